This design comes from an exercise in tuning for small area on the open sky130 flow, not from production work. RTL that was checked went through simulation tests only; none was proved equivalent to the original. The runs stand in the order in which they began. Some may have run side by side, so a run need not build on the results above it, and the first need not be the original design. Not every run is shown, and edits may drop behaviour that the tests do not exercise. Only the layout flow was run in runs 6 and 15; the RTL was not checked for function there.

==> flow/design.v <==
package sha256_pkg;
    typedef enum logic [1:0] {
        IDLE   = 2'd0,
        ROUND  = 2'd1,
        UPDATE = 2'd2
    } state_e;
    typedef struct packed {
        logic [31:0] a;
        logic [31:0] b;
        logic [31:0] c;
        logic [31:0] d;
        logic [31:0] e;
        logic [31:0] f;
        logic [31:0] g;
        logic [31:0] h;
    } work_t;
    localparam work_t IV_WORK = work_t'(256'h6a09e667_bb67ae85_3c6ef372_a54ff53a_510e527f_9b05688c_1f83d9ab_5be0cd19);
    function automatic logic [31:0] k_const(input logic [5:0] t);
        case (t)
            6'd0: k_const = 32'h428a2f98;
            6'd1: k_const = 32'h71374491;
            6'd2: k_const = 32'hb5c0fbcf;
            6'd3: k_const = 32'he9b5dba5;
            6'd4: k_const = 32'h3956c25b;
            6'd5: k_const = 32'h59f111f1;
            6'd6: k_const = 32'h923f82a4;
            6'd7: k_const = 32'hab1c5ed5;
            6'd8: k_const = 32'hd807aa98;
            6'd9: k_const = 32'h12835b01;
            6'd10: k_const = 32'h243185be;
            6'd11: k_const = 32'h550c7dc3;
            6'd12: k_const = 32'h72be5d74;
            6'd13: k_const = 32'h80deb1fe;
            6'd14: k_const = 32'h9bdc06a7;
            6'd15: k_const = 32'hc19bf174;
            6'd16: k_const = 32'he49b69c1;
            6'd17: k_const = 32'hefbe4786;
            6'd18: k_const = 32'h0fc19dc6;
            6'd19: k_const = 32'h240ca1cc;
            6'd20: k_const = 32'h2de92c6f;
            6'd21: k_const = 32'h4a7484aa;
            6'd22: k_const = 32'h5cb0a9dc;
            6'd23: k_const = 32'h76f988da;
            6'd24: k_const = 32'h983e5152;
            6'd25: k_const = 32'ha831c66d;
            6'd26: k_const = 32'hb00327c8;
            6'd27: k_const = 32'hbf597fc7;
            6'd28: k_const = 32'hc6e00bf3;
            6'd29: k_const = 32'hd5a79147;
            6'd30: k_const = 32'h06ca6351;
            6'd31: k_const = 32'h14292967;
            6'd32: k_const = 32'h27b70a85;
            6'd33: k_const = 32'h2e1b2138;
            6'd34: k_const = 32'h4d2c6dfc;
            6'd35: k_const = 32'h53380d13;
            6'd36: k_const = 32'h650a7354;
            6'd37: k_const = 32'h766a0abb;
            6'd38: k_const = 32'h81c2c92e;
            6'd39: k_const = 32'h92722c85;
            6'd40: k_const = 32'ha2bfe8a1;
            6'd41: k_const = 32'ha81a664b;
            6'd42: k_const = 32'hc24b8b70;
            6'd43: k_const = 32'hc76c51a3;
            6'd44: k_const = 32'hd192e819;
            6'd45: k_const = 32'hd6990624;
            6'd46: k_const = 32'hf40e3585;
            6'd47: k_const = 32'h106aa070;
            6'd48: k_const = 32'h19a4c116;
            6'd49: k_const = 32'h1e376c08;
            6'd50: k_const = 32'h2748774c;
            6'd51: k_const = 32'h34b0bcb5;
            6'd52: k_const = 32'h391c0cb3;
            6'd53: k_const = 32'h4ed8aa4a;
            6'd54: k_const = 32'h5b9cca4f;
            6'd55: k_const = 32'h682e6ff3;
            6'd56: k_const = 32'h748f82ee;
            6'd57: k_const = 32'h78a5636f;
            6'd58: k_const = 32'h84c87814;
            6'd59: k_const = 32'h8cc70208;
            6'd60: k_const = 32'h90befffa;
            6'd61: k_const = 32'ha4506ceb;
            6'd62: k_const = 32'hbef9a3f7;
            6'd63: k_const = 32'hc67178f2;
            default: k_const = 32'h0;
        endcase
    endfunction
    function automatic logic [31:0] rotr(input logic [31:0] x, input int n);
        rotr = (x >> n) | (x << (32 - n));
    endfunction
    function automatic logic [31:0] big_sigma0(input logic [31:0] x);
        big_sigma0 = {x[1:0], x[31:2]} ^ {x[12:0], x[31:13]} ^ {x[21:0], x[31:22]};
    endfunction
    function automatic logic [31:0] big_sigma1(input logic [31:0] x);
        big_sigma1 = {x[5:0], x[31:6]} ^ {x[10:0], x[31:11]} ^ {x[24:0], x[31:25]};
    endfunction
    function automatic logic [31:0] small_sigma0(input logic [31:0] x);
        small_sigma0 = {x[6:0], x[31:7]} ^ {x[17:0], x[31:18]} ^ (x >> 3);
    endfunction
    function automatic logic [31:0] small_sigma1(input logic [31:0] x);
        small_sigma1 = {x[16:0], x[31:17]} ^ {x[18:0], x[31:19]} ^ (x >> 10);
    endfunction
    function automatic logic [31:0] ch(input logic [31:0] x, input logic [31:0] y,
                                       input logic [31:0] z);
        ch = (x & y) ^ (~x & z);
    endfunction
    function automatic logic [31:0] maj(input logic [31:0] x, input logic [31:0] y,
                                        input logic [31:0] z);
        maj = (x & y) ^ (x & z) ^ (y & z);
    endfunction
    function automatic logic [255:0] add_work(input logic [255:0] x, input logic [255:0] y);
        add_work = {
            x[255:224] + y[255:224],
            x[223:192] + y[223:192],
            x[191:160] + y[191:160],
            x[159:128] + y[159:128],
            x[127:96] + y[127:96],
            x[95:64] + y[95:64],
            x[63:32] + y[63:32],
            x[31:0] + y[31:0]
        };
    endfunction
endpackage
module sha256_round_comb
(
    input  logic [31:0] a,
    input  logic [31:0] b,
    input  logic [31:0] c,
    input  logic [31:0] d,
    input  logic [31:0] e,
    input  logic [31:0] f,
    input  logic [31:0] g,
    input  logic [31:0] h,
    input  logic [31:0] k_t,
    input  logic [31:0] w_t,
    output logic [31:0] a_n,
    output logic [31:0] b_n,
    output logic [31:0] c_n,
    output logic [31:0] d_n,
    output logic [31:0] e_n,
    output logic [31:0] f_n,
    output logic [31:0] g_n,
    output logic [31:0] h_n
);
    logic [31:0] t1;
    logic [31:0] t2;
    assign t1  = h + sha256_pkg::big_sigma1(e) + sha256_pkg::ch(e, f, g) + k_t + w_t;
    assign t2  = sha256_pkg::big_sigma0(a) + sha256_pkg::maj(a, b, c);
    assign a_n = t1 + t2;
    assign b_n = a;
    assign c_n = b;
    assign d_n = c;
    assign e_n = d + t1;
    assign f_n = e;
    assign g_n = f;
    assign h_n = g;
endmodule
module sha256_main_round
#(
    parameter int P_ROUNDS = 64
) (
    input  logic         clk,
    input  logic         reset_n,
    input  logic         msg_init,
    input  logic         w_vld,
    input  logic [5:0]   w_cnt,
    input  logic [31:0]  Wt,
    output logic         busy,
    output logic         blk_done,
    output logic         seq_err,
    output logic [255:0] digest
);
    localparam logic [5:0] LAST_CNT = 6'(P_ROUNDS - 1);
    sha256_pkg::state_e      state;
    sha256_pkg::state_e      state_nxt;
    sha256_pkg::work_t       work;
    sha256_pkg::work_t       hash;
    sha256_pkg::work_t       src;
    logic [5:0]  cnt;
    logic        accept;
    logic        last;
    logic        bad_beat;
    logic [31:0] a_n, b_n, c_n, d_n, e_n, f_n, g_n, h_n;
    assign src = (state == sha256_pkg::IDLE) ? hash : work;
    sha256_round_comb u_round (
        .a   (src.a),
        .b   (src.b),
        .c   (src.c),
        .d   (src.d),
        .e   (src.e),
        .f   (src.f),
        .g   (src.g),
        .h   (src.h),
        .k_t (sha256_pkg::k_const(w_cnt)),
        .w_t (Wt),
        .a_n (a_n),
        .b_n (b_n),
        .c_n (c_n),
        .d_n (d_n),
        .e_n (e_n),
        .f_n (f_n),
        .g_n (g_n),
        .h_n (h_n)
    );
    always_comb begin
        accept    = 1'b0;
        state_nxt = state;
        unique case (state)
            sha256_pkg::IDLE:    accept = w_vld && !msg_init && (w_cnt == 6'd0);
            sha256_pkg::ROUND:   accept = w_vld && !msg_init && (w_cnt == cnt);
            default: accept = 1'b0;
        endcase
        if (msg_init) begin
            state_nxt = sha256_pkg::IDLE;
        end else begin
            unique case (state)
                sha256_pkg::IDLE:    if (accept) state_nxt = sha256_pkg::ROUND;
                sha256_pkg::ROUND:   if (accept && (w_cnt == LAST_CNT)) state_nxt = sha256_pkg::UPDATE;
                default: state_nxt = sha256_pkg::IDLE;
            endcase
        end
    end
    assign last     = accept && (w_cnt == LAST_CNT);
    assign bad_beat = w_vld && !msg_init && !accept;
    always_ff @(posedge clk or negedge reset_n) begin
        if (!reset_n) begin
            state    <= sha256_pkg::IDLE;
            work     <= '0;
            hash     <= sha256_pkg::IV_WORK;
            cnt      <= '0;
            blk_done <= 1'b0;
            seq_err  <= 1'b0;
        end else begin
            state    <= state_nxt;
            blk_done <= last;
            if (msg_init) begin
                work    <= '0;
                cnt     <= '0;
                hash    <= sha256_pkg::IV_WORK;
                seq_err <= 1'b0;
            end else begin
                if (accept) begin
                    work <= sha256_pkg::work_t'({a_n, b_n, c_n, d_n, e_n, f_n, g_n, h_n});
                    cnt  <= cnt + 6'd1;   
                end
                if (state == sha256_pkg::UPDATE) begin
                    hash <= sha256_pkg::add_work(hash, work);
                end
                if (bad_beat) begin
                    seq_err <= 1'b1;
                end
            end
        end
    end
    assign busy   = (state != sha256_pkg::IDLE);
    assign digest = hash;
endmodule
==> flow/run.sh <==
#!/bin/bash
# synth_recipe.tcl (not shown) runs the flow's synth.tcl, then flattens the netlist and writes it again
# the make line also repeats each setting of config.mk as NAME=value (left out here)
make -C /OpenROAD-flow-scripts/flow DESIGN_CONFIG=/design/flow/config.mk WORK_HOME=/design/flow/orfs CLKGATE_MAP_FILE= SYNTH_SCRIPT=/design/flow/synth_recipe.tcl finish
==> flow/config.mk <==
export PLATFORM = sky130hd
export DESIGN_NAME = sha256_main_round
export DESIGN_NICKNAME = sha256_main_round
export VERILOG_FILES = /design/flow/design.v
export SDC_FILE = /design/flow/constraint.sdc
export NUM_CORES = 4
export LEC_CHECK = 0
export CAP_MARGIN = 20
export CORE_MARGIN = 2
export CORE_UTILIZATION = 40
export SLEW_MARGIN = 20
==> flow/constraint.sdc <==
create_clock -name core_clock -period 8.0 [get_ports {clk}]
set_input_delay 1.6000 -clock core_clock [delete_from_list [all_inputs] [get_ports {clk}]]
set_output_delay 1.6000 -clock core_clock [all_outputs]
set_load 0.01 [all_outputs]
==> out/qor.csv, run 1 <==
metric,value,unit
synth.area.top_cells,"dfrtp_1 (20%), ha_1 (9.2%), dfstp_2 (7.3%), nand2_1 (6.5%), fa_1 (5.5%)",
cts_num_sinks,522,
dp.cells,8203,
drc_errors,0,
dr_total_vias,49400,
cap_viol_max_count,0,
synth_cells,6026,
hold_ws,0.504,ns
yosysSeqAreaShare,0.271,
skew,0.0516,ns
port_buffers,300,
antenna_found_initial,1,
cp_data_arrival_time,8.41,ns
required,8.60,ns
syn_area_per_cell,8.11,sq um
area_growth_syn_to_layout,23.5,%
min_path_type,register to register,
yosysWarnings,2,
finalMaxSlewViolations,0,
nNetsFinal,7187,
holdBufCountCts,0,
synth_xor_area_frac,0.0884,
synth_flop_cell,dfrtp_1,
ys_ff_latch,522,
min_from,seq_err,
core_area,122000,sq um
pre_cts_ws,-1.44,ns
yosysMostFrequentCell,nand2_1,
min_period,7.81,ns
synth_mux_area_frac,0.0373,
crit_path_start_kind,input port,
io_pins,301,
cp_max_fo,4,
stdcell_count,8335,
crit_start,Wt[7],
die_x,354,microns
path_clk_slew,0.06,ns
fin_util,0.497,
gp_congestion,1.03,
synth-simple-area-share,0.170,
cts-buffers-inserted,69,
syn_nets,6562,
synth_comb_area_leader,compound AO/OA/AOI/OAI gates,
grt_pass1_vias,45600,
vias_per_cell,5.93,
status,timing/DRC/antenna clean,
cts_max_level,3,
fmax,128,MHz
grtUsageTotal,0.348,
r2r_start,state[1],
start_util,0.402,
async_flop_share,1.00,
layout-drive-gt1-share,0.153,
dieArea,125000,sq um
grt_max_degree,233,
synth_fa_ha_area_frac,0.154,
ctsLongestPathBuffers,3,
setup_viol,0,
ys_types,97,
cts.root.buffer_cell,clkbuf_16,
synth-edff-count,0,
dieHeight,354,microns
yosysTopAreaCell,dfrtp_1,
cts_tree,built,
drt_iter0_drc,5394,
critPathKind,input port to register,
syn_area,48900,sq um
synth_compound_area_frac,0.231,
worstSkewPairLatency,0.69,ns
synth_common_cells,"nand2_1 (850), a21oi_1 (532), o21ai_0 (459)",
firstDrtPassIters,6,
hpwl,174,mm
worst_slack,0.193,ns
hold_viol_final,0,
synth.top_cell.area_share,0.198,
worstSetupEndpointType,register,
avgRoutedWirePerCell,26.9,microns
ant_nets,0,
fin_crit_sh,0.976,
tightest_slew,1.16,ns
grt_pass1_wl,323,mm
rsz0062_at_grt,true,
overflow,0,
slew_headroom,0.224,
totalWireLength,224,mm
rows,128,
-- worst max-delay path, stage by stage --
cell	delay, ns
clkdlybuf4s50_1	0.49
fa_1	0.62
fa_1	0.52
inv_1	0.11
fa_1	0.49
inv_1	0.05
ha_1	0.19
buf_4	0.15
or3_1	0.40
o211ai_1	0.28
nand3_1	0.17
a21oi_2	0.21
nor3b_2	0.07
o21ai_1	0.14
nand2b_1	0.14
xor2_4	0.20
fa_1	0.59
ha_4	0.21
nor2b_1	0.13
or3_1	0.33
o31ai_2	0.28
o21bai_1	0.15
a221o_1	0.36
a21oi_2	0.15
xnor3_1	0.22
o21ai_1	0.13
-- final timing paths --
kind,end,slack (ns),cells past startpoint
min in group asynchronous,hash[7],0.94,1
setup reg to reg,work[255],0.27,31
max in group asynchronous,hash[122],5.65,2
hold / removal,seq_err,0.50,2
setup / recovery,work[255],0.19,26
hold reg to reg,seq_err,0.50,2
-- stage by stage --
step,setup TNS (ns),cell area [sq um]
final,0,60400
after global routing,-0.0384,60400
after CTS,0,60200
after detailed placement,-35.49,57600
after global placement,-30.66,57600
after floorplan,0,48900
-- area by class of cell --
| cell class | count | area [sq um] |
|---|---|---|
| fillers | 11800 | 61200 |
| multi-input cells | 4869 | 33600 |
| flip-flops and latches | 522 | 13200 |
| repair buffers | 937 | 8120 |
| clock buffers | 104 | 2050 |
| well taps | 1625 | 2030 |
| inverters | 252 | 965 |
| clock inverters | 24 | 388 |
| diodes | 2 | 5.00 |
-- sequential cells by signal, summed over array words and instances, names as in the netlist --
| signal | cells |
|---|---|
| hash | 256 |
| work | 256 |
| cnt | 6 |
| state | 2 |
| blk_done | 1 |
| seq_err | 1 |
-- logic make-up (layout without fill, tap and decap cells) --
family / after synthesis / in the layout
xor+xnor: 492 / 492
mux: 172 / 172
flops: 522 / 522
simple gates: 1888 / 1888
other cells: 0 / 2
compound gates: 1791 / 1791
buf+inv: 635 / 1317
fa+ha+maj: 526 / 526
-- layer usage --
| metal | GRT usage | vias to the layer above | part of all wire |
|---|---|---|---|
| met5 | 0 | - | 0 |
| met4 | 0.147 | 0 | 0.049 |
| met3 | 0.0634 | 407 | 0.083 |
| met2 | 0.519 | 2258 | 0.43 |
| met1 | 0.494 | 24200 | 0.44 |
| li1 | - | 22600 | - |
-- timing repair --
action                     4_1_cts  5_1_grt
setup endpoints to repair       29       23
resized for setup               20       69
setup buffers                    1        1
pin swaps                        1       28
-- cells in the final DEF, fill, tap and decap left out, types with 103 or more instances in the layout --
cell type / netlist / routed
dfrtp_1: 386 / 386
clkdlybuf4s50_1: 0 / 289
a21oi_1: 532 / 522
o211ai_1: 105 / 105
mux2i_1: 157 / 156
dfstp_2: 136 / 136
nand2_1: 850 / 849
ha_1: 360 / 353
a211oi_1: 105 / 103
nor2_1: 423 / 415
buf_4: 0 / 609
o21ai_0: 459 / 447
inv_1: 248 / 245
xor2_1: 197 / 195
fa_1: 134 / 122
xnor2_1: 294 / 289
nand3_1: 230 / 230
a21o_1: 141 / 141
Power of run 1 is not shown: the default activity estimate is doubtful for this run.
==> run 2, diff against run 1 <==
==> flow/design.v (replaced) <==
package sha256_pkg;
    localparam logic [255:0] IV = 256'h6a09e667_bb67ae85_3c6ef372_a54ff53a_510e527f_9b05688c_1f83d9ab_5be0cd19;
    function automatic logic [31:0] k_twohot(input logic [7:0] lo, input logic [7:0] hi);
        k_twohot[0] = (hi[0] & (lo[1] | lo[2] | lo[3] | lo[4] | lo[5] | lo[7])) |
            (hi[1] & (lo[1] | lo[3] | lo[6])) |
            (hi[2] & (lo[0] | lo[4])) |
            (hi[3] & (lo[1] | lo[3] | lo[4] | lo[5] | lo[6] | lo[7])) |
            (hi[4] & (lo[0] | lo[3] | lo[5] | lo[7])) |
            (hi[5] & (lo[0] | lo[1] | lo[3] | lo[4] | lo[6])) |
            (hi[6] & (lo[3] | lo[4] | lo[6] | lo[7])) |
            (hi[7] & (lo[1] | lo[5] | lo[6]));
        k_twohot[1] = (hi[0] & (lo[2] | lo[4])) |
            (hi[1] & (lo[2] | lo[3] | lo[5] | lo[6])) |
            (hi[2] & (lo[1] | lo[2] | lo[4] | lo[5] | lo[7])) |
            (hi[3] & (lo[0] | lo[3] | lo[4] | lo[5] | lo[7])) |
            (hi[4] & (lo[3] | lo[5] | lo[6])) |
            (hi[5] & (lo[1] | lo[3])) |
            (hi[6] & (lo[0] | lo[4] | lo[5] | lo[6] | lo[7])) |
            (hi[7] & (lo[0] | lo[1] | lo[4] | lo[5] | lo[6] | lo[7]));
        k_twohot[2] = (hi[0] & (lo[2] | lo[3] | lo[6] | lo[7])) |
            (hi[1] & (lo[2] | lo[4] | lo[5] | lo[6] | lo[7])) |
            (hi[2] & (lo[1] | lo[2] | lo[3] | lo[4] | lo[6])) |
            (hi[3] & (lo[1] | lo[3] | lo[5] | lo[7])) |
            (hi[4] & (lo[0] | lo[2] | lo[4] | lo[6] | lo[7])) |
            (hi[5] & (lo[5] | lo[6])) |
            (hi[6] & (lo[0] | lo[2] | lo[3] | lo[6])) |
            (hi[7] & (lo[0] | lo[1] | lo[2] | lo[6]));
        k_twohot[3] = (hi[0] & (lo[0] | lo[2] | lo[4])) |
            (hi[1] & (lo[0] | lo[2] | lo[5])) |
            (hi[2] & (lo[3] | lo[4] | lo[5] | lo[6] | lo[7])) |
            (hi[3] & (lo[1] | lo[2])) |
            (hi[4] & (lo[1] | lo[2] | lo[5] | lo[6])) |
            (hi[5] & (lo[1] | lo[4])) |
            (hi[6] & (lo[1] | lo[2] | lo[5] | lo[6])) |
            (hi[7] & (lo[0] | lo[1] | lo[3] | lo[4] | lo[5]));
        k_twohot[4] = (hi[0] & (lo[0] | lo[1] | lo[4] | lo[5] | lo[7])) |
            (hi[1] & (lo[0] | lo[2] | lo[4] | lo[5] | lo[7])) |
            (hi[2] & (lo[6] | lo[7])) |
            (hi[3] & (lo[0] | lo[4] | lo[6])) |
            (hi[4] & (lo[1] | lo[2] | lo[3] | lo[4] | lo[5])) |
            (hi[5] & (lo[2] | lo[4] | lo[7])) |
            (hi[6] & (lo[0] | lo[3] | lo[4] | lo[7])) |
            (hi[7] & (lo[2] | lo[4] | lo[6] | lo[7]));
        k_twohot[5] = (hi[0] & (lo[3] | lo[5] | lo[6])) |
            (hi[1] & (lo[2] | lo[4] | lo[5] | lo[6] | lo[7])) |
            (hi[2] & (lo[4] | lo[5])) |
            (hi[3] & (lo[1] | lo[4] | lo[7])) |
            (hi[4] & (lo[1] | lo[2] | lo[5] | lo[6])) |
            (hi[5] & (lo[0] | lo[2] | lo[3] | lo[5] | lo[7])) |
            (hi[6] & (lo[3] | lo[4] | lo[7])) |
            (hi[7] & (lo[0] | lo[1] | lo[4] | lo[5] | lo[6] | lo[7]));
        k_twohot[6] = (hi[0] & (lo[2] | lo[4] | lo[5] | lo[7])) |
            (hi[1] & (lo[3] | lo[4] | lo[5] | lo[7])) |
            (hi[2] & (lo[0] | lo[2] | lo[3] | lo[4] | lo[6] | lo[7])) |
            hi[3] |
            (hi[4] & (lo[2] | lo[4])) |
            (hi[5] & (lo[1] | lo[2] | lo[7])) |
            (hi[6] & (lo[2] | lo[5] | lo[6] | lo[7])) |
            (hi[7] & (lo[0] | lo[1] | lo[4] | lo[5] | lo[6] | lo[7]));
        k_twohot[7] = (hi[0] & (lo[0] | lo[1] | lo[2] | lo[3] | lo[5] | lo[6] | lo[7])) |
            (hi[1] & (lo[0] | lo[2] | lo[3] | lo[5] | lo[6])) |
            (hi[2] & (lo[0] | lo[1] | lo[2] | lo[3] | lo[5] | lo[6] | lo[7])) |
            (hi[3] & (lo[2] | lo[3] | lo[4])) |
            (hi[4] & (lo[0] | lo[2] | lo[5] | lo[7])) |
            (hi[5] & (lo[0] | lo[3] | lo[6])) |
            (hi[6] & (lo[3] | lo[4] | lo[7])) |
            (hi[7] & (lo[0] | lo[4] | lo[5] | lo[6] | lo[7]));
        k_twohot[8] = (hi[0] & (lo[0] | lo[2] | lo[3] | lo[5])) |
            (hi[1] & (lo[1] | lo[2] | lo[3] | lo[4] | lo[5] | lo[7])) |
            (hi[2] & (lo[0] | lo[1] | lo[2] | lo[3] | lo[6])) |
            (hi[3] & (lo[0] | lo[2] | lo[3] | lo[4] | lo[5] | lo[6] | lo[7])) |
            (hi[4] & (lo[1] | lo[2] | lo[3] | lo[4] | lo[6])) |
            (hi[5] & (lo[2] | lo[3] | lo[6])) |
            (hi[6] & (lo[0] | lo[2] | lo[7])) |
            (hi[7] & (lo[1] | lo[4] | lo[6]));
        k_twohot[9] = (hi[0] & (lo[0] | lo[2] | lo[3] | lo[4] | lo[6] | lo[7])) |
            (hi[1] & (lo[0] | lo[1] | lo[6])) |
            (hi[2] & (lo[1])) |
            (hi[3] & (lo[1] | lo[2] | lo[3] | lo[4] | lo[6])) |
            (hi[4] & (lo[0] | lo[4] | lo[5])) |
            (hi[5] & (lo[1] | lo[2] | lo[5])) |
            (hi[6] & (lo[2] | lo[5] | lo[6] | lo[7])) |
            (hi[7] & (lo[0] | lo[1] | lo[3] | lo[4] | lo[6]));
        k_twohot[10] = (hi[0] & (lo[0] | lo[1] | lo[7])) |
            (hi[1] & (lo[2] | lo[3] | lo[4] | lo[6])) |
            (hi[2] & (lo[1] | lo[2] | lo[4] | lo[5])) |
            (hi[3] & (lo[1] | lo[2] | lo[3])) |
            (hi[4] & (lo[2] | lo[3] | lo[7])) |
            (hi[5] & (lo[1] | lo[5] | lo[6])) |
            (hi[6] & (lo[1] | lo[2] | lo[3] | lo[4] | lo[7])) |
            (hi[7] & (lo[4] | lo[5]));
        k_twohot[11] = (hi[0] & (lo[0] | lo[2] | lo[3] | lo[7])) |
            (hi[1] & (lo[0] | lo[1] | lo[3] | lo[4])) |
            (hi[2] & (lo[0] | lo[2] | lo[4] | lo[6] | lo[7])) |
            (hi[3] & (lo[3] | lo[4] | lo[7])) |
            (hi[4] & (lo[0] | lo[2] | lo[3] | lo[5] | lo[6] | lo[7])) |
            (hi[5] & (lo[0] | lo[2] | lo[4])) |
            (hi[6] & (lo[1] | lo[3] | lo[4] | lo[5] | lo[6] | lo[7])) |
            (hi[7] & (lo[2] | lo[4] | lo[5] | lo[7]));
        k_twohot[12] = (hi[0] & (lo[2] | lo[3] | lo[5] | lo[7])) |
            (hi[1] & (lo[1] | lo[3] | lo[4] | lo[5] | lo[7])) |
            (hi[2] & (lo[2])) |
            (hi[3] & (lo[0] | lo[3] | lo[5])) |
            (hi[4] & (lo[4])) |
            (hi[5] & (lo[3] | lo[6])) |
            (hi[6] & (lo[2] | lo[3])) |
            (hi[7] & (lo[2] | lo[4] | lo[7]));
        k_twohot[13] = (hi[0] & (lo[0] | lo[2])) |
            (hi[1] & (lo[0] | lo[3] | lo[5] | lo[7])) |
            (hi[2] & (lo[0] | lo[3] | lo[4] | lo[6])) |
            (hi[3] & (lo[2] | lo[3] | lo[6] | lo[7])) |
            (hi[4] & (lo[1] | lo[2] | lo[4] | lo[7])) |
            (hi[5] & (lo[0] | lo[1] | lo[4] | lo[6] | lo[7])) |
            (hi[6] & (lo[1] | lo[2] | lo[3] | lo[5] | lo[7])) |
            (hi[7] & (lo[1] | lo[2] | lo[4] | lo[5] | lo[6] | lo[7]));
        k_twohot[14] = (hi[0] & (lo[1] | lo[2] | lo[3] | lo[4] | lo[7])) |
            (hi[1] & (lo[1] | lo[3] | lo[4] | lo[7])) |
            (hi[2] & (lo[0] | lo[1])) |
            (hi[3] & (lo[0] | lo[1] | lo[3] | lo[6])) |
            (hi[4] & (lo[2] | lo[4] | lo[6])) |
            (hi[5] & (lo[0] | lo[1] | lo[3] | lo[4])) |
            (hi[6] & (lo[0] | lo[1] | lo[2] | lo[6] | lo[7])) |
            (hi[7] & (lo[1] | lo[2] | lo[4] | lo[5] | lo[7]));
        k_twohot[15] = (hi[0] & (lo[2] | lo[3] | lo[4] | lo[6])) |
            (hi[1] & (lo[0] | lo[2] | lo[5] | lo[7])) |
            (hi[2] & (lo[2] | lo[3] | lo[5] | lo[6] | lo[7])) |
            (hi[3] & (lo[1] | lo[5])) |
            (hi[4] & (lo[6])) |
            (hi[5] & (lo[0] | lo[2] | lo[4] | lo[7])) |
            (hi[6] & (lo[0] | lo[3] | lo[5] | lo[6])) |
            (hi[7] & (lo[0] | lo[4] | lo[6]));
        k_twohot[16] = (hi[0] & (lo[1] | lo[3] | lo[5] | lo[6])) |
            (hi[1] & (lo[0] | lo[1] | lo[2] | lo[7])) |
            (hi[2] & (lo[0] | lo[2] | lo[4] | lo[7])) |
            (hi[3] & (lo[1] | lo[2] | lo[3] | lo[5] | lo[7])) |
            (hi[4] & (lo[0] | lo[1])) |
            (hi[5] & (lo[0] | lo[2] | lo[5])) |
            (hi[6] & (lo[1])) |
            (hi[7] & (lo[0] | lo[1] | lo[3] | lo[6] | lo[7]));
        k_twohot[17] = (hi[0] & (lo[0] | lo[1] | lo[4] | lo[6])) |
            (hi[1] & (lo[0] | lo[1] | lo[4] | lo[5] | lo[7])) |
            (hi[2] & (lo[0] | lo[1])) |
            (hi[3] & (lo[0] | lo[2] | lo[5] | lo[6])) |
            (hi[4] & (lo[0] | lo[1] | lo[4] | lo[5] | lo[6] | lo[7])) |
            (hi[5] & (lo[0] | lo[1] | lo[2] | lo[4] | lo[6] | lo[7])) |
            (hi[6] & (lo[1] | lo[7])) |
            (hi[7] & (lo[0] | lo[3] | lo[4]));
        k_twohot[18] = (hi[0] & (lo[1] | lo[3] | lo[4] | lo[6] | lo[7])) |
            (hi[1] & (lo[0] | lo[3] | lo[4] | lo[5] | lo[6])) |
            (hi[2] & (lo[1] | lo[3] | lo[5])) |
            (hi[3] & (lo[0] | lo[5])) |
            (hi[4] & (lo[0] | lo[2])) |
            (hi[5] & (lo[0] | lo[3] | lo[6])) |
            (hi[6] & (lo[0] | lo[1] | lo[4] | lo[6] | lo[7])) |
            (hi[7] & (lo[0] | lo[1] | lo[3] | lo[4]));
        k_twohot[19] = (hi[0] & (lo[0] | lo[6] | lo[7])) |
            (hi[1] & (lo[3] | lo[4] | lo[5] | lo[6] | lo[7])) |
            (hi[2] & (lo[0] | lo[1] | lo[3] | lo[4] | lo[7])) |
            (hi[3] & (lo[0] | lo[3] | lo[6] | lo[7])) |
            (hi[4] & (lo[1] | lo[2] | lo[3] | lo[4] | lo[5])) |
            (hi[5] & (lo[0] | lo[1] | lo[2] | lo[3] | lo[5] | lo[6] | lo[7])) |
            (hi[6] & (lo[2] | lo[4] | lo[5] | lo[6] | lo[7])) |
            (hi[7] & (lo[0] | lo[2] | lo[4] | lo[6]));
        k_twohot[20] = (hi[0] & (lo[1] | lo[3] | lo[4] | lo[5] | lo[6] | lo[7])) |
            (hi[1] & (lo[2] | lo[4] | lo[5] | lo[6] | lo[7])) |
            (hi[2] & (lo[0] | lo[1] | lo[5] | lo[6] | lo[7])) |
            (hi[3] & (lo[0] | lo[1] | lo[3])) |
            (hi[4] & (lo[0] | lo[1] | lo[3] | lo[7])) |
            (hi[5] & (lo[0] | lo[1] | lo[4] | lo[5])) |
            (hi[6] & (lo[1] | lo[3] | lo[4] | lo[5] | lo[6])) |
            (hi[7] & (lo[4] | lo[5] | lo[6] | lo[7]));
        k_twohot[21] = (hi[0] & (lo[1] | lo[3] | lo[5] | lo[6])) |
            (hi[1] & (lo[2] | lo[4])) |
            (hi[2] & (lo[1] | lo[4] | lo[5] | lo[6] | lo[7])) |
            (hi[3] & (lo[0] | lo[1] | lo[4] | lo[5] | lo[7])) |
            (hi[4] & (lo[0] | lo[2] | lo[3] | lo[5] | lo[7])) |
            (hi[5] & (lo[0] | lo[3] | lo[7])) |
            (hi[6] & (lo[0] | lo[1] | lo[3] | lo[7])) |
            (hi[7] & (lo[1] | lo[4] | lo[6] | lo[7]));
        k_twohot[22] = (hi[0] & (lo[2] | lo[4] | lo[5])) |
            (hi[1] & (lo[5] | lo[6])) |
            (hi[2] & (lo[2] | lo[4] | lo[5] | lo[7])) |
            (hi[3] & (lo[3] | lo[4] | lo[6])) |
            (hi[4] & (lo[5] | lo[6] | lo[7])) |
            (hi[5] & (lo[2] | lo[3] | lo[7])) |
            (hi[6] & (lo[2] | lo[5])) |
            (hi[7] & (lo[2] | lo[3] | lo[5] | lo[6] | lo[7]));
        k_twohot[23] = (hi[0] & (lo[0] | lo[2] | lo[3] | lo[5])) |
            (hi[1] & (lo[1] | lo[4] | lo[5] | lo[6] | lo[7])) |
            (hi[2] & (lo[0] | lo[1] | lo[2] | lo[4] | lo[6] | lo[7])) |
            (hi[3] & (lo[4] | lo[5] | lo[6])) |
            (hi[4] & (lo[0] | lo[6])) |
            (hi[5] & (lo[0] | lo[4] | lo[5])) |
            (hi[6] & (lo[0] | lo[3] | lo[5] | lo[6])) |
            (hi[7] & (lo[0] | lo[1] | lo[2] | lo[3] | lo[4] | lo[6]));
        k_twohot[24] = (hi[0] & (lo[1] | lo[2] | lo[3] | lo[4] | lo[5] | lo[7])) |
            (hi[1] & (lo[3] | lo[6] | lo[7])) |
            (hi[2] & (lo[1] | lo[2] | lo[4])) |
            (hi[3] & (lo[3] | lo[5])) |
            (hi[4] & (lo[0] | lo[2] | lo[3] | lo[4] | lo[6])) |
            (hi[5] & (lo[3] | lo[4])) |
            (hi[6] & (lo[0] | lo[2] | lo[4] | lo[6]));
        k_twohot[25] = (hi[0] & (lo[0] | lo[6] | lo[7])) |
            (hi[1] & (lo[1] | lo[4] | lo[6])) |
            (hi[2] & (lo[1] | lo[2] | lo[5] | lo[7])) |
            (hi[3] & (lo[3] | lo[4] | lo[6])) |
            (hi[4] & (lo[0] | lo[1] | lo[3] | lo[5] | lo[7])) |
            (hi[5] & (lo[0] | lo[2] | lo[3] | lo[5])) |
            (hi[6] & (lo[1] | lo[2] | lo[5] | lo[6])) |
            (hi[7] & (lo[6] | lo[7]));
        k_twohot[26] = (hi[0] & (lo[2])) |
            (hi[1] & (lo[2] | lo[3])) |
            (hi[2] & (lo[0] | lo[1] | lo[2] | lo[3] | lo[4] | lo[6] | lo[7])) |
            (hi[3] & (lo[3] | lo[4] | lo[5] | lo[6] | lo[7])) |
            (hi[4] & (lo[0] | lo[1] | lo[2] | lo[4] | lo[5])) |
            (hi[5] & (lo[3] | lo[5] | lo[6])) |
            (hi[6] & (lo[1] | lo[2] | lo[3] | lo[5])) |
            (hi[7] & (lo[0] | lo[2] | lo[3] | lo[5] | lo[6] | lo[7]));
        k_twohot[27] = (hi[0] & (lo[3] | lo[4] | lo[5] | lo[7])) |
            (hi[1] & (lo[0] | lo[6])) |
            (hi[2] & (lo[1] | lo[2] | lo[4] | lo[5] | lo[6])) |
            (hi[3] & (lo[0] | lo[1] | lo[3])) |
            (hi[4] & (lo[1] | lo[2])) |
            (hi[5] & (lo[1])) |
            (hi[6] & (lo[0] | lo[1] | lo[4] | lo[5] | lo[6] | lo[7])) |
            (hi[7] & (lo[1] | lo[3] | lo[6]));
        k_twohot[28] = (hi[0] & (lo[1] | lo[2] | lo[4] | lo[5] | lo[6])) |
            (hi[1] & (lo[0] | lo[1] | lo[3] | lo[4] | lo[6])) |
            (hi[2] & (lo[6] | lo[7])) |
            (hi[3] & (lo[0] | lo[2] | lo[3] | lo[5] | lo[7])) |
            (hi[4] & (lo[3] | lo[5] | lo[7])) |
            (hi[5] & (lo[4] | lo[5] | lo[6] | lo[7])) |
            (hi[6] & (lo[0] | lo[1] | lo[3] | lo[4] | lo[6])) |
            (hi[7] & (lo[0] | lo[1] | lo[4] | lo[6]));
        k_twohot[29] = (hi[0] & (lo[1] | lo[2] | lo[3] | lo[4] | lo[7])) |
            (hi[1] & (lo[2] | lo[4])) |
            (hi[2] & (lo[0] | lo[1] | lo[3] | lo[4] | lo[7])) |
            (hi[3] & (lo[1] | lo[2] | lo[3])) |
            (hi[4] & (lo[0] | lo[1] | lo[4] | lo[5])) |
            (hi[5] & (lo[0] | lo[1] | lo[6])) |
            (hi[6] & (lo[2] | lo[3] | lo[4] | lo[7])) |
            (hi[7] & (lo[0] | lo[1] | lo[5] | lo[6]));
        k_twohot[30] = (hi[0] & (lo[0] | lo[1] | lo[3] | lo[5])) |
            (hi[1] & (lo[0] | lo[3] | lo[4] | lo[7])) |
            (hi[2] & (lo[0] | lo[1] | lo[5] | lo[6] | lo[7])) |
            (hi[3] & (lo[4] | lo[5])) |
            (hi[4] & (lo[2] | lo[3] | lo[4] | lo[5])) |
            (hi[5] & (lo[2] | lo[3] | lo[4] | lo[5] | lo[6])) |
            (hi[6] & (lo[5] | lo[6] | lo[7])) |
            (hi[7] & (lo[0] | lo[1] | lo[7]));
        k_twohot[31] = (hi[0] & (lo[2] | lo[3] | lo[6] | lo[7])) |
            (hi[1] & (lo[0] | lo[5] | lo[6] | lo[7])) |
            (hi[2] & (lo[0] | lo[1])) |
            (hi[3] & (lo[0] | lo[1] | lo[2] | lo[3] | lo[4] | lo[5])) |
            (hi[4] & (lo[6] | lo[7])) |
            (hi[5] & (lo[0] | lo[1] | lo[2] | lo[3] | lo[4] | lo[5] | lo[6])) |
            (hi[7] & (lo[2] | lo[3] | lo[4] | lo[5] | lo[6] | lo[7]));
    endfunction
    function automatic logic [31:0] big_sigma0(input logic [31:0] x);
        big_sigma0 = {x[1:0], x[31:2]} ^ {x[12:0], x[31:13]} ^ {x[21:0], x[31:22]};
    endfunction
    function automatic logic [31:0] big_sigma1(input logic [31:0] x);
        big_sigma1 = {x[5:0], x[31:6]} ^ {x[10:0], x[31:11]} ^ {x[24:0], x[31:25]};
    endfunction
    function automatic logic [31:0] ch(input logic [31:0] x, input logic [31:0] y,
                                       input logic [31:0] z);
        ch = (x & y) | (~x & z);
    endfunction
    function automatic logic [31:0] maj(input logic [31:0] x, input logic [31:0] y,
                                        input logic [31:0] z);
        maj = (x & y) | (x & z) | (y & z);
    endfunction
    function automatic logic [63:0] csa(input logic [31:0] x, input logic [31:0] y,
                                        input logic [31:0] z);
        logic [31:0] s;
        logic [31:0] c;
        s = x ^ y ^ z;
        c = (x & y) | (x & z) | (y & z);
        csa = {s, c[30:0], 1'b0};
    endfunction
    function automatic logic [31:0] add_bk(input logic [31:0] x, input logic [31:0] y);
        logic [31:0] p;
        logic [31:0] gg;
        logic [31:0] pp;
        p  = x ^ y;
        gg = x & y;
        pp = p;
        for (int d = 1; d < 32; d = d * 2) begin
            for (int i = 2 * d - 1; i < 32; i = i + 2 * d) begin
                gg[i] = gg[i] | (pp[i] & gg[i - d]);
                pp[i] = pp[i] & pp[i - d];
            end
        end
        for (int d = 8; d >= 1; d = d / 2) begin
            for (int i = 3 * d - 1; i < 32; i = i + 2 * d) begin
                gg[i] = gg[i] | (pp[i] & gg[i - d]);
                pp[i] = pp[i] & pp[i - d];
            end
        end
        add_bk = p ^ {gg[30:0], 1'b0};
    endfunction
endpackage
module sha256_round_comb
(
    input  logic [31:0] a,
    input  logic [31:0] b,
    input  logic [31:0] c,
    input  logic [31:0] d,
    input  logic [31:0] e,
    input  logic [31:0] f,
    input  logic [31:0] g,
    input  logic [31:0] h,
    input  logic [31:0] k_t,
    input  logic [31:0] w_t,
    output logic [31:0] a_n,
    output logic [31:0] e_n
);
    logic [63:0] r1, r2, r3, re, ra1, ra2;
    assign r1  = sha256_pkg::csa(h, sha256_pkg::big_sigma1(e), sha256_pkg::ch(e, f, g));
    assign r2  = sha256_pkg::csa(r1[63:32], r1[31:0], k_t);
    assign r3  = sha256_pkg::csa(r2[63:32], r2[31:0], w_t);
    assign re  = sha256_pkg::csa(r3[63:32], r3[31:0], d);
    assign ra1 = sha256_pkg::csa(r3[63:32], r3[31:0], sha256_pkg::big_sigma0(a));
    assign ra2 = sha256_pkg::csa(ra1[63:32], ra1[31:0], sha256_pkg::maj(a, b, c));
    assign e_n = sha256_pkg::add_bk(re[63:32], re[31:0]);
    assign a_n = sha256_pkg::add_bk(ra2[63:32], ra2[31:0]);
endmodule
module sha256_add_ci
#(
    parameter int B = 11
) (
    input  logic [31:0] x,
    input  logic [31:0] y,
    output logic [31:0] s
);
    always_comb begin
        logic [31:0] s0;
        logic        c;
        logic        cb;
        logic        pp;
        cb = 1'b0;
        for (int lo = 0; lo < 32; lo = lo + B) begin
            c = 1'b0;
            for (int i = lo; i < lo + B && i < 32; i++) begin
                s0[i] = x[i] ^ y[i] ^ c;
                c     = (x[i] & y[i]) | (x[i] & c) | (y[i] & c);
            end
            pp = 1'b1;
            for (int i = lo; i < lo + B && i < 32; i++) begin
                s[i] = s0[i] ^ (cb & pp);
                pp   = pp & s0[i];
            end
            cb = c | (cb & pp);
        end
    end
endmodule
module sha256_main_round
(
    input  logic         clk,
    input  logic         reset_n,
    input  logic         msg_init,
    input  logic         w_vld,
    input  logic [5:0]   w_cnt,
    input  logic [31:0]  Wt,
    output logic         busy,
    output logic         blk_done,
    output logic         seq_err,
    output logic [255:0] digest
);
    logic         st_round;    
    logic         st_update;   
    logic [7:0]   cnt_lo;      
    logic [7:0]   cnt_hi;      
    logic         hvld;
    logic [255:0] hreg;
    logic [255:0] work;
    logic         accept;
    logic         last;
    logic [255:0] hcur;
    logic [255:0] hsum;
    logic [255:0] src;
    logic [31:0]  a_n, e_n;
    assign accept = w_vld && !msg_init && !st_update && cnt_lo[w_cnt[2:0]] && cnt_hi[w_cnt[5:3]];
    assign last   = accept && cnt_lo[7] && cnt_hi[7];
    assign hcur = hvld ? hreg : sha256_pkg::IV;
    assign src  = (st_round || st_update) ? work : hcur;
    for (genvar i = 0; i < 8; i++) begin : g_hadd
        sha256_add_ci #(.B(11)) u_add (
            .x (hcur[32*i +: 32]),
            .y (work[32*i +: 32] & {32{st_update}}),
            .s (hsum[32*i +: 32])
        );
    end
    sha256_round_comb u_round (
        .a   (src[255:224]),
        .b   (src[223:192]),
        .c   (src[191:160]),
        .d   (src[159:128]),
        .e   (src[127:96]),
        .f   (src[95:64]),
        .g   (src[63:32]),
        .h   (src[31:0]),
        .k_t (sha256_pkg::k_twohot(cnt_lo, cnt_hi)),
        .w_t (Wt),
        .a_n (a_n),
        .e_n (e_n)
    );
    always_ff @(posedge clk or negedge reset_n) begin
        if (!reset_n) begin
            st_round  <= 1'b0;
            st_update <= 1'b0;
            cnt_lo    <= 8'd1;
            cnt_hi    <= 8'd1;
            hvld      <= 1'b0;
            blk_done  <= 1'b0;
            seq_err   <= 1'b0;
        end else begin
            st_round  <= !msg_init && (st_round ? !last : accept);
            st_update <= !msg_init && last;
            blk_done  <= last;
            hvld      <= !msg_init;
            if (msg_init) begin
                cnt_lo  <= 8'd1;
                cnt_hi  <= 8'd1;
                seq_err <= 1'b0;
            end else begin
                if (accept) begin   
                    cnt_lo <= {cnt_lo[6:0], cnt_lo[7]};
                    if (cnt_lo[7]) cnt_hi <= {cnt_hi[6:0], cnt_hi[7]};
                end
                if (w_vld && !accept) seq_err <= 1'b1;
            end
        end
    end
    always_ff @(posedge clk) begin
        hreg <= hsum;
        if (accept) work <= {a_n, src[255:160], e_n, src[127:32]};
    end
    assign busy   = st_round || st_update;
    assign digest = hcur;
endmodule
==> flow/flow/run.sh (new file) <==
#!/bin/bash
# Own layout flow: the standard flow, plus two netlist-level changes.
#  1. After the standard synthesis, flow/fixinv.py removes inverters around
#     full-adder cells (a full adder is self-dual, so a cell can take all its
#     inputs and give all its outputs complemented), and folds an inverter into
#     its driving gate where every load wants the complement. Registers are
#     untouched.
#  2. Port buffers are the smallest buffer, sky130_fd_sc_hd__buf_1.
# Each tool's output goes to a log of its own in this folder.
set -euo pipefail
R=orfs/results/${FLOW_PLATFORM}/sha256_main_round/base
bash standard.sh "$PWD/$R/1_2_yosys.v" > synth.log 2>&1
cp "$R/1_2_yosys.v" 1_2_yosys.orig.v
python3 flow/fixinv.py 1_2_yosys.orig.v "$R/1_2_yosys.v" > fixinv.log 2>&1
bash standard.sh "BUFFER_PORTS_ARGS=-buffer_cell sky130_fd_sc_hd__buf_1" finish > layout.log 2>&1
==> flow/flow/fixinv.py (new file) <==
#!/usr/bin/env python3
"""Remove inverters around full-adder cells in a flat Yosys netlist.

A full adder is self-dual: fa(~a, ~b, ~c) = (~sum, ~cout). So any fa cell may
be "flipped": all three inputs complemented and both outputs complemented,
with the same cell. This pass picks a flip for each fa cell to minimise the
number of inverters needed, then rebuilds the inverters: one per source net
that some load needs complemented.

usage: fixinv.py IN.v OUT.v
Only sky130_fd_sc_hd__inv_* cells are treated as removable inverters. Cells
whose outputs drive a module port are never flipped, and inverters that drive
a port are kept as they are.
"""
import re
import sys
import random
from collections import defaultdict

P = "sky130_fd_sc_hd__"
LIB = "/OpenROAD-flow-scripts/flow/platforms/sky130hd/lib/sky130_fd_sc_hd__tt_025C_1v80.lib"
OUT_PINS = {"X", "Y", "Q", "Q_N", "SUM", "COUT", "HI", "LO"}

src = open(sys.argv[1]).read()
m = re.search(r"^module\s+(\w+)\s*\((.*?)\);", src, re.S | re.M)
top = m.group(1)
body_start = m.end()
endm = src.rindex("endmodule")

# ports
ports = {}
for d, w, names in re.findall(r"^\s*(input|output)\s+(\[\d+:\d+\])?\s*([^;]+);", src, re.M):
    for n in names.split(","):
        ports[n.strip()] = (d, w)


def port_bits(name):
    d, w = ports[name]
    if not w:
        return [name]
    hi, lo = map(int, w[1:-1].split(":"))
    return [f"{name}[{i}]" for i in range(min(hi, lo), max(hi, lo) + 1)]


port_nets = set()
for n in ports:
    port_nets.update(port_bits(n))

cell_re = re.compile(r"^\s*(" + P + r"\w+)\s+(\S+)\s*\((.*?)\);\s*$", re.S | re.M)
pin_re = re.compile(r"\.(\w+)\(\s*(.*?)\s*\)\s*(?:,|$)", re.S)

text = src[body_start:endm]
cells = []
other = []  # non-cell lines (wire declarations etc.)
pos = 0
for cm in cell_re.finditer(text):
    other.append(text[pos:cm.start()])
    pos = cm.end()
    pins = {}
    for p, n in pin_re.findall(cm.group(3)):
        n = n.strip()
        # normalise escaped identifiers: "\foo[3] " -> "\foo[3] "
        pins[p] = n
    cells.append([cm.group(1), cm.group(2), pins])
other.append(text[pos:])
if any(re.search(r"\bassign\b", o) for o in other):
    sys.exit("fixinv: netlist has assign statements; not handled")


def norm(n):
    return n.strip()


driver = {}
for i, (t, name, pins) in enumerate(cells):
    for p, n in pins.items():
        if p in OUT_PINS and n:
            driver[norm(n)] = (i, p)

is_inv = [t.startswith(P + "inv_") for t, _, _ in cells]
is_fa = [t.startswith(P + "fa_") for t, _, _ in cells]

# inverters that drive a port, or whose input is unknown, stay as ordinary cells
fixed_inv = set()
for i, (t, name, pins) in enumerate(cells):
    if is_inv[i]:
        if norm(pins["Y"]) in port_nets or not pins.get("A"):
            fixed_inv.add(i)
removable = [is_inv[i] and i not in fixed_inv for i in range(len(cells))]


def trace(net):
    """(root net, parity) through removable inverters."""
    par = 0
    seen = 0
    while True:
        d = driver.get(net)
        if d is None or not removable[d[0]]:
            return net, par
        net = norm(cells[d[0]][2]["A"])
        par ^= 1
        seen += 1
        if seen > 100:
            sys.exit("fixinv: inverter loop")


# loads: every input pin of a non-removable cell, plus output ports
loads = []  # (cell index or -1 for port, pin, root, parity)
for i, (t, name, pins) in enumerate(cells):
    if removable[i]:
        continue
    for p, n in pins.items():
        if p in OUT_PINS or not n:
            continue
        n = norm(n)
        if n.startswith("1'b") or n.startswith("1'h"):
            continue
        r, par = trace(n)
        loads.append((i, p, r, par))
for pn in port_nets:
    if ports[re.sub(r"\[\d+\]$", "", pn)][0] == "output":
        d = driver.get(pn)
        if d is not None and removable[d[0]]:
            sys.exit("fixinv: port driven by removable inverter")

# flippable fa cells: outputs must not be ports
flippable = []
for i in range(len(cells)):
    if is_fa[i]:
        pins = cells[i][2]
        if any(norm(pins.get(p, "")) in port_nets for p in ("SUM", "COUT")):
            continue
        flippable.append(i)
fl_set = set(flippable)
f = defaultdict(int)


def phys(root):
    d = driver.get(root)
    if d is None:
        return 0
    return f[d[0]] if d[0] in fl_set else 0


by_root = defaultdict(list)
for k, (i, p, r, par) in enumerate(loads):
    by_root[r].append(k)
fa_roots = defaultdict(set)  # roots touched by an fa (as driver or load)
for k, (i, p, r, par) in enumerate(loads):
    if i in fl_set:
        fa_roots[i].add(r)
for i in flippable:
    for p in ("SUM", "COUT"):
        n = cells[i][2].get(p)
        if n:
            fa_roots[i].add(norm(n))


def root_cost(r):
    ph = phys(r)
    for k in by_root.get(r, ()):
        i, p, _, par = loads[k]
        fc = f[i] if i in fl_set else 0
        if par ^ fc ^ ph:
            return 1
    return 0


def total():
    return sum(root_cost(r) for r in by_root)


before = sum(1 for x in removable if x)
cur = total()
import math
rng = random.Random(1)
best = cur
best_f = dict(f)
n_iter = 1500 * max(1, len(flippable))
T0 = 1.5
for step in range(n_iter):
    T = T0 * (1 - step / n_iter) + 0.02
    i = flippable[rng.randrange(len(flippable))]
    rs = fa_roots[i]
    old = sum(root_cost(r) for r in rs)
    f[i] ^= 1
    new = sum(root_cost(r) for r in rs)
    d = new - old
    if d <= 0 or rng.random() < math.exp(-d / T):
        cur += d
        if cur < best:
            best = cur
            best_f = dict(f)
    else:
        f[i] ^= 1
f = defaultdict(int, best_f)
# final greedy polish
improved = True
while improved:
    improved = False
    for i in flippable:
        rs = fa_roots[i]
        old = sum(root_cost(r) for r in rs)
        f[i] ^= 1
        new = sum(root_cost(r) for r in rs)
        if new < old:
            improved = True
        else:
            f[i] ^= 1

# rebuild
new_cells = []
new_wires = []
inv_of = {}
uid = 0
for i, (t, name, pins) in enumerate(cells):
    if removable[i]:
        continue
    new_cells.append([t, name, dict(pins)])
idx_map = {}
j = 0
for i in range(len(cells)):
    if not removable[i]:
        idx_map[i] = j
        j += 1


def inv_net(r):
    global uid
    if r not in inv_of:
        uid += 1
        w = f"_fixinv_{uid}_"
        new_wires.append(w)
        new_cells.append([P + "inv_1", f"_fixinv_c{uid}_", {"A": r, "Y": w}])
        inv_of[r] = w
    return inv_of[r]


# Absorb an inverter into its driver when every load of the root wants the
# complement and the driver has a complementary cell with the same pins.
lib = open(LIB).read()
AREA = {m.group(1): float(m.group(2)) for m in re.finditer(
    r'cell\s*\(\s*"?(sky130_fd_sc_hd__\w+)"?\s*\)\s*\{.*?area\s*:\s*([\d.]+)', lib, re.S)}
COMP = {"nand2": "and2", "nor2": "or2", "nand3": "and3", "nor3": "or3", "nand4": "and4",
        "nor4": "or4", "a21oi": "a21o", "o21ai": "o21a", "a22oi": "a22o", "o22ai": "o22a",
        "a211oi": "a211o", "o211ai": "o211a", "a31oi": "a31o", "o31ai": "o31a",
        "a32oi": "a32o", "o32ai": "o32a", "a221oi": "a221o", "o221ai": "o221a",
        "xor2": "xnor2", "mux2i": "mux2", "nand2b": "and2b", "nor2b": "or2b",
        "a21boi": "a21bo", "o21bai": "o21ba", "xor3": "xnor3", "a2bb2oi": "a2bb2o",
        "o2bb2ai": "o2bb2a", "a311oi": "a311o", "o311ai": "o311a", "a2111oi": "a2111o",
        "o2111ai": "o2111a", "a41oi": "a41o", "o41ai": "o41a", "nand4b": "and4b",
        "nor4b": "or4b", "nand3b": "and3b", "nor3b": "or3b"}
COMP.update({v: k for k, v in list(COMP.items())})
INV_OUT = {"X": "Y", "Y": "X"}
flipdrv = set()
n_abs = 0
for r, ks in by_root.items():
    if r in port_nets or r not in driver:
        continue
    di, dp = driver[r]
    if di in fl_set or removable[di] or dp not in ("X", "Y"):
        continue
    needs = []
    for k in ks:
        i, p, _, par = loads[k]
        fc = f[i] if i in fl_set else 0
        needs.append(par ^ fc ^ phys(r))
    if not needs or not all(needs):
        continue
    t = cells[di][0]
    mm = re.match(P + r"(\w+?)_(\d+)$", t)
    if not mm or mm.group(1) not in COMP:
        continue
    nt = None
    for sz in (mm.group(2), "1", "2"):
        cand = P + COMP[mm.group(1)] + "_" + sz
        if cand in AREA:
            nt = cand
            break
    if nt is None or AREA[nt] > AREA.get(t, 0) + 3.7536 - 0.01:
        continue
    flipdrv.add(r)
    n_abs += 1
    c = new_cells[idx_map[di]]
    # output pin name of the new cell, from the liberty text
    cb = lib[lib.index('cell ("' + nt + '")'):]
    cb = cb[:cb.index("cell (", 10)] if "cell (" in cb[10:] else cb
    outs = re.findall(r'pin\s*\(\s*"?(\w+)"?\s*\)\s*\{[^{}]*?direction\s*:\s*"?output', cb)
    op = outs[0]
    c[0] = nt
    c[2][op] = c[2].pop(dp)
sys.stderr.write(f"fixinv: absorbed {n_abs} inverters into drivers\n")


def phys2(r):
    return phys(r) ^ (1 if r in flipdrv else 0)


for (i, p, r, par) in loads:
    fc = f[i] if i in fl_set else 0
    need = par ^ fc ^ phys2(r)
    net = inv_net(r) if need else r
    new_cells[idx_map[i]][2][p] = net

after = sum(1 for c in new_cells if c[0].startswith(P + "inv_") and c[1].startswith("_fixinv_c"))
nflip = sum(1 for i in flippable if f[i])
sys.stderr.write(f"fixinv: {before} removable inverters -> {after}; flipped {nflip} of {len(flippable)} fa cells\n")

out = [src[:body_start]]
assert all(not o.strip() for o in other[1:]), "text between cells"
out.append("".join(other[:1]))
for w in new_wires:
    out.append(f"  wire {w};\n")
for t, name, pins in new_cells:
    pl = ",\n".join(f"    .{p}({n} )" for p, n in pins.items())
    out.append(f"  {t} {name} (\n{pl}\n  );\n")
out.append("\nendmodule\n")
open(sys.argv[2], "w").write("".join(out))
==> flow/standard.sh (new file) <==
#!/bin/bash
# synth_recipe.tcl (not shown) runs the flow's synth.tcl, then flattens the netlist and writes it again
# the make line also repeats each setting of config.mk as NAME=value (left out here)
make -C /OpenROAD-flow-scripts/flow DESIGN_CONFIG=/design/flow/config.mk WORK_HOME=/design/flow/orfs CLKGATE_MAP_FILE= SYNTH_SCRIPT=/design/flow/synth_recipe.tcl "${@:-finish}"
--- a/flow/config.mk
+++ b/flow/config.mk
@@ -7,5 +7,8 @@
 export LEC_CHECK = 0
 export CAP_MARGIN = 20
 export CORE_MARGIN = 2
-export CORE_UTILIZATION = 40
+export CORE_UTILIZATION = 65
+export CTS_CLUSTER_DIAMETER = 80
+export CTS_CLUSTER_SIZE = 18
+export SETUP_SLACK_MARGIN = 0.05
 export SLEW_MARGIN = 20
removed: flow/run.sh
==> out/qor.csv, run 2 <==
metric,value,unit,change
grtUsageTotal,0.421,,+0.0727
core_area,58800,sq um,-52%
reg_top3,"hreg x256, work x256",,
layout_commonest_cell,fa_1,,
grt_pass1_vias,29400,,-35%
hold_end,seq_err,,
worstSkewPairLatency,0.60,ns,-0.09 ns
r2r-end,work[255],,
ctsLongestPathBuffers,3,,unchanged
ff2ff_path_depth,27,,-13%
nNetsFinal,4595,,-36%
die_x,247,microns,-30%
skew,0.0301,ns,-0.0215 ns
status,timing/DRC/antenna clean,,
cts_max_level,2,,-1
fin_area,42800,sq um,-29%
avgRoutedWirePerCell,26.5,microns,-1.2%
r2r_setup_slack,0.25,ns,-0.02 ns
finalMaxSlewViolations,0,,unchanged
rows,89,,-30%
path_buf_inv,6,,+2
overflow,0,,unchanged
antenna_found_initial,5,,+4
required,8.33,ns,-0.27 ns
dr_total_vias,29700,,-40%
gp_congestion,1.10,,+6.8%
drt_iter0_drc,3452,,-36%
yosysWarnings,3,,+1
worstSetupEndpointType,register,,
drc_errors,0,,unchanged
dieHeight,247,microns,-30%
crit_path_start_kind,register,,
area_growth_syn_to_layout,11.3,%,
placed_cell_area,41500,sq um,-28%
setup_tns,0,ns,unchanged
fillers,4190,,-64%
fin_crit_sh,0.969,,-0.00692
hold_ws,0.508,ns,+0.00421 ns
grt_max_degree,145,,-38%
syn_area,38500,sq um,-21%
hpwl,102,mm,-41%
cts_setup_buffers,0,,-1
path_clk_slew,0.07,ns,about the same
pre_cts_ws,-0.0716,ns,+1.37 ns
critPathMaxStageDelay,0.56,ns,-0.06 ns
syn_area_per_cell,10.6,sq um,+30%
crit_path_frequent_cell,fa_1,,
vias_per_cell,6.17,,+4.1%
cts_num_sinks,533,,+2.1%
tightest_slew,1.01,ns,-0.152 ns
io_pins,301,,unchanged
worst_slack,0.248,ns,+0.0554 ns
firstDrtPassIters,7,,+1
critPathKind,register to register,,
cap_viol_max_count,0,,unchanged
grt_pass1_wl,187,mm,-42%
start_util,0.655,,+0.252
synth_cells,3639,,-40%
holdBufCountCts,0,,unchanged
min_from,seq_err,,
hold_viol_final,0,,unchanged
cpLargestDelayFamily,adder cells,,
setup_viol,0,,unchanged
rsz0062_at_grt,true,,
port_buffers,300,,unchanged
cts-buffers-inserted,39,,-43%
cts.root.buffer_cell,clkbuf_16,,
syn_nets,4219,,-36%
cts_tree,built,,
layout-drive-gt1-share,0.0890,,-0.0642
cp_data_arrival_time,8.09,ns,-0.32 ns
dieArea,61200,sq um,-51%
slew_headroom,0.326,,+0.101
critPathSlowestCell,fa_1,,
fmax,129,MHz,+0.71%
min_path_cells,2,,unchanged
totalWireLength,128,mm,-43%
final_cell_mix,"fa_1 (435), nand2_1 (397), inv_1 (375)",,
min_path_type,register to register,,
ant_nets,0,,unchanged
min_period,7.75,ns,-0.0554 ns
r2r_start,st_update,,
cp_max_fo,28,,+24
## run 2: layout make-up
| cell class | instances | area [sq um] | share of cell area |
|---|---|---|---|
| Timing Repair Buffer | 499 | 2730 | 0.0638 |
| Sequential cell | 533 | 13300 | 0.312 |
| Tap cell | 773 | 967 | 0.0226 |
| Antenna cell | 2 | 5.00 | 0.000117 |
| Multi-Input combinational cell | 2566 | 23200 | 0.540 |
| Clock buffer | 58 | 1100 | 0.0257 |
| Inverter | 376 | 1420 | 0.0331 |
| Clock inverter | 12 | 123 | 0.00286 |
## run 2: how the worst max path moves through the flow
stage | from | end | slack, ns | cells past startpoint
4_1_cts | st_update | work[255] | 0.05 | 26
3_3_place_gp | st_update | work[255] | -0.06 | 25
6_report | st_update | work[255] | 0.25 | 27
2_1_floorplan | st_update | work[255] | 0.37 | 25
5_1_grt | st_update | work[255] | 0.05 | 27
3_5_place_dp | st_update | work[255] | -0.07 | 25
## run 2: worst reg2reg max path: stages, from the launching register on
cell and delay [ns]:
dfrtp_4 0.51, nor2_4 0.19, buf_12 0.21, inv_6 0.09, buf_4 0.23, buf_4 0.24, nand2_1 0.09, o21ai_0 0.09
buf_4 0.15, mux2i_1 0.48, fa_1 0.56, fa_1 0.52, inv_1 0.08, fa_1 0.56, fa_1 0.45, fa_1 0.47
ha_1 0.30, nor2b_1 0.13, o21ai_0 0.12, o21ai_0 0.12, a211oi_2 0.30, o31a_1 0.22, o21ai_2 0.09, fa_1 0.44
xnor2_1 0.20, xnor2_1 0.15, xnor2_1 0.17, xnor3_1 0.33
## run 2: stage by stage
step,instances,utilization
floorplan,3639,-
global placement,4746,0.707
detailed placement,4746,0.707
CTS,4816,0.728
global route,4817,0.729
finish,4819,0.729
## run 2: repair_timing
item	4_1_cts	5_1_grt
resized for setup	3	11
gates cloned	0	1
pin swaps	0	0
setup endpoints to repair	1	2
endpoints found under the hold margin	0	0
## run 2: layer usage
| layer | track usage | part of all wire | up-vias |
|---|---|---|---|
| li1 | - | - | 12600 |
| met1 | 0.593 | 0.39 | 14900 |
| met2 | 0.620 | 0.44 | 1915 |
| met3 | 0.133 | 0.14 | 332 |
| met4 | 0.144 | 0.040 | 6 |
| met5 | 0 | 0.00059 | - |
Power of run 2 is not shown: the default activity estimate is doubtful for this run.
==> run 3, diff against run 2 <==
--- a/flow/config.mk
+++ b/flow/config.mk
@@ -8,7 +8,7 @@
 export CAP_MARGIN = 20
 export CORE_MARGIN = 2
 export CORE_UTILIZATION = 65
-export CTS_CLUSTER_DIAMETER = 80
-export CTS_CLUSTER_SIZE = 18
+export CTS_CLUSTER_DIAMETER = 100
+export CTS_CLUSTER_SIZE = 25
 export SETUP_SLACK_MARGIN = 0.05
 export SLEW_MARGIN = 20
==> out/qor.csv, run 3 <==
metric,value,unit,change
status,timing/DRC/antenna clean,,
cts_max_level,1,,-1
r2r_start,st_update,,
syn_nets,4219,,unchanged
grtUsageMet3,0.135,,+0.00270
ff2ff_path_depth,24,,-11%
totalWireLength,127,mm,-0.67%
worstSkewPairLatency,0.65,ns,+0.05 ns
slew_headroom,0.277,,-0.0484
synth_cells,3639,,unchanged
cp_data_arrival_time,8.25,ns,+0.16 ns
dieHeight,247,microns,unchanged
grt_pass1_vias,29200,,-0.67%
grt_max_degree,145,,unchanged
worst_slack,0.154,ns,-0.0945 ns
die_x,247,microns,unchanged
setup_viol,0,,unchanged
layout_commonest_cell,fa_1,,
cap_viol_max_count,0,,unchanged
final_cell_mix,"fa_1 (435), nand2_1 (397), inv_1 (375)",,
min_path_type,register to register,,
hpwl,102,mm,unchanged
crit_start,st_update,,
cts.root.buffer_cell,clkbuf_16,,
firstDrtPassIters,9,,+2
layout-drive-gt1-share,0.0862,,-0.00283
avgRoutedWirePerCell,26.4,microns,-0.36%
hold_viol_final,0,,unchanged
cts_num_sinks,533,,unchanged
worstSetupEndpointType,register,,
dp.cells,4746,,unchanged
skew,0.0341,ns,+0.00392 ns
overflow,0,,unchanged
drt_iter0_drc,3446,,-0.17%
rsz0062_at_grt,true,,
nNetsFinal,4584,,-0.24%
cts_tree,built,,
io_pins,301,,unchanged
finalMaxSlewViolations,0,,unchanged
tightest_slew,1.08,ns,+0.0726 ns
min_period,7.85,ns,+0.0945 ns
path_clk_slew,0.11,ns,+0.04 ns
dr_total_vias,29500,,-0.88%
syn_area,38500,sq um,unchanged
reg_top3,"hreg x256, work x256",,
grt.met2_usage,0.616,,-0.00403
drc_errors,0,,unchanged
cts_setup_buffers,0,,unchanged
gp_congestion,1.10,,unchanged
grtUsageTotal,0.417,,-0.00407
syn_area_per_cell,10.6,sq um,unchanged
stdcell_count,4804,,-0.31%
required,8.41,ns,+0.08 ns
area_growth_syn_to_layout,10.5,%,
crit_path_start_kind,register,,
core_area,58800,sq um,unchanged
grt_pass1_wl,186,mm,-0.76%
holdBufCountCts,0,,unchanged
port_buffers,300,,unchanged
ctsLongestPathBuffers,3,,unchanged
antenna_found_initial,5,,unchanged
critPathKind,register to register,,
hold_ws,0.512,ns,+0.00414 ns
min_from,seq_err,,
start_util,0.655,,unchanged
fin_crit_sh,0.981,,+0.0118
use_met1,0.591,,-0.00267
cp_max_fo,12,,-57%
yosysWarnings,3,,unchanged
cts-buffers-inserted,28,,-28%
rows,89,,unchanged
ant_nets,0,,unchanged
vias_per_cell,6.14,,-0.57%
pre_cts_ws,-0.0716,ns,unchanged
dieArea,61200,sq um,unchanged
top_usage_layer,met2,,
fmax,127,MHz,-1.2%
min_path_cells,2,,unchanged
==> run 3: metrics by stage <==
stage,setup TNS [ns],utilization,cell area (sq um)
detailed placement,-0.0716,0.707,41500
floorplan,0,-,38500
global placement,-0.0619,0.707,41500
CTS,0,0.722,42500
global route,0,0.723,42500
finish,0,0.724,42500
==> run 3: repair_timing <==
item / 4_1_cts / 5_1_grt
gates cloned: 0 / 1
endpoints found under the setup margin: 1 / 2
pin swaps: 0 / 0
resized for setup: 2 / 10
==> run 3: path summary, 6_finish.rpt <==
| check | end | slack (ns) |
|---|---|---|
| min in group asynchronous | cnt_lo[6] | 0.93 |
| worst max register to register | work[255] | 0.15 |
| max in group asynchronous | hvld | 6.70 |
| worst min-delay path | seq_err | 0.51 |
| worst max-delay path | work[255] | 0.15 |
| worst min register to register | seq_err | 0.51 |
==> run 3: cell type report <==
class                   instances  area (sq um)
multi-input cells            2566         23100
fillers                      4235         16200
flip-flops and latches        533         13300
repair buffers                499          2730
inverters                     376          1420
well taps                     773           967
clock buffers                  43           790
clock inverters                 9           134
diodes                          5          12.5
==> run 3: critical path, stage by stage, from the launching register on <==
cell and delay (ns):
dfrtp_4 0.51, nor2_4 0.19, buf_12 0.21, mux2i_1 0.47
inv_1 0.31, xnor2_1 0.29, fa_1 0.51, fa_1 0.63
inv_1 0.08, fa_1 0.45, fa_1 0.48, fa_1 0.50
ha_1 0.34, nand2_1 0.08, or3_1 0.41, a211oi_1 0.32
nand2b_4 0.22, a211oi_2 0.10, o31a_1 0.33, o21ai_2 0.18
fa_1 0.21, xnor2_1 0.14, xnor2_1 0.15, xnor2_1 0.17
xnor3_1 0.33
==> run 3: per-layer routing <==
layer  part of all wire  routed length (microns)
met1               0.39                    49300
met2               0.44                    55400
met3               0.14                    17900
met4              0.035                     4450
met5           0.000079                       10
Power of run 3 is not shown: the default activity estimate is doubtful for this run.
==> run 4, diff against run 3 <==
==> flow/flow/run.sh (replaced) <==
#!/bin/bash
# Own layout flow: the standard flow with these changes.
#  1. After the standard synthesis, flow/fixinv.py cleans up polarity: it
#     removes inverters around full-adder cells (a full adder is self-dual, so
#     a cell can take all its inputs and give all its outputs complemented) and
#     swaps gates for their complements (nand2 <-> and2, ...) where that saves
#     area. Registers are untouched.
#  2. Port buffers are the smallest buffer, sky130_fd_sc_hd__buf_1.
# Each tool's output goes to a log of its own in this folder.
set -euo pipefail
R=orfs/results/${FLOW_PLATFORM}/sha256_main_round/base
bash standard.sh "$PWD/$R/1_2_yosys.v" > synth.log 2>&1
cp "$R/1_2_yosys.v" 1_2_yosys.orig.v
python3 flow/fixinv.py 1_2_yosys.orig.v "$R/1_2_yosys.v" > fixinv.log 2>&1
bash standard.sh "BUFFER_PORTS_ARGS=-buffer_cell sky130_fd_sc_hd__buf_1" finish > layout.log 2>&1
==> flow/flow/fixinv.py (replaced) <==
#!/usr/bin/env python3
"""Polarity clean-up of a flat, mapped Yosys netlist (sky130hd cells).

Yosys's extract_fa leaves many inverters on the inputs and outputs of the
full-adder cells it places. This pass removes most of them by choosing a
polarity for each cell:
  * a full adder is self-dual, fa(~a, ~b, ~c) = (~sum, ~cout), so the same
    cell can take all its inputs complemented and give complemented outputs;
  * a simple gate can be swapped for its complement with the same pins
    (nand2 <-> and2, a21oi <-> a21o, xor2 <-> xnor2, mux2i <-> mux2, ...),
    which complements its output at a known change of area.
It minimises 3.75 um2 per needed inverter plus the area change of swapped
gates (simulated annealing, then a greedy pass), and then rebuilds the
inverters: one inv_1 per source net that some load needs complemented.
Registers, ports and cells that drive ports keep their polarity.

usage: fixinv.py IN.v OUT.v
"""
import math
import random
import re
import sys
from collections import defaultdict

P = "sky130_fd_sc_hd__"
LIB = "/OpenROAD-flow-scripts/flow/platforms/sky130hd/lib/sky130_fd_sc_hd__tt_025C_1v80.lib"
OUT_PINS = {"X", "Y", "Q", "Q_N", "SUM", "COUT", "HI", "LO"}
INV_AREA = 3.7536

lib = open(LIB).read()
AREA = {m.group(1): float(m.group(2)) for m in re.finditer(
    r'cell\s*\(\s*"?(sky130_fd_sc_hd__\w+)"?\s*\)\s*\{.*?area\s*:\s*([\d.]+)', lib, re.S)}

COMP = {"nand2": "and2", "nor2": "or2", "nand3": "and3", "nor3": "or3", "nand4": "and4",
        "nor4": "or4", "a21oi": "a21o", "o21ai": "o21a", "a22oi": "a22o", "o22ai": "o22a",
        "a211oi": "a211o", "o211ai": "o211a", "a31oi": "a31o", "o31ai": "o31a",
        "a32oi": "a32o", "o32ai": "o32a", "a221oi": "a221o", "o221ai": "o221a",
        "xor2": "xnor2", "mux2i": "mux2", "nand2b": "and2b", "nor2b": "or2b",
        "a21boi": "a21bo", "o21bai": "o21ba", "xor3": "xnor3", "a2bb2oi": "a2bb2o",
        "o2bb2ai": "o2bb2a", "a311oi": "a311o", "o311ai": "o311a", "a2111oi": "a2111o",
        "o2111ai": "o2111a", "a41oi": "a41o", "o41ai": "o41a", "nand4b": "and4b",
        "nor4b": "or4b", "nand3b": "and3b", "nor3b": "or3b"}
COMP.update({v: k for k, v in list(COMP.items())})


def out_pin_of(cell):
    i = lib.index('cell ("' + cell + '")')
    j = lib.find('\n    cell (', i + 10)
    names = re.findall(r'\n\s+pin\s*\(\s*"?(\w+)"?\s*\)', lib[i:j if j > 0 else len(lib)])
    outs = [p for p in names if p in ("X", "Y")]
    assert len(outs) == 1, cell
    return outs[0]


def comp_cell(t):
    m = re.match(P + r"(\w+?)_(\d+)$", t)
    if not m or m.group(1) not in COMP:
        return None
    for sz in (m.group(2), "1", "2", "0"):
        c = P + COMP[m.group(1)] + "_" + sz
        if c in AREA:
            return c
    return None


src = open(sys.argv[1]).read()
m = re.search(r"^module\s+(\w+)\s*\((.*?)\);", src, re.S | re.M)
body_start = m.end()
endm = src.rindex("endmodule")

ports = {}
for d, w, names in re.findall(r"^\s*(input|output)\s+(\[\d+:\d+\])?\s*([^;]+);", src, re.M):
    for n in names.split(","):
        ports[n.strip()] = (d, w)
port_nets = set()
for n, (d, w) in ports.items():
    if not w:
        port_nets.add(n)
    else:
        hi, lo = map(int, w[1:-1].split(":"))
        port_nets.update(f"{n}[{i}]" for i in range(min(hi, lo), max(hi, lo) + 1))

cell_re = re.compile(r"^\s*(" + P + r"\w+)\s+(\S+)\s*\((.*?)\);\s*$", re.S | re.M)
pin_re = re.compile(r"\.(\w+)\(\s*(.*?)\s*\)\s*(?:,|$)", re.S)
text = src[body_start:endm]
cells = []
other = []
pos = 0
for cm in cell_re.finditer(text):
    other.append(text[pos:cm.start()])
    pos = cm.end()
    cells.append([cm.group(1), cm.group(2), {p: n.strip() for p, n in pin_re.findall(cm.group(3))}])
other.append(text[pos:])
if any(re.search(r"\bassign\b", o) for o in other):
    sys.exit("fixinv: netlist has assign statements; not handled")
assert all(not o.strip() for o in other[1:]), "text between cells"

driver = {}
for i, (t, name, pins) in enumerate(cells):
    for p, n in pins.items():
        if p in OUT_PINS and n:
            driver[n] = (i, p)

is_inv = [t.startswith(P + "inv_") for t, _, _ in cells]
removable = [is_inv[i] and cells[i][2].get("Y") not in port_nets and bool(cells[i][2].get("A"))
             for i in range(len(cells))]


def trace(net):
    par = 0
    for _ in range(100):
        d = driver.get(net)
        if d is None or not removable[d[0]]:
            return net, par
        net = cells[d[0]][2]["A"]
        par ^= 1
    sys.exit("fixinv: inverter loop")


loads = []  # (cell, pin, root, parity)
for i, (t, name, pins) in enumerate(cells):
    if removable[i]:
        continue
    for p, n in pins.items():
        if p in OUT_PINS or not n or n.startswith("1'"):
            continue
        r, par = trace(n)
        loads.append((i, p, r, par))

# variables: fa cells (flip inputs and outputs) and complementable gates
var_kind = {}
var_delta = {}
comp_to = {}
for i, (t, name, pins) in enumerate(cells):
    if removable[i]:
        continue
    outs = [n for p, n in pins.items() if p in OUT_PINS]
    if any(n in port_nets for n in outs):
        continue
    if t.startswith(P + "fa_"):
        var_kind[i] = "fa"
        var_delta[i] = 0.0
    elif t.startswith(P + "inv_") or t.startswith(P + "buf_"):
        continue
    else:
        c = comp_cell(t)
        op = [p for p in pins if p in OUT_PINS]
        if c and len(op) == 1 and op[0] in ("X", "Y"):
            var_kind[i] = "gate"
            var_delta[i] = AREA[c] - AREA[t]
            comp_to[i] = c
f = defaultdict(int)


def phys(r):
    d = driver.get(r)
    if d is None or d[0] not in var_kind:
        return 0
    return f[d[0]]


by_root = defaultdict(list)
for k, (i, p, r, par) in enumerate(loads):
    by_root[r].append(k)
touch = defaultdict(set)
for k, (i, p, r, par) in enumerate(loads):
    if var_kind.get(i) == "fa":
        touch[i].add(r)
for i in var_kind:
    for p, n in cells[i][2].items():
        if p in OUT_PINS and n:
            touch[i].add(n)


def root_cost(r):
    ph = phys(r)
    for k in by_root.get(r, ()):
        i, p, _, par = loads[k]
        fc = f[i] if var_kind.get(i) == "fa" else 0
        if par ^ fc ^ ph:
            return INV_AREA
    return 0.0


def var_cost(i):
    return sum(root_cost(r) for r in touch[i]) + (var_delta[i] if f[i] else 0.0)


before = sum(1 for x in removable if x)
vars_ = sorted(var_kind)
rng = random.Random(1)
cur = sum(root_cost(r) for r in by_root)
best = cur
best_f = dict(f)
n_iter = 300 * max(1, len(vars_))
for step in range(n_iter):
    T = 2.0 * (1 - step / n_iter) + 0.05
    i = vars_[rng.randrange(len(vars_))]
    old = var_cost(i)
    f[i] ^= 1
    d = var_cost(i) - old
    if d <= 0 or rng.random() < math.exp(-d / T):
        cur += d
        if cur < best - 1e-9:
            best = cur
            best_f = dict(f)
    else:
        f[i] ^= 1
f = defaultdict(int, best_f)
improved = True
while improved:
    improved = False
    for i in vars_:
        old = var_cost(i)
        f[i] ^= 1
        if var_cost(i) < old - 1e-9:
            improved = True
        else:
            f[i] ^= 1

# rebuild
keep = [i for i in range(len(cells)) if not removable[i]]
idx = {i: j for j, i in enumerate(keep)}
new_cells = [[cells[i][0], cells[i][1], dict(cells[i][2])] for i in keep]
n_swap = 0
for i in keep:
    if var_kind.get(i) == "gate" and f[i]:
        c = new_cells[idx[i]]
        old_op = [p for p in c[2] if p in OUT_PINS][0]
        c[0] = comp_to[i]
        c[2][out_pin_of(comp_to[i])] = c[2].pop(old_op)
        n_swap += 1
new_wires = []
inv_of = {}


def inv_net(r):
    if r not in inv_of:
        k = len(inv_of) + 1
        w = f"_fixinv_{k}_"
        new_wires.append(w)
        new_cells.append([P + "inv_1", f"_fixinv_c{k}_", {"A": r, "Y": w}])
        inv_of[r] = w
    return inv_of[r]


for (i, p, r, par) in loads:
    fc = f[i] if var_kind.get(i) == "fa" else 0
    new_cells[idx[i]][2][p] = inv_net(r) if par ^ fc ^ phys(r) else r

nflip = sum(1 for i in var_kind if var_kind[i] == "fa" and f[i])
sys.stderr.write(f"fixinv: {before} removable inverters -> {len(inv_of)}; flipped {nflip} fa cells;"
                 f" swapped {n_swap} gates for their complements\n")

out = [src[:body_start], other[0]]
out += [f"  wire {w};\n" for w in new_wires]
for t, name, pins in new_cells:
    pl = ",\n".join(f"    .{p}({n} )" for p, n in pins.items())
    out.append(f"  {t} {name} (\n{pl}\n  );\n")
out.append("\nendmodule\n")
open(sys.argv[2], "w").write("".join(out))
--- a/flow/config.mk
+++ b/flow/config.mk
@@ -8,7 +8,7 @@
 export CAP_MARGIN = 20
 export CORE_MARGIN = 2
 export CORE_UTILIZATION = 65
-export CTS_CLUSTER_DIAMETER = 100
-export CTS_CLUSTER_SIZE = 25
+export CTS_CLUSTER_DIAMETER = 90
+export CTS_CLUSTER_SIZE = 22
 export SETUP_SLACK_MARGIN = 0.05
 export SLEW_MARGIN = 20
==> out/qor.csv, run 4 <==
metric,value,unit,change
drc_errors,0,,unchanged
min_from,st_round,,
cts_max_level,1,,unchanged
grt_pass1_vias,29200,,-0.10%
pre_cts_ws,-0.112,ns,-0.0409 ns
skew,0.0303,ns,-0.00380 ns
start_util,0.654,,-0.000911
cts-buffers-inserted,31,,+11%
totalWireLength,130,mm,+2.7%
cts_num_sinks,533,,unchanged
dieArea,61000,sq um,-0.32%
cts.root.buffer_cell,clkbuf_16,,
syn_area_per_cell,10.7,sq um,+1.1%
cap_viol_max_count,0,,unchanged
r2r_start,st_update,,
crit_path_start_kind,register,,
tightest_slew,1.17,ns,+0.0848 ns
rsz0062_at_grt,true,,
hold_end,st_round,,
avgRoutedWirePerCell,27.6,microns,+4.4%
drt_iter0_drc,3537,,+2.6%
layout_commonest_cell,fa_1,,
fmax,127,MHz,about the same
final_cell_mix,"fa_1 (432), nand2_1 (401), inv_1 (322)",,
layout-drive-gt1-share,0.0829,,-0.00330
syn_nets,4166,,-1.3%
r2r-end,work[255],,
ff2ff_path_depth,23,,-4.2%
nNetsFinal,4500,,-1.8%
overflow,0,,unchanged
worst_slack,0.149,ns,-0.00421 ns
cp_data_arrival_time,8.28,ns,+0.03 ns
grt_max_degree,144,,-0.69%
min_period,7.85,ns,+0.00421 ns
cp_max_fo,9,,-3
gp_congestion,1.05,,-4.7%
synth_cells,3586,,-1.5%
hold_viol_final,0,,unchanged
die_x,247,microns,-0.16%
crit_start,st_update,,
yosysWarnings,3,,unchanged
fin_crit_sh,0.981,,about the same
dr_total_vias,29600,,+0.40%
critPathKind,register to register,,
antenna_found_initial,9,,+4
ant_nets,0,,unchanged
ctsLongestPathBuffers,3,,unchanged
min_path_type,register to register,,
worstSetupEndpointType,register,,
reg_top3,"hreg x256, work x256",,
worstSkewPairLatency,0.68,ns,+0.03 ns
vias_per_cell,6.27,,+2.1%
status,timing/DRC/antenna clean,,
rows,89,,unchanged
firstDrtPassIters,9,,unchanged
syn_area,38400,sq um,-0.33%
io_pins,301,,unchanged
required,8.43,ns,+0.02 ns
cts_tree,built,,
holdBufCountCts,0,,unchanged
core_area,58700,sq um,-0.19%
port_buffers,300,,unchanged
grtUsageTotal,0.426,,+0.00943
path_clk_slew,0.11,ns,about the same
finalMaxSlewViolations,0,,unchanged
setup_viol,0,,unchanged
hpwl,104,mm,+1.5%
grt_pass1_wl,189,mm,+1.8%
slew_headroom,0.221,,-0.0565
dieHeight,247,microns,-0.16%
min_path_cells,1,,-1
area_growth_syn_to_layout,10.4,%,
fillers,4102,,-3.1%
r2r_setup_slack,0.15,ns,about the same
==> run 4: changes by cell type in the layout (fill, tap and decap cells not counted), moves of 5 or more <==
cell / change
inv_1: -53
mux2i_1: -41
buf_4: -40
mux2_1: +38
xnor2_1: -27
xor2_1: +25
a21oi_1: -18
a21o_1: +14
nor2_1: -11
or2_1: +10
a211oi_1: -6
a211o_1: +5
o21ai_1: +5
==> run 4: routing by layer <==
metal | global-route usage | share of wire | vias to the layer above
met2 | 0.617 | 0.43 | 1955
met1 | 0.601 | 0.39 | 14900
met4 | 0.148 | 0.043 | 6
li1 | - | - | 12400
met3 | 0.146 | 0.14 | 335
met5 | 0 | 0.00031 | -
==> run 4: worst max path at each step <==
stage | end | cells past startpoint | slack (ns)
2_1_floorplan | work[255] | 24 | 0.29
3_3_place_gp | work[255] | 24 | -0.09
3_5_place_dp | work[255] | 24 | -0.11
4_1_cts | work[255] | 26 | 0.06
5_1_grt | work[255] | 28 | 0.03
6_report | work[255] | 23 | 0.15
==> run 4: what timing repair did <==
| action | in CTS | in global routing |
|---|---|---|
| pin swaps | 1 | 3 |
| setup endpoints to repair | 1 | 14 |
| cloned | 0 | 1 |
| setup buffers | 0 | 5 |
| gates resized for setup | 2 | 26 |
==> run 4: critical path, stage by stage, from the launching register on <==
cell	delay [ns]
dfrtp_4	0.52
nor2_4	0.13
buf_12	0.16
buf_6	0.20
mux2i_2	0.54
inv_1	0.20
buf_4	0.21
mux2_1	0.41
fa_1	0.64
fa_1	0.47
fa_1	0.65
fa_1	0.48
fa_1	0.45
ha_1	0.34
nand2_1	0.14
o21ai_0	0.13
nor3_1	0.24
o31a_1	0.23
o21ai_1	0.11
fa_1	0.44
xnor2_1	0.19
xnor2_1	0.17
xnor2_1	0.17
xnor3_1	0.34
==> run 4: layout make-up <==
class / instances / area [sq um] / area share
antenna: 6 / 15.0 / 0.000354
clock buffer: 48 / 883 / 0.0209
clock inverter: 10 / 141 / 0.00334
inverter: 323 / 1220 / 0.0287
multi-input combinational: 2566 / 23300 / 0.549
sequential: 533 / 13300 / 0.315
tap: 773 / 967 / 0.0228
timing repair buffer: 465 / 2520 / 0.0594
==> run 4: through the flow <==
step	instances	hold slack, ns	setup TNS (ns)	instance area [sq um]	utilization
after CTS	4712	0.519	0	42100	0.718
final	4724	0.522	0	42400	0.722
after global placement	4654	0.479	-0.0877	41100	0.701
after global routing	4719	0.561	0	42300	0.722
after floorplan	3586	0.454	0	38400	-
after detailed placement	4654	0.510	-0.112	41100	0.701
Power of run 4 is not shown: the default activity estimate is doubtful for this run.
==> run 5, diff against run 4 <==
--- a/flow/config.mk
+++ b/flow/config.mk
@@ -8,7 +8,8 @@
 export CAP_MARGIN = 20
 export CORE_MARGIN = 2
 export CORE_UTILIZATION = 65
-export CTS_CLUSTER_DIAMETER = 90
-export CTS_CLUSTER_SIZE = 22
+export CTS_BUF_LIST = sky130_fd_sc_hd__clkbuf_8
+export CTS_CLUSTER_DIAMETER = 70
+export CTS_CLUSTER_SIZE = 14
 export SETUP_SLACK_MARGIN = 0.05
 export SLEW_MARGIN = 20
==> out/qor.csv, run 5 <==
metric,value,unit,change
fin_crit_sh,0.978,,-0.00356
status,timing/DRC/antenna clean,,
crit_path_start_kind,register,,
setup_viol,0,,unchanged
cp_data_arrival_time,8.24,ns,-0.04 ns
avgRoutedWirePerCell,27.4,microns,-0.78%
path_clk_slew,0.11,ns,about the same
nNetsFinal,4516,,+0.36%
yosysWarnings,3,,unchanged
drt_iter0_drc,3732,,+5.5%
finalMaxSlewViolations,0,,unchanged
min_from,st_round,,
required,8.42,ns,about the same
grt_max_degree,144,,unchanged
cts_tree,built,,
holdBufCountCts,0,,unchanged
rows,89,,unchanged
antenna_found_initial,7,,-2
min_path_cells,1,,unchanged
worst_slack,0.178,ns,+0.0285 ns
hpwl,104,mm,unchanged
slew_headroom,0.203,,-0.0176
area_growth_syn_to_layout,10.2,%,
dr_total_vias,29600,,+0.0068%
r2r_setup_slack,0.18,ns,+0.03 ns
gp_congestion,1.05,,unchanged
pre_cts_ws,-0.112,ns,unchanged
r2r-end,work[255],,
drc_errors,0,,unchanged
firstDrtPassIters,9,,unchanged
tightest_slew,1.20,ns,+0.0265 ns
die_x,247,microns,unchanged
fin_area,42300,sq um,-0.18%
layout-drive-gt1-share,0.0878,,+0.00491
cap_viol_max_count,0,,unchanged
rsz0062_at_grt,true,,
ff2ff_path_depth,27,,+17%
cts-buffers-inserted,47,,+52%
fillers,4138,,+0.88%
r2r_start,st_update,,
worstSkewPairLatency,0.72,ns,+0.04 ns
crit_start,st_update,,
min_period,7.82,ns,-0.0285 ns
syn_nets,4166,,unchanged
totalWireLength,130,mm,-0.22%
core_area,58700,sq um,unchanged
io_pins,301,,unchanged
hold_viol_final,0,,unchanged
grt_pass1_wl,189,mm,unchanged
min_path_type,register to register,,
vias_per_cell,6.23,,-0.56%
dieHeight,247,microns,unchanged
layout_commonest_cell,fa_1,,
syn_area_per_cell,10.7,sq um,unchanged
hold_end,st_round,,
worstSetupEndpointType,register,,
ctsLongestPathBuffers,3,,unchanged
placed_cell_area,41100,sq um,unchanged
skew,0.0606,ns,+0.0304 ns
grtUsageTotal,0.428,,+0.00176
reg_top3,"hreg x256, work x256",,
ant_nets,0,,unchanged
cts_num_sinks,533,,unchanged
synth_cells,3586,,unchanged
dieArea,61000,sq um,unchanged
cp_max_fo,23,,+14
final_cell_mix,"fa_1 (431), nand2_1 (401), inv_1 (349)",,
overflow,0,,unchanged
cts.root.buffer_cell,clkbuf_8,,
cts_max_level,2,,+1
grt_pass1_vias,29400,,+0.69%
port_buffers,300,,unchanged
fmax,128,MHz,+0.37%
start_util,0.654,,unchanged
critPathKind,register to register,,
syn_area,38400,sq um,unchanged
==> run 5: how the worst max path moves through the flow <==
stage	endpoint	slack [ns]
final	work[255]	0.18
after global routing	work[255]	-0.006
after CTS	work[255]	0.11
after detailed placement	work[255]	-0.11
after global placement	work[255]	-0.09
after floorplan	work[255]	0.29
==> run 5: layer usage <==
metal,vias up,routed length (microns),global-route usage
met3,351,18700,0.150
met2,1977,55200,0.618
met1,14800,50300,0.598
li1,12500,-,-
met4,8,5820,0.160
met5,-,115,0
==> run 5: worst max-delay path: stages, from the launching register on <==
cell and delay [ns]:
dfrtp_4 0.52, nor2_4 0.12, buf_12 0.17, inv_6 0.11, buf_6 0.18, a21oi_1 0.22, buf_4 0.21, inv_1 0.21
xnor2_2 0.21, fa_1 0.53, fa_1 0.43, fa_1 0.63, fa_1 0.48, fa_1 0.46, ha_1 0.31, a21o_1 0.20
nand4_1 0.18, a211oi_2 0.10, nand2b_1 0.16, a211oi_2 0.29, buf_4 0.18, o31a_1 0.19, o21ai_1 0.11, fa_1 0.44
xnor2_1 0.19, xnor2_1 0.16, xnor2_1 0.17, xnor3_1 0.33
==> run 5: cell type report <==
| type | count | area [sq um] | area share |
|---|---|---|---|
| diodes | 3 | 7.51 | 0.000178 |
| clock buffers | 51 | 702 | 0.0166 |
| clock inverters | 37 | 245 | 0.00580 |
| inverters | 323 | 1220 | 0.0288 |
| multi-input cells | 2566 | 23300 | 0.551 |
| flip-flops and latches | 533 | 13300 | 0.316 |
| well taps | 773 | 967 | 0.0229 |
| repair buffers | 465 | 2500 | 0.0592 |
==> run 5: metrics by stage <==
step,util,instances,TNS [ns],hold slack [ns]
floorplan,-,3586,0,0.454
global placement,0.701,4654,-0.0877,0.479
detailed placement,0.701,4654,-0.112,0.510
CTS,0.718,4744,0,0.522
global route,0.720,4748,-0.00582,0.565
finish,0.721,4751,0,0.529
==> run 5: repair_timing <==
action	in CTS	in global routing
pin swaps	1	1
endpoints found under the setup margin	1	13
setup buffers	2	3
gates cloned	0	1
gates resized for setup	3	30
endpoints found under the hold margin	0	0
Power of run 5 is not shown: the default activity estimate is doubtful for this run.
==> run 6, diff against run 5 <==
--- a/flow/design.v
+++ b/flow/design.v
@@ -316,9 +316,9 @@
     output logic [31:0] e_n
 );
     logic [63:0] r1, r2, r3, re, ra1, ra2;
-    assign r1  = sha256_pkg::csa(h, sha256_pkg::big_sigma1(e), sha256_pkg::ch(e, f, g));
+    assign r1  = sha256_pkg::csa(h, w_t, sha256_pkg::big_sigma1(e));
     assign r2  = sha256_pkg::csa(r1[63:32], r1[31:0], k_t);
-    assign r3  = sha256_pkg::csa(r2[63:32], r2[31:0], w_t);
+    assign r3  = sha256_pkg::csa(r2[63:32], r2[31:0], sha256_pkg::ch(e, f, g));
     assign re  = sha256_pkg::csa(r3[63:32], r3[31:0], d);
     assign ra1 = sha256_pkg::csa(r3[63:32], r3[31:0], sha256_pkg::big_sigma0(a));
     assign ra2 = sha256_pkg::csa(ra1[63:32], ra1[31:0], sha256_pkg::maj(a, b, c));
@@ -369,6 +369,7 @@
 );
     logic         st_round;    
     logic         st_update;   
+    logic         st_busy;     
     logic [7:0]   cnt_lo;      
     logic [7:0]   cnt_hi;      
     logic         hvld;
@@ -383,7 +384,7 @@
     assign accept = w_vld && !msg_init && !st_update && cnt_lo[w_cnt[2:0]] && cnt_hi[w_cnt[5:3]];
     assign last   = accept && cnt_lo[7] && cnt_hi[7];
     assign hcur = hvld ? hreg : sha256_pkg::IV;
-    assign src  = (st_round || st_update) ? work : hcur;
+    assign src  = st_busy ? work : hcur;
     for (genvar i = 0; i < 8; i++) begin : g_hadd
         sha256_add_ci #(.B(11)) u_add (
             .x (hcur[32*i +: 32]),
@@ -409,6 +410,7 @@
         if (!reset_n) begin
             st_round  <= 1'b0;
             st_update <= 1'b0;
+            st_busy   <= 1'b0;
             cnt_lo    <= 8'd1;
             cnt_hi    <= 8'd1;
             hvld      <= 1'b0;
@@ -417,6 +419,7 @@
         end else begin
             st_round  <= !msg_init && (st_round ? !last : accept);
             st_update <= !msg_init && last;
+            st_busy   <= !msg_init && (st_round ? 1'b1 : accept);
             blk_done  <= last;
             hvld      <= !msg_init;
             if (msg_init) begin
@@ -436,6 +439,6 @@
         hreg <= hsum;
         if (accept) work <= {a_n, src[255:160], e_n, src[127:32]};
     end
-    assign busy   = st_round || st_update;
+    assign busy   = st_busy;
     assign digest = hcur;
 endmodule
--- a/flow/flow/fixinv.py
+++ b/flow/flow/fixinv.py
@@ -102,8 +102,9 @@
             driver[n] = (i, p)
 
 is_inv = [t.startswith(P + "inv_") for t, _, _ in cells]
-removable = [is_inv[i] and cells[i][2].get("Y") not in port_nets and bool(cells[i][2].get("A"))
-             for i in range(len(cells))]
+removable = [is_inv[i] and bool(cells[i][2].get("A")) for i in range(len(cells))]
+out_ports = sorted(n for n in port_nets if ports[re.sub(r"\[\d+\]$", "", n)][0] == "output")
+in_ports = set(n for n in port_nets if ports[re.sub(r"\[\d+\]$", "", n)][0] == "input")
 
 
 def trace(net):
@@ -126,6 +127,16 @@
             continue
         r, par = trace(n)
         loads.append((i, p, r, par))
+
+port_loads = []  # (port net, root, parity) for ports driven through removable inverters
+for pn in out_ports:
+    d = driver.get(pn)
+    if d is not None and removable[d[0]]:
+        r, par = trace(pn)
+        port_loads.append((pn, r, par))
+port_of_root = defaultdict(list)
+for k, (pn, r, par) in enumerate(port_loads):
+    port_of_root[r].append(k)
 
 # variables: fa cells (flip inputs and outputs) and complementable gates
 var_kind = {}
@@ -174,12 +185,17 @@
 
 def root_cost(r):
     ph = phys(r)
+    c = 0.0
     for k in by_root.get(r, ()):
         i, p, _, par = loads[k]
         fc = f[i] if var_kind.get(i) == "fa" else 0
         if par ^ fc ^ ph:
-            return INV_AREA
-    return 0.0
+            c = INV_AREA
+            break
+    for k in port_of_root.get(r, ()):
+        if port_loads[k][2] ^ ph:
+            c += INV_AREA
+    return c
 
 
 def var_cost(i):
@@ -189,7 +205,7 @@
 before = sum(1 for x in removable if x)
 vars_ = sorted(var_kind)
 rng = random.Random(1)
-cur = sum(root_cost(r) for r in by_root)
+cur = sum(root_cost(r) for r in set(by_root) | set(port_of_root))
 best = cur
 best_f = dict(f)
 n_iter = 300 * max(1, len(vars_))
@@ -248,8 +264,24 @@
     fc = f[i] if var_kind.get(i) == "fa" else 0
     new_cells[idx[i]][2][p] = inv_net(r) if par ^ fc ^ phys(r) else r
 
+renamed = {}
+n_pinv = 0
+for (pn, r, par) in port_loads:
+    if par ^ phys(r):
+        k = len(inv_of) + 1 + n_pinv
+        n_pinv += 1
+        new_cells.append([P + "inv_1", f"_fixinv_p{k}_", {"A": r, "Y": pn}])
+    elif r in renamed or r in port_nets or r in in_ports:
+        new_cells.append([P + "buf_1", f"_fixinv_b{pn}_".replace("[", "_").replace("]", "_"), {"A": r, "X": pn}])
+    else:
+        renamed[r] = pn
+if renamed:
+    for c in new_cells:
+        for p, n in c[2].items():
+            if n in renamed:
+                c[2][p] = renamed[n]
 nflip = sum(1 for i in var_kind if var_kind[i] == "fa" and f[i])
-sys.stderr.write(f"fixinv: {before} removable inverters -> {len(inv_of)}; flipped {nflip} fa cells;"
+sys.stderr.write(f"fixinv: {before} removable inverters -> {len(inv_of) + n_pinv}; flipped {nflip} fa cells;"
                  f" swapped {n_swap} gates for their complements\n")
 
 out = [src[:body_start], other[0]]
==> flow/config.mk (replaced) <==
export PLATFORM = sky130hd
export DESIGN_NAME = sha256_main_round
export DESIGN_NICKNAME = sha256_main_round
export VERILOG_FILES = /design/flow/design.v
export SDC_FILE = /design/flow/constraint.sdc
export NUM_CORES = 4
export LEC_CHECK = 0
export CAP_MARGIN = 20
export CORE_MARGIN = 2
export CORE_UTILIZATION = 72
export CTS_CLUSTER_DIAMETER = 90
export CTS_CLUSTER_SIZE = 22
export SETUP_SLACK_MARGIN = 0.15
export SLEW_MARGIN = 20
==> out/qor.csv, run 6 <==
metric,value,unit,change
grt_pass1_vias,30800,,+4.7%
status,timing/DRC/antenna clean,,
critPathKind,register to register,,
hpwl,94.3,mm,-9.4%
port_buffers,300,,unchanged
min_path_cells,1,,unchanged
cts-buffers-inserted,31,,-34%
cts.root.buffer_cell,clkbuf_16,,
rsz0062_at_grt,true,,
hold_end,st_round,,
ff2ff_path_depth,27,,unchanged
drc_errors,0,,unchanged
dieHeight,234,microns,-5.3%
cts_max_level,1,,-1
syn_nets,3936,,-5.5%
reg_top3,"hreg x256, work x256",,
fillers,2849,,-31%
layout-drive-gt1-share,0.144,,+0.0567
worstSkewPairLatency,0.64,ns,-0.08 ns
antenna_found_initial,1,,-6
slew_headroom,0.179,,-0.0244
min_period,7.81,ns,-0.0147 ns
r2r_setup_slack,0.19,ns,about the same
cp_max_fo,24,,+4.3%
syn_area_per_cell,11.3,sq um,+6.0%
ant_nets,0,,unchanged
totalWireLength,124,mm,-4.6%
cts_tree,built,,
setup_viol,0,,unchanged
dieArea,54700,sq um,-10%
synth_cells,3356,,-6.4%
r2r-end,work[255],,
io_pins,301,,unchanged
drt_iter0_drc,3325,,-11%
holdBufCountCts,0,,unchanged
overflow,0,,unchanged
dr_total_vias,29200,,-1.4%
grtUsageTotal,0.454,,+0.0254
avgRoutedWirePerCell,27.4,microns,+0.24%
hold_viol_final,0,,unchanged
cap_viol_max_count,0,,unchanged
fin_util,0.817,,+0.0966
layout_commonest_cell,fa_1,,
register_area,13400,sq um,+0.22%
cp_data_arrival_time,8.19,ns,-0.05 ns
tightest_slew,1.23,ns,+0.0366 ns
syn_area,38000,sq um,-0.82%
required,8.39,ns,-0.03 ns
r2r_start,hvld,,
min_path_type,register to register,,
multi_input_area,23400,sq um,+0.61%
core_area,52400,sq um,-11%
skew,0.0276,ns,-0.0330 ns
start_util,0.725,,+0.0718
min_from,st_round,,
gp_congestion,1.04,,-0.28%
firstDrtPassIters,9,,unchanged
antenna_cells,0,,-3
grt_max_degree,165,,+15%
grt_pass1_wl,183,mm,-3.5%
fin_crit_sh,0.976,,-0.00184
rows,84,,-5.6%
ctsLongestPathBuffers,3,,unchanged
crit_path_start_kind,register,,
worstSetupEndpointType,register,,
nNetsFinal,4389,,-2.8%
yosysWarnings,3,,unchanged
final_cell_mix,"fa_1 (428), buf_1 (300), nand2_1 (270)",,
die_x,234,microns,-5.3%
finalMaxSlewViolations,0,,unchanged
cts_num_sinks,534,,+0.19%
area_growth_syn_to_layout,12.6,%,
vias_per_cell,6.45,,+3.6%
fmax,128,MHz,+0.19%
path_clk_slew,0.10,ns,about the same
-- run 6: area by class of cell --
class / count / share of cell area
Clock inverter: 7 / 0.00216
Timing Repair Buffer: 581 / 0.0794
Sequential cell: 534 / 0.312
Clock buffer: 51 / 0.0203
Inverter: 216 / 0.0190
Multi-Input combinational cell: 2445 / 0.547
Tap cell: 688 / 0.0201
-- run 6: per-layer routing --
layer / part of all wire / routed length [microns] / GRT usage / vias up
li1: - / - / - / 12100
met4: 0.075 / 9250 / 0.279 / 2
met5: 0.00011 / 14 / 0 / -
met3: 0.11 / 13500 / 0.112 / 505
met2: 0.47 / 58500 / 0.725 / 1971
met1: 0.35 / 42800 / 0.559 / 14600
-- run 6: worst max path at each step --
stage	start	endpoint	depth (start not counted)
floorplan	hvld	work[255]	28
global placement	Wt[4]	work[255]	22
detailed placement	Wt[4]	work[255]	22
CTS	st_busy	work[255]	26
global route	st_busy	work[255]	28
finish	hvld	work[255]	27
-- run 6: per-stage QoR --
stage	TNS (ns)	area [sq um]	setup WS, ns	cells	hold slack (ns)
2_1_floorplan	0	38100	0.173	3356	0.429
3_3_place_gp	-0.0659	41500	-0.0659	4447	0.442
3_5_place_dp	-0.156	41500	-0.156	4447	0.449
4_1_cts	0	42600	0.156	4508	0.465
5_1_grt	-0.0206	42900	-0.0206	4522	0.482
6_report	0	42900	0.193	4522	0.472
-- run 6: worst max-delay path: stages (launching register included) --
cell,delay (ns)
dfrtp_4,0.45
buf_12,0.15
buf_8,0.19
nand2b_1,0.17
mux2i_1,0.35
inv_1,0.20
xnor2_1,0.25
xnor2_1,0.18
fa_1,0.49
fa_1,0.52
fa_1,0.46
fa_1,0.52
fa_1,0.43
ha_1,0.33
o211ai_1,0.25
nor2_1,0.07
o21ai_1,0.09
buf_4,0.15
o311ai_1,0.12
buf_4,0.18
o31ai_4,0.22
a31oi_2,0.14
a31o_2,0.28
fa_2,0.41
xor2_2,0.17
xnor2_1,0.19
xnor3_1,0.27
xnor3_1,0.34
-- run 6: timing repair --
item / in CTS / in global routing
pin swaps: 2 / 11
resized for setup: 13 / 34
setup buffers: 3 / 13
cloned: 0 / 1
setup endpoints to repair: 3 / 14
Power of run 6 is not shown: the default activity estimate is doubtful for this run.
==> run 7, diff against run 6 <==
--- a/flow/design.v
+++ b/flow/design.v
@@ -316,9 +316,9 @@
     output logic [31:0] e_n
 );
     logic [63:0] r1, r2, r3, re, ra1, ra2;
-    assign r1  = sha256_pkg::csa(h, w_t, sha256_pkg::big_sigma1(e));
+    assign r1  = sha256_pkg::csa(h, sha256_pkg::big_sigma1(e), sha256_pkg::ch(e, f, g));
     assign r2  = sha256_pkg::csa(r1[63:32], r1[31:0], k_t);
-    assign r3  = sha256_pkg::csa(r2[63:32], r2[31:0], sha256_pkg::ch(e, f, g));
+    assign r3  = sha256_pkg::csa(r2[63:32], r2[31:0], w_t);
     assign re  = sha256_pkg::csa(r3[63:32], r3[31:0], d);
     assign ra1 = sha256_pkg::csa(r3[63:32], r3[31:0], sha256_pkg::big_sigma0(a));
     assign ra2 = sha256_pkg::csa(ra1[63:32], ra1[31:0], sha256_pkg::maj(a, b, c));
@@ -369,7 +369,6 @@
 );
     logic         st_round;    
     logic         st_update;   
-    logic         st_busy;     
     logic [7:0]   cnt_lo;      
     logic [7:0]   cnt_hi;      
     logic         hvld;
@@ -384,7 +383,7 @@
     assign accept = w_vld && !msg_init && !st_update && cnt_lo[w_cnt[2:0]] && cnt_hi[w_cnt[5:3]];
     assign last   = accept && cnt_lo[7] && cnt_hi[7];
     assign hcur = hvld ? hreg : sha256_pkg::IV;
-    assign src  = st_busy ? work : hcur;
+    assign src  = (st_round || st_update) ? work : hcur;
     for (genvar i = 0; i < 8; i++) begin : g_hadd
         sha256_add_ci #(.B(11)) u_add (
             .x (hcur[32*i +: 32]),
@@ -410,7 +409,6 @@
         if (!reset_n) begin
             st_round  <= 1'b0;
             st_update <= 1'b0;
-            st_busy   <= 1'b0;
             cnt_lo    <= 8'd1;
             cnt_hi    <= 8'd1;
             hvld      <= 1'b0;
@@ -419,7 +417,6 @@
         end else begin
             st_round  <= !msg_init && (st_round ? !last : accept);
             st_update <= !msg_init && last;
-            st_busy   <= !msg_init && (st_round ? 1'b1 : accept);
             blk_done  <= last;
             hvld      <= !msg_init;
             if (msg_init) begin
@@ -439,6 +436,6 @@
         hreg <= hsum;
         if (accept) work <= {a_n, src[255:160], e_n, src[127:32]};
     end
-    assign busy   = st_busy;
+    assign busy   = st_round || st_update;
     assign digest = hcur;
 endmodule
==> flow/flow/fixinv.py: back to that of run 4 <==
==> out/qor.csv, run 7 <==
metric,value,unit,change
cp_data_arrival_time,8.27,ns,+0.08 ns
crit_cells,27,,unchanged
fin_crit_sh,0.983,,+0.00664
skew,0.0360,ns,+0.00842 ns
ant_nets,0,,unchanged
syn_area_per_cell,10.7,sq um,-5.6%
totalWireLength,134,mm,+7.9%
hold_viol_final,0,,unchanged
tightest_slew,1.20,ns,-0.0353 ns
min_period,7.86,ns,+0.0531 ns
io_pins,301,,unchanged
critPathSlowestCell,fa_1,,
grt_pass1_wl,196,mm,+7.2%
register_area,13300,sq um,-0.22%
min_path_cells,2,,+1
cts_max_level,1,,unchanged
nNetsFinal,4474,,+1.9%
r2r_setup_slack,0.14,ns,-0.05 ns
dr_total_vias,30700,,+5.3%
path_clk_slew,0.10,ns,about the same
finalMaxSlewViolations,0,,unchanged
critPathMaxStageDelay,0.55,ns,+0.03 ns
cap_viol_max_count,0,,unchanged
fmax,127,MHz,-0.68%
crit_start,st_update,,
cts_tree,built,,
final_cell_mix,"fa_1 (433), nand2_1 (401), inv_1 (322)",,
drc_errors,0,,unchanged
hpwl,104,mm,+9.8%
cp_max_fo,24,,unchanged
avgRoutedWirePerCell,29.1,microns,+5.9%
rsz0062_at_grt,true,,
cpLargestDelayFamily,adder cells,,
firstDrtPassIters,11,,+2
gp_congestion,1.13,,+7.8%
syn_nets,4166,,+5.8%
worstSkewPairLatency,0.67,ns,+0.03 ns
critPathKind,register to register,,
vias_per_cell,6.67,,+3.3%
dieHeight,235,microns,+0.41%
layout-drive-gt1-share,0.0753,,-0.0692
cts-buffers-inserted,30,,-3.2%
drt_iter0_drc,4423,,+33%
start_util,0.729,,+0.00309
cts_num_sinks,533,,-0.19%
hold_ws,0.521,ns,+0.0491 ns
grt_pass1_vias,30600,,-0.63%
worstSetupEndpointType,register,,
cts.root.buffer_cell,clkbuf_16,,
port_buffers,300,,unchanged
layout_commonest_cell,fa_1,,
fillers,3030,,+6.4%
ff2ff_path_depth,27,,unchanged
crit_path_start_kind,register,,
die_x,235,microns,+0.41%
r2r_start,st_update,,
path_buf_inv,4,,-1
holdBufCountCts,0,,unchanged
min_path_type,register to register,,
core_area,52700,sq um,+0.40%
dieArea,55100,sq um,+0.81%
yosysWarnings,3,,unchanged
crit_path_frequent_cell,fa_1,,
reg_top3,"hreg x256, work x256",,
synth_cells,3586,,+6.9%
syn_area,38400,sq um,+0.83%
grt_max_degree,155,,-6.1%
setup_viol,0,,unchanged
overflow,0,,unchanged
status,timing/DRC/antenna clean,,
area_growth_syn_to_layout,9.48,%,
grtUsageTotal,0.480,,+0.0265
required,8.41,ns,+0.02 ns
crit_end,work[255],,
slew_headroom,0.202,,+0.0236
r2r-end,work[255],,
ctsLongestPathBuffers,3,,unchanged
rows,84,,unchanged
antenna_found_initial,8,,+7
multi_input_area,23300,sq um,-0.75%
## run 7: cell type report
cell class                 count  area share
multi-input combinational   2566       0.554
antenna                        2    0.000119
clock inverter                 8     0.00229
timing repair buffer         440      0.0559
tap                          688      0.0205
inverter                     323      0.0290
sequential                   533       0.318
clock buffer                  48      0.0205
## run 7: through the flow
step,worst slack [ns],setup TNS [ns],utilization,cells,cell area [sq um]
4_1_cts,0.202,0,0.796,4603,41900
6_report,0.139,0,0.798,4608,42000
3_3_place_gp,-0.0691,-0.0691,0.776,4545,40900
3_5_place_dp,-0.0991,-0.0991,0.776,4545,40900
2_1_floorplan,0.295,0,-,3586,38400
5_1_grt,-0.00903,-0.00903,0.797,4606,42000
## run 7: worst min-delay path by stage
stage,end,from
final,seq_err,seq_err
after global routing,st_round,st_round
after CTS,seq_err,seq_err
after detailed placement,seq_err,seq_err
after global placement,seq_err,seq_err
after floorplan,st_round,st_round
## run 7: tightest hold or removal path, delay by kind of cell, from the launching register on
| family | cells | cell delay [ns] |
|---|---|---|
| compound gates | 1 | 0.05 |
| flops | 1 | 0.36 |
| simple gates | 1 | 0.08 |
## run 7: per-layer routing
metal | GRT usage | wire, microns | vias to the layer above
met2 | 0.699 | 57400 | 2732
met5 | 0.0113 | 147 | -
met1 | 0.637 | 46400 | 15000
li1 | - | - | 12400
met3 | 0.182 | 21400 | 604
met4 | 0.231 | 8580 | 12
## run 7: timing repair
| item | 4_1_cts | 5_1_grt |
|---|---|---|
| cloned | 1 | 1 |
| setup buffers | 1 | 2 |
| pin swaps | 0 | 1 |
| resized for setup | 6 | 13 |
| endpoints found under the setup margin | 1 | 6 |
Power of run 7 is not shown: the default activity estimate is doubtful for this run.
==> run 8, diff against run 7 <==
--- a/flow/config.mk
+++ b/flow/config.mk
@@ -10,5 +10,6 @@
 export CORE_UTILIZATION = 72
 export CTS_CLUSTER_DIAMETER = 90
 export CTS_CLUSTER_SIZE = 22
+export GPL_TIMING_DRIVEN = 0
 export SETUP_SLACK_MARGIN = 0.15
 export SLEW_MARGIN = 20
==> out/qor.csv, run 8 <==
metric,value,unit,change
syn_area_per_cell,10.7,sq um,unchanged
start_util,0.729,,unchanged
port_buffers,299,,-0.33%
cts-buffers-inserted,30,,unchanged
die_x,235,microns,unchanged
grt_max_degree,97,,
overflow,109,,
postGrtWorstEndpoint,work[255]$_DFFE_PP_/D,,
hpwl,120,mm,+16%
holdBufCountCts,0,,unchanged
antenna_found_initial,39,,
cts_max_level,1,,unchanged
endpoint_type,register data pin,,
syn_area,38400,sq um,unchanged
cts.root.buffer_cell,clkbuf_16,,
stop_error,[ERROR GRT-0232] Routing congestion too high. Check the congestion heatmap in the GUI.,,
syn_nets,4166,,unchanged
yosysWarnings,3,,unchanged
dieHeight,235,microns,unchanged
io_pins,301,,unchanged
rows,84,,unchanged
status,did not finish,,
haltStage,global routing,,
gp_congestion,1.13,,+0.63%
dp.cells,4575,,+0.66%
synth_cells,3586,,unchanged
ctsLongestPathBuffers,3,,unchanged
grtUsageTotal,0.809,,
==> run 8: metrics by stage <==
step	worst slack, ns	hold slack (ns)	instance area [sq um]	util
after floorplan	0.295	0.454	38400	-
after CTS	0.0182	0.534	42500	0.808
after global placement	-2.59	0.471	40300	0.766
after detailed placement	-2.73	0.500	40400	0.768
==> run 8: worst max path at each step <==
stage / cells after the start / slack [ns] / to
detailed placement: 26 / -2.73 / work[255]
floorplan: 24 / 0.29 / work[255]
CTS: 28 / 0.02 / work[255]
global placement: 26 / -2.59 / work[255]
==> run 8: timing repair <==
| item | CTS |
|---|---|
| resized for setup | 305 |
| setup buffers | 25 |
| gates cloned | 0 |
| pin swaps | 27 |
| setup endpoints to repair | 186 |
==> run 8: metal layers <==
| layer | overflow | track usage |
|---|---|---|
| met1 | 4 | 0.825 |
| met2 | 52 | 0.921 |
| met3 | 12 | 0.725 |
| met4 | 41 | 0.730 |
| met5 | 0 | 0.550 |
==> run 9, diff against run 8 <==
--- a/flow/config.mk
+++ b/flow/config.mk
@@ -5,11 +5,10 @@
 export SDC_FILE = /design/flow/constraint.sdc
 export NUM_CORES = 4
 export LEC_CHECK = 0
-export CAP_MARGIN = 20
+export CAP_MARGIN = 10
 export CORE_MARGIN = 2
 export CORE_UTILIZATION = 72
 export CTS_CLUSTER_DIAMETER = 90
 export CTS_CLUSTER_SIZE = 22
-export GPL_TIMING_DRIVEN = 0
 export SETUP_SLACK_MARGIN = 0.15
-export SLEW_MARGIN = 20
+export SLEW_MARGIN = 10
==> out/qor.csv, run 9 <==
metric,value,unit,change
port_buffers,300,,+0.33%
start_util,0.729,,unchanged
tightest_slew,1.20,ns,
core_area,52700,sq um,
fin_area,42000,sq um,
gp_congestion,1.13,,-0.63%
grt_max_degree,155,,
ff2ff_path_depth,27,,
path_clk_slew,0.10,ns,
dieArea,55100,sq um,
placed_cell_area,40900,sq um,+1.1%
stdcell_count,4608,,
yosysWarnings,3,,unchanged
io_pins,301,,unchanged
nNetsFinal,4474,,
syn_nets,4166,,unchanged
area_growth_syn_to_layout,9.48,%,
fillers,3030,,
r2r_setup_slack,0.14,ns,
synth_cells,3586,,unchanged
skew,0.0360,ns,
cp_max_fo,24,,
worstSkewPairLatency,0.67,ns,
r2r_start,st_update,,
drc_errors,0,,
holdBufCountCts,0,,unchanged
required,8.41,ns,
cts_max_level,1,,unchanged
r2r-end,work[255],,
finalMaxSlewViolations,0,,
crit_start,st_update,,
grt_pass1_vias,30600,,
hpwl,104,mm,-14%
setup_viol,0,,
vias_per_cell,6.67,,
cap_viol_max_count,0,,
dr_total_vias,30700,,
final_cell_mix,"fa_1 (433), nand2_1 (401), inv_1 (322)",,
critPathKind,register to register,,
overflow,0,,
syn_area,38400,sq um,unchanged
fin_crit_sh,0.983,,
slew_headroom,0.202,,
syn_area_per_cell,10.7,sq um,unchanged
firstDrtPassIters,11,,
ctsLongestPathBuffers,3,,unchanged
dp.cells,4545,,-0.66%
hold_viol_final,0,,
rows,84,,unchanged
worstSetupEndpointType,register,,
layout-drive-gt1-share,0.0753,,
cts_num_sinks,533,,
grtUsageTotal,0.480,,
totalWireLength,134,mm,
setup_tns,0,ns,
layout_commonest_cell,fa_1,,
min_period,7.86,ns,
fmax,127,MHz,
min_path_type,register to register,,
drt_iter0_drc,4423,,
grt_pass1_wl,196,mm,
rsz0062_at_grt,true,,
ant_nets,0,,
status,timing/DRC/antenna clean,,
dieHeight,235,microns,unchanged
antenna_found_initial,8,,
cts_tree,built,,
die_x,235,microns,unchanged
avgRoutedWirePerCell,29.1,microns,
crit_path_start_kind,register,,
reg_top3,"hreg x256, work x256",,
cts-buffers-inserted,30,,unchanged
cts.root.buffer_cell,clkbuf_16,,
cp_data_arrival_time,8.27,ns,
crit_end,work[255],,
## run 9: area by class of cell
type,instances,area [sq um],area share
Sequential cell,533,13300,0.318
Inverter,323,1220,0.0290
Clock inverter,8,96.3,0.00229
Tap cell,688,861,0.0205
Clock buffer,48,861,0.0205
Antenna cell,2,5.00,0.000119
Timing Repair Buffer,440,2350,0.0559
Multi-Input combinational cell,2566,23300,0.554
## run 9: what timing repair did
| action | 4_1_cts | 5_1_grt |
|---|---|---|
| pin swaps | 0 | 1 |
| cloned | 1 | 1 |
| setup buffers | 1 | 2 |
| resized for setup | 6 | 13 |
| setup endpoints to repair | 1 | 6 |
## run 9: how the worst min path moves through the flow
| stage | startpoint | endpoint | slack [ns] | depth (start not counted) |
|---|---|---|---|---|
| 2_1_floorplan | st_round | st_round | 0.45 | 1 |
| 3_3_place_gp | seq_err | seq_err | 0.48 | 2 |
| 3_5_place_dp | seq_err | seq_err | 0.51 | 2 |
| 4_1_cts | seq_err | seq_err | 0.53 | 2 |
| 5_1_grt | st_round | st_round | 0.57 | 1 |
| 6_report | seq_err | seq_err | 0.52 | 2 |
## run 9: per-stage QoR
step	utilization	hold slack (ns)	setup WS [ns]
final	0.798	0.521	0.139
after detailed placement	0.776	0.512	-0.0991
after global routing	0.797	0.574	-0.00903
after floorplan	-	0.454	0.295
after CTS	0.796	0.531	0.202
after global placement	0.776	0.478	-0.0691
## run 9: worst max-delay path: stages, from the launching register on
cell and delay, ns:
dfrtp_4 0.50, nor2_4 0.13, buf_12 0.21, inv_6 0.13
buf_12 0.18, nor2_1 0.23, a21oi_2 0.09, buf_4 0.18
xor2_2 0.21, xor2_1 0.25, fa_2 0.54, fa_1 0.53
fa_1 0.47, fa_1 0.55, fa_1 0.43, ha_1 0.32
nand2_1 0.08, or3_1 0.41, a211oi_2 0.26, nand2b_1 0.21
a211oi_2 0.10, o31a_1 0.32, o21ai_1 0.23, fa_1 0.23
xnor2_1 0.14, xnor2_1 0.16, xnor2_1 0.16, xnor3_1 0.33
## run 9: metal layers
metal / global-route usage / share of wire / up-vias
li1: - / - / 12400
met1: 0.637 / 0.35 / 15000
met2: 0.699 / 0.43 / 2732
met3: 0.182 / 0.16 / 604
met4: 0.231 / 0.064 / 12
met5: 0.0113 / 0.0011 / -
Power of run 9 is not shown: the default activity estimate is doubtful for this run.
==> run 10, diff against run 9 <==
--- a/flow/config.mk
+++ b/flow/config.mk
@@ -5,10 +5,11 @@
 export SDC_FILE = /design/flow/constraint.sdc
 export NUM_CORES = 4
 export LEC_CHECK = 0
-export CAP_MARGIN = 10
+export CAP_MARGIN = 20
 export CORE_MARGIN = 2
 export CORE_UTILIZATION = 72
 export CTS_CLUSTER_DIAMETER = 90
 export CTS_CLUSTER_SIZE = 22
+export PLACE_DENSITY = 0.75
 export SETUP_SLACK_MARGIN = 0.15
-export SLEW_MARGIN = 10
+export SLEW_MARGIN = 20
==> out/qor.csv, run 10 <==
metric,value,unit,change
status,timing/DRC/antenna clean,,
fmax,127,MHz,unchanged
grt_pass1_wl,196,mm,unchanged
grt_max_degree,155,,unchanged
vias_per_cell,6.67,,unchanged
start_util,0.729,,unchanged
dr_total_vias,30700,,unchanged
path_buf_inv,4,,unchanged
critPathSlowestCell,fa_1,,
grtUsageMet3,0.182,,unchanged
crit_path_frequent_cell,fa_1,,
cpLargestDelayFamily,adder cells,,
grtUsageTotal,0.480,,unchanged
min_from,seq_err,,
hpwl,104,mm,unchanged
totalWireLength,134,mm,unchanged
path_clk_slew,0.10,ns,about the same
ctsLongestPathBuffers,3,,unchanged
fin_area,42000,sq um,unchanged
cts-buffers-inserted,30,,unchanged
syn_nets,4166,,unchanged
firstDrtPassIters,11,,unchanged
worstSkewPairLatency,0.67,ns,about the same
fin_crit_sh,0.983,,unchanged
min_period,7.86,ns,unchanged
reg_top3,"hreg x256, work x256",,
cp_data_arrival_time,8.27,ns,about the same
stdcell_count,4608,,unchanged
syn_area_per_cell,10.7,sq um,unchanged
antenna_found_initial,8,,unchanged
grt_pass1_vias,30600,,unchanged
register_area,13300,sq um,unchanged
skew,0.0360,ns,unchanged
cts_tree,built,,
layout_commonest_cell,fa_1,,
crit_path_start_kind,register,,
ant_nets,0,,unchanged
required,8.41,ns,about the same
placed_cell_area,40900,sq um,unchanged
core_area,52700,sq um,unchanged
slew_headroom,0.202,,unchanged
tightest_slew,1.20,ns,unchanged
critPathKind,register to register,,
io_pins,301,,unchanged
top_usage_layer,met2,,
cts_num_sinks,533,,unchanged
syn_area,38400,sq um,unchanged
multi_input_area,23300,sq um,unchanged
fillers,3030,,unchanged
drc_errors,0,,unchanged
overflow,0,,unchanged
drt_iter0_drc,4423,,unchanged
dp.cells,4545,,unchanged
nNetsFinal,4474,,unchanged
cap_viol_max_count,0,,unchanged
yosysWarnings,3,,unchanged
area_growth_syn_to_layout,9.48,%,unchanged
die_x,235,microns,unchanged
cts.root.buffer_cell,clkbuf_16,,
r2r_setup_slack,0.14,ns,about the same
avgRoutedWirePerCell,29.1,microns,unchanged
hold_viol_final,0,,unchanged
rsz0062_at_grt,true,,
synth_cells,3586,,unchanged
min_path_type,register to register,,
r2r-end,work[255],,
rows,84,,unchanged
finalMaxSlewViolations,0,,unchanged
final_cell_mix,"fa_1 (433), nand2_1 (401), inv_1 (322)",,
crit_cells,27,,unchanged
gp_congestion,1.13,,unchanged
worstSetupEndpointType,register,,
setup_tns,0,ns,unchanged
dieArea,55100,sq um,unchanged
r2r_start,st_update,,
cts_max_level,1,,unchanged
holdBufCountCts,0,,unchanged
cp_max_fo,24,,unchanged
min_path_cells,2,,unchanged
hold_end,seq_err,,
grt.met2_usage,0.699,,unchanged
port_buffers,300,,unchanged
setup_viol,0,,unchanged
critPathMaxStageDelay,0.55,ns,about the same
dieHeight,235,microns,unchanged
use_met1,0.637,,unchanged
ff2ff_path_depth,27,,unchanged
layout-drive-gt1-share,0.0753,,unchanged
run 10: layout make-up:
| class | instances | area share |
|---|---|---|
| Sequential cell | 533 | 0.318 |
| Antenna cell | 2 | 0.000119 |
| Timing Repair Buffer | 440 | 0.0559 |
| Clock buffer | 48 | 0.0205 |
| Clock inverter | 8 | 0.00229 |
| Tap cell | 688 | 0.0205 |
| Inverter | 323 | 0.0290 |
| Multi-Input combinational cell | 2566 | 0.554 |
run 10: worst max-delay path by stage:
stage | from | endpoint | slack, ns
floorplan | st_update | work[255] | 0.29
global placement | st_update | work[255] | -0.07
detailed placement | st_update | work[255] | -0.1
CTS | st_update | work[255] | 0.20
global route | st_update | work[255] | -0.009
finish | st_update | work[255] | 0.14
run 10: worst reg2reg max path, delay by kind of cell, from the launching register on:
kind / cells / cell delay [ns]
fa+ha+maj: 7 / 3.07
xor+xnor: 6 / 1.25
simple gates: 5 / 1.08
compound gates: 5 / 1.00
buf+inv: 4 / 0.72
flops: 1 / 0.50
run 10: through the flow:
| step | setup WS (ns) | utilization | hold WS (ns) |
|---|---|---|---|
| 2_1_floorplan | 0.295 | - | 0.454 |
| 3_3_place_gp | -0.0691 | 0.776 | 0.478 |
| 3_5_place_dp | -0.0991 | 0.776 | 0.512 |
| 4_1_cts | 0.202 | 0.796 | 0.531 |
| 5_1_grt | -0.00903 | 0.797 | 0.574 |
| 6_report | 0.139 | 0.798 | 0.521 |
run 10: layer usage:
metal,wire length (microns),up-vias,part of all wire
met3,21400,604,0.16
met4,8580,12,0.064
met2,57400,2732,0.43
met5,147,-,0.0011
met1,46400,15000,0.35
li1,-,12400,-
run 10: timing repair:
action,CTS,global route
pin swaps,0,1
setup buffers,1,2
endpoints found under the setup margin,1,6
resized for setup,6,13
cloned,1,1
Power of run 10 is not shown: the default activity estimate is doubtful for this run.
==> run 11, diff against run 10 <==
--- a/flow/config.mk
+++ b/flow/config.mk
@@ -7,9 +7,9 @@
 export LEC_CHECK = 0
 export CAP_MARGIN = 20
 export CORE_MARGIN = 2
-export CORE_UTILIZATION = 72
-export CTS_CLUSTER_DIAMETER = 90
-export CTS_CLUSTER_SIZE = 22
-export PLACE_DENSITY = 0.75
+export CORE_UTILIZATION = 76
+export CTS_BUF_LIST = sky130_fd_sc_hd__clkbuf_8
+export CTS_CLUSTER_DIAMETER = 70
+export CTS_CLUSTER_SIZE = 14
 export SETUP_SLACK_MARGIN = 0.15
 export SLEW_MARGIN = 20
==> out/qor.csv, run 11 <==
metric,value,unit,change
fin_util,0.838,,+0.0401
fin_crit_sh,1.00,,+0.0205
fin_area,41900,sq um,-0.34%
r2r_setup_slack,-0.02,ns,-0.16 ns
crit_cells,24,,-11%
start_util,0.768,,+0.0392
worstSkewPairLatency,0.71,ns,+0.04 ns
crit_start,st_update,,
cts-buffers-inserted,45,,+50%
dp.cells,4513,,-0.70%
gp_congestion,1.12,,-0.32%
totalWireLength,133,mm,-0.38%
finalMaxSlewViolations,0,,unchanged
io_pins,301,,unchanged
cap_viol_max_count,0,,unchanged
syn_area,38400,sq um,unchanged
worst_slack,-0.0243,ns,-0.164 ns
antenna_found_initial,10,,+2
cts_tree,built,,
slew_headroom,0.220,,+0.0174
ff2ff_path_depth,24,,-11%
fmax,125,MHz,-2.0%
grt_pass1_vias,30900,,+0.94%
placed_cell_area,40700,sq um,-0.47%
final_cell_mix,"fa_1 (433), nand2_1 (401), inv_1 (351)",,
critPathKind,register to register,,
die_x,229,microns,-2.6%
core_area,50000,sq um,-5.1%
vias_per_cell,6.72,,+0.82%
drt_iter0_drc,5344,,+21%
port_buffers,300,,unchanged
path_buf_inv,3,,-1
critPathMaxStageDelay,0.72,ns,+0.17 ns
cts.root.buffer_cell,clkbuf_8,,
ctsLongestPathBuffers,3,,unchanged
drc_errors,0,,unchanged
min_from,seq_err,,
syn_nets,4166,,unchanged
worstSetupEndpointType,register,,
firstDrtPassIters,9,,-2
dieArea,52300,sq um,-5.2%
stdcell_count,4621,,+0.28%
critPathSlowestCell,fa_1,,
min_period,8.02,ns,+0.164 ns
synth_cells,3586,,unchanged
cp_data_arrival_time,8.45,ns,+0.18 ns
dr_total_vias,31100,,+1.1%
crit_path_start_kind,register,,
setup_viol,1,,+1
yosysWarnings,3,,unchanged
crit_chain,nor2_4 -> buf_12 -> clkinv_8 -> buf_4 -> nand2_1 -> o21ai_0 -> mux2_1 -> fa_1 -> fa_1 -> fa_1 -> fa_1 -> fa_1 -> ha_1 -> a21o_1 -> a21oi_1 -> o21ai_0 -> nor3_1 -> o31a_1 -> o21ai_2 -> fa_1 -> xnor2_2 -> xnor2_1 -> xnor2_1 -> xnor3_1,,
path_clk_slew,0.10,ns,about the same
so_faults,negative setup slack,,
skew,0.0401,ns,+0.00409 ns
layout-drive-gt1-share,0.0807,,+0.00542
grt_pass1_wl,193,mm,-1.3%
area_growth_syn_to_layout,9.10,%,
grtUsageTotal,0.504,,+0.0235
dieHeight,229,microns,-2.6%
overflow,0,,unchanged
grt_max_degree,161,,+3.9%
tightest_slew,1.17,ns,-0.0261 ns
hold_viol_final,0,,unchanged
cp_max_fo,22,,-8.3%
reg_top3,"hreg x256, work x256",,
cts_max_level,2,,+1
crit_path_frequent_cell,fa_1,,
status,failed layout checks,,
rsz0062_at_grt,true,,
min_path_type,register to register,,
r2r-end,work[255],,
r2r_start,st_update,,
ant_nets,0,,unchanged
hpwl,103,mm,-0.28%
cts_num_sinks,533,,unchanged
crit_end,work[255],,
cpLargestDelayFamily,adder cells,,
syn_area_per_cell,10.7,sq um,unchanged
layout_commonest_cell,fa_1,,
avgRoutedWirePerCell,28.9,microns,-0.66%
rows,82,,-2.4%
nNetsFinal,4484,,+0.22%
required,8.43,ns,+0.02 ns
## run 11: cell type report
cell class	count	area, sq um
well taps	672	841
fillers	2629	8110
clock inverters	37	178
clock buffers	46	633
inverters	323	1220
diodes	9	22.5
repair buffers	434	2280
flip-flops and latches	533	13300
multi-input cells	2566	23300
repair inverters	1	8.76
## run 11: worst min-delay path, delay by kind of cell (launching register included)
kind	cells	cell delay, ns
and+or+nand+nor	1	0.08
DFF	1	0.37
AOI/OAI and AO/OA	1	0.05
## run 11: how the worst min path moves through the flow
stage	slack [ns]	end	cells past startpoint
after CTS	0.53	seq_err	2
final	0.53	seq_err	2
after global placement	0.48	seq_err	2
after global routing	0.55	seq_err	2
after detailed placement	0.51	seq_err	2
after floorplan	0.45	st_round	1
## run 11: per-layer routing
layer | wire length [microns] | GRT usage
met2 | 56900 | 0.736
met1 | 44200 | 0.656
met3 | 23200 | 0.209
met5 | 173 | 0.0156
met4 | 8890 | 0.238
## run 11: through the flow
stage | hold slack [ns] | TNS, ns | worst slack, ns
floorplan | 0.454 | 0 | 0.295
global placement | 0.481 | 0 | 0.230
detailed placement | 0.508 | -0.0199 | -0.0199
CTS | 0.527 | 0 | 0.113
global route | 0.547 | -0.0133 | -0.0133
finish | 0.531 | -0.0243 | -0.0243
## run 11: repair_timing
action,4_1_cts,5_1_grt
endpoints found under the setup margin,4,29
hold buffers,0,0
pin swaps,1,7
setup buffers,0,13
gates cloned,0,3
hold endpoints to repair,0,0
resized for setup,5,44
Power of run 11 is not shown: the default activity estimate is doubtful for this run.
==> run 12, diff against run 11 <==
--- a/flow/config.mk
+++ b/flow/config.mk
@@ -7,7 +7,7 @@
 export LEC_CHECK = 0
 export CAP_MARGIN = 20
 export CORE_MARGIN = 2
-export CORE_UTILIZATION = 76
+export CORE_UTILIZATION = 72
 export CTS_BUF_LIST = sky130_fd_sc_hd__clkbuf_8
 export CTS_CLUSTER_DIAMETER = 70
 export CTS_CLUSTER_SIZE = 14
==> out/qor.csv, run 12 <==
metric,value,unit,change
status,timing/DRC/antenna clean,,
nNetsFinal,4488,,+0.089%
cts.root.buffer_cell,clkbuf_8,,
layout_commonest_cell,fa_1,,
cap_viol_max_count,0,,unchanged
finalMaxSlewViolations,0,,unchanged
die_x,235,microns,+2.7%
ant_nets,0,,unchanged
cts_num_sinks,533,,unchanged
ctsLongestPathBuffers,3,,unchanged
min_period,7.85,ns,-0.179 ns
slew_headroom,0.229,,+0.00984
core_area,52700,sq um,+5.4%
fin_crit_sh,0.981,,-0.0224
syn_nets,4166,,unchanged
antenna_found_initial,9,,-1
dieHeight,235,microns,+2.7%
min_path_type,register to register,,
dieArea,55100,sq um,+5.5%
crit_chain,buf_12 -> buf_12 -> nand2_1 -> o21ai_0 -> buf_4 -> mux2_1 -> fa_1 -> fa_1 -> fa_1 -> fa_1 -> fa_1 -> ha_1 -> a21oi_1 -> o21a_1 -> o21ai_0 -> a211oi_2 -> o31a_1 -> o21ai_1 -> fa_1 -> xnor2_1 -> xnor2_1 -> xnor2_1 -> xnor3_1,,
critPathSlowestCell,dfrtp_4,,
required,8.48,ns,+0.05 ns
critPathMaxStageDelay,0.59,ns,-0.13 ns
avgRoutedWirePerCell,28.7,microns,-0.53%
pre_cts_ws,-0.0991,ns,-0.0792 ns
grt_max_degree,155,,-3.7%
crit_path_frequent_cell,fa_1,,
drt_iter0_drc,4353,,-19%
holdBufCountCts,0,,unchanged
firstDrtPassIters,9,,unchanged
cp_data_arrival_time,8.33,ns,-0.12 ns
fmax,127,MHz,+2.3%
grtUsageTotal,0.479,,-0.0247
dr_total_vias,30700,,-1.2%
area_growth_syn_to_layout,9.13,%,about the same
r2r_setup_slack,0.15,ns,+0.18 ns
tightest_slew,1.16,ns,-0.0148 ns
drc_errors,0,,unchanged
overflow,0,,unchanged
critPathKind,register to register,,
vias_per_cell,6.62,,-1.5%
hpwl,104,mm,+0.28%
gp_congestion,1.13,,+0.32%
yosysWarnings,3,,unchanged
cts-buffers-inserted,45,,unchanged
start_util,0.729,,-0.0392
rows,84,,+2.4%
path_clk_slew,0.10,ns,about the same
totalWireLength,133,mm,-0.18%
skew,0.0478,ns,+0.00771 ns
worstSetupEndpointType,register,,
reg_top3,"hreg x256, work x256",,
synth_cells,3586,,unchanged
cts_tree,built,,
io_pins,301,,unchanged
grt_pass1_vias,30700,,-0.72%
rsz0062_at_grt,true,,
hold_viol_final,0,,unchanged
final_cell_mix,"fa_1 (434), nand2_1 (401), inv_1 (346)",,
worst_slack,0.155,ns,+0.179 ns
grt_pass1_wl,195,mm,+0.68%
port_buffers,300,,unchanged
worstSkewPairLatency,0.75,ns,+0.04 ns
layout-drive-gt1-share,0.0774,,-0.00332
syn_area_per_cell,10.7,sq um,unchanged
setup_viol,0,,-1
crit_path_start_kind,register,,
syn_area,38400,sq um,unchanged
cts_max_level,2,,unchanged
cp_max_fo,43,,+95%
run 12: changes by cell type in the layout (fill, tap and decap cells not counted), sizes merged:
| cell | before | now |
|---|---|---|
| buf | 432 | 436 |
| bufbuf | 0 | 1 |
| bufinv | 0 | 1 |
| clkbuf | 48 | 50 |
| clkinv | 5 | 4 |
| diode | 9 | 8 |
| inv | 355 | 349 |
run 12: area by class of cell:
cell class,instances,area [sq um]
diodes,8,20.0
clock buffers,48,661
clock inverters,32,179
fillers,3051,10800
inverters,323,1220
multi-input cells,2566,23200
flip-flops and latches,533,13300
well taps,688,861
repair buffers,439,2340
run 12: path summary, 6_finish.rpt:
path,from,end,cells after the start
worst max-delay path,hvld,work[255],23
worst min-delay path,seq_err,seq_err,2
worst max register to register,hvld,work[255],23
worst min register to register,seq_err,seq_err,2
max in group asynchronous,reset_n,st_update,1
min in group asynchronous,reset_n,cnt_lo[6],1
run 12: repair_timing:
action                     4_1_cts  5_1_grt
pin swaps                        0        2
gates cloned                     1        1
gates resized for setup          4       10
setup endpoints to repair        1        5
setup buffers                    1        1
run 12: per-layer routing:
metal  GRT usage  share of wire  wire length [microns]  up-vias
li1            -              -                      -    12400
met1       0.629           0.35                  46200    15000
met2       0.688           0.42                  56500     2646
met3       0.197           0.16                  21500      614
met4       0.241          0.066                   8830        6
met5           0        0.00038                     50        -
run 12: through the flow:
stage | cell area (sq um) | hold WS, ns | instances | util | TNS [ns]
finish | 41900 | 0.523 | 4637 | 0.795 | 0
global placement | 40900 | 0.478 | 4545 | 0.776 | -0.0691
CTS | 41800 | 0.533 | 4627 | 0.793 | 0
detailed placement | 40900 | 0.512 | 4545 | 0.776 | -0.0991
floorplan | 38400 | 0.454 | 3586 | - | 0
global route | 41800 | 0.573 | 4629 | 0.795 | -0.0213
run 12: critical path, delay by kind of cell, from the launching register on:
kind | cells | cell delay [ns]
multiplexers | 1 | 0.33
adder cells (fa/ha/maj) | 7 | 3.37
buffers and inverters | 3 | 0.69
XOR/XNOR | 4 | 0.84
AND/OR/NAND/NOR | 1 | 0.15
AO/OA/AOI/OAI | 7 | 1.58
flip-flops | 1 | 0.59
Power of run 12 is not shown: the default activity estimate is doubtful for this run.
==> run 13, diff against run 12 <==
--- a/flow/config.mk
+++ b/flow/config.mk
@@ -13,3 +13,4 @@
 export CTS_CLUSTER_SIZE = 14
 export SETUP_SLACK_MARGIN = 0.15
 export SLEW_MARGIN = 20
+export TNS_END_PERCENT = 5
==> out/qor.csv, run 13 <==
metric,value,unit,change
rows,84,,unchanged
cp_data_arrival_time,8.30,ns,-0.03 ns
overflow,0,,unchanged
die_x,235,microns,unchanged
critPathSlowestCell,dfrtp_4,,
syn_area,38400,sq um,unchanged
cts_max_level,2,,unchanged
setup_viol,0,,unchanged
nNetsFinal,4487,,-0.022%
cap_viol_max_count,0,,unchanged
dr_total_vias,30600,,-0.32%
ant_nets,0,,unchanged
syn_area_per_cell,10.7,sq um,unchanged
antenna_found_initial,9,,unchanged
drt_iter0_drc,4525,,+4.0%
slew_headroom,0.241,,+0.0115
stdcell_count,4635,,-0.043%
crit_path_frequent_cell,fa_1,,
ctsLongestPathBuffers,3,,unchanged
dieHeight,235,microns,unchanged
grt_max_degree,155,,unchanged
hold_viol_final,0,,unchanged
reg_top3,"hreg x256, work x256",,
dieArea,55100,sq um,unchanged
final_cell_mix,"fa_1 (434), nand2_1 (401), inv_1 (346)",,
min_path_type,register to register,,
core_area,52700,sq um,unchanged
critPathMaxStageDelay,0.59,ns,about the same
hpwl,104,mm,unchanged
worstSkewPairLatency,0.75,ns,about the same
avgRoutedWirePerCell,28.7,microns,about the same
dp.cells,4545,,unchanged
crit_chain,buf_12 -> buf_12 -> nand2_1 -> o21ai_0 -> buf_4 -> mux2_1 -> fa_1 -> fa_1 -> fa_1 -> fa_1 -> fa_1 -> ha_1 -> a21oi_1 -> o21a_1 -> o21ai_0 -> a211oi_2 -> o31a_1 -> o21ai_1 -> fa_1 -> xnor2_1 -> xnor2_1 -> xnor2_1 -> xnor3_1,,
crit_path_start_kind,register,,
cts_tree,built,,
syn_nets,4166,,unchanged
gp_congestion,1.13,,unchanged
grt_pass1_wl,195,mm,unchanged
fin_util,0.795,,about the same
worstSetupEndpointType,register,,
synth_cells,3586,,unchanged
min_period,7.82,ns,-0.0275 ns
tightest_slew,1.14,ns,-0.0173 ns
layout-drive-gt1-share,0.0772,,-0.000234
grt_pass1_vias,30700,,unchanged
yosysWarnings,3,,unchanged
grtUsageTotal,0.479,,unchanged
path_clk_slew,0.10,ns,about the same
port_buffers,300,,unchanged
firstDrtPassIters,8,,-1
io_pins,301,,unchanged
cp_max_fo,43,,unchanged
cts-buffers-inserted,45,,unchanged
finalMaxSlewViolations,0,,unchanged
layout_commonest_cell,fa_1,,
status,timing/DRC/antenna clean,,
fmax,128,MHz,+0.35%
drc_errors,0,,unchanged
area_growth_syn_to_layout,9.11,%,about the same
cts_num_sinks,533,,unchanged
cts.root.buffer_cell,clkbuf_8,,
critPathKind,register to register,,
rsz0062_at_grt,true,,
totalWireLength,133,mm,about the same
vias_per_cell,6.60,,-0.28%
start_util,0.729,,unchanged
fin_crit_sh,0.977,,-0.00343
required,8.48,ns,about the same
skew,0.0540,ns,+0.00622 ns
[run 13: layout make-up]
type / count / area, sq um
antenna: 7 / 17.5
inverter: 323 / 1220
sequential: 533 / 13300
clock buffer: 48 / 661
fill: 3055 / 10800
timing repair buffer: 438 / 2330
tap: 688 / 861
clock inverter: 32 / 179
multi-input combinational: 2566 / 23200
[run 13: through the flow]
step	setup TNS, ns	setup WS (ns)	instance area, sq um	hold slack, ns
global placement	-0.0691	-0.0691	40900	0.478
floorplan	0	0.295	38400	0.454
detailed placement	-0.0991	-0.0991	40900	0.512
finish	0	0.182	41900	0.523
CTS	0	0.153	41800	0.533
global route	-0.0213	-0.0213	41800	0.573
[run 13: worst max-delay path: cells and delay by family (launching register included)]
kind	cells	cell delay, ns
and+or+nand+nor	1	0.15
buffers and inverters	3	0.69
xor gates and xnor gates	4	0.85
muxes	1	0.33
AOI/OAI and AO/OA	7	1.54
DFF	1	0.59
adders and majority gates	7	3.38
[run 13: path summary, 6_finish.rpt]
check                        start        end  slack, ns  cells past startpoint
max in group asynchronous  reset_n  st_update       6.74                      1
min in group asynchronous  reset_n  cnt_lo[6]       0.86                      1
hold reg to reg            seq_err    seq_err       0.52                      2
hold / removal             seq_err    seq_err       0.52                      2
setup reg to reg              hvld  work[255]       0.18                     23
setup / recovery              hvld  work[255]       0.18                     23
[run 13: per-layer routing]
layer / global-route usage / part of all wire / up-vias
li1: - / - / 12400
met1: 0.629 / 0.35 / 14900
met2: 0.688 / 0.43 / 2689
met3: 0.197 / 0.16 / 580
met4: 0.241 / 0.065 / 6
met5: 0 / 0.00060 / -
[run 13: what timing repair did]
| action | 4_1_cts | 5_1_grt |
|---|---|---|
| setup buffers | 1 | 0 |
| gates cloned | 1 | 1 |
| pin swaps | 0 | 1 |
| resized for setup | 4 | 10 |
| setup endpoints to repair | 1 | 5 |
| hold buffers | 0 | 0 |
Power of run 13 is not shown: the default activity estimate is doubtful for this run.
==> run 14, diff against run 13 <==
--- a/flow/config.mk
+++ b/flow/config.mk
@@ -11,6 +11,6 @@
 export CTS_BUF_LIST = sky130_fd_sc_hd__clkbuf_8
 export CTS_CLUSTER_DIAMETER = 70
 export CTS_CLUSTER_SIZE = 14
+export GPL_ROUTABILITY_DRIVEN = 0
 export SETUP_SLACK_MARGIN = 0.15
 export SLEW_MARGIN = 20
-export TNS_END_PERCENT = 5
==> out/qor.csv, run 14 <==
metric,value,unit,change
syn_area_per_cell,10.7,sq um,unchanged
core_area,52700,sq um,unchanged
final_cell_mix,"fa_1 (434), nand2_1 (399), inv_1 (351)",,
start_util,0.729,,unchanged
register_area,13300,sq um,unchanged
dieArea,55100,sq um,unchanged
grt_pass1_wl,181,mm,-7.1%
antenna_found_initial,9,,unchanged
ant_nets,0,,unchanged
yosysWarnings,3,,unchanged
avgRoutedWirePerCell,26.3,microns,-8.3%
hold_viol_final,0,,unchanged
worstSetupEndpointType,register,,
slew_headroom,0.238,,-0.00303
cts_tree,built,,
critPathKind,register to register,,
holdBufCountCts,0,,unchanged
rsz0062_at_grt,false,,
path_clk_slew,0.10,ns,about the same
cts_max_level,2,,unchanged
hpwl,97.1,mm,-6.2%
drt_iter0_drc,4723,,+4.4%
area_growth_syn_to_layout,9.27,%,
totalWireLength,122,mm,-8.4%
dieHeight,235,microns,unchanged
layout-drive-gt1-share,0.0777,,+0.000547
finalMaxSlewViolations,0,,unchanged
firstDrtPassIters,15,,+7
port_buffers,300,,unchanged
tightest_slew,1.14,ns,+0.00454 ns
drc_errors,0,,unchanged
crit_path_start_kind,register,,
cp_max_fo,12,,-72%
layout_commonest_cell,fa_1,,
cp_data_arrival_time,8.16,ns,-0.14 ns
io_pins,301,,unchanged
grt_pass1_vias,29300,,-4.4%
setup_tns,0,ns,unchanged
grtUsageTotal,0.439,,-0.0394
fmax,130,MHz,+1.4%
worstSkewPairLatency,0.70,ns,-0.05 ns
fillers,3381,,+11%
dr_total_vias,29600,,-3.1%
nNetsFinal,4480,,-0.16%
syn_area,38400,sq um,unchanged
grt_max_degree,174,,+12%
skew,0.0333,ns,-0.0208 ns
multi_input_area,23300,sq um,+0.18%
setup_viol,0,,unchanged
required,8.45,ns,-0.03 ns
min_path_type,register to register,,
status,timing/DRC/antenna clean,,
rows,84,,unchanged
fin_crit_sh,0.964,,-0.0131
cts-buffers-inserted,46,,+2.2%
min_period,7.71,ns,-0.105 ns
ctsLongestPathBuffers,3,,unchanged
synth_cells,3586,,unchanged
overflow,0,,unchanged
cts.root.buffer_cell,clkbuf_8,,
die_x,235,microns,unchanged
syn_nets,4166,,unchanged
cts_num_sinks,533,,unchanged
reg_top3,"hreg x256, work x256",,
cap_viol_max_count,0,,unchanged
vias_per_cell,6.40,,-3.0%
-- run 14: final cells by class --
cell class                 instances  area share
clock inverter                    39     0.00546
timing repair buffer             430      0.0555
antenna                            3    0.000179
clock buffer                      47      0.0154
inverter                         323      0.0291
multi-input combinational       2566       0.555
tap                              688      0.0205
sequential                       533       0.318
-- run 14: worst paths after layout --
check / slack (ns) / startpoint / endpoint / cells after the start
worst max-delay path: 0.29 / hvld / work[255] / 24
worst min-delay path: 0.51 / seq_err / seq_err / 2
worst max register to register: 0.29 / hvld / work[255] / 24
worst min register to register: 0.51 / seq_err / seq_err / 2
max in group asynchronous: 6.75 / reset_n / st_update / 1
min in group asynchronous: 0.87 / reset_n / cnt_hi[6] / 1
-- run 14: timing repair --
action | in CTS | in global routing
resized for setup | 2 | 30
pin swaps | 0 | 4
setup buffers | 0 | 8
gates cloned | 0 | 2
endpoints found under the setup margin | 1 | 1
-- run 14: worst max-delay path, stage by stage (launching register included) --
cell	delay, ns
dfrtp_4	0.60
clkbuf_16	0.23
and2_1	0.16
mux2i_1	0.35
inv_1	0.17
mux2_1	0.38
fa_1	0.57
fa_1	0.47
fa_1	0.56
fa_1	0.44
fa_1	0.49
ha_1	0.30
nand2_1	0.07
or3_1	0.41
a211oi_2	0.27
nand2b_1	0.20
a211oi_2	0.09
buf_4	0.16
o31a_1	0.33
o21ai_1	0.20
fa_1	0.22
xnor2_1	0.14
xnor2_1	0.16
xnor2_1	0.17
xnor3_1	0.33
-- run 14: per-stage QoR --
stage,util,setup slack [ns],cell area [sq um],cells,hold slack (ns)
finish,0.796,0.287,41900,4629,0.509
global route,0.796,0.143,41900,4626,0.561
CTS,0.791,0.160,41700,4616,0.509
detailed placement,0.774,0.168,40800,4530,0.487
global placement,0.774,0.238,40800,4530,0.481
floorplan,-,0.295,38400,3586,0.454
-- run 14: routing by layer --
metal  global-route usage  up-vias  routed length [microns]  part of all wire
met5                    0        -                       48           0.00039
met4                0.189        8                     6810             0.056
met3                0.185      476                    20000              0.16
met2                0.624     2263                    51200              0.42
met1                0.596    14500                    43800              0.36
li1                     -    12400                        -                 -
Power of run 14 is not shown: the default activity estimate is doubtful for this run.
==> run 15, diff against run 14 <==
--- a/flow/design.v
+++ b/flow/design.v
@@ -369,6 +369,7 @@
 );
     logic         st_round;    
     logic         st_update;   
+    logic         st_busy;     
     logic [7:0]   cnt_lo;      
     logic [7:0]   cnt_hi;      
     logic         hvld;
@@ -383,7 +384,7 @@
     assign accept = w_vld && !msg_init && !st_update && cnt_lo[w_cnt[2:0]] && cnt_hi[w_cnt[5:3]];
     assign last   = accept && cnt_lo[7] && cnt_hi[7];
     assign hcur = hvld ? hreg : sha256_pkg::IV;
-    assign src  = (st_round || st_update) ? work : hcur;
+    assign src  = st_busy ? work : hcur;
     for (genvar i = 0; i < 8; i++) begin : g_hadd
         sha256_add_ci #(.B(11)) u_add (
             .x (hcur[32*i +: 32]),
@@ -409,6 +410,7 @@
         if (!reset_n) begin
             st_round  <= 1'b0;
             st_update <= 1'b0;
+            st_busy   <= 1'b0;
             cnt_lo    <= 8'd1;
             cnt_hi    <= 8'd1;
             hvld      <= 1'b0;
@@ -417,6 +419,7 @@
         end else begin
             st_round  <= !msg_init && (st_round ? !last : accept);
             st_update <= !msg_init && last;
+            st_busy   <= !msg_init && (st_round ? 1'b1 : accept);
             blk_done  <= last;
             hvld      <= !msg_init;
             if (msg_init) begin
@@ -436,6 +439,6 @@
         hreg <= hsum;
         if (accept) work <= {a_n, src[255:160], e_n, src[127:32]};
     end
-    assign busy   = st_round || st_update;
+    assign busy   = st_busy;
     assign digest = hcur;
 endmodule
--- a/flow/config.mk
+++ b/flow/config.mk
@@ -11,6 +11,5 @@
 export CTS_BUF_LIST = sky130_fd_sc_hd__clkbuf_8
 export CTS_CLUSTER_DIAMETER = 70
 export CTS_CLUSTER_SIZE = 14
-export GPL_ROUTABILITY_DRIVEN = 0
 export SETUP_SLACK_MARGIN = 0.15
 export SLEW_MARGIN = 20
==> out/qor.csv, run 15 <==
metric,value,unit,change
status,timing/DRC/antenna clean,,
fmax,128,MHz,-1.5%
min_path_type,register to register,,
area_growth_syn_to_layout,10.8,%,
cap_viol_max_count,0,,unchanged
drc_errors,0,,unchanged
hpwl,97.1,mm,about the same
cts-buffers-inserted,46,,unchanged
nNetsFinal,4497,,+0.38%
drt_iter0_drc,4070,,-14%
required,8.44,ns,about the same
final_cell_mix,"fa_1 (432), inv_1 (328), nand2_1 (312)",,
r2r-end,work[255],,
layout_commonest_cell,fa_1,,
cp_data_arrival_time,8.27,ns,+0.11 ns
worst_slack,0.170,ns,-0.117 ns
grt_max_degree,158,,-9.2%
layout-drive-gt1-share,0.121,,+0.0437
r2r_setup_slack,0.17,ns,-0.12 ns
skew,0.0369,ns,+0.00362 ns
grt_pass1_wl,190,mm,+4.8%
cts.root.buffer_cell,clkbuf_8,,
core_area,52800,sq um,+0.20%
rsz0062_at_grt,true,,
antenna_found_initial,9,,unchanged
rows,84,,unchanged
worstSetupEndpointType,register,,
hold_viol_final,0,,unchanged
min_period,7.83,ns,+0.117 ns
synth_cells,3491,,-2.6%
hold_end,seq_err,,
fillers,2900,,-14%
grt_pass1_vias,31400,,+7.1%
worstSkewPairLatency,0.70,ns,about the same
yosysWarnings,3,,unchanged
syn_nets,4071,,-2.3%
r2r_start,hvld,,
cts_num_sinks,534,,+0.19%
port_buffers,300,,unchanged
avgRoutedWirePerCell,28.1,microns,+6.6%
dp.cells,4549,,+0.42%
totalWireLength,130,mm,+7.0%
setup_tns,0,ns,unchanged
io_pins,301,,unchanged
syn_area_per_cell,11.0,sq um,+3.2%
ff2ff_path_depth,26,,+8.3%
dr_total_vias,30600,,+3.1%
cts_max_level,2,,unchanged
tightest_slew,1.14,ns,-0.00621 ns
cp_max_fo,7,,-5
holdBufCountCts,0,,unchanged
pre_cts_ws,-0.0729,ns,-0.241 ns
critPathKind,register to register,,
cts_tree,built,,
syn_area,38500,sq um,+0.44%
vias_per_cell,6.57,,+2.7%
setup_viol,0,,unchanged
min_from,seq_err,,
ctsLongestPathBuffers,3,,unchanged
slew_headroom,0.242,,+0.00414
finalMaxSlewViolations,0,,unchanged
gp_congestion,1.02,,
firstDrtPassIters,8,,-7
ant_nets,0,,unchanged
grtUsageTotal,0.460,,+0.0202
reg_top3,"hreg x256, work x256",,
path_clk_slew,0.09,ns,about the same
crit_path_start_kind,register,,
dieArea,55400,sq um,+0.43%
die_x,235,microns,+0.22%
start_util,0.730,,+0.00173
dieHeight,235,microns,+0.22%
fin_crit_sh,0.979,,+0.0146
min_path_cells,2,,unchanged
stdcell_count,4649,,+0.43%
overflow,0,,unchanged
-- run 15: area by class of cell --
type,count,area [sq um],area share
Multi-Input combinational cell,2499,23400,0.549
Sequential cell,534,13400,0.313
Timing Repair Buffer,538,3020,0.0709
Inverter,298,1120,0.0262
Tap cell,688,861,0.0202
Clock buffer,47,647,0.0152
Clock inverter,39,213,0.00498
Antenna cell,6,15.0,0.000352
-- run 15: metrics by stage --
step / utilization / hold slack [ns] / cell area (sq um)
6_report: 0.809 / 0.530 / 42700
5_1_grt: 0.809 / 0.531 / 42700
2_1_floorplan: - / 0.429 / 38500
4_1_cts: 0.807 / 0.506 / 42600
3_3_place_gp: 0.790 / 0.445 / 41700
3_5_place_dp: 0.790 / 0.494 / 41700
-- run 15: how the worst max path moves through the flow --
stage / startpoint / end / slack [ns] / cells after the start
final: hvld / work[255] / 0.17 / 26
after global routing: hvld / work[255] / 0.05 / 27
after CTS: hvld / hreg[94] / 0.17 / 24
after detailed placement: cnt_lo[4] / work[255] / -0.07 / 23
after global placement: cnt_lo[4] / work[255] / -0.02 / 23
after floorplan: st_busy / work[255] / 0.57 / 25
-- run 15: worst max-delay path: stages (launching register included) --
cell	delay, ns
dfrtp_4	0.50
buf_12	0.16
buf_4	0.16
nand2_1	0.09
nor2_1	0.06
a21oi_1	0.23
buf_4	0.23
xnor2_1	0.14
xor2_1	0.34
fa_1	0.54
fa_1	0.44
fa_1	0.58
fa_1	0.44
fa_1	0.51
ha_1	0.32
nor3_1	0.27
or3_1	0.21
a211oi_1	0.10
nand2b_1	0.24
a211oi_4	0.43
o31a_1	0.22
o21ai_1	0.11
fa_1	0.44
xnor2_1	0.19
xnor2_1	0.16
xnor2_1	0.17
xnor3_1	0.33
-- run 15: repair_timing --
item                                    in CTS  in global routing
resized for setup                            2                 10
setup buffers                                0                  8
endpoints found under the setup margin       1                 11
pin swaps                                    0                  3
-- run 15: routing by layer --
layer / track usage / vias to the layer above / part of all wire
li1: - / 12400 / -
met1: 0.567 / 15100 / 0.34
met2: 0.729 / 2389 / 0.45
met3: 0.125 / 735 / 0.13
met4: 0.280 / 10 / 0.081
met5: 0 / - / 0.00057
Power of run 15 is not shown: the default activity estimate is doubtful for this run.
==> run 16, diff against run 15 <==
--- a/flow/design.v
+++ b/flow/design.v
@@ -369,7 +369,6 @@
 );
     logic         st_round;    
     logic         st_update;   
-    logic         st_busy;     
     logic [7:0]   cnt_lo;      
     logic [7:0]   cnt_hi;      
     logic         hvld;
@@ -384,7 +383,7 @@
     assign accept = w_vld && !msg_init && !st_update && cnt_lo[w_cnt[2:0]] && cnt_hi[w_cnt[5:3]];
     assign last   = accept && cnt_lo[7] && cnt_hi[7];
     assign hcur = hvld ? hreg : sha256_pkg::IV;
-    assign src  = st_busy ? work : hcur;
+    assign src  = (st_round || st_update) ? work : hcur;
     for (genvar i = 0; i < 8; i++) begin : g_hadd
         sha256_add_ci #(.B(11)) u_add (
             .x (hcur[32*i +: 32]),
@@ -410,7 +409,6 @@
         if (!reset_n) begin
             st_round  <= 1'b0;
             st_update <= 1'b0;
-            st_busy   <= 1'b0;
             cnt_lo    <= 8'd1;
             cnt_hi    <= 8'd1;
             hvld      <= 1'b0;
@@ -419,7 +417,6 @@
         end else begin
             st_round  <= !msg_init && (st_round ? !last : accept);
             st_update <= !msg_init && last;
-            st_busy   <= !msg_init && (st_round ? 1'b1 : accept);
             blk_done  <= last;
             hvld      <= !msg_init;
             if (msg_init) begin
@@ -439,6 +436,6 @@
         hreg <= hsum;
         if (accept) work <= {a_n, src[255:160], e_n, src[127:32]};
     end
-    assign busy   = st_busy;
+    assign busy   = st_round || st_update;
     assign digest = hcur;
 endmodule
==> flow/flow/fixinv.py: back to that of run 6 <==
==> out/qor.csv, run 16 <==
metric,value,unit,change
status,timing/DRC/antenna clean,,
tightest_slew,1.11,ns,-0.0283 ns
totalWireLength,131,mm,+0.66%
hold_viol_final,0,,unchanged
dr_total_vias,30100,,-1.4%
area_growth_syn_to_layout,8.95,%,
placed_cell_area,40700,sq um,-2.3%
skew,0.0418,ns,+0.00492 ns
min_period,7.77,ns,-0.0588 ns
avgRoutedWirePerCell,28.6,microns,+1.8%
antenna_found_initial,14,,+5
core_area,52600,sq um,-0.40%
grt_pass1_vias,30400,,-3.2%
reg_top3,"hreg x256, work x256",,
ff2ff_path_depth,23,,-12%
cts.root.buffer_cell,clkbuf_8,,
nNetsFinal,4448,,-1.1%
port_buffers,300,,unchanged
grt_max_degree,166,,+5.1%
cpLargestDelayFamily,adder cells,,
path_clk_slew,0.11,ns,+0.02 ns
start_util,0.729,,-0.00127
dieHeight,235,microns,-0.28%
dieArea,55100,sq um,-0.56%
grtUsageTotal,0.475,,+0.0154
drt_iter0_drc,4499,,+11%
required,8.45,ns,about the same
setup_viol,0,,unchanged
vias_per_cell,6.55,,-0.29%
overflow,0,,unchanged
finalMaxSlewViolations,0,,unchanged
worstSkewPairLatency,0.72,ns,+0.02 ns
ant_nets,0,,unchanged
cp_data_arrival_time,8.22,ns,-0.05 ns
critPathKind,register to register,,
syn_nets,4130,,+1.4%
critPathMaxStageDelay,0.65,ns,+0.07 ns
fillers,3236,,+12%
hold_ws,0.542,ns,+0.0123 ns
crit_chain,nor2_4 -> buf_4 -> clkbuf_16 -> mux2_2 -> mux2_1 -> fa_1 -> fa_1 -> fa_1 -> fa_1 -> fa_1 -> ha_1 -> a21oi_1 -> o21a_1 -> o21ai_0 -> a211oi_2 -> buf_4 -> o31a_1 -> o21ai_1 -> fa_1 -> xnor2_1 -> xnor2_1 -> xnor2_1 -> xnor3_1,,
slew_headroom,0.261,,+0.0188
cts_max_level,2,,unchanged
cp_max_fo,14,,+7
layout-drive-gt1-share,0.0787,,-0.0427
die_x,235,microns,-0.28%
setup_tns,0,ns,unchanged
syn_area_per_cell,10.8,sq um,-2.2%
yosysWarnings,3,,unchanged
hpwl,103,mm,+6.5%
synth_cells,3550,,+1.7%
ctsLongestPathBuffers,3,,unchanged
crit_cells,23,,-12%
layout_commonest_cell,fa_1,,
io_pins,301,,unchanged
cts_num_sinks,533,,-0.19%
cap_viol_max_count,0,,unchanged
crit_path_start_kind,register,,
worstSetupEndpointType,register,,
fin_area,41700,sq um,-2.2%
final_cell_mix,"fa_1 (432), nand2_1 (375), inv_1 (314)",,
rsz0062_at_grt,true,,
min_path_cells,2,,unchanged
cts-buffers-inserted,45,,-2.2%
gp_congestion,1.12,,+10%
register_area,13300,sq um,-0.23%
holdBufCountCts,0,,unchanged
firstDrtPassIters,9,,+1
cts_tree,built,,
rows,84,,unchanged
dp.cells,4502,,-1.0%
path_buf_inv,3,,unchanged
min_path_type,register to register,,
syn_area,38300,sq um,-0.57%
drc_errors,0,,unchanged
critPathSlowestCell,fa_1,,
crit_path_frequent_cell,fa_1,,
fmax,129,MHz,+0.76%
grt_pass1_wl,194,mm,+2.1%
fin_crit_sh,0.971,,-0.00735
stdcell_count,4596,,-1.1%
multi_input_area,23400,sq um,-0.31%
-- run 16: path summary, 6_finish.rpt --
| kind | startpoint | end | slack (ns) |
|---|---|---|---|
| min in group asynchronous | reset_n | cnt_lo[2] | 0.89 |
| max reg2reg | st_update | work[255] | 0.23 |
| min reg2reg | seq_err | seq_err | 0.54 |
| min | seq_err | seq_err | 0.54 |
| max in group asynchronous | reset_n | cnt_lo[0] | 6.79 |
| max | st_update | work[255] | 0.23 |
-- run 16: cell type report --
class / instances / share of cell area
Tap cell: 688 / 0.0206
Inverter: 287 / 0.0260
Multi-Input combinational cell: 2566 / 0.560
Timing Repair Buffer: 435 / 0.0543
Clock inverter: 35 / 0.00393
Antenna cell: 5 / 0.000300
Clock buffer: 47 / 0.0155
Sequential cell: 533 / 0.320
-- run 16: metal layers --
| metal | GRT usage | vias up | part of all wire |
|---|---|---|---|
| met5 | 0.00693 | - | 0.00065 |
| met4 | 0.204 | 8 | 0.056 |
| met3 | 0.202 | 492 | 0.17 |
| met2 | 0.696 | 2474 | 0.43 |
| met1 | 0.622 | 14800 | 0.35 |
| li1 | - | 12300 | - |
-- run 16: tightest hold or removal path, cell delays in order, from the launching register on --
cell and delay (ns):
dfrtp_1 0.36, a21oi_1 0.05, nor2_1 0.09
-- run 16: what timing repair did --
action,in CTS,in global routing
pin swaps,0,5
resized for setup,7,28
gates cloned,1,1
setup buffers,1,4
endpoints found under the setup margin,3,9
-- run 16: per-stage QoR --
step / setup WS (ns) / utilization
6_report: 0.229 / 0.794
5_1_grt: 0.0476 / 0.794
4_1_cts: 0.190 / 0.791
3_5_place_dp: 0.0839 / 0.775
3_3_place_gp: 0.135 / 0.775
2_1_floorplan: 0.295 / -
Power of run 16 is not shown: the default activity estimate is doubtful for this run.
==> run 17, diff against run 16 <==
--- a/flow/config.mk
+++ b/flow/config.mk
@@ -9,7 +9,7 @@
 export CORE_MARGIN = 2
 export CORE_UTILIZATION = 72
 export CTS_BUF_LIST = sky130_fd_sc_hd__clkbuf_8
-export CTS_CLUSTER_DIAMETER = 70
-export CTS_CLUSTER_SIZE = 14
+export CTS_CLUSTER_DIAMETER = 60
+export CTS_CLUSTER_SIZE = 12
 export SETUP_SLACK_MARGIN = 0.15
 export SLEW_MARGIN = 20
==> out/qor.csv, run 17 <==
metric,value,unit,change
path_buf_inv,4,,+1
cts_tree,built,,
vias_per_cell,6.65,,+1.5%
start_util,0.729,,unchanged
grt_max_degree,166,,unchanged
min_period,7.73,ns,-0.0416 ns
holdBufCountCts,0,,unchanged
setup_viol,0,,unchanged
cts_max_level,2,,unchanged
totalWireLength,133,mm,+1.6%
worstSetupEndpointType,register,,
yosysWarnings,3,,unchanged
r2r-end,work[255],,
ff2ff_path_depth,26,,+13%
grt_pass1_wl,195,mm,+0.72%
setup_tns,0,ns,unchanged
io_pins,301,,unchanged
cp_max_fo,8,,-6
core_area,52600,sq um,unchanged
fin_area,42100,sq um,+0.75%
drc_errors,0,,unchanged
fmax,129,MHz,+0.54%
min_path_type,register to register,,
placed_cell_area,40700,sq um,unchanged
syn_area,38300,sq um,unchanged
cp_data_arrival_time,8.21,ns,about the same
fin_crit_sh,0.966,,-0.00519
status,timing/DRC/antenna clean,,
dieHeight,235,microns,unchanged
hold_end,seq_err,,
overflow,0,,unchanged
gp_congestion,1.12,,unchanged
cts.root.buffer_cell,clkbuf_8,,
crit_path_frequent_cell,fa_1,,
firstDrtPassIters,19,,+10
hpwl,103,mm,unchanged
min_from,seq_err,,
ctsLongestPathBuffers,3,,unchanged
hold_viol_final,0,,unchanged
synth_cells,3550,,unchanged
required,8.48,ns,+0.03 ns
critPathSlowestCell,dfrtp_4,,
area_growth_syn_to_layout,9.77,%,
min_path_cells,2,,unchanged
final_cell_mix,"fa_1 (426), nand2_1 (375), inv_1 (320)",,
grtUsageTotal,0.478,,+0.00255
cap_viol_max_count,0,,unchanged
fillers,3180,,-1.7%
critPathKind,register to register,,
dr_total_vias,30700,,+2.0%
syn_area_per_cell,10.8,sq um,unchanged
die_x,235,microns,unchanged
path_clk_slew,0.09,ns,-0.02 ns
antenna_found_initial,8,,-6
fin_util,0.800,,+0.00598
grt_pass1_vias,30500,,+0.32%
slew_headroom,0.178,,-0.0834
port_buffers,300,,unchanged
avgRoutedWirePerCell,28.9,microns,+1.1%
drt_iter0_drc,4947,,+10%
ant_nets,0,,unchanged
reg_top3,"hreg x256, work x256",,
skew,0.0535,ns,+0.0116 ns
tightest_slew,1.23,ns,+0.125 ns
nNetsFinal,4465,,+0.38%
r2r_start,hvld,,
cts_num_sinks,533,,unchanged
crit_path_start_kind,register,,
rows,84,,unchanged
layout_commonest_cell,fa_1,,
rsz0062_at_grt,true,,
syn_nets,4130,,unchanged
cpLargestDelayFamily,adder cells,,
layout-drive-gt1-share,0.0868,,+0.00816
finalMaxSlewViolations,0,,unchanged
r2r_setup_slack,0.27,ns,+0.04 ns
cts-buffers-inserted,52,,+16%
worstSkewPairLatency,0.74,ns,+0.02 ns
critPathMaxStageDelay,0.57,ns,-0.08 ns
dieArea,55100,sq um,unchanged
[run 17: cell count changes in the layout (fill, tap and decap cells not counted), sizes merged]
cell	previous run	this run
clkbuf	48	56
inv	319	327
buf	434	441
bufinv	0	1
clkinv	2	3
diode	5	4
[run 17: cell type report]
type,count,area [sq um],area share
Clock inverter,43,218,0.00518
Timing Repair Buffer,443,2360,0.0562
Timing Repair inverter,2,17.5,0.000417
Sequential cell,533,13300,0.317
Tap cell,688,861,0.0205
Clock buffer,54,743,0.0177
Antenna cell,4,10.0,0.000238
Multi-Input combinational cell,2566,23400,0.556
Inverter,287,1090,0.0260
[run 17: layer usage]
metal  part of all wire  vias to the layer above  GRT usage
li1                   -                    12400          -
met5            0.00060                        -          0
met4              0.058                       10      0.216
met1               0.34                    15100      0.635
met2               0.43                     2680      0.689
met3               0.17                      552      0.199
[run 17: repair_timing]
| item | CTS | global route |
|---|---|---|
| endpoints found under the setup margin | 2 | 9 |
| resized for setup | 6 | 46 |
| cloned | 1 | 4 |
| setup buffers | 1 | 11 |
| pin swaps | 0 | 6 |
[run 17: worst max path at each step]
stage / startpoint / endpoint / depth (start not counted)
4_1_cts: st_update / work[255] / 24
6_report: hvld / work[255] / 26
5_1_grt: hvld / work[255] / 26
2_1_floorplan: st_update / work[255] / 24
3_3_place_gp: st_update / work[255] / 24
3_5_place_dp: st_update / work[255] / 24
[run 17: stage by stage]
stage | setup slack, ns | hold WS [ns] | cells
after floorplan | 0.295 | 0.454 | 3550
after global placement | 0.135 | 0.477 | 4502
after detailed placement | 0.0839 | 0.519 | 4502
after CTS | 0.189 | 0.539 | 4601
after global routing | 0.0523 | 0.546 | 4616
final | 0.270 | 0.543 | 4620
[run 17: worst min-delay path, cell delays in order, from the launching register on]
cell and delay (ns):
dfrtp_1 0.36, a21oi_1 0.05, nor2_1 0.09
Power of run 17 is not shown: the default activity estimate is doubtful for this run.

## re-timing with driven ports
How much do the figures lean on ideal ports? The routed layouts below were timed once more, with nothing changed but the port constraints.
Step 1: set_driving_cell puts a clkbuf_16 on clk and a buf_2 on each other input, an assumption about the parent block.
Step 2 times the ports against the registers' clock, not the clock port: input delays grow and output delays shrink by t, the midpoint of the rising clock arrivals with the driver on.
a / b / c = no drivers / after step 1 / after step 2; a / b = the first two.
run | shift t [ns] | setup WS [ns] | worst register clock-pin slew, ns
run 1 | 0.750 | 0.193 / 0.251 / -0.499 | 0.07 / 0.07
run 2 | 0.655 | 0.248 / 0.248 / 0.248 | 0.09 / 0.09
run 3 | 0.697 | 0.154 / 0.154 / 0.154 | 0.11 / 0.11
run 4 | 0.728 | 0.149 / 0.149 / 0.149 | 0.11 / 0.11
run 5 | 0.744 | 0.178 / 0.178 / 0.178 | 0.11 / 0.11
run 6 | 0.693 | 0.193 / 0.193 / 0.012 | 0.11 / 0.11
run 7 | 0.720 | 0.139 / 0.139 / 0.139 | 0.10 / 0.10
run 9 | 0.720 | 0.139 / 0.139 / 0.139 | 0.10 / 0.10
run 10 | 0.720 | 0.139 / 0.139 / 0.139 | 0.10 / 0.10
run 11 | 0.753 | -0.024 / -0.024 / -0.024 | 0.11 / 0.11
run 12 | 0.790 | 0.155 / 0.155 / 0.155 | 0.10 / 0.10
run 13 | 0.787 | 0.182 / 0.182 / 0.182 | 0.10 / 0.10
run 14 | 0.742 | 0.287 / 0.287 / 0.287 | 0.10 / 0.10
run 15 | 0.749 | 0.170 / 0.170 / 0.170 | 0.11 / 0.11
run 16 | 0.754 | 0.229 / 0.229 / 0.229 | 0.12 / 0.12
run 17 | 0.768 | 0.270 / 0.270 / 0.270 | 0.10 / 0.10
With both steps, setup timing fails in run 1, where it was met with ideal ports. For run 1, which loses most, drivers alone change the setup slack by +0.058 ns; drivers and shift together by -0.692 ns.
